This design comes from an exercise in tuning for small area, a short achievable clock period and few clock cycles per item on the open sky130 flow, not from production work.
RTL that was checked went through simulation tests only; none was proved equivalent to the original.
Runs are listed by start time; runs that overlapped did not see each other's results, and the first one shown may already differ from the original design.
Not every run is shown, and edits may drop behaviour that the tests do not exercise.
Function not checked in run 2: the RTL went through the layout flow alone.
Power is estimated from default activity; no workload was simulated.

**flow/run.sh**
```bash
#!/bin/bash
# synth_recipe.tcl (not shown) runs the flow's synth.tcl, then flattens the netlist and writes it again
# the make line also repeats each setting of config.mk as NAME=value (left out here)
make -C /OpenROAD-flow-scripts/flow DESIGN_CONFIG=/design/flow/config.mk WORK_HOME=/design/flow/orfs CLKGATE_MAP_FILE= SYNTH_SCRIPT=/design/flow/synth_recipe.tcl finish
```
**flow/config.mk**
```make
export PLATFORM = sky130hd
export DESIGN_NAME = rational_fraction_alu_core
export DESIGN_NICKNAME = rational_fraction_alu_core
export VERILOG_FILES = /design/flow/design.v
export SDC_FILE = /design/flow/constraint.sdc
export NUM_CORES = 4
export LEC_CHECK = 0
export CAP_MARGIN = 20
export CORE_MARGIN = 2
export CORE_UTILIZATION = 40
export SLEW_MARGIN = 20
```
**flow/constraint.sdc**
```tcl
create_clock -name core_clock -period 11.0 [get_ports {clk}]
set_input_delay 2.2000 -clock core_clock [delete_from_list [all_inputs] [get_ports {clk}]]
set_output_delay 2.2000 -clock core_clock [all_outputs]
set_load 0.01 [all_outputs]
```
**flow/design.v**
```verilog
package rfa_pkg;
  localparam logic [2:0] KIND_ADD = 3'd0;
  localparam logic [2:0] KIND_SUB = 3'd1;
  localparam logic [2:0] KIND_MUL = 3'd2;
  localparam logic [2:0] KIND_DIV = 3'd3;
  localparam logic [2:0] KIND_CMP = 3'd4;
  localparam logic [2:0] KIND_RED = 3'd5;
  localparam logic [1:0] ST_OK   = 2'd0;
  localparam logic [1:0] ST_ZDEN = 2'd1;
  localparam logic [1:0] ST_DIV0 = 2'd2;
  localparam logic [1:0] ST_OVF  = 2'd3;
  localparam logic [1:0] ORD_LT = 2'd0;
  localparam logic [1:0] ORD_EQ = 2'd1;
  localparam logic [1:0] ORD_GT = 2'd2;
  typedef enum logic [3:0] {
    S_IDLE, S_DISPATCH, S_MUL0, S_MUL1, S_MUL2, S_FORM, S_GCD_INIT, S_GCD_STEP,
    S_SCALE, S_DIVN_INIT, S_DIVN_STEP, S_DIVN_END, S_DIVD_INIT, S_DIVD_STEP,
    S_DIVD_END, S_EMIT
  } ctrl_state_t;
  typedef enum logic [3:0] {
    OP_NONE, OP_LOAD, OP_MUL0, OP_MUL1, OP_MUL2, OP_FORM, OP_GCD_INIT,
    OP_GCD_STEP, OP_SCALE, OP_DIVN_INIT, OP_DIV_STEP, OP_DIVN_END,
    OP_DIVD_INIT, OP_DIVD_END, OP_EMIT
  } dp_op_t;
  typedef struct packed {
    dp_op_t     op;
    logic       sel_b;
    logic [1:0] status;
    logic       last;
  } dp_cmd_t;
  typedef struct packed {
    logic [2:0] kind;
    logic       a_zden;
    logic       b_zden;
    logic       b_num_zero;
    logic       rn_zero;
    logic       gcd_done;
  } dp_stat_t;
endpackage
import rfa_pkg::*;
module rfa_dp
#(
  parameter int W = 32
) (
  input  logic               clk,
  input  logic [2:0]         in_kind,
  input  logic signed [31:0] in_a_num,
  input  logic signed [31:0] in_a_den,
  input  logic signed [31:0] in_b_num,
  input  logic signed [31:0] in_b_den,
  input  rfa_pkg::dp_cmd_t   cmd,
  output rfa_pkg::dp_stat_t  stat,
  output logic signed [31:0] out_res_num,
  output logic [30:0]        out_res_den,
  output logic [1:0]         out_order,
  output logic [1:0]         out_status,
  output logic               out_last
);
  localparam int PW = 2 * W;
  localparam int KW = $clog2(PW);
  localparam logic [PW-1:0] LIM = PW'((64'd1 << (W - 1)) - 64'd1);
  function automatic logic [W:0] split_f(input logic [31:0] x);
    logic [W-1:0] v;
    v = x[W-1:0];
    split_f = v[W-1] ? {1'b1, ~v + 1'b1} : {1'b0, v};
  endfunction
  logic [2:0]    kind_r;
  logic [W-1:0]  an_r, ad_r, bn_r, bd_r;
  logic          sa_r, sb_r, az_r, bz_r;
  logic [PW-1:0] x_r, y_r, d_r;
  logic [PW-1:0] rn_r, rd_r;
  logic          rneg_r;
  logic [1:0]    order_r;
  logic [PW-1:0] ga_r, gb_r, g_r, q_r;
  logic [KW-1:0] gk_r;
  logic [PW:0]   rem_r;
  logic signed [31:0] res_num_r;
  logic [30:0]   res_den_r;
  logic [1:0]    ord_out_r, st_out_r;
  logic          last_r;
  logic [W:0]    sp_an, sp_ad, sp_bn, sp_bd;
  logic [W-1:0]  mul_a, mul_b;
  logic [PW-1:0] prod;
  logic          sy;
  logic [PW:0]   rem_sh;
  logic          div_ge;
  logic [1:0]    emit_st;
  logic [31:0]   mag32;
  assign sp_an = split_f(in_a_num);
  assign sp_ad = split_f(in_a_den);
  assign sp_bn = split_f(in_b_num);
  assign sp_bd = split_f(in_b_den);
  always_comb begin
    mul_a = an_r;
    mul_b = bd_r;
    case (cmd.op)
      OP_MUL0: begin
        mul_a = an_r;
        mul_b = (kind_r == KIND_MUL) ? bn_r : bd_r;
      end
      OP_MUL1: begin
        mul_a = bn_r;
        mul_b = ad_r;
      end
      OP_MUL2: begin
        mul_a = ad_r;
        mul_b = (kind_r == KIND_DIV) ? bn_r : bd_r;
      end
      default: ;
    endcase
  end
  assign prod = PW'(mul_a) * PW'(mul_b);
  assign sy     = sb_r ^ (kind_r == KIND_SUB);
  assign rem_sh = {rem_r[PW-1:0], q_r[PW-1]};
  assign div_ge = rem_sh >= {1'b0, g_r};
  always_comb begin
    emit_st = cmd.status;
    if (cmd.status == ST_OK && (rn_r > LIM || rd_r > LIM)) begin
      emit_st = ST_OVF;
    end
  end
  assign mag32 = 32'(rn_r[W-1:0]);
  always_ff @(posedge clk) begin
    case (cmd.op)
      OP_LOAD: begin
        kind_r <= in_kind;
        an_r   <= sp_an[W-1:0];
        ad_r   <= sp_ad[W-1:0];
        bn_r   <= sp_bn[W-1:0];
        bd_r   <= sp_bd[W-1:0];
        sa_r   <= (sp_an[W] ^ sp_ad[W]) && (sp_an[W-1:0] != '0);
        sb_r   <= (sp_bn[W] ^ sp_bd[W]) && (sp_bn[W-1:0] != '0);
        az_r   <= sp_ad[W-1:0] == '0;
        bz_r   <= sp_bd[W-1:0] == '0;
      end
      OP_MUL0: x_r <= prod;
      OP_MUL1: y_r <= prod;
      OP_MUL2: d_r <= prod;
      OP_FORM: begin
        order_r <= ORD_LT;
        case (kind_r)
          KIND_ADD, KIND_SUB: begin
            rd_r <= d_r;
            if (sa_r == sy) begin
              rn_r   <= x_r + y_r;
              rneg_r <= sa_r;
            end else if (x_r >= y_r) begin
              rn_r   <= x_r - y_r;
              rneg_r <= sa_r;
            end else begin
              rn_r   <= y_r - x_r;
              rneg_r <= sy;
            end
          end
          KIND_MUL, KIND_DIV: begin
            rn_r   <= x_r;
            rd_r   <= d_r;
            rneg_r <= sa_r ^ sb_r;
          end
          KIND_CMP: begin
            rn_r   <= '0;
            rd_r   <= PW'(1);
            rneg_r <= 1'b0;
            if (sa_r != sb_r) begin
              order_r <= sa_r ? ORD_LT : ORD_GT;
            end else if (x_r == y_r) begin
              order_r <= ORD_EQ;
            end else if (!sa_r) begin
              order_r <= (x_r < y_r) ? ORD_LT : ORD_GT;
            end else begin
              order_r <= (x_r > y_r) ? ORD_LT : ORD_GT;
            end
          end
          default: begin
            rn_r   <= cmd.sel_b ? PW'(bn_r) : PW'(an_r);
            rd_r   <= cmd.sel_b ? PW'(bd_r) : PW'(ad_r);
            rneg_r <= cmd.sel_b ? sb_r : sa_r;
          end
        endcase
      end
      OP_GCD_INIT: begin
        ga_r <= rn_r;
        gb_r <= rd_r;
        gk_r <= '0;
        if (rn_r == '0) begin
          rd_r   <= PW'(1);
          rneg_r <= 1'b0;
        end
      end
      OP_GCD_STEP: begin
        if (!ga_r[0] && !gb_r[0]) begin
          ga_r <= ga_r >> 1;
          gb_r <= gb_r >> 1;
          gk_r <= gk_r + 1'b1;
        end else if (!ga_r[0]) begin
          ga_r <= ga_r >> 1;
        end else if (!gb_r[0]) begin
          gb_r <= gb_r >> 1;
        end else if (ga_r > gb_r) begin
          ga_r <= ga_r - gb_r;
        end else begin
          gb_r <= gb_r - ga_r;
        end
      end
      OP_SCALE: g_r <= ga_r << gk_r;
      OP_DIVN_INIT: begin
        q_r   <= rn_r;
        rem_r <= '0;
      end
      OP_DIVD_INIT: begin
        q_r   <= rd_r;
        rem_r <= '0;
      end
      OP_DIV_STEP: begin
        rem_r <= div_ge ? (rem_sh - {1'b0, g_r}) : rem_sh;
        q_r   <= {q_r[PW-2:0], div_ge};
      end
      OP_DIVN_END: rn_r <= q_r;
      OP_DIVD_END: rd_r <= q_r;
      OP_EMIT: begin
        st_out_r <= emit_st;
        last_r   <= cmd.last;
        if (emit_st != ST_OK) begin
          res_num_r <= '0;
          res_den_r <= 31'd1;
          ord_out_r <= ORD_LT;
        end else begin
          res_num_r <= rneg_r ? -mag32 : mag32;
          res_den_r <= 31'(rd_r[W-1:0]);
          ord_out_r <= order_r;
        end
      end
      default: ;
    endcase
  end
  assign stat.kind       = kind_r;
  assign stat.a_zden     = az_r;
  assign stat.b_zden     = bz_r;
  assign stat.b_num_zero = bn_r == '0;
  assign stat.rn_zero    = rn_r == '0;
  assign stat.gcd_done   = ga_r == gb_r;
  assign out_res_num = res_num_r;
  assign out_res_den = res_den_r;
  assign out_order   = ord_out_r;
  assign out_status  = st_out_r;
  assign out_last    = last_r;
endmodule
import rfa_pkg::*;
module rfa_ctrl
#(
  parameter int W = 32
) (
  input  logic     clk,
  input  logic     rst_n,
  input  logic     in_valid,
  output logic     in_ready,
  output logic     out_valid,
  input  logic     out_ready,
  input  rfa_pkg::dp_stat_t stat,
  output rfa_pkg::dp_cmd_t  cmd
);
  localparam int PW = 2 * W;
  localparam int CW = $clog2(PW);
  localparam logic [CW-1:0] CNT_LAST = CW'(PW - 1);
  rfa_pkg::ctrl_state_t state_r, state_nxt;
  logic [CW-1:0] cnt_r, cnt_nxt;
  logic          second_r, second_nxt;
  logic [1:0]    st_r, st_nxt;
  logic          out_valid_r, out_valid_nxt;
  logic          emit_ok;
  logic          half_zden;
  assign emit_ok   = !out_valid_r || out_ready;
  assign half_zden = second_r ? stat.b_zden : stat.a_zden;
  always_comb begin
    state_nxt     = state_r;
    cnt_nxt       = cnt_r;
    second_nxt    = second_r;
    st_nxt        = st_r;
    out_valid_nxt = out_valid_r;
    if (out_ready) begin
      out_valid_nxt = 1'b0;
    end
    case (state_r)
      S_IDLE: begin
        if (in_valid) begin
          state_nxt = S_DISPATCH;
        end
      end
      S_DISPATCH: begin
        second_nxt = 1'b0;
        st_nxt     = ST_OK;
        case (stat.kind)
          KIND_ADD, KIND_SUB, KIND_MUL, KIND_DIV, KIND_CMP: begin
            if (stat.a_zden || stat.b_zden) begin
              st_nxt    = ST_ZDEN;
              state_nxt = S_EMIT;
            end else if (stat.kind == KIND_DIV && stat.b_num_zero) begin
              st_nxt    = ST_DIV0;
              state_nxt = S_EMIT;
            end else begin
              state_nxt = S_MUL0;
            end
          end
          KIND_RED: state_nxt = S_FORM;
          default:  state_nxt = S_IDLE;
        endcase
      end
      S_MUL0: state_nxt = S_MUL1;
      S_MUL1: state_nxt = S_MUL2;
      S_MUL2: state_nxt = S_FORM;
      S_FORM: begin
        if (stat.kind == KIND_RED) begin
          st_nxt    = half_zden ? ST_ZDEN : ST_OK;
          state_nxt = half_zden ? S_EMIT : S_GCD_INIT;
        end else if (stat.kind == KIND_CMP) begin
          state_nxt = S_EMIT;
        end else begin
          state_nxt = S_GCD_INIT;
        end
      end
      S_GCD_INIT: state_nxt = stat.rn_zero ? S_EMIT : S_GCD_STEP;
      S_GCD_STEP: begin
        if (stat.gcd_done) begin
          state_nxt = S_SCALE;
        end
      end
      S_SCALE: state_nxt = S_DIVN_INIT;
      S_DIVN_INIT: begin
        cnt_nxt   = '0;
        state_nxt = S_DIVN_STEP;
      end
      S_DIVN_STEP: begin
        cnt_nxt = cnt_r + 1'b1;
        if (cnt_r == CNT_LAST) begin
          state_nxt = S_DIVN_END;
        end
      end
      S_DIVN_END: state_nxt = S_DIVD_INIT;
      S_DIVD_INIT: begin
        cnt_nxt   = '0;
        state_nxt = S_DIVD_STEP;
      end
      S_DIVD_STEP: begin
        cnt_nxt = cnt_r + 1'b1;
        if (cnt_r == CNT_LAST) begin
          state_nxt = S_DIVD_END;
        end
      end
      S_DIVD_END: state_nxt = S_EMIT;
      S_EMIT: begin
        if (emit_ok) begin
          out_valid_nxt = 1'b1;
          if (stat.kind == KIND_RED && !second_r) begin
            second_nxt = 1'b1;
            state_nxt  = S_FORM;
          end else begin
            state_nxt = S_IDLE;
          end
        end
      end
      default: state_nxt = S_IDLE;
    endcase
  end
  always_comb begin
    cmd.op     = OP_NONE;
    cmd.sel_b  = second_r;
    cmd.status = st_r;
    cmd.last   = !(stat.kind == KIND_RED && !second_r);
    in_ready   = 1'b0;
    case (state_r)
      S_IDLE: begin
        in_ready = 1'b1;
        if (in_valid) begin
          cmd.op = OP_LOAD;
        end
      end
      S_MUL0:      cmd.op = OP_MUL0;
      S_MUL1:      cmd.op = OP_MUL1;
      S_MUL2:      cmd.op = OP_MUL2;
      S_FORM:      cmd.op = OP_FORM;
      S_GCD_INIT:  cmd.op = OP_GCD_INIT;
      S_GCD_STEP:  cmd.op = stat.gcd_done ? OP_NONE : OP_GCD_STEP;
      S_SCALE:     cmd.op = OP_SCALE;
      S_DIVN_INIT: cmd.op = OP_DIVN_INIT;
      S_DIVN_STEP: cmd.op = OP_DIV_STEP;
      S_DIVN_END:  cmd.op = OP_DIVN_END;
      S_DIVD_INIT: cmd.op = OP_DIVD_INIT;
      S_DIVD_STEP: cmd.op = OP_DIV_STEP;
      S_DIVD_END:  cmd.op = OP_DIVD_END;
      S_EMIT:      cmd.op = emit_ok ? OP_EMIT : OP_NONE;
      default:     cmd.op = OP_NONE;
    endcase
  end
  assign out_valid = out_valid_r;
  always_ff @(posedge clk) begin
    if (!rst_n) begin
      state_r     <= S_IDLE;
      cnt_r       <= '0;
      second_r    <= 1'b0;
      st_r        <= ST_OK;
      out_valid_r <= 1'b0;
    end else begin
      state_r     <= state_nxt;
      cnt_r       <= cnt_nxt;
      second_r    <= second_nxt;
      st_r        <= st_nxt;
      out_valid_r <= out_valid_nxt;
    end
  end
endmodule
import rfa_pkg::*;
module rational_fraction_alu_core
#(
  parameter int OPERAND_WIDTH = 32
) (
  input  logic               clk,
  input  logic               rst_n,
  input  logic               in_valid,
  output logic               in_ready,
  input  logic [2:0]         in_kind,
  input  logic signed [31:0] in_a_num,
  input  logic signed [31:0] in_a_den,
  input  logic signed [31:0] in_b_num,
  input  logic signed [31:0] in_b_den,
  output logic               out_valid,
  input  logic               out_ready,
  output logic signed [31:0] out_res_num,
  output logic [30:0]        out_res_den,
  output logic [1:0]         out_order,
  output logic [1:0]         out_status,
  output logic               out_last
);
  rfa_pkg::dp_cmd_t  cmd;
  rfa_pkg::dp_stat_t stat;
  rfa_ctrl #(.W(OPERAND_WIDTH)) u_ctrl (
    .clk       (clk),
    .rst_n     (rst_n),
    .in_valid  (in_valid),
    .in_ready  (in_ready),
    .out_valid (out_valid),
    .out_ready (out_ready),
    .stat      (stat),
    .cmd       (cmd)
  );
  rfa_dp #(.W(OPERAND_WIDTH)) u_dp (
    .clk         (clk),
    .in_kind     (in_kind),
    .in_a_num    (in_a_num),
    .in_a_den    (in_a_den),
    .in_b_num    (in_b_num),
    .in_b_den    (in_b_den),
    .cmd         (cmd),
    .stat        (stat),
    .out_res_num (out_res_num),
    .out_res_den (out_res_den),
    .out_order   (out_order),
    .out_status  (out_status),
    .out_last    (out_last)
  );
endmodule
```
==> flow_summary.yaml, run 1 <==
grt:
  grt.overflow.total: 0
  antenna_found_initial: 14
  grt_pass1_vias: 84500
  grt_max_degree: 86
  track_usage: 0.337
  grt_pass1_wl_mm: 610
sta:
  rsz0062_at_grt: "false"
  achievable-frequency_mhz: 93.8
  period_share: 0.970
  hold_viol_final: 0
  min_period_ns: 10.67
  totalNegativeSetupSlack_ns: 0
  worst_pin_slew_ns: 1.19
  holdWs_ns: 0.501
  layout_setup_ws_ns: 0.335
  slew-limit-headroom: 0.201
  clock_skew_ns: 0.0423
  slew_violations: 0
  setup_viol: 0
synth:
  syn_inst: 11000
  synth.cell_area_mm2: 0.0975
  ys_types: 95
  postSynthAreaPerCell_um2: 8.85
  syn-num-nets: 12700
  ys_warn_count: 2
  seq_area_frac_synth: 0.265
  ys.flop_type: "edfxtp_1"
  synth_edf_count: 852
  ys_ff_latch: 866
  async_flop_share: 0
floorplanning:
  die_y_um: 498
  die_w_um: 498
  dieArea_mm2: 0.248
  rows: 181
  initial_core_util: 0.402
  ioPinCount: 205
  core_mm2: 0.243
final_layout:
  layout.cells.most_common_list: "inv_1, nor2_1, nand2_1, fa_1, edfxtp_1"
  layout.nets: 12600
  drive_gt1_frac: 0.0577
  final_area_mm2: 0.107
  layout_commonest_cell: "inv_1"
  areaGrowthSynthToFinish_pct: 9.63
worst_hold_path:
  hp-start: "u_ctrl.cnt_r[5]"
  hold_class: "flop to flop"
cts:
  clk_latency_ns: 0.76
  root_buffer: "clkbuf_16"
  cts_tree: "done"
  htreeDepth: 3
  cts_made_buffers: 99
  cts.path.max_buffers: 3
  clk_pin_slew_ns: 0.06
  holdBufCountCts: 0
  cts_sinks: 866
flow_run:
  drv_cap: 0
worst_setup_path:
  endpoint_kind: "flop"
  slowest_delay_ns: 0.63
  worstSetupStartpoint: "u_ctrl.state_r[1]"
  cp.required_ns: 11.47
  critPathMostFrequentCell: "fa_1"
  timing.rr.start: "u_ctrl.state_r[1]"
  crit_fanout: 32
  startpoint_type: "flop"
  path_class: "flop to flop"
  worstPathArrival_ns: 11.13
  crit_slowest_cell: "dfxtp_1"
drt:
  drc: 0
  drt_wl_total_mm: 429
  ant_nets: 0
  dr.pass1.iters: 9
  avgRoutedWirePerCell_um: 30.1
  vias: 85400
  vias_per_cell: 6.00
  drt_iter0_drc: 8610
placement:
  gp_congestion: 1.04
  port_buffers: 204
  dpl_cell_area_mm2: 0.104
  pre_cts_ws_ns: 0.221
  hpwl_mm: 352
outcome:
  status: "finished clean"
-- cell usage after synthesis (13+ instances only) --
master,number,area (µm²)
inv_1,1368,5130
nor2_1,1325,4970
nand2_1,1159,4350
fa_1,902,18100
edfxtp_1,852,25600
a21oi_1,777,3890
ha_1,652,8160
clkbuf_1,560,2100
o21ai_0,478,2390
xnor2_1,324,2840
nor3_1,185,926
mux2i_1,178,1780
a22oi_1,144,1080
a21o_1,141,1060
xor2_1,131,1150
nand4_1,130,813
o21bai_1,111,833
o22ai_1,97,607
nand3_1,95,475
nor4_1,91,569
o31ai_1,87,653
and2_1,86,538
a221oi_1,82,718
nand2b_1,70,438
a22o_1,68,596
and3_1,65,407
a211oi_1,62,465
nor2b_1,62,388
a31oi_1,61,382
buf_1,57,214
mux4_2,53,1190
o211ai_1,49,368
o21a_1,47,353
or3_1,43,269
mux2_2,42,473
or4_1,30,225
or2_2,27,169
a21boi_0,22,165
buf_2,22,110
o221ai_1,18,158
o41ai_1,18,158
dfxtp_1,14,280
o21ai_1,14,70.1
nor3b_1,13,97.6
o31a_1,13,114
-- flip-flops by register name, summed over array words and instances (netlist names), 4 cells and up --
| signal | flops |
|---|---|
| u_dp.res_num_r | 32 |
| u_dp.ga_r | 64 |
| u_dp.res_den_r | 31 |
| u_dp.ad_r | 32 |
| u_dp.y_r | 64 |
| u_dp.g_r | 64 |
| u_dp.gb_r | 64 |
| u_dp.q_r | 64 |
| u_dp.x_r | 64 |
| u_dp.bn_r | 32 |
| u_dp.d_r | 64 |
| u_ctrl.cnt_r | 6 |
| u_dp.an_r | 32 |
| u_dp.rem_r | 64 |
| u_dp.bd_r | 32 |
| u_ctrl.state_r | 4 |
| u_dp.rd_r | 64 |
| u_dp.gk_r | 6 |
| u_dp.rn_r | 64 |
-- worst max-delay path: cells and delay by family, from the launching register on --
family                     cells  cell delay (ns)
AOI/OAI and AO/OA              9             2.42
muxes                          1             0.19
adders and majority gates      9             4.41
DFF                            1             0.63
buffers and inverters          6             1.05
and+or+nand+nor                7             1.47
xor gates and xnor gates       1             0.15
-- cell families after synthesis --
logic type,Yosys count,share of synthesized area
adder cells (fa/ha/maj),1554,0.269
AO/OA/AOI/OAI,2412,0.156
XOR/XNOR,457,0.0412
buffers and inverters,2014,0.0780
AND/OR/NAND/NOR,3440,0.155
multiplexers,275,0.0356
flip-flops,866,0.265
-- stage by stage --
step,std cells,utilization
after floorplan,11000,-
after global placement,14000,0.426
after detailed placement,14000,0.427
after CTS,14200,0.440
after global routing,14200,0.440
final,14300,0.440
-- timing repair --
action                     in CTS  in global routing
setup buffers                   0                  0
setup endpoints to repair       0                 12
gates resized for setup         0                  6
-- final cells by class --
class | count | area [µm²]
fill | 24000 | 136000
tap | 3202 | 4010
clock buffer | 118 | 2600
sequential | 866 | 25900
timing repair buffer | 471 | 4170
antenna | 15 | 37.5
clock inverter | 68 | 727
inverter | 1373 | 5150
multi-input combinational | 8138 | 64400
-- path summary, 6_finish.rpt --
kind | end | slack, ns | cells past startpoint
worst max-delay path | u_dp.d_r[63] | 0.33 | 33
worst min register to register | u_ctrl.cnt_r[5] | 0.50 | 2
worst max register to register | u_dp.d_r[63] | 0.33 | 33
worst min-delay path | u_ctrl.cnt_r[5] | 0.50 | 2
-- per-layer routing --
metal,GRT usage,share of wire,vias to the layer above
met3,0.0455,0.073,754
met5,0,0.000030,-
li1,-,-,37400
met2,0.546,0.46,3874
met4,0.148,0.052,2
met1,0.450,0.41,43400
Testbench counts, summed over its fixed seeds: cycles 260,973, items 1,280.
Power of run 1 is left out: the tool's default activity adds up to more than one toggle a clock period on the data nets, which glitch-free logic cannot reach.
==> run 2: changes to the inputs <==
==> flow/design.v (replaced) <==
package rfa_pkg;
  localparam logic [2:0] KIND_ADD = 3'd0;
  localparam logic [2:0] KIND_SUB = 3'd1;
  localparam logic [2:0] KIND_MUL = 3'd2;
  localparam logic [2:0] KIND_DIV = 3'd3;
  localparam logic [2:0] KIND_CMP = 3'd4;
  localparam logic [2:0] KIND_RED = 3'd5;
  localparam logic [1:0] ST_OK   = 2'd0;
  localparam logic [1:0] ST_ZDEN = 2'd1;
  localparam logic [1:0] ST_DIV0 = 2'd2;
  localparam logic [1:0] ST_OVF  = 2'd3;
  localparam logic [1:0] ORD_LT = 2'd0;
  localparam logic [1:0] ORD_EQ = 2'd1;
  localparam logic [1:0] ORD_GT = 2'd2;
endpackage
import rfa_pkg::*;
module rational_fraction_alu_core (
  input  logic               clk,
  input  logic               rst_n,
  input  logic               in_valid,
  output logic               in_ready,
  input  logic [2:0]         in_kind,
  input  logic signed [31:0] in_a_num,
  input  logic signed [31:0] in_a_den,
  input  logic signed [31:0] in_b_num,
  input  logic signed [31:0] in_b_den,
  output logic               out_valid,
  input  logic               out_ready,
  output logic signed [31:0] out_res_num,
  output logic [30:0]        out_res_den,
  output logic [1:0]         out_order,
  output logic [1:0]         out_status,
  output logic               out_last
);
  localparam logic [3:0] S_IDLE  = 4'd0;
  localparam logic [3:0] S_MX    = 4'd1;
  localparam logic [3:0] S_MY    = 4'd2;
  localparam logic [3:0] S_FORM  = 4'd3;
  localparam logic [3:0] S_MD    = 4'd4;
  localparam logic [3:0] S_RA    = 4'd5;
  localparam logic [3:0] S_RB    = 4'd6;
  localparam logic [3:0] S_GWAIT = 4'd7;
  localparam logic [3:0] S_GCD   = 4'd8;
  localparam logic [3:0] S_NEG   = 4'd9;
  localparam logic [3:0] S_EMIT  = 4'd10;
  localparam logic [3:0] S_W1    = 4'd11;
  localparam logic [3:0] S_GI    = 4'd12;
  localparam logic [3:0] S_SKIP  = 4'd13;
  function automatic logic [1:0] top_f(input logic [31:0] m, input logic s);
    logic c1, c2, c3;
    c1 = s & (&m[7:0]);
    c2 = c1 & (&m[15:8]);
    c3 = c2 & (&m[23:16]);
    if ((|m[31:24]) | c3)      top_f = 2'd3;
    else if ((|m[23:16]) | c2) top_f = 2'd2;
    else if ((|m[15:8]) | c1)  top_f = 2'd1;
    else                       top_f = 2'd0;
  endfunction
  function automatic logic [1:0] tz_f(input logic [2:0] v);
    if (v[1])      tz_f = 2'd1;
    else if (v[2]) tz_f = 2'd2;
    else           tz_f = 2'd3;
  endfunction
  function automatic logic [63:0] shr_f(input logic [63:0] v, input logic [1:0] s);
    case (s)
      2'd1:    shr_f = {1'b0, v[63:1]};
      2'd2:    shr_f = {2'b0, v[63:2]};
      default: shr_f = {3'b0, v[63:3]};
    endcase
  endfunction
  function automatic logic [30:0] shl_f(input logic [30:0] v, input logic [1:0] s);
    case (s)
      2'd1:    shl_f = {v[29:0], 1'b0};
      2'd2:    shl_f = {v[28:0], 2'b0};
      default: shl_f = {v[27:0], 3'b0};
    endcase
  endfunction
  function automatic logic shl_ovf_f(input logic [30:0] v, input logic [1:0] s);
    case (s)
      2'd1:    shl_ovf_f = v[30];
      2'd2:    shl_ovf_f = |v[30:29];
      default: shl_ovf_f = |v[30:28];
    endcase
  endfunction
  logic [3:0]  state_r;
  logic [2:0]  kind_r;
  logic        half_r, first_r;
  logic [1:0]  cnt_r;
  logic        sa_r, sb_r;
  logic [63:0] a_r, b_r;
  logic [31:0] A1_r;
  logic [30:0] B1_r, A2_r, B2_r;
  logic        neg_r;
  logic [1:0]  stp_r, ordp_r;
  logic        ov_r, oz_r, last_r;
  logic [1:0]  sto_r, ordo_r;
  logic [31:0] pm_r;
  logic        ps_r;
  logic [7:0]  ch_r;
  logic        p_en, p_first, p_dest_a;
  logic [31:0] rbn_r, rbd_r;
  logic        zbd_r;
  logic [31:0] m_an, m_ad, m_bn, m_bd;
  logic        z_an, z_ad, z_bn, z_bd, sa_in, sb_in;
  logic [1:0]  top_ad, top_bd, top_bn;
  assign m_an   = in_a_num ^ {32{in_a_num[31]}};
  assign m_ad   = in_a_den ^ {32{in_a_den[31]}};
  assign m_bn   = in_b_num ^ {32{in_b_num[31]}};
  assign m_bd   = in_b_den ^ {32{in_b_den[31]}};
  assign z_an   = in_a_num == 32'd0;
  assign z_ad   = in_a_den == 32'd0;
  assign z_bn   = in_b_num == 32'd0;
  assign z_bd   = in_b_den == 32'd0;
  assign sa_in  = (in_a_num[31] ^ in_a_den[31]) && !z_an;
  assign sb_in  = (in_b_num[31] ^ in_b_den[31]) && !z_bn;
  assign top_ad = top_f(m_ad, in_a_den[31]);
  assign top_bd = top_f(m_bd, in_b_den[31]);
  assign top_bn = top_f(m_bn, in_b_num[31]);
  logic [2:0]  psel;
  logic [1:0]  qsel;
  logic        s1_en, s1_dest_a, s1_first;
  logic [31:0] pm, qm;
  logic        ps, qs, qcarry;
  logic [7:0]  qk;
  always_comb begin
    psel      = 3'd0;
    qsel      = 2'd0;
    s1_en     = 1'b0;
    s1_dest_a = 1'b0;
    s1_first  = first_r;
    case (state_r)
      S_MX: begin
        psel = 3'd0; qsel = (kind_r == KIND_MUL) ? 2'd2 : 2'd0;
        s1_en = 1'b1; s1_dest_a = cnt_r == 2'd0;
      end
      S_MY: begin
        psel = 3'd1; qsel = 2'd1; s1_en = 1'b1;
      end
      S_FORM, S_MD: begin
        psel = 3'd2; qsel = (kind_r == KIND_DIV) ? 2'd2 : 2'd0;
        s1_en = kind_r != KIND_CMP;
      end
      S_RA: begin
        psel = half_r ? 3'd4 : 3'd0; qsel = 2'd3;
        s1_en = 1'b1; s1_dest_a = 1'b1; s1_first = 1'b1;
      end
      S_RB: begin
        psel = half_r ? 3'd5 : 3'd2; qsel = 2'd3;
        s1_en = 1'b1; s1_first = 1'b1;
      end
      default: ;
    endcase
  end
  always_comb begin
    case (psel)
      3'd0:    begin pm = m_an; ps = in_a_num[31]; end
      3'd1:    begin pm = m_bn; ps = in_b_num[31]; end
      3'd2:    begin pm = m_ad; ps = in_a_den[31]; end
      3'd4:    begin pm = rbn_r ^ {32{rbn_r[31]}}; ps = rbn_r[31]; end
      default: begin pm = rbd_r ^ {32{rbd_r[31]}}; ps = rbd_r[31]; end
    endcase
    case (qsel)
      2'd0:    begin qm = m_bd; qs = in_b_den[31]; end
      2'd1:    begin qm = m_ad; qs = in_a_den[31]; end
      2'd2:    begin qm = m_bn; qs = in_b_num[31]; end
      default: begin qm = 32'd1; qs = 1'b0; end
    endcase
    case (cnt_r)
      2'd0:    begin qk = qm[7:0];   qcarry = qs; end
      2'd1:    begin qk = qm[15:8];  qcarry = qs & (&qm[7:0]); end
      2'd2:    begin qk = qm[23:16]; qcarry = qs & (&qm[15:0]); end
      default: begin qk = qm[31:24]; qcarry = qs & (&qm[23:0]); end
    endcase
  end
  always_ff @(posedge clk) begin
    pm_r     <= pm;
    ps_r     <= ps;
    ch_r     <= qk + {7'd0, qcarry};
    p_en     <= s1_en && rst_n;
    p_first  <= s1_first;
    p_dest_a <= s1_dest_a;
  end
  logic [63:0] acc_next;
  assign acc_next = (p_first ? 64'd0 : {b_r[55:0], 8'd0})
                  + {24'd0, ({8'd0, pm_r} * {32'd0, ch_r})}
                  + {56'd0, ps_r ? ch_r : 8'd0};
  logic        addm;
  logic [64:0] dab;
  logic [63:0] ub;
  logic        eq, ge, ae, be, odd, c_both, c_a, c_b;
  logic [1:0]  tza, tzb, tzd, shmin;
  assign addm = (state_r == S_FORM) && (sa_r == (sb_r ^ (kind_r == KIND_SUB)));
  assign dab  = {1'b0, a_r} - {1'b0, b_r};
  assign ub   = b_r + (a_r ^ {64{!addm}}) + {63'd0, !addm};
  assign eq   = a_r == b_r;
  assign ge   = !dab[64];
  assign ae   = !a_r[0];
  assign be   = !b_r[0];
  assign odd  = !ae && !be;
  assign c_both = ae && be;
  assign c_a  = ae && !be;
  assign c_b  = !ae && be;
  assign tza  = tz_f(a_r[2:0]);
  assign tzb  = tz_f(b_r[2:0]);
  assign tzd  = tz_f(dab[2:0]);
  assign shmin = (tza < tzb) ? tza : tzb;
  logic        negm;
  logic [31:0] sumA, sum2;
  logic [1:0]  shA, shB;
  assign negm = state_r == S_NEG;
  assign sumA = (negm ? ~A1_r : {1'b0, A1_r[30:0]}) + (negm ? 32'd0 : {1'b0, B1_r})
              + {31'd0, negm};
  assign sum2 = {1'b0, A2_r} + {1'b0, B2_r};
  assign shA  = c_a ? tza : tzd;
  assign shB  = c_b ? tzb : tzd;
  logic ovf;
  always_comb begin
    if (c_both) ovf = 1'b0;
    else if (c_a || (odd && ge))
      ovf = shl_ovf_f(A1_r[30:0], shA) || shl_ovf_f(A2_r, shA) || (odd && (sumA[31] || sum2[31]));
    else
      ovf = shl_ovf_f(B1_r, shB) || shl_ovf_f(B2_r, shB) || (odd && (sumA[31] || sum2[31]));
  end
  logic out_free, lastflag, a_zero, more;
  assign out_free = !ov_r || out_ready;
  assign lastflag = !(kind_r == KIND_RED && !half_r);
  assign a_zero   = a_r == 64'd0;
  assign more     = (kind_r == KIND_RED) && !half_r;
  always_comb begin
    case (state_r)
      S_SKIP:  in_ready = 1'b1;
      S_MD:    in_ready = cnt_r == 2'd0;
      S_FORM:  in_ready = (kind_r != KIND_CMP) && (cnt_r == 2'd0);
      S_RB:    in_ready = !half_r;
      S_EMIT:  in_ready = !ov_r && !(kind_r == KIND_RED && half_r);
      default: in_ready = 1'b0;
    endcase
  end
  always_ff @(posedge clk) begin
    if (ov_r && out_ready) ov_r <= 1'b0;
    if (in_ready && kind_r == KIND_RED) begin
      rbn_r <= in_b_num;
      rbd_r <= in_b_den;
      zbd_r <= z_bd;
    end
    if (p_en) begin
      if (p_dest_a) a_r <= acc_next;
      else          b_r <= acc_next;
    end
    case (state_r)
      S_IDLE: begin
        if (in_valid) begin
          kind_r  <= in_kind;
          sa_r    <= sa_in;
          sb_r    <= sb_in;
          half_r  <= 1'b0;
          first_r <= 1'b1;
          stp_r   <= (in_kind == KIND_DIV && !z_ad && !z_bd) ? ST_DIV0 : ST_ZDEN;
          ordp_r  <= ORD_LT;
          if (in_kind == KIND_MUL) cnt_r <= top_bn;
          else if (in_kind == KIND_RED) cnt_r <= 2'd0;
          else cnt_r <= top_bd;
          if (in_kind > KIND_RED) state_r <= S_SKIP;
          else if (in_kind <= KIND_CMP && (z_ad || z_bd)) state_r <= S_EMIT;
          else if (in_kind == KIND_DIV && z_bn) state_r <= S_EMIT;
          else if (in_kind == KIND_RED) state_r <= S_RA;
          else state_r <= S_MX;
        end
      end
      S_SKIP: state_r <= S_IDLE;
      S_MX: begin
        first_r <= cnt_r == 2'd0;
        cnt_r   <= cnt_r - 2'd1;
        if (cnt_r == 2'd0) begin
          if (kind_r == KIND_MUL) begin
            cnt_r   <= top_bd;
            state_r <= S_MD;
          end else if (kind_r == KIND_DIV) begin
            cnt_r   <= top_bn;
            state_r <= S_MD;
          end else begin
            cnt_r   <= top_ad;
            state_r <= S_MY;
          end
        end
      end
      S_MY: begin
        first_r <= cnt_r == 2'd0;
        cnt_r   <= cnt_r - 2'd1;
        if (cnt_r == 2'd0) begin
          cnt_r   <= top_bd;
          state_r <= S_W1;
        end
      end
      S_W1: state_r <= S_FORM;
      S_FORM: begin
        if (kind_r == KIND_CMP) begin
          stp_r <= ST_OK;
          if (sa_r != sb_r) ordp_r <= sa_r ? ORD_LT : ORD_GT;
          else if (eq) ordp_r <= ORD_EQ;
          else ordp_r <= (ge ^ sa_r) ? ORD_GT : ORD_LT;
          state_r <= S_EMIT;
        end else begin
          if (addm) begin
            a_r   <= ub;
            neg_r <= sa_r;
          end else if (ge) begin
            a_r   <= dab[63:0];
            neg_r <= sa_r;
          end else begin
            a_r   <= ub;
            neg_r <= sb_r ^ (kind_r == KIND_SUB);
          end
          first_r <= cnt_r == 2'd0;
          cnt_r   <= cnt_r - 2'd1;
          state_r <= (cnt_r == 2'd0) ? S_GI : S_MD;
        end
      end
      S_MD: begin
        if (kind_r != KIND_ADD && kind_r != KIND_SUB) neg_r <= sa_r ^ sb_r;
        first_r <= cnt_r == 2'd0;
        cnt_r   <= cnt_r - 2'd1;
        if (cnt_r == 2'd0) state_r <= S_GI;
      end
      S_RA: begin
        if (half_r ? zbd_r : z_ad) begin
          stp_r   <= ST_ZDEN;
          ordp_r  <= ORD_LT;
          state_r <= S_EMIT;
        end else begin
          neg_r   <= half_r ? sb_r : sa_r;
          state_r <= S_RB;
        end
      end
      S_RB: state_r <= S_GI;
      S_GI, S_GWAIT: begin
        if (!out_free) begin
          state_r <= S_GWAIT;
        end else if (a_zero) begin
          ov_r    <= 1'b1;
          sto_r   <= ST_OK;
          ordo_r  <= ORD_LT;
          oz_r    <= 1'b1;
          last_r  <= lastflag;
          state_r <= more ? S_RA : S_IDLE;
          half_r  <= half_r | more;
        end else begin
          A1_r    <= 32'd1;
          B1_r    <= 31'd0;
          A2_r    <= 31'd0;
          B2_r    <= 31'd1;
          state_r <= S_GCD;
        end
      end
      S_GCD: begin
        if (odd && eq) begin
          A1_r <= sumA;
          A2_r <= sum2[30:0];
          if (sumA[31] || sum2[31]) begin
            ov_r    <= 1'b1;
            sto_r   <= ST_OVF;
            ordo_r  <= ORD_LT;
            oz_r    <= 1'b1;
            last_r  <= lastflag;
            state_r <= more ? S_RA : S_IDLE;
            half_r  <= half_r | more;
          end else if (neg_r) begin
            state_r <= S_NEG;
          end else begin
            ov_r    <= 1'b1;
            sto_r   <= ST_OK;
            ordo_r  <= ORD_LT;
            oz_r    <= 1'b0;
            last_r  <= lastflag;
            state_r <= more ? S_RA : S_IDLE;
            half_r  <= half_r | more;
          end
        end else begin
          if (c_both) begin
            a_r <= shr_f(a_r, shmin);
            b_r <= shr_f(b_r, shmin);
          end else if (c_a || (odd && ge)) begin
            a_r  <= shr_f(c_a ? a_r : dab[63:0], shA);
            A1_r <= {1'b0, shl_f(A1_r[30:0], shA)};
            A2_r <= shl_f(A2_r, shA);
            if (odd) begin
              B1_r <= sumA[30:0];
              B2_r <= sum2[30:0];
            end
          end else begin
            b_r  <= shr_f(c_b ? b_r : ub, shB);
            B1_r <= shl_f(B1_r, shB);
            B2_r <= shl_f(B2_r, shB);
            if (odd) begin
              A1_r <= sumA;
              A2_r <= sum2[30:0];
            end
          end
          if (ovf) begin
            ov_r    <= 1'b1;
            sto_r   <= ST_OVF;
            ordo_r  <= ORD_LT;
            oz_r    <= 1'b1;
            last_r  <= lastflag;
            state_r <= more ? S_RA : S_IDLE;
            half_r  <= half_r | more;
          end
        end
      end
      S_NEG: begin
        A1_r    <= sumA;
        ov_r    <= 1'b1;
        sto_r   <= ST_OK;
        ordo_r  <= ORD_LT;
        oz_r    <= 1'b0;
        last_r  <= lastflag;
        state_r <= more ? S_RA : S_IDLE;
        half_r  <= half_r | more;
      end
      S_EMIT: begin
        if (!ov_r) begin
          ov_r    <= 1'b1;
          sto_r   <= stp_r;
          ordo_r  <= ordp_r;
          oz_r    <= 1'b1;
          last_r  <= lastflag;
          state_r <= more ? S_RA : S_IDLE;
          half_r  <= half_r | more;
        end
      end
      default: state_r <= S_IDLE;
    endcase
    if (!rst_n) begin
      state_r <= S_IDLE;
      ov_r    <= 1'b0;
    end
  end
  assign out_valid   = ov_r;
  assign out_res_num = oz_r ? 32'd0 : A1_r;
  assign out_res_den = oz_r ? 31'd1 : A2_r;
  assign out_order   = ordo_r;
  assign out_status  = sto_r;
  assign out_last    = last_r;
endmodule
--- a/flow/config.mk
+++ b/flow/config.mk
@@ -10,2 +10,3 @@
 export CORE_UTILIZATION = 40
+export SETUP_SLACK_MARGIN = 5
 export SLEW_MARGIN = 20
==> run 2 against run 1 <==
Flip-flop and latch count shrank 480. Core utilization increased by 1.4 points. Die area fell by 47%. First-iteration DRC count down 19%. Global-route usage shrank 0.32 points. Area after synthesis fell by 48%. Non-clock buffer count decreased by 107. Worst setup slack gained 4.7 ns. Cell count fell by 43%. Sequential share of layout area decreased by 7.1 points. Via count fell by 37%. Critical path type unchanged. Largest cell class unchanged.
==> flow_summary.yaml, run 2 <==
outcome:
  status: "finished clean"
synth:
  syn-num-nets: 7167
  async_flop_share: 0
  ys_types: 108
  synth_edf_count: 210
  ys_warn_count: 1
  synth_top_area_cell: "edfxtp_1"
  seq_area_frac_synth: 0.192
  synth_top_area_share: 0.123
  syn_inst: 6547
  synth_common_cells: "nand2_1, a21oi_1, nor2_1, clkbuf_1, inv_1"
  yosysMostFrequentCell: "nand2_1"
  ys.flop_type: "edfxtp_1"
  synth.cell_area_mm2: 0.0511
  ys_ff_latch: 386
  synth_area_leaders: "edfxtp_1, fa_1, dfxtp_1"
  postSynthAreaPerCell_um2: 7.81
placement:
  dpl.cell_count: 8006
  gp_congestion: 1.02
  hpwl_mm: 166
  port_buffers: 204
  pre_cts_ws_ns: 3.85
sta:
  clock_skew_ns: 0.0555
  worst_pin_slew_ns: 1.28
  achievable-frequency_mhz: 169
  totalNegativeSetupSlack_ns: 0
  period_share: 0.539
  rsz0062_at_grt: "true"
  layout_setup_ws_ns: 5.07
  hold_viol_final: 0
  min_period_ns: 5.93
  setup_viol: 0
  slew-limit-headroom: 0.147
  slew_violations: 0
final_layout:
  layout.cells.most_common_list: "nand2_1, a21oi_1, nor2_1, inv_1, xnor2_1"
  reg_top3: "a_r: 64 flops, b_r: 64 flops"
  areaGrowthSynthToFinish_pct: 13.1
  drive_gt1_frac: 0.0782
  layout.nets: 7070
  instances_no_fill: 8160
  layout_commonest_cell: "nand2_1"
floorplanning:
  initial_core_util: 0.402
  dieArea_mm2: 0.131
  die_w_um: 362
  rows: 131
  ioPinCount: 205
  core_mm2: 0.127
  die_y_um: 362
grt:
  grt.overflow.total: 0
  grt_max_degree: 97
  grt_pass1_vias: 50500
  antenna_found_initial: 10
  track_usage: 0.334
  grt_pass1_wl_mm: 335
worst_setup_path:
  worstPathArrival_ns: 6.55
  worstSetupStartpoint: "b_r[47]"
  timing.rr.start: "b_r[47]"
  startpoint_type: "flop"
  crit_fanout: 26
  path_class: "flop to flop"
  cp.required_ns: 11.62
  endpoint_kind: "flop"
flow_run:
  drv_cap: 0
drt:
  drt_wl_total_mm: 231
  avgRoutedWirePerCell_um: 28.3
  drc: 0
  vias: 53800
  dr.pass1.iters: 11
  ant_nets: 0
  vias_per_cell: 6.59
  drt_iter0_drc: 6996
worst_hold_path:
  hp-start: "first_r"
  hold_class: "flop to flop"
cts:
  clk_pin_slew_ns: 0.06
  cts.path.max_buffers: 3
  htreeDepth: 2
  cts_tree: "done"
  holdBufCountCts: 0
  clk_latency_ns: 0.71
  cts_made_buffers: 54
  cts_sinks: 386
  root_buffer: "clkbuf_16"
==> run 2: metal layers <==
| layer | share of wire | vias to the layer above | GRT usage |
|---|---|---|---|
| li1 | - | 23700 | - |
| met1 | 0.42 | 26200 | 0.459 |
| met2 | 0.41 | 3253 | 0.482 |
| met3 | 0.12 | 608 | 0.0972 |
| met4 | 0.047 | 12 | 0.144 |
| met5 | 0.00041 | - | 0 |
==> run 2: worst paths after layout <==
kind,depth (start not counted),to,slack [ns]
max,14,a_r[46],5.07
min,1,p_first,0.44
max reg2reg,14,a_r[46],5.07
min reg2reg,1,p_first,0.44
==> run 2: critical path, stage by stage (launching register included) <==
cell	delay (ns)
dfxtp_1	0.61
inv_1	0.36
ha_1	0.62
nand4_1	0.48
nor4_2	0.54
nand4_1	0.38
o21ai_4	0.23
buf_4	0.53
nand2_1	0.15
o21a_1	0.50
nand2_1	0.17
buf_4	0.47
nand2_1	0.33
o221a_2	0.32
o211ai_1	0.09
==> run 2: stage by stage <==
stage          area, µm²  hold WS (ns)   util
2_1_floorplan      51100         0.407      -
3_3_place_gp       54400         0.422  0.428
3_5_place_dp       54400         0.419  0.428
4_1_cts            56700         0.438  0.446
5_1_grt            57800         0.462  0.454
6_report           57800         0.435  0.455
==> run 2: area by class of cell <==
| cell class | count | area (µm²) |
|---|---|---|
| timing repair buffer | 364 | 3590 |
| sequential | 386 | 9870 |
| antenna | 4 | 10.0 |
| inverter | 408 | 1530 |
| multi-input combinational | 5236 | 38700 |
| clock inverter | 33 | 548 |
| tap | 1662 | 2080 |
| fill | 12700 | 69400 |
| clock buffer | 67 | 1440 |
==> run 2: repair_timing <==
| item | 4_1_cts | 5_1_grt |
|---|---|---|
| gates resized for setup | 53 | 115 |
| gates cloned | 1 | 8 |
| endpoints found under the setup margin | 96 | 80 |
| setup buffers | 9 | 30 |
| hold endpoints to repair | 0 | 0 |
| pin swaps | 8 | 42 |
==> run 2: cell families after synthesis <==
family / Yosys count / synth area share
AOI/OAI and AO/OA: 2172 / 0.291
and+or+nand+nor: 1943 / 0.185
buffers and inverters: 927 / 0.0693
xor gates and xnor gates: 524 / 0.0898
adders and majority gates: 485 / 0.150
DFF: 386 / 0.192
muxes: 110 / 0.0221
Power of run 2 is left out for the same reason.
==> run 3: changes to the inputs <==
--- a/flow/design.v
+++ b/flow/design.v
@@ -58,26 +58,30 @@
   endfunction
-  function automatic logic [1:0] tz_f(input logic [2:0] v);
-    if (v[1])      tz_f = 2'd1;
-    else if (v[2]) tz_f = 2'd2;
+  function automatic logic [1:0] tz_f(input logic [3:0] v);
+    if (v[1])      tz_f = 2'd0;
+    else if (v[2]) tz_f = 2'd1;
+    else if (v[3]) tz_f = 2'd2;
     else           tz_f = 2'd3;
   endfunction
-  function automatic logic [63:0] shr_f(input logic [63:0] v, input logic [1:0] s);
-    case (s)
-      2'd1:    shr_f = {1'b0, v[63:1]};
-      2'd2:    shr_f = {2'b0, v[63:2]};
-      default: shr_f = {3'b0, v[63:3]};
+  function automatic logic [63:0] shr_f(input logic [63:0] v, input logic [1:0] k);
+    case (k)
+      2'd0:    shr_f = {1'b0, v[63:1]};
+      2'd1:    shr_f = {2'b0, v[63:2]};
+      2'd2:    shr_f = {3'b0, v[63:3]};
+      default: shr_f = {4'b0, v[63:4]};
     endcase
   endfunction
-  function automatic logic [30:0] shl_f(input logic [30:0] v, input logic [1:0] s);
-    case (s)
-      2'd1:    shl_f = {v[29:0], 1'b0};
-      2'd2:    shl_f = {v[28:0], 2'b0};
-      default: shl_f = {v[27:0], 3'b0};
+  function automatic logic [30:0] shl_f(input logic [30:0] v, input logic [1:0] k);
+    case (k)
+      2'd0:    shl_f = {v[29:0], 1'b0};
+      2'd1:    shl_f = {v[28:0], 2'b0};
+      2'd2:    shl_f = {v[27:0], 3'b0};
+      default: shl_f = {v[26:0], 4'b0};
     endcase
   endfunction
-  function automatic logic shl_ovf_f(input logic [30:0] v, input logic [1:0] s);
-    case (s)
-      2'd1:    shl_ovf_f = v[30];
-      2'd2:    shl_ovf_f = |v[30:29];
-      default: shl_ovf_f = |v[30:28];
+  function automatic logic shl_ovf_f(input logic [30:0] v, input logic [1:0] k);
+    case (k)
+      2'd0:    shl_ovf_f = v[30];
+      2'd1:    shl_ovf_f = |v[30:29];
+      2'd2:    shl_ovf_f = |v[30:28];
+      default: shl_ovf_f = |v[30:27];
     endcase
@@ -118,2 +122,15 @@
   assign top_bn = top_f(m_bn, in_b_num[31]);
+  logic [3:0] disp_state;
+  logic [1:0] disp_cnt, disp_stp;
+  always_comb begin
+    if (in_kind > KIND_RED) disp_state = S_SKIP;
+    else if (in_kind <= KIND_CMP && (z_ad || z_bd)) disp_state = S_EMIT;
+    else if (in_kind == KIND_DIV && z_bn) disp_state = S_EMIT;
+    else if (in_kind == KIND_RED) disp_state = S_RA;
+    else disp_state = S_MX;
+    if (in_kind == KIND_MUL) disp_cnt = top_bn;
+    else if (in_kind == KIND_RED) disp_cnt = 2'd0;
+    else disp_cnt = top_bd;
+    disp_stp = (in_kind == KIND_DIV && !z_ad && !z_bd) ? ST_DIV0 : ST_ZDEN;
+  end
   logic [2:0]  psel;
@@ -187,5 +204,4 @@
   logic        addm;
-  logic [64:0] dab;
-  logic [63:0] ub;
-  logic        eq, ge, ae, be, odd, c_both, c_a, c_b;
+  logic [64:0] dab, ub;
+  logic        eq, ge, gt, ae, be, odd, c_both, c_a, c_b;
   logic [1:0]  tza, tzb, tzd, shmin;
@@ -193,5 +209,6 @@
   assign dab  = {1'b0, a_r} - {1'b0, b_r};
-  assign ub   = b_r + (a_r ^ {64{!addm}}) + {63'd0, !addm};
+  assign ub   = {1'b0, b_r} + {1'b0, a_r ^ {64{!addm}}} + {64'd0, !addm};
   assign eq   = a_r == b_r;
   assign ge   = !dab[64];
+  assign gt   = !ub[64];            
   assign ae   = !a_r[0];
@@ -202,5 +219,5 @@
   assign c_b  = !ae && be;
-  assign tza  = tz_f(a_r[2:0]);
-  assign tzb  = tz_f(b_r[2:0]);
-  assign tzd  = tz_f(dab[2:0]);
+  assign tza  = tz_f(a_r[3:0]);
+  assign tzb  = tz_f(b_r[3:0]);
+  assign tzd  = tz_f(dab[3:0]);
   assign shmin = (tza < tzb) ? tza : tzb;
@@ -209,15 +226,19 @@
   logic [1:0]  shA, shB;
-  assign negm = state_r == S_NEG;
-  assign sumA = (negm ? ~A1_r : {1'b0, A1_r[30:0]}) + (negm ? 32'd0 : {1'b0, B1_r})
-              + {31'd0, negm};
-  assign sum2 = {1'b0, A2_r} + {1'b0, B2_r};
-  assign shA  = c_a ? tza : tzd;
-  assign shB  = c_b ? tzb : tzd;
-  logic ovf;
+  logic        upd_a;
+  assign negm  = state_r == S_NEG;
+  assign sumA  = (negm ? ~A1_r : {1'b0, A1_r[30:0]}) + (negm ? 32'd0 : {1'b0, B1_r})
+               + {31'd0, negm};
+  assign sum2  = {1'b0, A2_r} + {1'b0, B2_r};
+  assign shA   = c_a ? tza : tzd;
+  assign shB   = c_b ? tzb : tzd;
+  assign upd_a = c_a || (odd && gt);    
+  logic ovf_step, ovf_end, done;
+  assign ovf_end = sumA[31] || sum2[31];
+  assign done    = odd && eq;
   always_comb begin
-    if (c_both) ovf = 1'b0;
-    else if (c_a || (odd && ge))
-      ovf = shl_ovf_f(A1_r[30:0], shA) || shl_ovf_f(A2_r, shA) || (odd && (sumA[31] || sum2[31]));
+    if (c_both) ovf_step = 1'b0;
+    else if (upd_a)
+      ovf_step = shl_ovf_f(A1_r[30:0], shA) || shl_ovf_f(A2_r, shA) || (odd && ovf_end);
     else
-      ovf = shl_ovf_f(B1_r, shB) || shl_ovf_f(B2_r, shB) || (odd && (sumA[31] || sum2[31]));
+      ovf_step = shl_ovf_f(B1_r, shB) || shl_ovf_f(B2_r, shB) || (odd && ovf_end);
   end
@@ -238,2 +259,33 @@
   end
+  logic res_now, res_ok, res_ovf, res_zero, nxt_item;
+  always_comb begin
+    res_now  = 1'b0;
+    res_ok   = 1'b0;    
+    res_ovf  = 1'b0;
+    res_zero = 1'b0;    
+    case (state_r)
+      S_GI, S_GWAIT: begin
+        res_now  = out_free && a_zero;
+        res_zero = 1'b1;
+      end
+      S_GCD: begin
+        if (done) begin
+          res_now = ovf_end || !neg_r;
+          res_ovf = ovf_end;
+          res_ok  = !ovf_end;
+        end else begin
+          res_now = ovf_step;
+          res_ovf = 1'b1;
+        end
+      end
+      S_NEG: begin
+        res_now = 1'b1;
+        res_ok  = 1'b1;
+      end
+      S_EMIT: res_now = !ov_r;
+      default: ;
+    endcase
+  end
+  assign nxt_item = (state_r == S_IDLE) ? in_valid
+                  : (res_now && !more && state_r != S_EMIT && in_valid);
   always_ff @(posedge clk) begin
@@ -250,22 +302,2 @@
     case (state_r)
-      S_IDLE: begin
-        if (in_valid) begin
-          kind_r  <= in_kind;
-          sa_r    <= sa_in;
-          sb_r    <= sb_in;
-          half_r  <= 1'b0;
-          first_r <= 1'b1;
-          stp_r   <= (in_kind == KIND_DIV && !z_ad && !z_bd) ? ST_DIV0 : ST_ZDEN;
-          ordp_r  <= ORD_LT;
-          if (in_kind == KIND_MUL) cnt_r <= top_bn;
-          else if (in_kind == KIND_RED) cnt_r <= 2'd0;
-          else cnt_r <= top_bd;
-          if (in_kind > KIND_RED) state_r <= S_SKIP;
-          else if (in_kind <= KIND_CMP && (z_ad || z_bd)) state_r <= S_EMIT;
-          else if (in_kind == KIND_DIV && z_bn) state_r <= S_EMIT;
-          else if (in_kind == KIND_RED) state_r <= S_RA;
-          else state_r <= S_MX;
-        end
-      end
-      S_SKIP: state_r <= S_IDLE;
       S_MX: begin
@@ -304,3 +336,3 @@
           if (addm) begin
-            a_r   <= ub;
+            a_r   <= ub[63:0];
             neg_r <= sa_r;
@@ -310,3 +342,3 @@
           end else begin
-            a_r   <= ub;
+            a_r   <= ub[63:0];
             neg_r <= sb_r ^ (kind_r == KIND_SUB);
@@ -338,11 +370,3 @@
           state_r <= S_GWAIT;
-        end else if (a_zero) begin
-          ov_r    <= 1'b1;
-          sto_r   <= ST_OK;
-          ordo_r  <= ORD_LT;
-          oz_r    <= 1'b1;
-          last_r  <= lastflag;
-          state_r <= more ? S_RA : S_IDLE;
-          half_r  <= half_r | more;
-        end else begin
+        end else if (!a_zero) begin
           A1_r    <= 32'd1;
@@ -355,79 +379,61 @@
       S_GCD: begin
-        if (odd && eq) begin
-          A1_r <= sumA;
-          A2_r <= sum2[30:0];
-          if (sumA[31] || sum2[31]) begin
-            ov_r    <= 1'b1;
-            sto_r   <= ST_OVF;
-            ordo_r  <= ORD_LT;
-            oz_r    <= 1'b1;
-            last_r  <= lastflag;
-            state_r <= more ? S_RA : S_IDLE;
-            half_r  <= half_r | more;
-          end else if (neg_r) begin
-            state_r <= S_NEG;
-          end else begin
-            ov_r    <= 1'b1;
-            sto_r   <= ST_OK;
-            ordo_r  <= ORD_LT;
-            oz_r    <= 1'b0;
-            last_r  <= lastflag;
-            state_r <= more ? S_RA : S_IDLE;
-            half_r  <= half_r | more;
+        if (c_both) begin
+          a_r <= shr_f(a_r, shmin);
+          b_r <= shr_f(b_r, shmin);
+        end else if (upd_a) begin
+          a_r  <= shr_f(c_a ? a_r : dab[63:0], shA);
+          A1_r <= {1'b0, shl_f(A1_r[30:0], shA)};
+          A2_r <= shl_f(A2_r, shA);
+          if (odd) begin
+            B1_r <= sumA[30:0];
+            B2_r <= sum2[30:0];
           end
         end else begin
-          if (c_both) begin
-            a_r <= shr_f(a_r, shmin);
-            b_r <= shr_f(b_r, shmin);
-          end else if (c_a || (odd && ge)) begin
-            a_r  <= shr_f(c_a ? a_r : dab[63:0], shA);
-            A1_r <= {1'b0, shl_f(A1_r[30:0], shA)};
-            A2_r <= shl_f(A2_r, shA);
-            if (odd) begin
-              B1_r <= sumA[30:0];
-              B2_r <= sum2[30:0];
-            end
-          end else begin
-            b_r  <= shr_f(c_b ? b_r : ub, shB);
-            B1_r <= shl_f(B1_r, shB);
-            B2_r <= shl_f(B2_r, shB);
-            if (odd) begin
-              A1_r <= sumA;
-              A2_r <= sum2[30:0];
-            end
-          end
-          if (ovf) begin
-            ov_r    <= 1'b1;
-            sto_r   <= ST_OVF;
-            ordo_r  <= ORD_LT;
-            oz_r    <= 1'b1;
-            last_r  <= lastflag;
-            state_r <= more ? S_RA : S_IDLE;
-            half_r  <= half_r | more;
+          b_r  <= shr_f(c_b ? b_r : ub[63:0], shB);
+          B1_r <= shl_f(B1_r, shB);
+          B2_r <= shl_f(B2_r, shB);
+          if (odd) begin
+            A1_r <= sumA;
+            A2_r <= sum2[30:0];
           end
         end
+        if (done && !ovf_end && neg_r) state_r <= S_NEG;
       end
-      S_NEG: begin
-        A1_r    <= sumA;
-        ov_r    <= 1'b1;
-        sto_r   <= ST_OK;
-        ordo_r  <= ORD_LT;
-        oz_r    <= 1'b0;
-        last_r  <= lastflag;
-        state_r <= more ? S_RA : S_IDLE;
-        half_r  <= half_r | more;
-      end
-      S_EMIT: begin
-        if (!ov_r) begin
-          ov_r    <= 1'b1;
-          sto_r   <= stp_r;
-          ordo_r  <= ordp_r;
-          oz_r    <= 1'b1;
-          last_r  <= lastflag;
-          state_r <= more ? S_RA : S_IDLE;
-          half_r  <= half_r | more;
-        end
-      end
-      default: state_r <= S_IDLE;
+      S_NEG: A1_r <= sumA;
+      default: ;
     endcase
+    if (res_now) begin
+      ov_r   <= 1'b1;
+      last_r <= lastflag;
+      if (state_r == S_EMIT) begin
+        sto_r  <= stp_r;
+        ordo_r <= ordp_r;
+        oz_r   <= 1'b1;
+      end else begin
+        sto_r  <= res_ovf ? ST_OVF : ST_OK;
+        ordo_r <= ORD_LT;
+        oz_r   <= !res_ok;
+      end
+      if (more) begin
+        half_r  <= 1'b1;
+        first_r <= 1'b1;
+        cnt_r   <= 2'd0;
+        state_r <= S_RA;
+      end else begin
+        state_r <= S_IDLE;
+      end
+    end
+    if (nxt_item) begin
+      kind_r  <= in_kind;
+      sa_r    <= sa_in;
+      sb_r    <= sb_in;
+      half_r  <= 1'b0;
+      first_r <= 1'b1;
+      stp_r   <= disp_stp;
+      ordp_r  <= ORD_LT;
+      cnt_r   <= disp_cnt;
+      state_r <= disp_state;
+    end else if (state_r == S_SKIP) begin
+      state_r <= S_IDLE;
+    end
     if (!rst_n) begin
==> run 3 against run 2 <==
Cell area up 8.0%. Register-to-register slack worse by 0.07 ns. Sequential share of layout area is 1.4 points lower. Count of clock-buffer cells in the layout is 2 lower. First-iteration DRC count grew 23%. Core utilization hardly changed. Hold slack better by 0.032 ns. Cell count up 12%. Wire length up 13%. Largest cell class unchanged.
==> flow_summary.yaml, run 3 <==
floorplanning:
  die_y_um: 376
  die_w_um: 376
  core_mm2: 0.137
  rows: 136
  dieArea_mm2: 0.142
  ioPinCount: 205
  initial_core_util: 0.403
worst_setup_path:
  crit_slowest_cell: "fa_1"
  cp.required_ns: 11.54
  startpoint_type: "flop"
  crit_fanout: 8
  path_buf_inv: 5
  path_class: "flop to flop"
  crit_family: "adder cells"
  slowest_delay_ns: 0.57
  worstSetupStartpoint: "b_r[16]"
  crit_chain: "nand2b_1 -> fa_1 -> inv_1 -> fa_1 -> inv_1 -> fa_1 -> inv_1 -> fa_1 -> ha_2 -> nand3_1 -> or4_4 -> o211ai_1 -> buf_4 -> nand4_4 -> buf_12 -> a2111oi_4 -> xnor2_2 -> a22o_1 -> a221oi_2 -> o211ai_1"
  critPathMostFrequentCell: "fa_1"
  endpoint_kind: "flop"
  worstPathArrival_ns: 6.54
  timing.rr.start: "b_r[16]"
grt:
  grt_max_degree: 79
  antenna_found_initial: 13
  grt.overflow.total: 0
  track_usage: 0.352
  grt_pass1_vias: 56200
  grt_pass1_wl_mm: 380
drt:
  drt_iter0_drc: 8625
  ant_nets: 0
  avgRoutedWirePerCell_um: 28.5
  vias_per_cell: 6.56
  dr.pass1.iters: 8
  vias: 59900
  drc: 0
  drt_wl_total_mm: 260
synth:
  ys_ff_latch: 386
  syn-num-nets: 8027
  async_flop_share: 0
  seq_area_frac_synth: 0.176
  synth_top_area_share: 0.110
  ys_warn_count: 1
  yosysMostFrequentCell: "nand2_1"
  syn_inst: 7408
  synth_top_area_cell: "edfxtp_1"
  synth_common_cells: "nand2_1, a21oi_1, nor2_1, clkbuf_1, o21ai_0"
  ys.flop_type: "edfxtp_1"
  postSynthAreaPerCell_um2: 7.49
  synth_edf_count: 204
  ys_types: 107
  synth.cell_area_mm2: 0.0555
  synth_area_leaders: "edfxtp_1, fa_1, nand2_1"
sta:
  totalNegativeSetupSlack_ns: 0
  slew-limit-headroom: 0.119
  clock_skew_ns: 0.0466
  hold_viol_final: 0
  worst_pin_slew_ns: 1.31
  period_share: 0.546
  slew_violations: 0
  rsz0062_at_grt: "true"
  achievable-frequency_mhz: 166
  min_period_ns: 6.01
  setup_viol: 0
  layout_setup_ws_ns: 4.99
cts:
  clk_pin_slew_ns: 0.07
  cts.path.max_buffers: 3
  cts_made_buffers: 52
  cts_tree: "done"
  clk_latency_ns: 0.68
  root_buffer: "clkbuf_16"
  holdBufCountCts: 0
  htreeDepth: 2
  cts_sinks: 386
worst_hold_path:
  hp-start: "ordp_r[0]"
  hold_class: "flop to flop"
placement:
  port_buffers: 204
  gp_congestion: 1.06
  hpwl_mm: 194
  pre_cts_ws_ns: 3.71
  dpl.cell_count: 8990
  dpl_cell_area_mm2: 0.0590
outcome:
  status: "finished clean"
final_layout:
  reg_top3: "a_r: 64 flops, b_r: 64 flops"
  drive_gt1_frac: 0.0804
  fill_cells: 13900
  areaGrowthSynthToFinish_pct: 12.6
  layout.cells.most_common_list: "nand2_1, a21oi_1, nor2_1, o21ai_0, inv_1"
  final_area_mm2: 0.0625
  instances_no_fill: 9132
  layout.nets: 7914
  layout_commonest_cell: "nand2_1"
flow_run:
  drv_cap: 0
run 3: cell count changes after synthesis, sizes merged, moves of 92 or more:
cell	delta
nand3	+138
and2	-94
a211oi	-92
nand2	+491
a221oi	-127
a21oi	+112
mux2i	+178
run 3: timing repair:
action | in CTS | in global routing
pin swaps | 18 | 38
setup buffers | 21 | 17
endpoints found under the setup margin | 278 | 154
cloned | 4 | 3
gates resized for setup | 93 | 142
run 3: cells by family after synthesis:
kind of cell | Yosys count | synth area share
buffers and inverters | 913 | 0.0628
DFF | 386 | 0.176
muxes | 329 | 0.0664
and+or+nand+nor | 2595 | 0.216
adders and majority gates | 484 | 0.138
xor gates and xnor gates | 501 | 0.0791
AOI/OAI and AO/OA | 2200 | 0.261
run 3: final timing paths:
| kind | end | slack (ns) | depth (start not counted) |
|---|---|---|---|
| max | a_r[53] | 4.99 | 20 |
| min | ordp_r[0] | 0.47 | 1 |
| max reg2reg | a_r[53] | 4.99 | 20 |
| min reg2reg | ordp_r[0] | 0.47 | 1 |
run 3: layout make-up:
cell class	instances	area, µm²	share of cell area
diodes	4	10.0	0.000160
clock buffers	65	1390	0.0223
clock inverters	28	450	0.00721
inverters	386	1450	0.0233
multi-input cells	6110	43600	0.697
flip-flops and latches	386	9810	0.157
well taps	1794	2240	0.0359
repair buffers	359	3550	0.0569
run 3: stage by stage:
stage          hold slack (ns)   util
2_1_floorplan            0.411      -
3_3_place_gp             0.449  0.429
3_5_place_dp             0.460  0.429
4_1_cts                  0.473  0.448
5_1_grt                  0.488  0.454
6_report                 0.467  0.454
run 3: layer usage:
layer | wire (µm) | up-vias | GRT usage
met3 | 30500 | 598 | 0.0823
met4 | 13000 | 10 | 0.154
met5 | 57 | - | 0
met2 | 107000 | 3728 | 0.508
met1 | 110000 | 29100 | 0.497
li1 | - | 26500 | -
Testbench counts for the RTL of run 3, summed over its fixed seeds: cycles 34,357, items 1,280.
Power of run 3 is left out for the same reason.
==> run 4: changes to the inputs <==
==> flow/design.v (replaced) <==
package rfa_pkg;
  localparam logic [2:0] KIND_ADD = 3'd0;
  localparam logic [2:0] KIND_SUB = 3'd1;
  localparam logic [2:0] KIND_MUL = 3'd2;
  localparam logic [2:0] KIND_DIV = 3'd3;
  localparam logic [2:0] KIND_CMP = 3'd4;
  localparam logic [2:0] KIND_RED = 3'd5;
  localparam logic [1:0] ST_OK   = 2'd0;
  localparam logic [1:0] ST_ZDEN = 2'd1;
  localparam logic [1:0] ST_DIV0 = 2'd2;
  localparam logic [1:0] ST_OVF  = 2'd3;
  localparam logic [1:0] ORD_LT = 2'd0;
  localparam logic [1:0] ORD_EQ = 2'd1;
  localparam logic [1:0] ORD_GT = 2'd2;
endpackage
import rfa_pkg::*;
module rational_fraction_alu_core (
  input  logic               clk,
  input  logic               rst_n,
  input  logic               in_valid,
  output logic               in_ready,
  input  logic [2:0]         in_kind,
  input  logic signed [31:0] in_a_num,
  input  logic signed [31:0] in_a_den,
  input  logic signed [31:0] in_b_num,
  input  logic signed [31:0] in_b_den,
  output logic               out_valid,
  input  logic               out_ready,
  output logic signed [31:0] out_res_num,
  output logic [30:0]        out_res_den,
  output logic [1:0]         out_order,
  output logic [1:0]         out_status,
  output logic               out_last
);
  localparam logic [3:0] M_IDLE  = 4'd0;
  localparam logic [3:0] M_XY    = 4'd1;    
  localparam logic [3:0] M_X     = 4'd2;    
  localparam logic [3:0] M_D     = 4'd3;    
  localparam logic [3:0] M_RA    = 4'd4;    
  localparam logic [3:0] M_RB    = 4'd5;    
  localparam logic [3:0] M_FIN   = 4'd6;    
  localparam logic [3:0] M_RWAIT = 4'd7;    
  localparam logic [3:0] M_ERR   = 4'd8;    
  localparam logic [3:0] M_SKIP  = 4'd9;    
  localparam logic [1:0] G_IDLE  = 2'd0;
  localparam logic [1:0] G_START = 2'd1;    
  localparam logic [1:0] G_GCD   = 2'd2;
  localparam logic [1:0] G_HOLD  = 2'd3;    
  function automatic logic [1:0] top_f(input logic [31:0] m, input logic s);
    logic c1, c2, c3;
    c1 = s & (&m[7:0]);
    c2 = c1 & (&m[15:8]);
    c3 = c2 & (&m[23:16]);
    if ((|m[31:24]) | c3)      top_f = 2'd3;
    else if ((|m[23:16]) | c2) top_f = 2'd2;
    else if ((|m[15:8]) | c1)  top_f = 2'd1;
    else                       top_f = 2'd0;
  endfunction
  function automatic logic [1:0] tz_f(input logic [3:0] v);
    if (v[1])      tz_f = 2'd0;
    else if (v[2]) tz_f = 2'd1;
    else if (v[3]) tz_f = 2'd2;
    else           tz_f = 2'd3;
  endfunction
  function automatic logic [63:0] shr_f(input logic [63:0] v, input logic [1:0] k);
    case (k)
      2'd0:    shr_f = {1'b0, v[63:1]};
      2'd1:    shr_f = {2'b0, v[63:2]};
      2'd2:    shr_f = {3'b0, v[63:3]};
      default: shr_f = {4'b0, v[63:4]};
    endcase
  endfunction
  function automatic logic [30:0] shl_f(input logic [30:0] v, input logic [1:0] k);
    case (k)
      2'd0:    shl_f = {v[29:0], 1'b0};
      2'd1:    shl_f = {v[28:0], 2'b0};
      2'd2:    shl_f = {v[27:0], 3'b0};
      default: shl_f = {v[26:0], 4'b0};
    endcase
  endfunction
  function automatic logic shl_ovf_f(input logic [30:0] v, input logic [1:0] k);
    case (k)
      2'd0:    shl_ovf_f = v[30];
      2'd1:    shl_ovf_f = |v[30:29];
      2'd2:    shl_ovf_f = |v[30:28];
      default: shl_ovf_f = |v[30:27];
    endcase
  endfunction
  logic [31:0] m_an, m_ad, m_bn, m_bd;
  logic        z_an, z_ad, z_bn, z_bd, sa_in, sb_in;
  logic [1:0]  top_ad, top_bd, top_bn;
  assign m_an   = in_a_num ^ {32{in_a_num[31]}};
  assign m_ad   = in_a_den ^ {32{in_a_den[31]}};
  assign m_bn   = in_b_num ^ {32{in_b_num[31]}};
  assign m_bd   = in_b_den ^ {32{in_b_den[31]}};
  assign z_an   = in_a_num == 32'd0;
  assign z_ad   = in_a_den == 32'd0;
  assign z_bn   = in_b_num == 32'd0;
  assign z_bd   = in_b_den == 32'd0;
  assign sa_in  = (in_a_num[31] ^ in_a_den[31]) && !z_an;
  assign sb_in  = (in_b_num[31] ^ in_b_den[31]) && !z_bn;
  assign top_ad = top_f(m_ad, in_a_den[31]);
  assign top_bd = top_f(m_bd, in_b_den[31]);
  assign top_bn = top_f(m_bn, in_b_num[31]);
  logic [1:0] tad_r, tbd_r, tbn_r;
  always_ff @(posedge clk) begin
    tad_r <= top_ad;
    tbd_r <= top_bd;
    tbn_r <= top_bn;
  end
  logic [3:0]  ms_r;
  logic [2:0]  mk_r;
  logic        mhalf_r, mfirst_r, mph_r, msub_r, msa_r, msb_r, mzd_r;
  logic [1:0]  mcnt_r, mst_r;
  logic [63:0] M1_r, M2_r;
  logic        hv_r, hcmp_r, hlast_r, hsub_r, hsa_r, hsy_r, hneg_r;
  logic [1:0]  hst_r;
  logic [31:0] pm_r;
  logic        ps_r;
  logic [7:0]  ch_r;
  logic        p_en, p_first, p_shift, p_sub, p_dst;
  logic [1:0]  gs_r;
  logic [63:0] a_r, b_r;
  logic [30:0] A1_r, B1_r, A2_r, B2_r;
  logic        gneg_r, glast_r, hovf_r;
  logic [1:0]  gst_r, gord_r;
  logic        ov_r, last_r, in_ready_r;
  logic [31:0] onum_r;
  logic [30:0] oden_r;
  logic [1:0]  sto_r, ordo_r;
  logic out_free, handoff, rv, wr;
  assign out_free = !ov_r || out_ready;
  assign wr       = rv && out_free;         
  assign handoff  = ((gs_r == G_IDLE) || wr) && hv_r;
  logic [1:0]  psel, qsel, idx, kmax;
  logic        s1_en, s1_first, s1_shift, s1_sub, s1_dst;
  logic [31:0] pm, qm, qz;
  logic        ps, qs, qcarry;
  logic [7:0]  qk;
  assign kmax = (tbd_r > tad_r) ? tbd_r : tad_r;
  always_comb begin
    psel     = 2'd0;
    qsel     = 2'd3;
    idx      = 2'd0;
    s1_en    = 1'b0;
    s1_first = 1'b1;
    s1_shift = 1'b1;
    s1_sub   = 1'b0;
    s1_dst   = 1'b0;
    case (ms_r)
      M_XY: begin
        s1_en = 1'b1;
        if (!mph_r) begin
          psel = 2'd0; qsel = 2'd0;
          s1_first = mfirst_r;
          idx = mfirst_r ? kmax : mcnt_r;
        end else begin
          psel = 2'd1; qsel = 2'd1;
          s1_first = 1'b0; s1_shift = 1'b0; s1_sub = msub_r;
          idx = mcnt_r;
        end
      end
      M_X: begin
        s1_en = 1'b1;
        psel = 2'd0;
        qsel = (mk_r == KIND_MUL) ? 2'd2 : 2'd0;
        s1_first = mfirst_r;
        idx = !mfirst_r ? mcnt_r : (mk_r == KIND_MUL) ? tbn_r : tbd_r;
      end
      M_D: begin
        s1_en = 1'b1; s1_dst = 1'b1;
        psel = 2'd2;
        qsel = (mk_r == KIND_DIV) ? 2'd2 : 2'd0;
        s1_first = mfirst_r;
        idx = !mfirst_r ? mcnt_r : (mk_r == KIND_DIV) ? tbn_r : tbd_r;
      end
      M_RA: begin
        s1_en = 1'b1;
        psel = mhalf_r ? 2'd1 : 2'd0;
      end
      M_RWAIT: begin
        s1_en = handoff;
        psel = 2'd1;
      end
      M_RB: begin
        s1_en = 1'b1; s1_dst = 1'b1;
        psel = mhalf_r ? 2'd3 : 2'd2;
      end
      default: ;
    endcase
  end
  always_comb begin
    case (psel)
      2'd0:    begin pm = m_an; ps = in_a_num[31]; end
      2'd1:    begin pm = m_bn; ps = in_b_num[31]; end
      2'd2:    begin pm = m_ad; ps = in_a_den[31]; end
      default: begin pm = m_bd; ps = in_b_den[31]; end
    endcase
    case (qsel)
      2'd0:    begin qm = m_bd; qz = in_b_den; qs = in_b_den[31]; end
      2'd1:    begin qm = m_ad; qz = in_a_den; qs = in_a_den[31]; end
      2'd2:    begin qm = m_bn; qz = in_b_num; qs = in_b_num[31]; end
      default: begin qm = 32'd1; qz = 32'd1; qs = 1'b0; end
    endcase
    case (idx)
      2'd0:    begin qk = qm[7:0];   qcarry = qs; end
      2'd1:    begin qk = qm[15:8];  qcarry = qs & ~(|qz[7:0]); end
      2'd2:    begin qk = qm[23:16]; qcarry = qs & ~(|qz[15:0]); end
      default: begin qk = qm[31:24]; qcarry = qs & ~(|qz[23:0]); end
    endcase
  end
  always_ff @(posedge clk) begin
    pm_r    <= pm;
    ps_r    <= ps;
    ch_r    <= qk + {7'd0, qcarry};
    p_en    <= s1_en && rst_n;
    p_first <= s1_first;
    p_shift <= s1_shift;
    p_sub   <= s1_sub;
    p_dst   <= s1_dst;
  end
  logic [63:0] src, base, sum, acc_next;
  assign src      = p_dst ? M2_r : M1_r;
  assign base     = p_first ? 64'd0 : p_shift ? {src[55:0], 8'd0} : p_sub ? ~src : src;
  assign sum      = base + {24'd0, ({8'd0, pm_r} * {32'd0, ch_r})} + {56'd0, ps_r ? ch_r : 8'd0};
  assign acc_next = p_sub ? ~sum : sum;
  always_ff @(posedge clk) begin
    if (p_en) begin
      if (p_dst) M2_r <= acc_next;
      else       M1_r <= acc_next;
    end
  end
  logic [3:0] ms_n;
  logic [2:0] mk_n;
  logic [1:0] mcnt_n, mst_n;
  logic       mhalf_n, mfirst_n, mph_n, msub_n, msa_n, msb_n, mzd_n, hv_n, hset;
  always_comb begin
    ms_n     = ms_r;
    mk_n     = mk_r;
    mcnt_n   = mcnt_r;
    mst_n    = mst_r;
    mhalf_n  = mhalf_r;
    mfirst_n = mfirst_r;
    mph_n    = mph_r;
    msub_n   = msub_r;
    msa_n    = msa_r;
    msb_n    = msb_r;
    mzd_n    = mzd_r;
    hset     = 1'b0;
    case (ms_r)
      M_IDLE: begin
        if (in_valid && (!hv_r || handoff)) begin
          mk_n     = in_kind;
          msa_n    = sa_in;
          msb_n    = sb_in;
          msub_n   = (in_kind == KIND_CMP) || (sa_in != (sb_in ^ (in_kind == KIND_SUB)));
          mfirst_n = 1'b1;
          mph_n    = 1'b0;
          mhalf_n  = 1'b0;
          mst_n    = (in_kind == KIND_DIV && !z_ad && !z_bd) ? ST_DIV0 : ST_ZDEN;
          if (in_kind > KIND_RED) ms_n = M_SKIP;
          else if (in_kind <= KIND_CMP && (z_ad || z_bd)) ms_n = M_ERR;
          else if (in_kind == KIND_DIV && z_bn) ms_n = M_ERR;
          else if (in_kind == KIND_RED) ms_n = M_RA;
          else if (in_kind == KIND_MUL || in_kind == KIND_DIV) ms_n = M_X;
          else ms_n = M_XY;
        end
      end
      M_XY: begin
        mfirst_n = 1'b0;
        if (!mph_r) begin
          mph_n  = 1'b1;
          mcnt_n = idx;
        end else begin
          mph_n  = 1'b0;
          mcnt_n = idx - 2'd1;
          if (idx == 2'd0) begin
            mfirst_n = 1'b1;
            ms_n     = (mk_r == KIND_CMP) ? M_FIN : M_D;
          end
        end
      end
      M_X: begin
        mfirst_n = 1'b0;
        mcnt_n   = idx - 2'd1;
        if (idx == 2'd0) begin
          mfirst_n = 1'b1;
          ms_n     = M_D;
        end
      end
      M_D: begin
        mfirst_n = 1'b0;
        mcnt_n   = idx - 2'd1;
        if (idx == 2'd0) ms_n = M_FIN;
      end
      M_RA: begin
        mzd_n = mhalf_r ? z_bd : z_ad;
        ms_n  = M_RB;
      end
      M_RWAIT: begin
        if (handoff) begin
          mhalf_n = 1'b1;
          mzd_n   = z_bd;
          ms_n    = M_RB;
        end
      end
      M_RB: ms_n = M_FIN;
      M_FIN: begin
        hset = 1'b1;
        ms_n = (mk_r == KIND_RED && !mhalf_r) ? M_RWAIT : M_IDLE;
      end
      M_ERR: begin
        hset = 1'b1;
        ms_n = M_IDLE;
      end
      M_SKIP: ms_n = M_IDLE;
      default: ms_n = M_IDLE;
    endcase
    if (!rst_n) ms_n = M_IDLE;
  end
  assign hv_n = rst_n && (hset || (hv_r && !handoff));
  always_ff @(posedge clk) begin
    ms_r     <= ms_n;
    mk_r     <= mk_n;
    mcnt_r   <= mcnt_n;
    mst_r    <= mst_n;
    mhalf_r  <= mhalf_n;
    mfirst_r <= mfirst_n;
    mph_r    <= mph_n;
    msub_r   <= msub_n;
    msa_r    <= msa_n;
    msb_r    <= msb_n;
    mzd_r    <= mzd_n;
    hv_r     <= hv_n;
    in_ready_r <= (ms_n == M_FIN && mk_n != KIND_RED) || (ms_n == M_ERR) || (ms_n == M_SKIP)
               || (ms_n == M_RB && mhalf_n);
    if (hset) begin
      hst_r   <= (ms_r == M_ERR) ? mst_r : (mk_r == KIND_RED && mzd_r) ? ST_ZDEN : ST_OK;
      hcmp_r  <= (ms_r != M_ERR) && (mk_r == KIND_CMP);
      hlast_r <= !(mk_r == KIND_RED && !mhalf_r);
      hsub_r  <= msub_r && (mk_r == KIND_ADD || mk_r == KIND_SUB || mk_r == KIND_CMP);
      hsa_r   <= msa_r;
      hsy_r   <= msb_r ^ (mk_r == KIND_SUB);
      if (mk_r == KIND_ADD || mk_r == KIND_SUB) hneg_r <= msa_r;
      else if (mk_r == KIND_MUL || mk_r == KIND_DIV) hneg_r <= msa_r ^ msb_r;
      else hneg_r <= mhalf_r ? msb_r : msa_r;
    end
  end
  assign in_ready = in_ready_r;
  logic [64:0] dab, ub;
  logic        eq, gt, ae, be, odd, c_both, c_a, c_b;
  logic [1:0]  tza, tzb, tzd, shmin;
  assign dab  = {1'b0, a_r} - {1'b0, b_r};
  assign ub   = {1'b0, b_r} - {1'b0, a_r};
  assign eq   = a_r == b_r;
  assign gt   = ub[64];             
  assign ae   = !a_r[0];
  assign be   = !b_r[0];
  assign odd  = !ae && !be;
  assign c_both = ae && be;
  assign c_a  = ae && !be;
  assign c_b  = !ae && be;
  assign tza  = tz_f(a_r[3:0]);
  assign tzb  = tz_f(b_r[3:0]);
  assign tzd  = tz_f(dab[3:0]);
  assign shmin = (tza < tzb) ? tza : tzb;
  logic        hold;
  logic [31:0] sumA, sum2;
  logic [1:0]  shA, shB;
  logic        upd_a;
  assign hold  = gs_r == G_HOLD;
  assign sumA  = {1'b0, A1_r} + {1'b0, hold ? 31'd0 : B1_r};
  assign sum2  = {1'b0, A2_r} + {1'b0, hold ? 31'd0 : B2_r};
  assign shA   = c_a ? tza : tzd;
  assign shB   = c_b ? tzb : tzd;
  assign upd_a = c_a || (odd && gt);    
  logic ovf_step, ovf_end, done;
  assign ovf_end = sumA[31] || sum2[31];
  assign done    = odd && eq;
  always_comb begin
    if (c_both) ovf_step = 1'b0;
    else if (upd_a)
      ovf_step = shl_ovf_f(A1_r, shA) || shl_ovf_f(A2_r, shA) || (odd && ovf_end);
    else
      ovf_step = shl_ovf_f(B1_r, shB) || shl_ovf_f(B2_r, shB) || (odd && ovf_end);
  end
  logic        m1_zero, m1_neg, direct;
  logic [1:0]  hord;
  assign m1_zero = M1_r == 64'd0;
  assign m1_neg  = hsub_r && M1_r[63];
  assign direct  = (hst_r != ST_OK) || hcmp_r || m1_zero;    
  always_comb begin
    if (hsa_r != hsy_r) hord = hsa_r ? ORD_LT : ORD_GT;
    else if (m1_zero) hord = ORD_EQ;
    else hord = (M1_r[63] ^ hsa_r) ? ORD_LT : ORD_GT;
  end
  logic        rzero, rovf;
  logic [31:0] rnum;
  always_comb begin
    rv    = 1'b0;
    rzero = 1'b1;    
    rovf  = 1'b0;
    case (gs_r)
      G_START: rv = 1'b1;
      G_GCD: begin
        if (done) begin
          rv    = 1'b1;
          rovf  = ovf_end;
          rzero = ovf_end;
        end else begin
          rv    = ovf_step;
          rovf  = 1'b1;
        end
      end
      G_HOLD: begin
        rv    = 1'b1;
        rovf  = hovf_r;
        rzero = hovf_r;
      end
      default: ;
    endcase
  end
  assign rnum = gneg_r ? -sumA : sumA;
  logic [1:0] gs_n;
  always_comb begin
    gs_n = gs_r;
    if (handoff) gs_n = direct ? G_START : G_GCD;
    else if (wr) gs_n = G_IDLE;
    else if (rv && gs_r == G_GCD) gs_n = G_HOLD;
    if (!rst_n) gs_n = G_IDLE;
  end
  logic [63:0] a_src, b_src;
  logic [1:0]  a_sh, b_sh;
  assign a_src = odd ? dab[63:0] : a_r;
  assign b_src = odd ? ub[63:0] : b_r;
  assign a_sh  = c_both ? shmin : shA;
  assign b_sh  = c_both ? shmin : shB;
  always_ff @(posedge clk) begin
    gs_r <= gs_n;
    ov_r <= rst_n && (wr || (ov_r && !out_ready));
    if (wr) begin
      last_r <= glast_r;
      onum_r <= rzero ? 32'd0 : rnum;
      oden_r <= rzero ? 31'd1 : sum2[30:0];
      if (gs_r == G_START) begin
        sto_r  <= gst_r;
        ordo_r <= gord_r;
      end else begin
        sto_r  <= rovf ? ST_OVF : ST_OK;
        ordo_r <= ORD_LT;
      end
    end
    if (gs_r == G_GCD) hovf_r <= !done || ovf_end;
    if (handoff) begin
      glast_r <= hlast_r;
      gst_r   <= hst_r;
      gord_r  <= hcmp_r ? hord : ORD_LT;
      gneg_r  <= m1_neg ? hsy_r : hneg_r;
      a_r     <= m1_neg ? -M1_r : M1_r;
      b_r     <= M2_r;
      A1_r    <= 31'd1;
      B1_r    <= 31'd0;
      A2_r    <= 31'd0;
      B2_r    <= 31'd1;
    end else if (gs_r == G_GCD) begin
      if (c_both || upd_a) a_r <= shr_f(a_src, a_sh);
      if (!upd_a)          b_r <= shr_f(b_src, b_sh);
      if (!c_both) begin
        if (upd_a) begin
          A1_r <= shl_f(A1_r, shA);
          A2_r <= shl_f(A2_r, shA);
          if (odd) begin
            B1_r <= sumA[30:0];
            B2_r <= sum2[30:0];
          end
        end else begin
          B1_r <= shl_f(B1_r, shB);
          B2_r <= shl_f(B2_r, shB);
          if (odd) begin
            A1_r <= sumA[30:0];
            A2_r <= sum2[30:0];
          end
        end
      end
    end
  end
  assign out_valid   = ov_r;
  assign out_res_num = onum_r;
  assign out_res_den = oden_r;
  assign out_order   = ordo_r;
  assign out_status  = sto_r;
  assign out_last    = last_r;
endmodule
==> run 4 against run 3 <==
Fmax is 5.8% lower. Via count fell by 14%. Count of clock-buffer cells in the layout up 26. Register-to-register slack lost 0.37 ns. Cell count shrank 5.3%. Die area increased by 1.2%. Global-route usage is 8.0 points lower. Critical path depth increased by 4. Non-clock buffer count fell by 29. Core utilization hardly changed. Critical path type unchanged.
==> flow_summary.yaml, run 4 <==
grt:
  grt.busiest_layer: "met2"
  grt_max_degree: 99
  use_met1: 0.384
  grtUsageMet3: 0.0365
  antenna_found_initial: 3
  grt_pass1_wl_mm: 303
  met2_usage: 0.422
  track_usage: 0.272
  grt_pass1_vias: 48700
  grt.overflow.total: 0
synth:
  syn-num-nets: 7392
  synth_edf_count: 349
  synth.area.mux_share: 0.0760
  synth_fa_ha_area_frac: 0.148
  yosysMostFrequentCell: "nand2_1"
  postSynthAreaPerCell_um2: 8.35
  ys.flop_type: "edfxtp_1"
  ys_types: 122
  ys_warn_count: 1
  synth-compound-area-share: 0.197
  synth_comb_area_leader: "compound AO/OA/AOI/OAI gates"
  synth.cell_area_mm2: 0.0562
  syn_inst: 6724
  synth_common_cells: "nand2_1, nor2_1, a21oi_1, inv_1, edfxtp_1"
  async_flop_share: 0
  synth_top_area_share: 0.187
  seq_area_frac_synth: 0.254
  synthXorXnorAreaFrac: 0.0852
  synth_area_leaders: "edfxtp_1, fa_1, ha_1"
  synth_top_area_cell: "edfxtp_1"
  synthSimpleGateAreaFrac: 0.181
  ys_ff_latch: 537
cts:
  holdBufCountCts: 0
  clk_latency_ns: 0.70
  cts_sinks: 537
  clk_pin_slew_ns: 0.06
  cts_tree: "done"
  root_buffer: "clkbuf_16"
  cts.path.max_buffers: 3
  htreeDepth: 3
  cts_made_buffers: 69
placement:
  dpl_cell_area_mm2: 0.0597
  gp_congestion: 1.00
  port_buffers: 204
  hpwl_mm: 150
  dpl.cell_count: 8462
flow_run:
  drv_cap: 0
floorplanning:
  dieArea_mm2: 0.143
  die_y_um: 379
  initial_core_util: 0.403
  die_w_um: 379
  core_mm2: 0.139
  ioPinCount: 205
  rows: 137
drt:
  vias_per_cell: 5.95
  dr.pass1.iters: 7
  vias: 51500
  avgRoutedWirePerCell_um: 23.1
  drt_iter0_drc: 5465
  drt_wl_total_mm: 200
  ant_nets: 0
  drc: 0
power_and_ir_drop:
  peakVddDrop_v: 0.000199
  cellPowerDensity_mw_per_mm2: 274
  finalPower_w: 0.0174
  power.leakage_nw: 25.8
sta:
  period_share: 0.580
  rsz0062_at_grt: "true"
  worst_pin_slew_ns: 1.16
  min_period_ns: 6.38
  totalNegativeSetupSlack_ns: 0
  clock_skew_ns: 0.0581
  slew-limit-headroom: 0.223
  hold_viol_final: 0
  achievable-frequency_mhz: 157
  slew_violations: 0
  setup_viol: 0
final_layout:
  seq_area_mm2: 0.0143
  final_area_mm2: 0.0633
  layout.cells.most_common_list: "nand2_1, nor2_1, a21oi_1, inv_1, edfxtp_1"
  layout_commonest_cell: "nand2_1"
  multi_input_area_mm2: 0.0397
  fill_cells: 13600
  layout.nets: 7380
  postLayoutCoreUtil: 0.454
  instances_no_fill: 8646
  areaGrowthSynthToFinish_pct: 12.8
  drive_gt1_frac: 0.0779
worst_setup_path:
  startpoint_type: "flop"
  crit_fanout: 10
  worstPathArrival_ns: 6.81
  timing.rr.start: "p_dst"
  endpoint_kind: "flop"
  cp.required_ns: 11.43
  path_class: "flop to flop"
  worstSetupStartpoint: "p_dst"
worst_hold_path:
  hp-start: "glast_r"
  hold_class: "flop to flop"
outcome:
  status: "finished clean"
==> run 4: cell types whose count changed after synthesis, sizes merged, moves of 82 or more <==
cell and delta:
clkbuf -139, a21oi -162, nand2 -177, edfxtp +145, nand3 -94, o21ai -82, xor2 +85
==> run 4: per-stage QoR <==
stage,setup WS (ns),hold slack (ns)
finish,4.62,0.436
CTS,4.67,0.438
global placement,3.67,0.403
global route,4.39,0.443
floorplan,4.50,0.400
detailed placement,3.62,0.405
==> run 4: cell type report <==
class / count / share of cell area
tap: 1876 / 0.0371
clock inverter: 34 / 0.00587
antenna: 4 / 0.000158
inverter: 407 / 0.0244
sequential: 537 / 0.225
timing repair buffer: 330 / 0.0514
multi-input combinational: 5367 / 0.627
clock buffer: 91 / 0.0294
==> run 4: where the power goes <==
| group | switching, W | internal, W | total, W | leakage, nW |
|---|---|---|---|---|
| registers | 0.000626 | 0.00302 | 0.00364 | 4.80 |
| clock network | 0.00100 | 0.00130 | 0.00230 | 1.06 |
| logic | 0.00677 | 0.00466 | 0.0114 | 20.0 |
| total | 0.00840 | 0.00898 | 0.0174 | 25.8 |
==> run 4: worst paths after layout <==
path	endpoint	slack, ns	depth (start not counted)
min reg2reg	last_r	0.44	0
max	M1_r[54]	4.62	24
min	last_r	0.44	0
max reg2reg	M1_r[54]	4.62	24
==> run 4: logic make-up (layout without fill, tap and decap cells) <==
logic type,after synthesis,count (layout)
adder cells (fa/ha/maj),533,533
flip-flops,537,537
other,0,4
XOR/XNOR,545,545
buffers and inverters,823,862
AO/OA/AOI/OAI,1679,1682
AND/OR/NAND/NOR,2212,2212
multiplexers,395,395
==> run 4: worst max-delay path: stages (launching register included) <==
cell and delay [ns]:
dfxtp_4 0.41, buf_16 0.16, mux2_2 0.37, xnor2_1 0.13
o21ai_0 0.20, nand2_1 0.14, fa_1 0.50, inv_1 0.05
fa_1 0.52, fa_1 0.44, fa_1 0.49, ha_1 0.35
ha_4 0.31, o21ai_0 0.13, a221o_1 0.40, nor2_1 0.10
o21ai_1 0.09, a21oi_2 0.19, a31oi_2 0.15, a21oi_2 0.27
o21bai_4 0.13, buf_6 0.15, o21ai_1 0.14, o2111ai_2 0.16
xnor2_2 0.17
==> run 4: metal layers <==
metal  vias to the layer above  part of all wire
li1                      23800                 -
met1                     25100              0.44
met2                      2281              0.44
met3                       318             0.079
met4                         2             0.038
met5                         -          0.000065
==> run 4: repair_timing <==
item / CTS / global route
cloned: 6 / 1
pin swaps: 36 / 48
endpoints found under the setup margin: 314 / 341
gates resized for setup: 95 / 80
setup buffers: 22 / 26
Testbench counts for the RTL of run 4, summed over its fixed seeds: cycles 26,044, items 1,280.
==> run 5: changes to the inputs <==
--- a/flow/design.v
+++ b/flow/design.v
@@ -16,2 +16,202 @@
 import rfa_pkg::*;
+module rfa_gcd (
+  input  logic        clk,
+  input  logic        rst_n,
+  input  logic        start,       
+  input  logic        direct,      
+  input  logic [1:0]  st,          
+  input  logic [1:0]  ord,         
+  input  logic        neg,         
+  input  logic        last,
+  input  logic [63:0] a_in,        
+  input  logic [63:0] b_in,        
+  input  logic        grant,       
+  output logic        free,        
+  output logic        rv,          
+  output logic [31:0] r_mag,       
+  output logic        r_neg,
+  output logic [30:0] r_den,
+  output logic [1:0]  r_st,
+  output logic [1:0]  r_ord,
+  output logic        r_last
+);
+  localparam logic [1:0] G_IDLE  = 2'd0;
+  localparam logic [1:0] G_START = 2'd1;    
+  localparam logic [1:0] G_GCD   = 2'd2;
+  localparam logic [1:0] G_HOLD  = 2'd3;    
+  function automatic logic [1:0] tz_f(input logic [3:0] v);
+    if (v[1])      tz_f = 2'd0;
+    else if (v[2]) tz_f = 2'd1;
+    else if (v[3]) tz_f = 2'd2;
+    else           tz_f = 2'd3;
+  endfunction
+  function automatic logic [63:0] shr_f(input logic [63:0] v, input logic [1:0] k);
+    case (k)
+      2'd0:    shr_f = {1'b0, v[63:1]};
+      2'd1:    shr_f = {2'b0, v[63:2]};
+      2'd2:    shr_f = {3'b0, v[63:3]};
+      default: shr_f = {4'b0, v[63:4]};
+    endcase
+  endfunction
+  function automatic logic [30:0] shl_f(input logic [30:0] v, input logic [1:0] k);
+    case (k)
+      2'd0:    shl_f = {v[29:0], 1'b0};
+      2'd1:    shl_f = {v[28:0], 2'b0};
+      2'd2:    shl_f = {v[27:0], 3'b0};
+      default: shl_f = {v[26:0], 4'b0};
+    endcase
+  endfunction
+  function automatic logic shl_ovf_f(input logic [30:0] v, input logic [1:0] k);
+    case (k)
+      2'd0:    shl_ovf_f = v[30];
+      2'd1:    shl_ovf_f = |v[30:29];
+      2'd2:    shl_ovf_f = |v[30:28];
+      default: shl_ovf_f = |v[30:27];
+    endcase
+  endfunction
+  logic [1:0]  gs_r;
+  logic [63:0] a_r, b_r;
+  logic [30:0] A1_r, B1_r, A2_r, B2_r;
+  logic        gneg_r, glast_r, hovf_r;
+  logic [1:0]  gst_r, gord_r;
+  logic [64:0] dab, ub;
+  logic        eq, gt, ae, be, odd, c_both, c_a, c_b;
+  logic [1:0]  tza, tzb, tzd, shmin;
+  logic [63:0] px, pg, pp;
+  always_comb begin
+    px = a_r ^ ~b_r;
+    pg = a_r & ~b_r;
+    pp = px;
+    for (int l = 0; l < 6; l++)
+      for (int i = 63; i >= 0; i--)
+        if ((i >> l) & 1) begin
+          pg[i] = pg[i] | (pp[i] & pg[((i >> l) << l) - 1]);
+          pp[i] = pp[i] & pp[((i >> l) << l) - 1];
+        end
+    dab[0] = ~px[0];
+    ub[0]  = ~px[0];
+    for (int i = 1; i < 64; i++) begin
+      dab[i] = px[i] ^ (pg[i-1] | pp[i-1]);
+      ub[i]  = ~(px[i] ^ pg[i-1]);
+    end
+    dab[64] = ~(pg[63] | pp[63]);    
+    ub[64]  = pg[63];                
+  end
+  assign eq   = pp[63];            
+  assign gt   = ub[64];             
+  assign ae   = !a_r[0];
+  assign be   = !b_r[0];
+  assign odd  = !ae && !be;
+  assign c_both = ae && be;
+  assign c_a  = ae && !be;
+  assign c_b  = !ae && be;
+  assign tza  = tz_f(a_r[3:0]);
+  assign tzb  = tz_f(b_r[3:0]);
+  assign tzd  = tz_f(dab[3:0]);
+  assign shmin = (tza < tzb) ? tza : tzb;
+  logic        hold;
+  logic [31:0] sumA, sum2;
+  logic [1:0]  shA, shB;
+  logic        upd_a;
+  assign hold  = gs_r == G_HOLD;
+  assign sumA  = {1'b0, A1_r} + {1'b0, hold ? 31'd0 : B1_r};
+  assign sum2  = {1'b0, A2_r} + {1'b0, hold ? 31'd0 : B2_r};
+  assign shA   = c_a ? tza : tzd;
+  assign shB   = c_b ? tzb : tzd;
+  assign upd_a = c_a || (odd && gt);    
+  logic ovf_step, ovf_end, done;
+  assign ovf_end = sumA[31] || sum2[31];
+  assign done    = odd && eq;
+  always_comb begin
+    if (c_both) ovf_step = 1'b0;
+    else if (upd_a)
+      ovf_step = shl_ovf_f(A1_r, shA) || shl_ovf_f(A2_r, shA) || (odd && ovf_end);
+    else
+      ovf_step = shl_ovf_f(B1_r, shB) || shl_ovf_f(B2_r, shB) || (odd && ovf_end);
+  end
+  logic rzero, rovf, wr;
+  always_comb begin
+    rv    = 1'b0;
+    rzero = 1'b1;    
+    rovf  = 1'b0;
+    case (gs_r)
+      G_START: rv = 1'b1;
+      G_GCD: begin
+        if (done) begin
+          rv    = 1'b1;
+          rovf  = ovf_end;
+          rzero = ovf_end;
+        end else begin
+          rv    = ovf_step;
+          rovf  = 1'b1;
+        end
+      end
+      G_HOLD: begin
+        rv    = 1'b1;
+        rovf  = hovf_r;
+        rzero = hovf_r;
+      end
+      default: ;
+    endcase
+  end
+  assign wr     = rv && grant;
+  assign free   = (gs_r == G_IDLE) || wr;
+  assign r_mag  = rzero ? 32'd0 : sumA;
+  assign r_neg  = gneg_r && !rzero;
+  assign r_den  = rzero ? 31'd1 : sum2[30:0];
+  assign r_st   = (gs_r == G_START) ? gst_r : rovf ? ST_OVF : ST_OK;
+  assign r_ord  = (gs_r == G_START) ? gord_r : ORD_LT;
+  assign r_last = glast_r;
+  logic [1:0] gs_n;
+  always_comb begin
+    gs_n = gs_r;
+    if (start) gs_n = direct ? G_START : G_GCD;
+    else if (wr) gs_n = G_IDLE;
+    else if (rv && gs_r == G_GCD) gs_n = G_HOLD;
+    if (!rst_n) gs_n = G_IDLE;
+  end
+  logic [63:0] a_src, b_src;
+  logic [1:0]  a_sh, b_sh;
+  assign a_src = odd ? dab[63:0] : a_r;
+  assign b_src = odd ? ub[63:0] : b_r;
+  assign a_sh  = c_both ? shmin : shA;
+  assign b_sh  = c_both ? shmin : shB;
+  always_ff @(posedge clk) begin
+    gs_r <= gs_n;
+    if (gs_r == G_GCD) hovf_r <= !done || ovf_end;
+    if (start) begin
+      glast_r <= last;
+      gst_r   <= st;
+      gord_r  <= ord;
+      gneg_r  <= neg;
+      a_r     <= a_in;
+      b_r     <= b_in;
+      A1_r    <= 31'd1;
+      B1_r    <= 31'd0;
+      A2_r    <= 31'd0;
+      B2_r    <= 31'd1;
+    end else if (gs_r == G_GCD) begin
+      if (c_both || upd_a) a_r <= shr_f(a_src, a_sh);
+      if (!upd_a)          b_r <= shr_f(b_src, b_sh);
+      if (!c_both) begin
+        if (upd_a) begin
+          A1_r <= shl_f(A1_r, shA);
+          A2_r <= shl_f(A2_r, shA);
+          if (odd) begin
+            B1_r <= sumA[30:0];
+            B2_r <= sum2[30:0];
+          end
+        end else begin
+          B1_r <= shl_f(B1_r, shB);
+          B2_r <= shl_f(B2_r, shB);
+          if (odd) begin
+            A1_r <= sumA[30:0];
+            A2_r <= sum2[30:0];
+          end
+        end
+      end
+    end
+  end
+endmodule
+import rfa_pkg::*;
 module rational_fraction_alu_core (
@@ -44,6 +244,2 @@
   localparam logic [3:0] M_SKIP  = 4'd9;    
-  localparam logic [1:0] G_IDLE  = 2'd0;
-  localparam logic [1:0] G_START = 2'd1;    
-  localparam logic [1:0] G_GCD   = 2'd2;
-  localparam logic [1:0] G_HOLD  = 2'd3;    
   function automatic logic [1:0] top_f(input logic [31:0] m, input logic s);
@@ -58,32 +254,2 @@
   endfunction
-  function automatic logic [1:0] tz_f(input logic [3:0] v);
-    if (v[1])      tz_f = 2'd0;
-    else if (v[2]) tz_f = 2'd1;
-    else if (v[3]) tz_f = 2'd2;
-    else           tz_f = 2'd3;
-  endfunction
-  function automatic logic [63:0] shr_f(input logic [63:0] v, input logic [1:0] k);
-    case (k)
-      2'd0:    shr_f = {1'b0, v[63:1]};
-      2'd1:    shr_f = {2'b0, v[63:2]};
-      2'd2:    shr_f = {3'b0, v[63:3]};
-      default: shr_f = {4'b0, v[63:4]};
-    endcase
-  endfunction
-  function automatic logic [30:0] shl_f(input logic [30:0] v, input logic [1:0] k);
-    case (k)
-      2'd0:    shl_f = {v[29:0], 1'b0};
-      2'd1:    shl_f = {v[28:0], 2'b0};
-      2'd2:    shl_f = {v[27:0], 3'b0};
-      default: shl_f = {v[26:0], 4'b0};
-    endcase
-  endfunction
-  function automatic logic shl_ovf_f(input logic [30:0] v, input logic [1:0] k);
-    case (k)
-      2'd0:    shl_ovf_f = v[30];
-      2'd1:    shl_ovf_f = |v[30:29];
-      2'd2:    shl_ovf_f = |v[30:28];
-      default: shl_ovf_f = |v[30:27];
-    endcase
-  endfunction
   logic [31:0] m_an, m_ad, m_bn, m_bd;
@@ -121,8 +287,3 @@
   logic        p_en, p_first, p_shift, p_sub, p_dst;
-  logic [1:0]  gs_r;
-  logic [63:0] a_r, b_r;
-  logic [30:0] A1_r, B1_r, A2_r, B2_r;
-  logic        gneg_r, glast_r, hovf_r;
-  logic [1:0]  gst_r, gord_r;
-  logic        ov_r, last_r, in_ready_r;
+  logic        ov_r, last_r, in_ready_r, tok_r, htok_r;
   logic [31:0] onum_r;
@@ -130,12 +291,22 @@
   logic [1:0]  sto_r, ordo_r;
-  logic out_free, handoff, rv, wr;
+  logic        free0, free1, rv0, rv1, start0, start1;
+  logic [31:0] mag0, mag1;
+  logic        neg0, neg1;
+  logic [30:0] den0, den1;
+  logic [1:0]  st0, st1, ord0, ord1;
+  logic        last0, last1;
+  logic out_free, handoff, wr;
   assign out_free = !ov_r || out_ready;
-  assign wr       = rv && out_free;         
-  assign handoff  = ((gs_r == G_IDLE) || wr) && hv_r;
+  assign wr       = (tok_r ? rv1 : rv0) && out_free;    
+  assign handoff  = hv_r && (htok_r ? free1 : free0);
+  assign start0   = handoff && !htok_r;
+  assign start1   = handoff && htok_r;
   logic [1:0]  psel, qsel, idx, kmax;
   logic        s1_en, s1_first, s1_shift, s1_sub, s1_dst;
-  logic [31:0] pm, qm, qz;
-  logic        ps, qs, qcarry;
+  logic [31:0] pm, qm, qabs;
+  logic        ps, qs;
   logic [7:0]  qk;
   assign kmax = (tbd_r > tad_r) ? tbd_r : tad_r;
+  logic disp;
+  assign disp = (ms_r == M_IDLE) && in_valid && (!hv_r || handoff);
   always_comb begin
@@ -150,2 +321,15 @@
     case (ms_r)
+      M_IDLE: begin
+        s1_en = disp && (in_kind <= KIND_RED);
+        if (in_kind == KIND_RED) begin
+          psel = 2'd0;
+        end else if (in_kind == KIND_MUL || in_kind == KIND_DIV) begin
+          psel = 2'd0;
+          qsel = (in_kind == KIND_MUL) ? 2'd2 : 2'd0;
+          idx  = (in_kind == KIND_MUL) ? top_bn : top_bd;
+        end else begin
+          psel = 2'd0; qsel = 2'd0;
+          idx  = (top_bd > top_ad) ? top_bd : top_ad;
+        end
+      end
       M_XY: begin
@@ -199,12 +383,13 @@
     case (qsel)
-      2'd0:    begin qm = m_bd; qz = in_b_den; qs = in_b_den[31]; end
-      2'd1:    begin qm = m_ad; qz = in_a_den; qs = in_a_den[31]; end
-      2'd2:    begin qm = m_bn; qz = in_b_num; qs = in_b_num[31]; end
-      default: begin qm = 32'd1; qz = 32'd1; qs = 1'b0; end
+      2'd0:    begin qm = m_bd; qs = in_b_den[31]; end
+      2'd1:    begin qm = m_ad; qs = in_a_den[31]; end
+      2'd2:    begin qm = m_bn; qs = in_b_num[31]; end
+      default: begin qm = 32'd1; qs = 1'b0; end
     endcase
+    qabs = qm + {31'd0, qs};
     case (idx)
-      2'd0:    begin qk = qm[7:0];   qcarry = qs; end
-      2'd1:    begin qk = qm[15:8];  qcarry = qs & ~(|qz[7:0]); end
-      2'd2:    begin qk = qm[23:16]; qcarry = qs & ~(|qz[15:0]); end
-      default: begin qk = qm[31:24]; qcarry = qs & ~(|qz[23:0]); end
+      2'd0:    qk = qabs[7:0];
+      2'd1:    qk = qabs[15:8];
+      2'd2:    qk = qabs[23:16];
+      default: qk = qabs[31:24];
     endcase
@@ -214,3 +399,3 @@
     ps_r    <= ps;
-    ch_r    <= qk + {7'd0, qcarry};
+    ch_r    <= qk;
     p_en    <= s1_en && rst_n;
@@ -221,6 +406,29 @@
   end
-  logic [63:0] src, base, sum, acc_next;
+  logic [63:0] src, base, sum, acc_next, t3, u3;
+  logic [47:0] r [0:8];
+  logic [47:0] l1s [0:2], l1c [0:2];
+  logic [47:0] l2s [0:1], l2c [0:1];
+  logic [47:0] l3s, l3c, l4s, l4c;
+  always_comb begin
+    for (int j = 0; j < 8; j++) r[j] = ch_r[j] ? ({16'd0, pm_r} << j) : 48'd0;
+    r[8] = ps_r ? {40'd0, ch_r} : 48'd0;
+    for (int j = 0; j < 3; j++) begin
+      l1s[j] = r[3*j] ^ r[3*j+1] ^ r[3*j+2];
+      l1c[j] = ((r[3*j] & r[3*j+1]) | (r[3*j] & r[3*j+2]) | (r[3*j+1] & r[3*j+2])) << 1;
+    end
+    l2s[0] = l1s[0] ^ l1c[0] ^ l1s[1];
+    l2c[0] = ((l1s[0] & l1c[0]) | (l1s[0] & l1s[1]) | (l1c[0] & l1s[1])) << 1;
+    l2s[1] = l1c[1] ^ l1s[2] ^ l1c[2];
+    l2c[1] = ((l1c[1] & l1s[2]) | (l1c[1] & l1c[2]) | (l1s[2] & l1c[2])) << 1;
+    l3s = l2s[0] ^ l2c[0] ^ l2s[1];
+    l3c = ((l2s[0] & l2c[0]) | (l2s[0] & l2s[1]) | (l2c[0] & l2s[1])) << 1;
+    l4s = l3s ^ l3c ^ l2c[1];
+    l4c = ((l3s & l3c) | (l3s & l2c[1]) | (l3c & l2c[1])) << 1;
+  end
   assign src      = p_dst ? M2_r : M1_r;
   assign base     = p_first ? 64'd0 : p_shift ? {src[55:0], 8'd0} : p_sub ? ~src : src;
-  assign sum      = base + {24'd0, ({8'd0, pm_r} * {32'd0, ch_r})} + {56'd0, ps_r ? ch_r : 8'd0};
+  assign t3       = base ^ {24'd0, l4s[39:0]} ^ {24'd0, l4c[39:0]};
+  assign u3       = {(base[62:0] & {23'd0, l4s[39:0]}) | (base[62:0] & {23'd0, l4c[39:0]})
+                     | ({23'd0, l4s[39:0]} & {23'd0, l4c[39:0]}), 1'b0};
+  assign sum      = t3 + u3;
   assign acc_next = p_sub ? ~sum : sum;
@@ -251,3 +459,3 @@
       M_IDLE: begin
-        if (in_valid && (!hv_r || handoff)) begin
+        if (disp) begin
           mk_n     = in_kind;
@@ -256,5 +464,7 @@
           msub_n   = (in_kind == KIND_CMP) || (sa_in != (sb_in ^ (in_kind == KIND_SUB)));
-          mfirst_n = 1'b1;
-          mph_n    = 1'b0;
+          mfirst_n = 1'b0;
+          mph_n    = 1'b1;
           mhalf_n  = 1'b0;
+          mcnt_n   = idx;
+          mzd_n    = z_ad;
           mst_n    = (in_kind == KIND_DIV && !z_ad && !z_bd) ? ST_DIV0 : ST_ZDEN;
@@ -263,5 +473,8 @@
           else if (in_kind == KIND_DIV && z_bn) ms_n = M_ERR;
-          else if (in_kind == KIND_RED) ms_n = M_RA;
-          else if (in_kind == KIND_MUL || in_kind == KIND_DIV) ms_n = M_X;
-          else ms_n = M_XY;
+          else if (in_kind == KIND_RED) ms_n = M_RB;
+          else if (in_kind == KIND_MUL || in_kind == KIND_DIV) begin
+            mcnt_n   = idx - 2'd1;
+            mfirst_n = idx == 2'd0;
+            ms_n     = (idx == 2'd0) ? M_D : M_X;
+          end else ms_n = M_XY;    
         end
@@ -349,41 +562,5 @@
   assign in_ready = in_ready_r;
-  logic [64:0] dab, ub;
-  logic        eq, gt, ae, be, odd, c_both, c_a, c_b;
-  logic [1:0]  tza, tzb, tzd, shmin;
-  assign dab  = {1'b0, a_r} - {1'b0, b_r};
-  assign ub   = {1'b0, b_r} - {1'b0, a_r};
-  assign eq   = a_r == b_r;
-  assign gt   = ub[64];             
-  assign ae   = !a_r[0];
-  assign be   = !b_r[0];
-  assign odd  = !ae && !be;
-  assign c_both = ae && be;
-  assign c_a  = ae && !be;
-  assign c_b  = !ae && be;
-  assign tza  = tz_f(a_r[3:0]);
-  assign tzb  = tz_f(b_r[3:0]);
-  assign tzd  = tz_f(dab[3:0]);
-  assign shmin = (tza < tzb) ? tza : tzb;
-  logic        hold;
-  logic [31:0] sumA, sum2;
-  logic [1:0]  shA, shB;
-  logic        upd_a;
-  assign hold  = gs_r == G_HOLD;
-  assign sumA  = {1'b0, A1_r} + {1'b0, hold ? 31'd0 : B1_r};
-  assign sum2  = {1'b0, A2_r} + {1'b0, hold ? 31'd0 : B2_r};
-  assign shA   = c_a ? tza : tzd;
-  assign shB   = c_b ? tzb : tzd;
-  assign upd_a = c_a || (odd && gt);    
-  logic ovf_step, ovf_end, done;
-  assign ovf_end = sumA[31] || sum2[31];
-  assign done    = odd && eq;
-  always_comb begin
-    if (c_both) ovf_step = 1'b0;
-    else if (upd_a)
-      ovf_step = shl_ovf_f(A1_r, shA) || shl_ovf_f(A2_r, shA) || (odd && ovf_end);
-    else
-      ovf_step = shl_ovf_f(B1_r, shB) || shl_ovf_f(B2_r, shB) || (odd && ovf_end);
-  end
-  logic        m1_zero, m1_neg, direct;
+  logic        m1_zero, m1_neg, direct, gneg;
   logic [1:0]  hord;
+  logic [63:0] a_in;
   assign m1_zero = M1_r == 64'd0;
@@ -391,4 +568,7 @@
   assign direct  = (hst_r != ST_OK) || hcmp_r || m1_zero;    
+  assign gneg    = m1_neg ? hsy_r : hneg_r;
+  assign a_in    = m1_neg ? -M1_r : M1_r;
   always_comb begin
-    if (hsa_r != hsy_r) hord = hsa_r ? ORD_LT : ORD_GT;
+    if (!hcmp_r) hord = ORD_LT;
+    else if (hsa_r != hsy_r) hord = hsa_r ? ORD_LT : ORD_GT;
     else if (m1_zero) hord = ORD_EQ;
@@ -396,90 +576,33 @@
   end
-  logic        rzero, rovf;
-  logic [31:0] rnum;
-  always_comb begin
-    rv    = 1'b0;
-    rzero = 1'b1;    
-    rovf  = 1'b0;
-    case (gs_r)
-      G_START: rv = 1'b1;
-      G_GCD: begin
-        if (done) begin
-          rv    = 1'b1;
-          rovf  = ovf_end;
-          rzero = ovf_end;
-        end else begin
-          rv    = ovf_step;
-          rovf  = 1'b1;
-        end
-      end
-      G_HOLD: begin
-        rv    = 1'b1;
-        rovf  = hovf_r;
-        rzero = hovf_r;
-      end
-      default: ;
-    endcase
-  end
-  assign rnum = gneg_r ? -sumA : sumA;
-  logic [1:0] gs_n;
-  always_comb begin
-    gs_n = gs_r;
-    if (handoff) gs_n = direct ? G_START : G_GCD;
-    else if (wr) gs_n = G_IDLE;
-    else if (rv && gs_r == G_GCD) gs_n = G_HOLD;
-    if (!rst_n) gs_n = G_IDLE;
-  end
-  logic [63:0] a_src, b_src;
-  logic [1:0]  a_sh, b_sh;
-  assign a_src = odd ? dab[63:0] : a_r;
-  assign b_src = odd ? ub[63:0] : b_r;
-  assign a_sh  = c_both ? shmin : shA;
-  assign b_sh  = c_both ? shmin : shB;
+  rfa_gcd u_g0 (
+    .clk (clk), .rst_n (rst_n), .start (start0), .direct (direct), .st (hst_r),
+    .ord (hord), .neg (gneg), .last (hlast_r), .a_in (a_in), .b_in (M2_r),
+    .grant (out_free && !tok_r), .free (free0), .rv (rv0), .r_mag (mag0), .r_neg (neg0),
+    .r_den (den0), .r_st (st0), .r_ord (ord0), .r_last (last0)
+  );
+  rfa_gcd u_g1 (
+    .clk (clk), .rst_n (rst_n), .start (start1), .direct (direct), .st (hst_r),
+    .ord (hord), .neg (gneg), .last (hlast_r), .a_in (a_in), .b_in (M2_r),
+    .grant (out_free && tok_r), .free (free1), .rv (rv1), .r_mag (mag1), .r_neg (neg1),
+    .r_den (den1), .r_st (st1), .r_ord (ord1), .r_last (last1)
+  );
+  logic [31:0] omag;
+  logic        oneg;
+  assign omag = tok_r ? mag1 : mag0;
+  assign oneg = tok_r ? neg1 : neg0;
   always_ff @(posedge clk) begin
-    gs_r <= gs_n;
     ov_r <= rst_n && (wr || (ov_r && !out_ready));
     if (wr) begin
-      last_r <= glast_r;
-      onum_r <= rzero ? 32'd0 : rnum;
-      oden_r <= rzero ? 31'd1 : sum2[30:0];
-      if (gs_r == G_START) begin
-        sto_r  <= gst_r;
-        ordo_r <= gord_r;
-      end else begin
-        sto_r  <= rovf ? ST_OVF : ST_OK;
-        ordo_r <= ORD_LT;
-      end
+      onum_r <= oneg ? -omag : omag;
+      oden_r <= tok_r ? den1 : den0;
+      sto_r  <= tok_r ? st1 : st0;
+      ordo_r <= tok_r ? ord1 : ord0;
+      last_r <= tok_r ? last1 : last0;
     end
-    if (gs_r == G_GCD) hovf_r <= !done || ovf_end;
-    if (handoff) begin
-      glast_r <= hlast_r;
-      gst_r   <= hst_r;
-      gord_r  <= hcmp_r ? hord : ORD_LT;
-      gneg_r  <= m1_neg ? hsy_r : hneg_r;
-      a_r     <= m1_neg ? -M1_r : M1_r;
-      b_r     <= M2_r;
-      A1_r    <= 31'd1;
-      B1_r    <= 31'd0;
-      A2_r    <= 31'd0;
-      B2_r    <= 31'd1;
-    end else if (gs_r == G_GCD) begin
-      if (c_both || upd_a) a_r <= shr_f(a_src, a_sh);
-      if (!upd_a)          b_r <= shr_f(b_src, b_sh);
-      if (!c_both) begin
-        if (upd_a) begin
-          A1_r <= shl_f(A1_r, shA);
-          A2_r <= shl_f(A2_r, shA);
-          if (odd) begin
-            B1_r <= sumA[30:0];
-            B2_r <= sum2[30:0];
-          end
-        end else begin
-          B1_r <= shl_f(B1_r, shB);
-          B2_r <= shl_f(B2_r, shB);
-          if (odd) begin
-            A1_r <= sumA[30:0];
-            A2_r <= sum2[30:0];
-          end
-        end
-      end
+    if (!rst_n) begin
+      tok_r  <= 1'b0;
+      htok_r <= 1'b0;
+    end else begin
+      if (wr) tok_r <= !tok_r;
+      if (handoff) htok_r <= !htok_r;
     end
--- a/flow/config.mk
+++ b/flow/config.mk
@@ -9,3 +9,3 @@
 export CORE_MARGIN = 2
-export CORE_UTILIZATION = 40
+export CORE_UTILIZATION = 60
 export SETUP_SLACK_MARGIN = 5
==> run 5 against run 4 <==
Register-to-register slack better by 0.09 ns. Cell area increased by 40%. Non-clock buffer count increased by 92. Synthesized cell count increased by 47%. Area after synthesis is 42% higher.
==> flow_summary.yaml, run 5 <==
sta:
  totalNegativeSetupSlack_ns: 0
  hold_viol_final: 0
  setup_viol: 0
  period_share: 0.572
  worst_pin_slew_ns: 1.27
  rsz0062_at_grt: "true"
  achievable-frequency_mhz: 159
  slew-limit-headroom: 0.151
  min_period_ns: 6.29
  clock_skew_ns: 0.0503
  slew_violations: 0
final_layout:
  areaGrowthSynthToFinish_pct: 11.0
  final_area_mm2: 0.0887
  layout.nets: 10500
  fill_cells: 11000
  drive_gt1_frac: 0.0897
  layout_commonest_cell: "nand2_1"
  instances_no_fill: 11600
  multi_input_area_mm2: 0.0560
  layout.cells.most_common_list: "nand2_1, nor2_1, a21oi_1, inv_1"
  seq_area_mm2: 0.0209
floorplanning:
  initial_core_util: 0.606
  rows: 133
  ioPinCount: 205
  die_w_um: 369
  core_mm2: 0.132
  dieArea_mm2: 0.136
  die_y_um: 369
synth:
  ys_ff_latch: 800
  synth_top_area_cell: "edfxtp_1"
  synth.cell_area_mm2: 0.0799
  async_flop_share: 0
  seq_area_frac_synth: 0.261
  synth_top_area_share: 0.182
  postSynthAreaPerCell_um2: 8.07
  synth_area_leaders: "edfxtp_1, dfxtp_1, mux2i_1"
  synth_edf_count: 484
  ys.flop_type: "edfxtp_1"
  yosysMostFrequentCell: "nand2_1"
  synth_common_cells: "nand2_1, nor2_1, a21oi_1, inv_1, clkbuf_1"
  syn_inst: 9899
  ys_types: 115
  ys_warn_count: 7
  syn-num-nets: 10600
worst_setup_path:
  critPathMostFrequentCell: "fa_1"
  startpoint_type: "flop"
  worstPathArrival_ns: 6.76
  crit_fanout: 8
  crit_slowest_cell: "fa_1"
  crit_chain: "buf_8 -> and2_1 -> fa_1 -> inv_1 -> fa_1 -> fa_1 -> inv_1 -> fa_1 -> fa_1 -> ha_4 -> a21o_1 -> a21oi_4 -> nor2_2 -> a2111o_1 -> a31oi_4 -> o21ai_4 -> a221oi_4 -> o41ai_2 -> a21oi_2 -> nand2b_4 -> buf_6 -> nor2_1 -> xnor2_1"
  endpoint_kind: "flop"
  slowest_delay_ns: 0.57
  cp.required_ns: 11.47
  path_class: "flop to flop"
placement:
  hpwl_mm: 204
  dpl.cell_count: 11300
  gp_congestion: 1.01
  dpl_cell_area_mm2: 0.0830
  port_buffers: 204
cts:
  clk_latency_ns: 0.75
  holdBufCountCts: 0
  root_buffer: "clkbuf_16"
  cts.path.max_buffers: 3
  cts_made_buffers: 96
  cts_sinks: 800
  htreeDepth: 3
  cts_tree: "done"
  clk_pin_slew_ns: 0.06
flow_run:
  drv_cap: 0
grt:
  grt_pass1_vias: 72500
  grt_max_degree: 127
  grt_pass1_wl_mm: 428
  grt.overflow.total: 0
  track_usage: 0.402
  antenna_found_initial: 15
drt:
  dr.pass1.iters: 7
  ant_nets: 0
  vias: 76800
  avgRoutedWirePerCell_um: 24.6
  vias_per_cell: 6.62
  drt_wl_total_mm: 285
  drt_iter0_drc: 9710
  drc: 0
outcome:
  status: "finished clean"
worst_hold_path:
  hold_class: "flop to flop"
-- run 5: final timing paths --
kind	from	end	slack [ns]	cells after the start
setup / recovery	ch_r[0]	M1_r[54]	4.71	23
hold / removal	hlast_r	u_g1.glast_r	0.45	0
setup reg to reg	ch_r[0]	M1_r[54]	4.71	23
hold reg to reg	hlast_r	u_g1.glast_r	0.45	0
-- run 5: worst max-delay path: cells and delay by family, from the launching register on --
kind / cells / cell delay, ns
fa+ha+maj: 6 / 2.80
compound gates: 8 / 1.84
simple gates: 4 / 0.47
flops: 1 / 0.41
buf+inv: 4 / 0.38
xor+xnor: 1 / 0.15
-- run 5: per-layer routing --
metal | track usage | routed length (µm)
met1 | 0.546 | 115000
met2 | 0.613 | 123000
met3 | 0.0909 | 33000
met4 | 0.171 | 13300
met5 | 0 | 86
-- run 5: area by class of cell --
type,instances,share of cell area
Antenna cell,5,0.000141
Clock buffer,110,0.0289
Clock inverter,71,0.00652
Inverter,554,0.0239
Multi-Input combinational cell,7886,0.631
Sequential cell,800,0.236
Tap cell,1755,0.0248
Timing Repair Buffer,422,0.0490
Timing Repair inverter,2,0.000226
-- run 5: repair_timing --
| item | 4_1_cts | 5_1_grt |
|---|---|---|
| setup buffers | 55 | 44 |
| gates cloned | 9 | 5 |
| setup endpoints to repair | 740 | 424 |
| resized for setup | 170 | 203 |
| pin swaps | 77 | 118 |
-- run 5: logic make-up (layout without fill, tap and decap cells) --
logic type / after synthesis / count (layout) / share of synthesized area
mux: 597 / 597 / 0.0798
other cells: 0 / 5 / 0
xor+xnor: 683 / 683 / 0.0748
simple gates: 3417 / 3418 / 0.199
fa+ha+maj: 607 / 607 / 0.117
flops: 800 / 800 / 0.261
compound gates: 2581 / 2581 / 0.210
buf+inv: 1214 / 1159 / 0.0588
-- run 5: metrics by stage --
stage,hold slack (ns),util,worst slack [ns]
after floorplan,0.421,-,4.69
after global placement,0.433,0.630,3.57
after detailed placement,0.434,0.630,3.53
after CTS,0.450,0.664,4.71
after global routing,0.481,0.673,4.56
final,0.448,0.673,4.71
Testbench counts for the RTL of run 5, summed over its fixed seeds: cycles 15,332, items 1,280.
Power of run 5 is not shown: the default activity estimate is doubtful for this run.
==> run 6: changes to the inputs <==
--- a/flow/design.v
+++ b/flow/design.v
@@ -256,3 +256,3 @@
   logic        z_an, z_ad, z_bn, z_bd, sa_in, sb_in;
-  logic [1:0]  top_ad, top_bd, top_bn;
+  logic [1:0]  top_an, top_ad, top_bd, top_bn;
   assign m_an   = in_a_num ^ {32{in_a_num[31]}};
@@ -267,2 +267,3 @@
   assign sb_in  = (in_b_num[31] ^ in_b_den[31]) && !z_bn;
+  assign top_an = top_f(m_an, in_a_num[31]);
   assign top_ad = top_f(m_ad, in_a_den[31]);
@@ -280,2 +281,3 @@
   logic [1:0]  mcnt_r, mst_r;
+  logic        mswx_r, mswy_r, mswd_r;    
   logic [63:0] M1_r, M2_r;
@@ -303,4 +305,12 @@
   assign start1   = handoff && htok_r;
-  logic [1:0]  psel, qsel, idx, kmax;
-  logic        s1_en, s1_first, s1_shift, s1_sub, s1_dst;
+  localparam logic [2:0] O_AN = 3'd0, O_BN = 3'd1, O_AD = 3'd2, O_BD = 3'd3, O_ONE = 3'd4;
+  function automatic logic [1:0] min2_f(input logic [1:0] x, input logic [1:0] y);
+    min2_f = (x < y) ? x : y;
+  endfunction
+  function automatic logic [1:0] max2_f(input logic [1:0] x, input logic [1:0] y);
+    max2_f = (x < y) ? y : x;
+  endfunction
+  logic [2:0]  psel, qsel;
+  logic [1:0]  idx, tdq;
+  logic        s1_en, s1_first, s1_shift, s1_sub, s1_dst, swd;
   logic [31:0] pm, qm, qabs;
@@ -308,8 +318,9 @@
   logic [7:0]  qk;
-  assign kmax = (tbd_r > tad_r) ? tbd_r : tad_r;
   logic disp;
   assign disp = (ms_r == M_IDLE) && in_valid && (!hv_r || handoff);
+  assign tdq = (mk_r == KIND_DIV) ? tbn_r : tbd_r;
+  assign swd = mfirst_r ? (tad_r < tdq) : mswd_r;
   always_comb begin
-    psel     = 2'd0;
-    qsel     = 2'd3;
+    psel     = O_AN;
+    qsel     = O_ONE;
     idx      = 2'd0;
@@ -324,10 +335,15 @@
         if (in_kind == KIND_RED) begin
-          psel = 2'd0;
-        end else if (in_kind == KIND_MUL || in_kind == KIND_DIV) begin
-          psel = 2'd0;
-          qsel = (in_kind == KIND_MUL) ? 2'd2 : 2'd0;
-          idx  = (in_kind == KIND_MUL) ? top_bn : top_bd;
+          psel = O_AN;
+        end else if (in_kind == KIND_MUL) begin
+          psel = (top_an < top_bn) ? O_BN : O_AN;
+          qsel = (top_an < top_bn) ? O_AN : O_BN;
+          idx  = min2_f(top_an, top_bn);
+        end else if (in_kind == KIND_DIV) begin
+          psel = (top_an < top_bd) ? O_BD : O_AN;
+          qsel = (top_an < top_bd) ? O_AN : O_BD;
+          idx  = min2_f(top_an, top_bd);
         end else begin
-          psel = 2'd0; qsel = 2'd0;
-          idx  = (top_bd > top_ad) ? top_bd : top_ad;
+          psel = (top_an < top_bd) ? O_BD : O_AN;
+          qsel = (top_an < top_bd) ? O_AN : O_BD;
+          idx  = max2_f(min2_f(top_an, top_bd), min2_f(top_bn, top_ad));
         end
@@ -336,10 +352,11 @@
         s1_en = 1'b1;
+        idx   = mcnt_r;
         if (!mph_r) begin
-          psel = 2'd0; qsel = 2'd0;
-          s1_first = mfirst_r;
-          idx = mfirst_r ? kmax : mcnt_r;
+          psel = mswx_r ? O_BD : O_AN;
+          qsel = mswx_r ? O_AN : O_BD;
+          s1_first = 1'b0;
         end else begin
-          psel = 2'd1; qsel = 2'd1;
+          psel = mswy_r ? O_AD : O_BN;
+          qsel = mswy_r ? O_BN : O_AD;
           s1_first = 1'b0; s1_shift = 1'b0; s1_sub = msub_r;
-          idx = mcnt_r;
         end
@@ -348,6 +365,11 @@
         s1_en = 1'b1;
-        psel = 2'd0;
-        qsel = (mk_r == KIND_MUL) ? 2'd2 : 2'd0;
-        s1_first = mfirst_r;
-        idx = !mfirst_r ? mcnt_r : (mk_r == KIND_MUL) ? tbn_r : tbd_r;
+        idx   = mcnt_r;
+        s1_first = 1'b0;
+        if (mk_r == KIND_MUL) begin
+          psel = mswx_r ? O_BN : O_AN;
+          qsel = mswx_r ? O_AN : O_BN;
+        end else begin
+          psel = mswx_r ? O_BD : O_AN;
+          qsel = mswx_r ? O_AN : O_BD;
+        end
       end
@@ -355,6 +377,6 @@
         s1_en = 1'b1; s1_dst = 1'b1;
-        psel = 2'd2;
-        qsel = (mk_r == KIND_DIV) ? 2'd2 : 2'd0;
         s1_first = mfirst_r;
-        idx = !mfirst_r ? mcnt_r : (mk_r == KIND_DIV) ? tbn_r : tbd_r;
+        idx = mfirst_r ? min2_f(tad_r, tdq) : mcnt_r;
+        psel = !swd ? O_AD : (mk_r == KIND_DIV) ? O_BN : O_BD;
+        qsel = swd ? O_AD : (mk_r == KIND_DIV) ? O_BN : O_BD;
       end
@@ -362,3 +384,3 @@
         s1_en = 1'b1;
-        psel = mhalf_r ? 2'd1 : 2'd0;
+        psel = mhalf_r ? O_BN : O_AN;
       end
@@ -366,3 +388,3 @@
         s1_en = handoff;
-        psel = 2'd1;
+        psel = O_BN;
       end
@@ -370,3 +392,3 @@
         s1_en = 1'b1; s1_dst = 1'b1;
-        psel = mhalf_r ? 2'd3 : 2'd2;
+        psel = mhalf_r ? O_BD : O_AD;
       end
@@ -377,5 +399,5 @@
     case (psel)
-      2'd0:    begin pm = m_an; ps = in_a_num[31]; end
-      2'd1:    begin pm = m_bn; ps = in_b_num[31]; end
-      2'd2:    begin pm = m_ad; ps = in_a_den[31]; end
+      O_AN:    begin pm = m_an; ps = in_a_num[31]; end
+      O_BN:    begin pm = m_bn; ps = in_b_num[31]; end
+      O_AD:    begin pm = m_ad; ps = in_a_den[31]; end
       default: begin pm = m_bd; ps = in_b_den[31]; end
@@ -383,5 +405,6 @@
     case (qsel)
-      2'd0:    begin qm = m_bd; qs = in_b_den[31]; end
-      2'd1:    begin qm = m_ad; qs = in_a_den[31]; end
-      2'd2:    begin qm = m_bn; qs = in_b_num[31]; end
+      O_AN:    begin qm = m_an; qs = in_a_num[31]; end
+      O_BN:    begin qm = m_bn; qs = in_b_num[31]; end
+      O_AD:    begin qm = m_ad; qs = in_a_den[31]; end
+      O_BD:    begin qm = m_bd; qs = in_b_den[31]; end
       default: begin qm = 32'd1; qs = 1'b0; end
@@ -444,2 +467,3 @@
   logic       mhalf_n, mfirst_n, mph_n, msub_n, msa_n, msb_n, mzd_n, hv_n, hset;
+  logic       mswx_n, mswy_n, mswd_n;
   always_comb begin
@@ -456,2 +480,5 @@
     mzd_n    = mzd_r;
+    mswx_n   = mswx_r;
+    mswy_n   = mswy_r;
+    mswd_n   = mswd_r;
     hset     = 1'b0;
@@ -469,2 +496,4 @@
           mzd_n    = z_ad;
+          mswx_n   = (in_kind == KIND_MUL) ? (top_an < top_bn) : (top_an < top_bd);
+          mswy_n   = top_bn < top_ad;
           mst_n    = (in_kind == KIND_DIV && !z_ad && !z_bd) ? ST_DIV0 : ST_ZDEN;
@@ -504,2 +533,3 @@
       M_D: begin
+        mswd_n   = swd;
         mfirst_n = 1'b0;
@@ -546,2 +576,5 @@
     mzd_r    <= mzd_n;
+    mswx_r   <= mswx_n;
+    mswy_r   <= mswy_n;
+    mswd_r   <= mswd_n;
     hv_r     <= hv_n;
--- a/flow/config.mk
+++ b/flow/config.mk
@@ -7,6 +7,6 @@
 export LEC_CHECK = 0
-export CAP_MARGIN = 20
+export CAP_MARGIN = 35
 export CORE_MARGIN = 2
-export CORE_UTILIZATION = 60
+export CORE_UTILIZATION = 50
 export SETUP_SLACK_MARGIN = 5
-export SLEW_MARGIN = 20
+export SLEW_MARGIN = 35
==> run 6 against run 5 <==
Fmax decreased by 6.3%. Via count decreased by 0.92%. Non-clock buffer count increased by 45. Highest routed layer unchanged. Area after synthesis increased by 0.72%.
==> flow_summary.yaml, run 6 <==
grt:
  grt_pass1_vias: 70900
  grt_pass1_wl_mm: 442
  track_usage: 0.348
  grt_max_degree: 174
  grt.overflow.total: 0
  antenna_found_initial: 17
worst_hold_path:
  hold_class: "flop to flop"
  holdPathEnd: "u_g1.B1_r[3]"
  whs_path_depth: 2
  hp-start: "u_g1.B1_r[3]"
placement:
  port_buffers: 204
  hpwl_mm: 217
  gp_congestion: 0.980
flow_run:
  drv_cap: 0
worst_setup_path:
  cp.required_ns: 11.61
  slowest_delay_ns: 0.53
  critPathMostFrequentCell: "or4_4"
  endpoint_kind: "flop"
  path_class: "input port to flop"
  startpoint_type: "input port"
  crit_slowest_cell: "or4_4"
  reg2regPathDepth: 24
  crit_fanout: 5
  crit_chain: "buf_8 -> or4_4 -> a221oi_4 -> nand3_4 -> ha_4 -> inv_2 -> o211ai_1 -> buf_4 -> a31oi_4 -> nor3_4 -> nor2_1 -> or3_1 -> o211ai_1 -> ha_2 -> o21ai_2 -> a2111oi_4 -> nand4_1 -> or4_4 -> or4_4 -> buf_6 -> nor2_4 -> xor2_1 -> a21oi_1"
  r2r_slack_ns: 4.68
  path_buf_inv: 4
  timing.rr.start: "ch_r[2]"
  worstPathArrival_ns: 7.32
  crit_family: "simple AND/OR/NAND/NOR gates"
  r2r_end: "M2_r[52]"
cts:
  cts_sinks: 803
  htreeDepth: 3
  cts_made_buffers: 101
  root_buffer: "clkbuf_16"
  clk_pin_slew_ns: 0.06
  cts.path.max_buffers: 3
  cts_tree: "done"
  clk_latency_ns: 0.78
final_layout:
  layout.cells.most_common_list: "nand2_1, nor2_1, a21oi_1, inv_1, o21ai_0"
  layout_commonest_cell: "nand2_1"
  postLayoutCoreUtil: 0.567
  areaGrowthSynthToFinish_pct: 12.8
  layout.nets: 10700
  fill_cells: 14800
  drive_gt1_frac: 0.0962
synth:
  seq_area_frac_synth: 0.260
  ys_ff_latch: 803
  yosysMostFrequentCell: "nand2_1"
  synth_top_area_share: 0.182
  synth_common_cells: "nand2_1, nor2_1, a21oi_1, clkbuf_1, o21ai_0"
  postSynthAreaPerCell_um2: 8.04
  synth_top_area_cell: "edfxtp_1"
  ys.flop_type: "edfxtp_1"
  syn-num-nets: 10800
  ys_warn_count: 7
  syn_inst: 10000
  synth.cell_area_mm2: 0.0805
  ys_types: 107
  synth_area_leaders: "edfxtp_1, dfxtp_1, mux2i_1"
  synth_edf_count: 487
  async_flop_share: 0
sta:
  rsz0062_at_grt: "true"
  clock_skew_ns: 0.0607
  achievable-frequency_mhz: 149
  hold_viol_final: 0
  setup_viol: 0
  totalNegativeSetupSlack_ns: 0
  period_share: 0.610
  slew_violations: 0
  slew-limit-headroom: 0.0328
  min_period_ns: 6.71
  worst_pin_slew_ns: 1.45
drt:
  vias_per_cell: 6.25
  drt_iter0_drc: 8998
  drt_wl_total_mm: 297
  ant_nets: 0
  dr.pass1.iters: 7
  vias: 76100
  avgRoutedWirePerCell_um: 24.4
  drc: 0
floorplanning:
  die_w_um: 405
  initial_core_util: 0.503
  core_mm2: 0.160
  dieArea_mm2: 0.164
  ioPinCount: 205
  rows: 147
  die_y_um: 405
outcome:
  status: "finished clean"
==> run 6: cell count changes in the layout (fill, tap and decap cells not counted), moves of 38 or more <==
cell / change
and3_1: +46
buf_4: +41
nand3_1: +40
xor2_1: +64
nand2_1: +113
a211oi_1: -86
a21oi_1: +67
o21ai_0: +93
dlymetal6s2s_1: -38
or3_1: -41
==> run 6: logic make-up (layout without fill, tap and decap cells) <==
group | Yosys count | in the layout | synth area share
XOR/XNOR | 725 | 725 | 0.0789
other | 0 | 7 | 0
AO/OA/AOI/OAI | 2582 | 2584 | 0.202
AND/OR/NAND/NOR | 3499 | 3501 | 0.201
multiplexers | 613 | 613 | 0.0853
buffers and inverters | 1185 | 1186 | 0.0556
adder cells (fa/ha/maj) | 611 | 611 | 0.117
flip-flops | 803 | 803 | 0.260
==> run 6: how the worst max path moves through the flow <==
stage	startpoint	endpoint	slack [ns]	cells after the start
floorplan	in_a_num[23]	ch_r[5]	3.99	23
global placement	in_a_num[31]	ch_r[2]	2.18	23
detailed placement	in_a_num[31]	ch_r[0]	2.11	23
CTS	in_b_den[28]	ch_r[5]	4.15	22
global route	in_b_den[28]	ch_r[3]	4.12	23
finish	in_b_den[28]	ch_r[3]	4.29	23
==> run 6: worst min-delay path: cells and delay by family (launching register included) <==
kind / cells / cell delay [ns]
AO/OA/AOI/OAI: 1 / 0.05
flip-flops: 1 / 0.34
AND/OR/NAND/NOR: 1 / 0.06
==> run 6: metrics by stage <==
stage | instance area, µm² | hold WS, ns | worst slack, ns | cells
2_1_floorplan | 80800 | 0.421 | 3.99 | 10000
3_3_place_gp | 84300 | 0.487 | 2.18 | 11900
3_5_place_dp | 84400 | 0.490 | 2.11 | 11900
4_1_cts | 89600 | 0.500 | 4.15 | 12100
5_1_grt | 90800 | 0.535 | 4.12 | 12200
6_report | 90800 | 0.503 | 4.29 | 12200
==> run 6: cell type report <==
cell class	instances	area (µm²)	share of cell area
Clock inverter	62	783	0.00863
Multi-Input combinational cell	8034	57000	0.627
Timing Repair Buffer	467	4550	0.0501
Timing Repair inverter	2	17.5	0.000193
Inverter	526	2010	0.0222
Tap cell	2160	2700	0.0298
Clock buffer	129	2770	0.0305
Sequential cell	803	21000	0.231
Antenna cell	7	17.5	0.000193
==> run 6: metal layers <==
| layer | GRT usage | share of wire | up-vias |
|---|---|---|---|
| met5 | 0 | 0.00038 | - |
| met4 | 0.114 | 0.036 | 18 |
| met3 | 0.0739 | 0.10 | 476 |
| met2 | 0.512 | 0.42 | 3305 |
| met1 | 0.505 | 0.44 | 37000 |
| li1 | - | - | 35300 |
==> run 6: repair_timing <==
item                                    4_1_cts  5_1_grt
gates cloned                                 13        3
hold buffers                                  0        0
pin swaps                                   103      109
endpoints found under the setup margin      882      752
setup buffers                                73       44
gates resized for setup                     288      171
Testbench counts for the RTL of run 6, summed over its fixed seeds: cycles 14,745, items 1,280.
Power of run 6 is not shown: the default activity estimate is doubtful for this run.
==> run 7: changes to the inputs <==
--- a/flow/design.v
+++ b/flow/design.v
@@ -271,4 +271,7 @@
   assign top_bn = top_f(m_bn, in_b_num[31]);
-  logic [1:0] tad_r, tbd_r, tbn_r;
+  logic [1:0] tan_r, tad_r, tbd_r, tbn_r;
+  logic       same_r;    
   always_ff @(posedge clk) begin
+    tan_r <= top_an;
+    same_r <= rst_n && in_valid && !in_ready_r;
     tad_r <= top_ad;
@@ -286,5 +289,4 @@
   logic [31:0] pm_r;
-  logic        ps_r;
   logic [7:0]  ch_r;
-  logic        p_en, p_first, p_shift, p_sub, p_dst;
+  logic        p_en, p_first, p_shift, p_sub, p_copy;
   logic        ov_r, last_r, in_ready_r, tok_r, htok_r;
@@ -313,4 +315,4 @@
   logic [2:0]  psel, qsel;
-  logic [1:0]  idx, tdq;
-  logic        s1_en, s1_first, s1_shift, s1_sub, s1_dst, swd;
+  logic [1:0]  idx;
+  logic        s1_en, s1_first, s1_shift, s1_sub, s1_copy;
   logic [31:0] pm, qm, qabs;
@@ -320,4 +322,25 @@
   assign disp = (ms_r == M_IDLE) && in_valid && (!hv_r || handoff);
-  assign tdq = (mk_r == KIND_DIV) ? tbn_r : tbd_r;
-  assign swd = mfirst_r ? (tad_r < tdq) : mswd_r;
+  logic [2:0] fk;
+  logic [1:0] tdq, d_idx, f_idx;
+  logic       d_sw, f_swx, f_swy;
+  assign fk    = (ms_r == M_IDLE) ? in_kind : mk_r;
+  assign tdq   = (fk == KIND_DIV) ? tbn_r : tbd_r;
+  assign d_sw  = tad_r < tdq;
+  assign d_idx = min2_f(tad_r, tdq);
+  assign f_swy = tbn_r < tad_r;
+  always_comb begin
+    if (fk == KIND_MUL) begin
+      f_swx = tan_r < tbn_r;
+      f_idx = min2_f(tan_r, tbn_r);
+    end else if (fk == KIND_DIV) begin
+      f_swx = tan_r < tbd_r;
+      f_idx = min2_f(tan_r, tbd_r);
+    end else begin
+      f_swx = tan_r < tbd_r;
+      f_idx = max2_f(min2_f(tan_r, tbd_r), min2_f(tbn_r, tad_r));
+    end
+  end
+  logic swd, swx;
+  assign swd = mfirst_r ? d_sw : mswd_r;
+  assign swx = mfirst_r ? f_swx : mswx_r;
   always_comb begin
@@ -330,29 +353,33 @@
     s1_sub   = 1'b0;
-    s1_dst   = 1'b0;
+    s1_copy  = 1'b0;
     case (ms_r)
       M_IDLE: begin
-        s1_en = disp && (in_kind <= KIND_RED);
+        s1_en = disp && same_r && (in_kind <= KIND_RED);
         if (in_kind == KIND_RED) begin
-          psel = O_AN;
-        end else if (in_kind == KIND_MUL) begin
-          psel = (top_an < top_bn) ? O_BN : O_AN;
-          qsel = (top_an < top_bn) ? O_AN : O_BN;
-          idx  = min2_f(top_an, top_bn);
-        end else if (in_kind == KIND_DIV) begin
-          psel = (top_an < top_bd) ? O_BD : O_AN;
-          qsel = (top_an < top_bd) ? O_AN : O_BD;
-          idx  = min2_f(top_an, top_bd);
+          psel = O_AD;                                    
+        end else if (in_kind == KIND_CMP) begin
+          psel = f_swx ? O_BD : O_AN;                     
+          qsel = f_swx ? O_AN : O_BD;
+          idx  = f_idx;
         end else begin
-          psel = (top_an < top_bd) ? O_BD : O_AN;
-          qsel = (top_an < top_bd) ? O_AN : O_BD;
-          idx  = max2_f(min2_f(top_an, top_bd), min2_f(top_bn, top_ad));
+          psel = !d_sw ? O_AD : (in_kind == KIND_DIV) ? O_BN : O_BD;    
+          qsel = d_sw ? O_AD : (in_kind == KIND_DIV) ? O_BN : O_BD;
+          idx  = d_idx;
         end
       end
+      M_D: begin
+        s1_en = 1'b1;
+        s1_first = mfirst_r;
+        idx  = mfirst_r ? d_idx : mcnt_r;
+        psel = !swd ? O_AD : (mk_r == KIND_DIV) ? O_BN : O_BD;
+        qsel = swd ? O_AD : (mk_r == KIND_DIV) ? O_BN : O_BD;
+      end
       M_XY: begin
         s1_en = 1'b1;
-        idx   = mcnt_r;
         if (!mph_r) begin
-          psel = mswx_r ? O_BD : O_AN;
-          qsel = mswx_r ? O_AN : O_BD;
-          s1_first = 1'b0;
+          psel = swx ? O_BD : O_AN;
+          qsel = swx ? O_AN : O_BD;
+          idx  = mfirst_r ? f_idx : mcnt_r;
+          s1_first = mfirst_r;
+          s1_copy  = mfirst_r && (mk_r != KIND_CMP);
         end else begin
@@ -360,2 +387,3 @@
           qsel = mswy_r ? O_BN : O_AD;
+          idx  = mcnt_r;
           s1_first = 1'b0; s1_shift = 1'b0; s1_sub = msub_r;
@@ -365,30 +393,24 @@
         s1_en = 1'b1;
-        idx   = mcnt_r;
-        s1_first = 1'b0;
+        idx   = mfirst_r ? f_idx : mcnt_r;
+        s1_first = mfirst_r;
+        s1_copy  = mfirst_r;
         if (mk_r == KIND_MUL) begin
-          psel = mswx_r ? O_BN : O_AN;
-          qsel = mswx_r ? O_AN : O_BN;
+          psel = swx ? O_BN : O_AN;
+          qsel = swx ? O_AN : O_BN;
         end else begin
-          psel = mswx_r ? O_BD : O_AN;
-          qsel = mswx_r ? O_AN : O_BD;
+          psel = swx ? O_BD : O_AN;
+          qsel = swx ? O_AN : O_BD;
         end
       end
-      M_D: begin
-        s1_en = 1'b1; s1_dst = 1'b1;
-        s1_first = mfirst_r;
-        idx = mfirst_r ? min2_f(tad_r, tdq) : mcnt_r;
-        psel = !swd ? O_AD : (mk_r == KIND_DIV) ? O_BN : O_BD;
-        qsel = swd ? O_AD : (mk_r == KIND_DIV) ? O_BN : O_BD;
-      end
-      M_RA: begin
+      M_RB: begin                                         
         s1_en = 1'b1;
-        psel = mhalf_r ? O_BN : O_AN;
+        psel = mhalf_r ? O_BD : O_AD;
       end
-      M_RWAIT: begin
+      M_RWAIT: begin                                      
         s1_en = handoff;
-        psel = O_BN;
+        psel = O_BD;
       end
-      M_RB: begin
-        s1_en = 1'b1; s1_dst = 1'b1;
-        psel = mhalf_r ? O_BD : O_AD;
+      M_RA: begin                                         
+        s1_en = 1'b1; s1_copy = 1'b1;
+        psel = mhalf_r ? O_BN : O_AN;
       end
@@ -420,4 +442,3 @@
   always_ff @(posedge clk) begin
-    pm_r    <= pm;
-    ps_r    <= ps;
+    pm_r    <= pm + {31'd0, ps};    
     ch_r    <= qk;
@@ -427,12 +448,13 @@
     p_sub   <= s1_sub;
-    p_dst   <= s1_dst;
+    p_copy  <= s1_en && s1_copy;
   end
-  logic [63:0] src, base, sum, acc_next, t3, u3;
-  logic [47:0] r [0:8];
-  logic [47:0] l1s [0:2], l1c [0:2];
-  logic [47:0] l2s [0:1], l2c [0:1];
-  logic [47:0] l3s, l3c, l4s, l4c;
+  logic [63:0] base, sum, acc_next;
+  logic [63:0] r [0:8];
+  logic [63:0] l1s [0:2], l1c [0:2];
+  logic [63:0] l2s [0:1], l2c [0:1];
+  logic [63:0] l3s, l3c, l4s, l4c;
+  assign base = p_first ? 64'd0 : p_shift ? {M1_r[55:0], 8'd0} : p_sub ? ~M1_r : M1_r;
   always_comb begin
-    for (int j = 0; j < 8; j++) r[j] = ch_r[j] ? ({16'd0, pm_r} << j) : 48'd0;
-    r[8] = ps_r ? {40'd0, ch_r} : 48'd0;
+    for (int j = 0; j < 8; j++) r[j] = ch_r[j] ? ({32'd0, pm_r} << j) : 64'd0;
+    r[8] = base;
     for (int j = 0; j < 3; j++) begin
@@ -450,14 +472,20 @@
   end
-  assign src      = p_dst ? M2_r : M1_r;
-  assign base     = p_first ? 64'd0 : p_shift ? {src[55:0], 8'd0} : p_sub ? ~src : src;
-  assign t3       = base ^ {24'd0, l4s[39:0]} ^ {24'd0, l4c[39:0]};
-  assign u3       = {(base[62:0] & {23'd0, l4s[39:0]}) | (base[62:0] & {23'd0, l4c[39:0]})
-                     | ({23'd0, l4s[39:0]} & {23'd0, l4c[39:0]}), 1'b0};
-  assign sum      = t3 + u3;
+  always_comb begin
+    logic [63:0] g, pr, x;
+    x  = l4s ^ l4c;
+    g  = l4s & l4c;
+    pr = x;
+    for (int l = 0; l < 6; l++)
+      for (int i = 63; i >= 0; i--)
+        if ((i >> l) & 1) begin
+          g[i]  = g[i] | (pr[i] & g[((i >> l) << l) - 1]);
+          pr[i] = pr[i] & pr[((i >> l) << l) - 1];
+        end
+    sum[0] = x[0];
+    for (int i = 1; i < 64; i++) sum[i] = x[i] ^ g[i-1];
+  end
   assign acc_next = p_sub ? ~sum : sum;
   always_ff @(posedge clk) begin
-    if (p_en) begin
-      if (p_dst) M2_r <= acc_next;
-      else       M1_r <= acc_next;
-    end
+    if (p_copy) M2_r <= M1_r;
+    if (p_en)   M1_r <= acc_next;
   end
@@ -468,2 +496,3 @@
   logic       mswx_n, mswy_n, mswd_n;
+  logic       dnext;    
   always_comb begin
@@ -484,2 +513,3 @@
     hset     = 1'b0;
+    dnext    = 1'b0;
     case (ms_r)
@@ -491,9 +521,6 @@
           msub_n   = (in_kind == KIND_CMP) || (sa_in != (sb_in ^ (in_kind == KIND_SUB)));
-          mfirst_n = 1'b0;
-          mph_n    = 1'b1;
+          mfirst_n = 1'b1;
+          mph_n    = 1'b0;
           mhalf_n  = 1'b0;
-          mcnt_n   = idx;
           mzd_n    = z_ad;
-          mswx_n   = (in_kind == KIND_MUL) ? (top_an < top_bn) : (top_an < top_bd);
-          mswy_n   = top_bn < top_ad;
           mst_n    = (in_kind == KIND_DIV && !z_ad && !z_bd) ? ST_DIV0 : ST_ZDEN;
@@ -502,8 +529,29 @@
           else if (in_kind == KIND_DIV && z_bn) ms_n = M_ERR;
-          else if (in_kind == KIND_RED) ms_n = M_RB;
-          else if (in_kind == KIND_MUL || in_kind == KIND_DIV) begin
-            mcnt_n   = idx - 2'd1;
-            mfirst_n = idx == 2'd0;
-            ms_n     = (idx == 2'd0) ? M_D : M_X;
-          end else ms_n = M_XY;    
+          else if (!same_r) begin
+            ms_n = (in_kind == KIND_RED) ? M_RB : (in_kind == KIND_CMP) ? M_XY : M_D;
+          end else if (in_kind == KIND_RED) begin
+            ms_n = M_RA;                         
+          end else if (in_kind == KIND_CMP) begin
+            mswx_n   = f_swx;                    
+            mswy_n   = f_swy;
+            mcnt_n   = f_idx;
+            mph_n    = 1'b1;
+            mfirst_n = 1'b0;
+            ms_n     = M_XY;
+          end else begin
+            mswd_n   = d_sw;                     
+            mcnt_n   = d_idx - 2'd1;
+            mfirst_n = d_idx == 2'd0;
+            if (d_idx == 2'd0) dnext = 1'b1;
+            else ms_n = M_D;
+          end
+        end
+      end
+      M_D: begin
+        if (mfirst_r) mswd_n = d_sw;
+        mfirst_n = 1'b0;
+        mcnt_n   = idx - 2'd1;
+        if (idx == 2'd0) begin
+          mfirst_n = 1'b1;
+          dnext    = 1'b1;
         end
@@ -515,2 +563,6 @@
           mcnt_n = idx;
+          if (mfirst_r) begin
+            mswx_n = f_swx;
+            mswy_n = f_swy;
+          end
         end else begin
@@ -518,6 +570,3 @@
           mcnt_n = idx - 2'd1;
-          if (idx == 2'd0) begin
-            mfirst_n = 1'b1;
-            ms_n     = (mk_r == KIND_CMP) ? M_FIN : M_D;
-          end
+          if (idx == 2'd0) ms_n = M_FIN;
         end
@@ -525,11 +574,3 @@
       M_X: begin
-        mfirst_n = 1'b0;
-        mcnt_n   = idx - 2'd1;
-        if (idx == 2'd0) begin
-          mfirst_n = 1'b1;
-          ms_n     = M_D;
-        end
-      end
-      M_D: begin
-        mswd_n   = swd;
+        if (mfirst_r) mswx_n = f_swx;
         mfirst_n = 1'b0;
@@ -538,5 +579,5 @@
       end
-      M_RA: begin
+      M_RB: begin
         mzd_n = mhalf_r ? z_bd : z_ad;
-        ms_n  = M_RB;
+        ms_n  = M_RA;
       end
@@ -546,6 +587,6 @@
           mzd_n   = z_bd;
-          ms_n    = M_RB;
+          ms_n    = M_RA;
         end
       end
-      M_RB: ms_n = M_FIN;
+      M_RA: ms_n = M_FIN;
       M_FIN: begin
@@ -561,2 +602,6 @@
     endcase
+    if (dnext) begin
+      mph_n = 1'b0;
+      ms_n  = (mk_n == KIND_MUL || mk_n == KIND_DIV) ? M_X : M_XY;
+    end
     if (!rst_n) ms_n = M_IDLE;
@@ -581,3 +626,3 @@
     in_ready_r <= (ms_n == M_FIN && mk_n != KIND_RED) || (ms_n == M_ERR) || (ms_n == M_SKIP)
-               || (ms_n == M_RB && mhalf_n);
+               || (ms_n == M_RA && mhalf_n);
     if (hset) begin
--- a/flow/config.mk
+++ b/flow/config.mk
@@ -7,6 +7,6 @@
 export LEC_CHECK = 0
-export CAP_MARGIN = 35
+export CAP_MARGIN = 30
 export CORE_MARGIN = 2
-export CORE_UTILIZATION = 50
+export CORE_UTILIZATION = 60
 export SETUP_SLACK_MARGIN = 5
-export SLEW_MARGIN = 35
+export SLEW_MARGIN = 30
==> run 7 against run 6 <==
Cell count fell by 4.1%. Via count up 1.4%. Global-route usage is 5.8 points higher. Core utilization up 11 points. Still clean. Hold slack worse by 0.063 ns. Cell area fell by 1.5%. Synthesized cell count down 1.1%. Fmax rose by 9.9%. Wire length down 3.1%.
==> flow_summary.yaml, run 7 <==
outcome:
  status: "finished clean"
drt:
  avgRoutedWirePerCell_um: 24.6
  dr.pass1.iters: 6
  drc: 0
  drt_wl_total_mm: 288
  drt_iter0_drc: 9408
  vias_per_cell: 6.60
  ant_nets: 0
  vias: 77200
final_layout:
  layout.cells.most_common_list: "nand2_1, nor2_1, a21oi_1, inv_1, mux2i_1"
  fill_cells: 10800
  final_area_mm2: 0.0894
  drive_gt1_frac: 0.0856
  layout_commonest_cell: "nand2_1"
  layout.nets: 10600
  areaGrowthSynthToFinish_pct: 12.1
  instances_no_fill: 11700
sta:
  slew_violations: 0
  setup_viol: 0
  achievable-frequency_mhz: 164
  min_period_ns: 6.11
  worst_pin_slew_ns: 1.05
  rsz0062_at_grt: "true"
  period_share: 0.555
  slew-limit-headroom: 0.302
  totalNegativeSetupSlack_ns: 0
  clock_skew_ns: 0.0618
  hold_viol_final: 0
worst_hold_path:
  hold_class: "flop to flop"
grt:
  antenna_found_initial: 7
  grt.overflow.total: 0
  grt_pass1_vias: 72500
  grt_pass1_wl_mm: 431
  grt_max_degree: 110
  track_usage: 0.406
synth:
  syn_inst: 9905
  synth.area.mux_share: 0.0878
  synth.cell_area_mm2: 0.0798
  ys_types: 104
  async_flop_share: 0
  ys_warn_count: 7
  ys_ff_latch: 806
  postSynthAreaPerCell_um2: 8.05
  synthSimpleGateAreaFrac: 0.200
  synthXorXnorAreaFrac: 0.0808
  synth-compound-area-share: 0.195
  synth_fa_ha_area_frac: 0.115
  synth_area_leaders: "edfxtp_1, dfxtp_1, mux2i_1"
  synth_top_area_share: 0.183
  ys.flop_type: "edfxtp_1"
  syn-num-nets: 10600
  synth_top_area_cell: "edfxtp_1"
  seq_area_frac_synth: 0.263
  yosysMostFrequentCell: "nand2_1"
  synth_edf_count: 486
  synth_common_cells: "nand2_1, nor2_1, a21oi_1, inv_1, mux2i_1"
  synth_comb_area_leader: "simple AND/OR/NAND/NOR gates"
flow_run:
  drv_cap: 0
cts:
  clk_latency_ns: 0.75
  cts_tree: "done"
  cts_made_buffers: 95
  cts_sinks: 806
  holdBufCountCts: 0
  clk_pin_slew_ns: 0.06
  cts.path.max_buffers: 3
  htreeDepth: 3
  root_buffer: "clkbuf_16"
placement:
  gp_congestion: 1.00
  dpl.cell_count: 11300
  dpl_cell_area_mm2: 0.0830
  port_buffers: 204
  hpwl_mm: 202
floorplanning:
  ioPinCount: 205
  rows: 133
  dieArea_mm2: 0.136
  initial_core_util: 0.606
  die_w_um: 369
  core_mm2: 0.132
  die_y_um: 369
worst_setup_path:
  cp.required_ns: 11.45
  startpoint_type: "flop"
  endpoint_kind: "flop"
  worstPathArrival_ns: 6.56
  path_class: "flop to flop"
  crit_fanout: 3
==> run 7: cell types whose count changed after synthesis, moves of 33 or more <==
cell      previous run  this run
a21oi_1            871       804
a22oi_1             45        86
and3_1             115        77
clkbuf_1           563       530
inv_1              525       599
mux2i_1            490       567
o21ai_0            535       394
xnor2_1            410       444
==> run 7: worst max-delay path: stages, from the launching register on <==
cell        delay [ns]
edfxtp_1          0.59
clkinvlp_4        0.35
a211oi_4          0.35
fa_1              0.47
fa_1              0.46
fa_1              0.49
inv_1             0.05
fa_1              0.48
inv_2             0.05
ha_4              0.20
o21a_1            0.20
nor2_2            0.17
a21oi_4           0.08
buf_6             0.15
a21o_1            0.17
a21o_1            0.18
a21o_1            0.17
a21o_1            0.19
a21o_1            0.19
a21o_1            0.18
fa_2              0.35
xnor2_2           0.16
xnor2_1           0.14
==> run 7: what timing repair did <==
action | 4_1_cts | 5_1_grt
setup buffers | 74 | 75
cloned | 14 | 7
endpoints found under the setup margin | 885 | 474
pin swaps | 30 | 84
gates resized for setup | 150 | 176
==> run 7: logic make-up after synthesis <==
kind of cell	count (synthesis)
XOR/XNOR	736
buffers and inverters	1238
multiplexers	651
AND/OR/NAND/NOR	3460
adder cells (fa/ha/maj)	590
flip-flops	806
AO/OA/AOI/OAI	2424
==> run 7: cell type report <==
| cell class | count | area, µm² | area share |
|---|---|---|---|
| Clock buffer | 133 | 2720 | 0.0304 |
| Timing Repair inverter | 1 | 8.76 | 0.0000980 |
| Clock inverter | 43 | 455 | 0.00509 |
| Multi-Input combinational cell | 7870 | 55700 | 0.623 |
| Inverter | 603 | 2300 | 0.0258 |
| Tap cell | 1755 | 2200 | 0.0246 |
| Antenna cell | 4 | 10.0 | 0.000112 |
| Sequential cell | 806 | 21000 | 0.235 |
| Timing Repair Buffer | 481 | 4950 | 0.0554 |
==> run 7: per-stage QoR <==
stage               hold slack, ns  utilization  setup slack (ns)
floorplan                    0.421            -              4.37
global placement             0.412        0.631              2.76
detailed placement           0.413        0.631              2.63
CTS                          0.436        0.666              5.00
global route                 0.446        0.679              4.73
finish                       0.440        0.679              4.89
==> run 7: metal layers <==
| layer | part of all wire | routed length [µm] | up-vias | GRT usage |
|---|---|---|---|---|
| li1 | - | - | 34800 | - |
| met3 | 0.11 | 30400 | 767 | 0.0843 |
| met1 | 0.40 | 115000 | 37200 | 0.545 |
| met4 | 0.055 | 15900 | 6 | 0.201 |
| met2 | 0.44 | 126000 | 4404 | 0.622 |
| met5 | 0.00012 | 34 | - | 0 |
==> run 7: path summary, 6_finish.rpt <==
check,startpoint,to,slack [ns],depth (start not counted)
worst min-delay path,in_ready_r,same_r,0.44,1
worst max-delay path,M1_r[0],M1_r[17],4.89,22
worst max register to register,M1_r[0],M1_r[17],4.89,22
worst min register to register,in_ready_r,same_r,0.44,1
Testbench counts for the RTL of run 7, summed over its fixed seeds: cycles 14,808, items 1,280.
Power of run 7 is not shown: the default activity estimate is doubtful for this run.
==> run 8: changes to the inputs <==
--- a/flow/design.v
+++ b/flow/design.v
@@ -78,3 +78,3 @@
   logic        eq, gt, ae, be, odd, c_both, c_a, c_b;
-  logic [1:0]  tza, tzb, tzd, shmin;
+  logic [1:0]  tza, tzb, tzd;
   logic [63:0] px, pg, pp;
@@ -110,23 +110,22 @@
   assign tzd  = tz_f(dab[3:0]);
-  assign shmin = (tza < tzb) ? tza : tzb;
+  logic        sel_b;               
+  logic [1:0]  sh;
+  logic [63:0] a_src, a_next, b_next;
+  assign sel_b  = c_b || (odd && !gt);
+  assign sh     = c_both ? 2'd0 : c_a ? tza : c_b ? tzb : tzd;
+  assign a_src  = odd ? (sel_b ? ub[63:0] : dab[63:0]) : (sel_b ? b_r : a_r);
+  assign a_next = shr_f(a_src, sh);
+  assign b_next = c_both ? {1'b0, b_r[63:1]} : sel_b ? a_r : b_r;
   logic        hold;
   logic [31:0] sumA, sum2;
-  logic [1:0]  shA, shB;
-  logic        upd_a;
+  logic [30:0] col1, col2;
   assign hold  = gs_r == G_HOLD;
-  assign sumA  = {1'b0, A1_r} + {1'b0, hold ? 31'd0 : B1_r};
-  assign sum2  = {1'b0, A2_r} + {1'b0, hold ? 31'd0 : B2_r};
-  assign shA   = c_a ? tza : tzd;
-  assign shB   = c_b ? tzb : tzd;
-  assign upd_a = c_a || (odd && gt);    
+  assign sumA  = {1'b0, hold ? 31'd0 : A1_r} + {1'b0, B1_r};
+  assign sum2  = {1'b0, hold ? 31'd0 : A2_r} + {1'b0, B2_r};
+  assign col1  = sel_b ? B1_r : A1_r;    
+  assign col2  = sel_b ? B2_r : A2_r;
   logic ovf_step, ovf_end, done;
-  assign ovf_end = sumA[31] || sum2[31];
-  assign done    = odd && eq;
-  always_comb begin
-    if (c_both) ovf_step = 1'b0;
-    else if (upd_a)
-      ovf_step = shl_ovf_f(A1_r, shA) || shl_ovf_f(A2_r, shA) || (odd && ovf_end);
-    else
-      ovf_step = shl_ovf_f(B1_r, shB) || shl_ovf_f(B2_r, shB) || (odd && ovf_end);
-  end
+  assign ovf_end  = sumA[31] || sum2[31];
+  assign done     = odd && eq;
+  assign ovf_step = !c_both && (shl_ovf_f(col1, sh) || shl_ovf_f(col2, sh) || (odd && ovf_end));
   logic rzero, rovf, wr;
@@ -172,8 +171,2 @@
   end
-  logic [63:0] a_src, b_src;
-  logic [1:0]  a_sh, b_sh;
-  assign a_src = odd ? dab[63:0] : a_r;
-  assign b_src = odd ? ub[63:0] : b_r;
-  assign a_sh  = c_both ? shmin : shA;
-  assign b_sh  = c_both ? shmin : shB;
   always_ff @(posedge clk) begin
@@ -186,27 +179,22 @@
       gneg_r  <= neg;
-      a_r     <= a_in;
-      b_r     <= b_in;
-      A1_r    <= 31'd1;
-      B1_r    <= 31'd0;
-      A2_r    <= 31'd0;
-      B2_r    <= 31'd1;
-    end else if (gs_r == G_GCD) begin
-      if (c_both || upd_a) a_r <= shr_f(a_src, a_sh);
-      if (!upd_a)          b_r <= shr_f(b_src, b_sh);
-      if (!c_both) begin
-        if (upd_a) begin
-          A1_r <= shl_f(A1_r, shA);
-          A2_r <= shl_f(A2_r, shA);
-          if (odd) begin
-            B1_r <= sumA[30:0];
-            B2_r <= sum2[30:0];
-          end
-        end else begin
-          B1_r <= shl_f(B1_r, shB);
-          B2_r <= shl_f(B2_r, shB);
-          if (odd) begin
-            A1_r <= sumA[30:0];
-            A2_r <= sum2[30:0];
-          end
-        end
+    end
+    a_r <= start ? a_in : a_next;
+    b_r <= start ? b_in : b_next;
+    if (start) begin
+      A1_r <= 31'd1;
+      A2_r <= 31'd0;
+    end else if (!c_both) begin
+      A1_r <= shl_f(col1, sh);
+      A2_r <= shl_f(col2, sh);
+    end
+    if (start) begin
+      B1_r <= 31'd0;
+      B2_r <= 31'd1;
+    end else if (gs_r == G_GCD && !c_both) begin
+      if (odd) begin
+        B1_r <= sumA[30:0];
+        B2_r <= sum2[30:0];
+      end else if (c_b) begin
+        B1_r <= A1_r;
+        B2_r <= A2_r;
       end
@@ -625,4 +613,5 @@
     hv_r     <= hv_n;
-    in_ready_r <= (ms_n == M_FIN && mk_n != KIND_RED) || (ms_n == M_ERR) || (ms_n == M_SKIP)
-               || (ms_n == M_RA && mhalf_n);
+    in_ready_r <= (ms_n == M_XY && mph_n && mcnt_n == 2'd0)
+               || (ms_n == M_X && (mfirst_n ? f_idx == 2'd0 : mcnt_n == 2'd0))
+               || (ms_n == M_ERR) || (ms_n == M_SKIP) || (ms_n == M_RA && mhalf_n);
     if (hset) begin
==> run 8 against run 7 <==
Cell area down 7.0%. Area after synthesis down 7.7%. Register-to-register slack worse by 0.66 ns. Sequential share of layout area up 0.15 points. Non-clock buffer count down 25. Cell count down 5.6%. Critical path type unchanged. Critical endpoint is now M1_r[58]. Largest cell class unchanged.
==> flow_summary.yaml, run 8 <==
worst_setup_path:
  cp.required_ns: 11.43
  crit_fanout: 7
  crit_slowest_cell: "fa_1"
  slowest_delay_ns: 0.51
  path_class: "flop to flop"
  worstPathArrival_ns: 7.21
  path_buf_inv: 6
  startpoint_type: "flop"
  crit_family: "adder cells"
  endpoint_kind: "flop"
floorplanning:
  ioPinCount: 205
  die_y_um: 354
  die_w_um: 354
  initial_core_util: 0.604
  rows: 128
  dieArea_mm2: 0.126
  core_mm2: 0.122
sta:
  hold_viol_final: 0
  period_share: 0.616
  slew_violations: 0
  setup_viol: 0
  achievable-frequency_mhz: 148
  totalNegativeSetupSlack_ns: 0
  clock_skew_ns: 0.0658
  min_period_ns: 6.77
  slew-limit-headroom: 0.305
  worst_pin_slew_ns: 1.04
  rsz0062_at_grt: "true"
drt:
  avgRoutedWirePerCell_um: 23.1
  ant_nets: 0
  vias_per_cell: 6.47
  vias: 71400
  drc: 0
  dr.pass1.iters: 8
  drt_wl_total_mm: 255
  drt_iter0_drc: 8567
final_layout:
  areaGrowthSynthToFinish_pct: 12.9
  postLayoutCoreUtil: 0.682
  layout.nets: 10000
  layout_commonest_cell: "nand2_1"
  layout.cells.most_common_list: "nand2_1, a21oi_1, nor2_1, inv_1, o21ai_0"
  drive_gt1_frac: 0.0794
synth:
  syn-num-nets: 10100
  ys_warn_count: 7
  yosysMostFrequentCell: "nand2_1"
  synth_top_area_cell: "edfxtp_1"
  syn_inst: 9350
  synth_top_area_share: 0.145
  ys_types: 109
  synth_common_cells: "nand2_1, a21oi_1, nor2_1, inv_1, o21ai_0"
  synth_edf_count: 355
  ys_ff_latch: 804
  seq_area_frac_synth: 0.267
  synth_area_leaders: "edfxtp_1, dfxtp_1, a21oi_1"
  synth.cell_area_mm2: 0.0737
  ys.flop_type: "dfxtp_1"
  async_flop_share: 0
  postSynthAreaPerCell_um2: 7.88
cts:
  holdBufCountCts: 0
  root_buffer: "clkbuf_16"
  clk_pin_slew_ns: 0.06
  cts_made_buffers: 95
  clk_latency_ns: 0.74
  cts_sinks: 804
  htreeDepth: 3
  cts_tree: "done"
  cts.path.max_buffers: 3
grt:
  grt.overflow.total: 0
  track_usage: 0.385
  grt_max_degree: 145
  grt_pass1_vias: 66600
  grt_pass1_wl_mm: 384
  antenna_found_initial: 9
placement:
  gp_congestion: 0.991
  hpwl_mm: 176
  port_buffers: 204
flow_run:
  drv_cap: 0
outcome:
  status: "finished clean"
worst_hold_path:
  hold_class: "flop to flop"
[run 8: cell count changes in the layout (fill, tap and decap cells not counted), moves of 76 or more]
cell,previous run,this run
a21oi_1,782,1102
nand2_1,1311,1109
edfxtp_1,486,355
o21ai_0,374,545
mux2i_1,562,449
a311oi_1,88,12
dfxtp_1,301,430
nand3_1,218,106
[run 8: cells by family after synthesis]
kind of cell,count (synthesis),synth area share
muxes,502,0.0710
and+or+nand+nor,3001,0.184
buffers and inverters,1157,0.0599
DFF,804,0.267
adders and majority gates,584,0.123
AOI/OAI and AO/OA,2624,0.214
xor gates and xnor gates,678,0.0806
[run 8: final timing paths]
path	cells after the start	start	slack, ns	endpoint
setup / recovery	29	p_sub	4.23	M1_r[58]
hold / removal	1	in_ready_r	0.45	same_r
setup reg to reg	29	p_sub	4.23	M1_r[58]
hold reg to reg	1	in_ready_r	0.45	same_r
[run 8: worst reg2reg max path: cells and delay by family (launching register included)]
family | cells | cell delay (ns)
adders and majority gates | 5 | 2.22
AOI/OAI and AO/OA | 8 | 1.74
and+or+nand+nor | 8 | 1.28
buffers and inverters | 6 | 0.65
DFF | 1 | 0.48
xor gates and xnor gates | 2 | 0.13
[run 8: final cells by class]
type | count | area [µm²]
timing repair inverter | 1 | 11.3
timing repair buffer | 456 | 4830
clock inverter | 35 | 423
sequential | 804 | 19700
tap | 1625 | 2030
inverter | 578 | 2220
fill | 10300 | 38800
antenna | 1 | 2.50
multi-input combinational | 7393 | 51100
clock buffer | 144 | 2780
[run 8: repair_timing]
item / 4_1_cts / 5_1_grt
cloned: 13 / 10
resized for setup: 177 / 154
pin swaps: 54 / 68
setup endpoints to repair: 844 / 520
setup buffers: 83 / 56
[run 8: metrics by stage]
step | std cells | area (µm²) | hold WS, ns | setup WS, ns
after floorplan | 9350 | 74200 | 0.421 | 4.44
after global placement | 10700 | 76800 | 0.424 | 2.75
after detailed placement | 10700 | 76800 | 0.426 | 2.75
after CTS | 11000 | 81800 | 0.445 | 4.45
after global routing | 11000 | 83100 | 0.461 | 4.07
final | 11000 | 83100 | 0.449 | 4.23
[run 8: routing by layer]
| layer | share of wire | vias to the layer above | routed length, µm | GRT usage |
|---|---|---|---|---|
| met5 | 0.00040 | - | 103 | 0 |
| met4 | 0.056 | 8 | 14300 | 0.197 |
| met3 | 0.094 | 781 | 24000 | 0.0634 |
| met2 | 0.45 | 3829 | 113000 | 0.607 |
| met1 | 0.40 | 34200 | 103000 | 0.512 |
| li1 | - | 32600 | - | - |
Testbench counts for the RTL of run 8, summed over its fixed seeds: cycles 14,931, items 1,280.
Power of run 8 is not shown: default switching activity piles up to over one toggle a cycle in this logic, so the estimate is an artifact.
==> run 9: changes to the inputs <==
--- a/flow/design.v
+++ b/flow/design.v
@@ -232,2 +232,3 @@
   localparam logic [3:0] M_SKIP  = 4'd9;    
+  localparam logic [3:0] M_FIN0  = 4'd10;   
   function automatic logic [1:0] top_f(input logic [31:0] m, input logic s);
@@ -277,3 +278,4 @@
   logic [31:0] pm_r;
-  logic [7:0]  ch_r;
+  logic        ps_r, qc_r;
+  logic [7:0]  qk_r;
   logic        p_en, p_first, p_shift, p_sub, p_copy;
@@ -305,3 +307,4 @@
   logic        s1_en, s1_first, s1_shift, s1_sub, s1_copy;
-  logic [31:0] pm, qm, qabs;
+  logic [31:0] pm, qm, qz;
+  logic        qcarry;
   logic        ps, qs;
@@ -415,14 +418,13 @@
     case (qsel)
-      O_AN:    begin qm = m_an; qs = in_a_num[31]; end
-      O_BN:    begin qm = m_bn; qs = in_b_num[31]; end
-      O_AD:    begin qm = m_ad; qs = in_a_den[31]; end
-      O_BD:    begin qm = m_bd; qs = in_b_den[31]; end
-      default: begin qm = 32'd1; qs = 1'b0; end
+      O_AN:    begin qm = m_an; qz = in_a_num; qs = in_a_num[31]; end
+      O_BN:    begin qm = m_bn; qz = in_b_num; qs = in_b_num[31]; end
+      O_AD:    begin qm = m_ad; qz = in_a_den; qs = in_a_den[31]; end
+      O_BD:    begin qm = m_bd; qz = in_b_den; qs = in_b_den[31]; end
+      default: begin qm = 32'd1; qz = 32'd1; qs = 1'b0; end
     endcase
-    qabs = qm + {31'd0, qs};
     case (idx)
-      2'd0:    qk = qabs[7:0];
-      2'd1:    qk = qabs[15:8];
-      2'd2:    qk = qabs[23:16];
-      default: qk = qabs[31:24];
+      2'd0:    begin qk = qm[7:0];   qcarry = qs; end
+      2'd1:    begin qk = qm[15:8];  qcarry = qs & ~(|qz[7:0]); end
+      2'd2:    begin qk = qm[23:16]; qcarry = qs & ~(|qz[15:0]); end
+      default: begin qk = qm[31:24]; qcarry = qs & ~(|qz[23:0]); end
     endcase
@@ -430,4 +432,6 @@
   always_ff @(posedge clk) begin
-    pm_r    <= pm + {31'd0, ps};    
-    ch_r    <= qk;
+    pm_r    <= pm;
+    ps_r    <= ps;
+    qk_r    <= qk;
+    qc_r    <= qcarry;
     p_en    <= s1_en && rst_n;
@@ -438,11 +442,13 @@
   end
-  logic [63:0] base, sum, acc_next;
-  logic [63:0] r [0:8];
-  logic [63:0] l1s [0:2], l1c [0:2];
-  logic [63:0] l2s [0:1], l2c [0:1];
-  logic [63:0] l3s, l3c, l4s, l4c;
-  assign base = p_first ? 64'd0 : p_shift ? {M1_r[55:0], 8'd0} : p_sub ? ~M1_r : M1_r;
+  logic [7:0]  ch;
+  logic [39:0] r [0:8];
+  logic [39:0] l1s [0:2], l1c [0:2];
+  logic [39:0] l2s [0:1], l2c [0:1];
+  logic [39:0] l3s, l3c, l4s, l4c;
+  logic [39:0] s_r, c_r;
+  logic        q_en, q_first, q_shift, q_sub, q_copy;
+  assign ch = qk_r + {7'd0, qc_r};
   always_comb begin
-    for (int j = 0; j < 8; j++) r[j] = ch_r[j] ? ({32'd0, pm_r} << j) : 64'd0;
-    r[8] = base;
+    for (int j = 0; j < 8; j++) r[j] = ch[j] ? ({8'd0, pm_r} << j) : 40'd0;
+    r[8] = ps_r ? {32'd0, ch} : 40'd0;
     for (int j = 0; j < 3; j++) begin
@@ -460,6 +466,20 @@
   end
+  always_ff @(posedge clk) begin
+    s_r     <= l4s;
+    c_r     <= l4c;
+    q_en    <= p_en && rst_n;
+    q_first <= p_first;
+    q_shift <= p_shift;
+    q_sub   <= p_sub;
+    q_copy  <= p_copy && rst_n;
+  end
+  logic [63:0] base, t3, u3, sum, acc_next;
+  assign base = q_first ? 64'd0 : q_shift ? {M1_r[55:0], 8'd0} : q_sub ? ~M1_r : M1_r;
+  assign t3   = base ^ {24'd0, s_r} ^ {24'd0, c_r};
+  assign u3   = {(base[62:0] & {23'd0, s_r}) | (base[62:0] & {23'd0, c_r})
+                 | ({23'd0, s_r} & {23'd0, c_r}), 1'b0};
   always_comb begin
     logic [63:0] g, pr, x;
-    x  = l4s ^ l4c;
-    g  = l4s & l4c;
+    x  = t3 ^ u3;
+    g  = t3 & u3;
     pr = x;
@@ -474,6 +494,6 @@
   end
-  assign acc_next = p_sub ? ~sum : sum;
+  assign acc_next = q_sub ? ~sum : sum;
   always_ff @(posedge clk) begin
-    if (p_copy) M2_r <= M1_r;
-    if (p_en)   M1_r <= acc_next;
+    if (q_copy) M2_r <= M1_r;
+    if (q_en)   M1_r <= acc_next;
   end
@@ -558,3 +578,3 @@
           mcnt_n = idx - 2'd1;
-          if (idx == 2'd0) ms_n = M_FIN;
+          if (idx == 2'd0) ms_n = M_FIN0;
         end
@@ -565,3 +585,3 @@
         mcnt_n   = idx - 2'd1;
-        if (idx == 2'd0) ms_n = M_FIN;
+        if (idx == 2'd0) ms_n = M_FIN0;
       end
@@ -578,3 +598,4 @@
       end
-      M_RA: ms_n = M_FIN;
+      M_RA: ms_n = M_FIN0;
+      M_FIN0: ms_n = M_FIN;
       M_FIN: begin
==> run 9 against run 8 <==
Cell count decreased by 2.6%. Count of clock-buffer cells in the layout decreased by 11. Worst setup slack improved by 0.91 ns. Die area increased by 2.1%. Area after synthesis increased by 2.2%. Highest routed layer unchanged. Synthesized cell count decreased by 2.3%. Register-to-register slack improved by 0.91 ns. Core utilization decreased by 1.5 points. Cell area decreased by 0.42%. Largest cell class unchanged. Critical path type unchanged. Critical path depth decreased by 6. Hold slack got worse by 0.12 ns.
==> flow_summary.yaml, run 9 <==
outcome:
  status: "finished clean"
sta:
  totalNegativeSetupSlack_ns: 0
  hold_viol_final: 0
  clock_skew_ns: 0.0331
  setup_viol: 0
  slew_violations: 0
  worst_pin_slew_ns: 1.08
  period_share: 0.533
  layout_setup_ws_ns: 5.13
  min_period_ns: 5.87
  rsz0062_at_grt: "true"
  slew-limit-headroom: 0.276
  holdWs_ns: 0.330
  achievable-frequency_mhz: 170
drt:
  drt_wl_total_mm: 242
  dr.pass1.iters: 9
  avgRoutedWirePerCell_um: 22.5
  drt_iter0_drc: 7278
  drc: 0
  vias_per_cell: 6.29
  ant_nets: 0
  vias: 67600
synth:
  seq_area_frac_synth: 0.283
  synth_top_area_share: 0.142
  ys.flop_type: "dfxtp_1"
  async_flop_share: 0
  postSynthAreaPerCell_um2: 8.24
  ys_ff_latch: 886
  ys_types: 106
  syn-num-nets: 9882
  ys_warn_count: 7
  yosysMostFrequentCell: "nand2_1"
  synth_area_leaders: "edfxtp_1, dfxtp_1, mux2i_1"
  syn_inst: 9135
  synth.cell_area_mm2: 0.0752
  synth_edf_count: 355
  synth_common_cells: "nand2_1, a21oi_1, nor2_1, mux2i_1, inv_1"
  synth_top_area_cell: "edfxtp_1"
worst_setup_path:
  cp.required_ns: 11.46
  crit_chain: "nand2_2 -> buf_12 -> and2_1 -> ha_1 -> fa_1 -> a211oi_2 -> o21ai_1 -> a31oi_2 -> a21oi_2 -> a221o_1 -> a31o_2 -> a211o_2 -> o21ai_4 -> buf_12 -> a22oi_1 -> ha_1 -> o221ai_1 -> or4b_4 -> nor2_4 -> nand3_2 -> nor2_2 -> a41o_1 -> xor2_1"
  worstPathArrival_ns: 6.33
  startpoint_type: "flop"
  slowest_delay_ns: 0.47
  endpoint_kind: "flop"
  crit_slowest_cell: "fa_1"
  crit_fanout: 31
  path_class: "flop to flop"
placement:
  hpwl_mm: 175
  dpl.cell_count: 10500
  port_buffers: 204
  pre_cts_ws_ns: 3.46
  gp_congestion: 0.984
cts:
  holdBufCountCts: 0
  cts_tree: "done"
  cts_made_buffers: 103
  cts.path.max_buffers: 3
  root_buffer: "clkbuf_16"
  cts_sinks: 886
  htreeDepth: 3
  clk_pin_slew_ns: 0.06
  clk_latency_ns: 0.74
grt:
  grt_pass1_wl_mm: 371
  met2_usage: 0.570
  use_met1: 0.502
  grt.busiest_layer: "met2"
  antenna_found_initial: 7
  grt.overflow.total: 0
  grtUsageMet3: 0.0715
  grt_pass1_vias: 64300
  track_usage: 0.368
  grt_max_degree: 193
final_layout:
  layout.nets: 9765
  instances_no_fill: 10700
  drive_gt1_frac: 0.0604
  layout_commonest_cell: "nand2_1"
  areaGrowthSynthToFinish_pct: 10.0
  layout.cells.most_common_list: "nand2_1, a21oi_1, nor2_1, mux2i_1, inv_1"
floorplanning:
  rows: 129
  die_y_um: 358
  core_mm2: 0.124
  die_w_um: 358
  ioPinCount: 205
  dieArea_mm2: 0.128
  initial_core_util: 0.606
flow_run:
  drv_cap: 0
worst_hold_path:
  hold_class: "flop to flop"
run 9: changes by cell type in the layout (fill, tap and decap cells not counted), moves of 74 or more:
cell,previous run,this run
nor2_1,884,805
dfxtp_1,430,524
nor2b_1,54,197
mux2i_1,449,636
nand2_1,1109,964
a21oi_1,1102,877
buf_4,173,99
and2_1,346,260
run 9: critical path: cells and delay by family, from the launching register on:
kind	cells	cell delay (ns)
AOI/OAI and AO/OA	11	2.75
adders and majority gates	3	0.93
and+or+nand+nor	6	0.87
DFF	1	0.45
buffers and inverters	2	0.43
xor gates and xnor gates	1	0.14
run 9: final cells by class:
type | count | area (µm²)
repair buffers | 329 | 3190
clock inverters | 62 | 785
well taps | 1637 | 2050
flip-flops and latches | 886 | 21300
repair inverters | 1 | 8.76
multi-input cells | 7087 | 50200
fillers | 10500 | 41300
clock buffers | 133 | 2860
diodes | 1 | 2.50
inverters | 610 | 2330
run 9: worst paths after layout:
path                                   start         end  slack [ns]  depth (start not counted)
worst max-delay path            u_g1.gs_r[1]  onum_r[30]        5.13                         23
worst min-delay path                   p_sub       q_sub        0.33                          0
worst max register to register  u_g1.gs_r[1]  onum_r[30]        5.13                         23
worst min register to register         p_sub       q_sub        0.33                          0
run 9: timing repair:
item | in CTS | in global routing
cloned | 8 | 2
pin swaps | 8 | 14
setup buffers | 11 | 24
gates resized for setup | 54 | 42
setup endpoints to repair | 639 | 428
run 9: cells by family (layout without fill, tap and decap cells):
logic type | Yosys count | after routing | share of synthesized area
XOR/XNOR | 611 | 611 | 0.0711
other | 0 | 1 | 0
buffers and inverters | 1169 | 1135 | 0.0594
flip-flops | 886 | 886 | 0.283
multiplexers | 712 | 712 | 0.0973
AO/OA/AOI/OAI | 2351 | 2355 | 0.192
adder cells (fa/ha/maj) | 612 | 612 | 0.126
AND/OR/NAND/NOR | 2794 | 2797 | 0.172
run 9: per-layer routing:
layer,wire (µm),up-vias,part of all wire
met5,13,-,0.000054
met3,22700,536,0.094
li1,-,31600,-
met2,106000,3084,0.44
met4,10900,2,0.045
met1,103000,32400,0.42
run 9: metrics by stage:
| stage | cell area [µm²] | utilization |
|---|---|---|
| 2_1_floorplan | 75300 | - |
| 3_3_place_gp | 78300 | 0.631 |
| 3_5_place_dp | 78300 | 0.631 |
| 4_1_cts | 82300 | 0.663 |
| 5_1_grt | 82800 | 0.667 |
| 6_report | 82800 | 0.667 |
Testbench counts for the RTL of run 9, summed over its fixed seeds: cycles 15,204, items 1,280.
Power of run 9 is left out for the same reason.

-- port drivers added, routing unchanged --
The results above use ideal ports. As a check the final layouts listed here were re-extracted and re-timed, cells and wires unchanged.
Step 1 sets driving cells, clkbuf_16 on the clock port and buf_2 on the other inputs (assumed; they add their load-dependent delay and slew).
Step 2 times the ports against the registers' clock, not the clock port: input delays grow and output delays shrink by t, the midpoint of the rising clock arrivals with the driver on.
a / b / c = ideal ports / drivers / drivers and shift; a / b = the first two.
run	t (ns)	setup WS [ns]	worst setup path at the end
run 1	0.839	0.335 / 0.335 / 0.335	register to register
run 2	0.760	5.069 / 5.069 / 5.069	register to register
run 3	0.730	4.994 / 4.994 / 4.994	register to register
run 4	0.761	4.621 / 4.621 / 4.621	register to register
run 5	0.807	4.711 / 4.711 / 4.438	input to register
run 6	0.841	4.290 / 4.329 / 3.488	input to register
run 7	0.804	4.892 / 4.892 / 4.209	input to register
run 8	0.790	4.227 / 4.227 / 4.227	register to register
run 9	0.800	5.132 / 5.132 / 4.395	input to register
After both steps setup and hold are still met in every run listed. For run 6, which loses most, drivers alone change the setup slack by +0.039 ns; drivers and shift together by -0.802 ns.
